From an optimization exercise on the open Yosys and OpenROAD flow, aimed at small area, a short achievable clock period and few clock cycles; shortcuts taken in it are not production practice.
The RTL was checked by simulation tests, not by an equivalence proof against the original design.
Order is by start time. A run may have started before the one above it ended, and the first run may already hold edits.
The series may have gaps, and a smaller design here may also do less where the tests do not look.
No activity file was given, so power comes from the tool's default toggle rates.

## config.mk

```make
export PLATFORM = sky130hd
export DESIGN_NAME = fhe_vec_top
export DESIGN_NICKNAME = fhe_vec_top
export VERILOG_FILES = /design/flow/design.v
export SDC_FILE = /design/flow/constraint.sdc
export NUM_CORES = 4
export LEC_CHECK = 0
export CAP_MARGIN = 20
export CORE_MARGIN = 2
export CORE_UTILIZATION = 40
export SLEW_MARGIN = 20
```

## constraint.sdc

```tcl
create_clock -name core_clock -period 11.0 [get_ports {clk}]
set_input_delay 2.2000 -clock core_clock [delete_from_list [all_inputs] [get_ports {clk}]]
set_output_delay 2.2000 -clock core_clock [all_outputs]
set_load 0.01 [all_outputs]
```

## design.v

```verilog
package fhe_vec_pkg;
  localparam int FSIZE               = 16;
  localparam int LANES               = 4;
  localparam int VECTOR_SPLIT        = 2;
  localparam int BUFFER_READ_LATENCY = 2;
  localparam int MU_SIZE             = 17;   
  localparam int APB_AW    = 16;
  localparam int APB_DW    = 32;
  localparam int LANE_BITS = $clog2(LANES);
  localparam int ROW_BITS  = APB_AW - 2 - LANE_BITS;
  localparam int REG_BITS  = APB_AW - 1;
  localparam logic [3:0] OP_MULT        = 4'd1;
  localparam logic [3:0] OP_SCALAR_MULT = 4'd2;
  localparam logic [3:0] OP_ADD         = 4'd3;
  localparam logic [3:0] OP_SCALAR_ADD  = 4'd4;
  localparam logic [REG_BITS-1:0] REG_CTRL    = 'd0;   
  localparam logic [REG_BITS-1:0] REG_STATUS  = 'd1;   
  localparam logic [REG_BITS-1:0] REG_MODULUS = 'd2;
  localparam logic [REG_BITS-1:0] REG_MU      = 'd3;
  localparam logic [REG_BITS-1:0] REG_SCALAR  = 'd4;
  typedef struct packed {
    logic                sel;   
    logic [REG_BITS-1:0] idx;
  } reg_addr_t;
  typedef struct packed {
    logic                 sel;
    logic                 bank;   
    logic [ROW_BITS-1:0]  row;
    logic [LANE_BITS-1:0] lane;
  } mem_addr_t;
  typedef union packed {
    reg_addr_t r;
    mem_addr_t m;
  } apb_addr_u;
endpackage
`timescale 1ns/1ns
module delay_line #(
  parameter int DATA_SIZE = 1,
  parameter int DEPTH     = 1
) (
  input  logic                 clk,
  input  logic                 rstn,
  input  logic [DATA_SIZE-1:0] in,
  output logic [DATA_SIZE-1:0] out
);
  logic [DEPTH-1:0][DATA_SIZE-1:0] stage;
  always_ff @(posedge clk) begin
    if (!rstn) begin
      stage <= '0;
    end else begin
      stage[0] <= in;
      for (int i = 1; i < DEPTH; i++) begin
        stage[i] <= stage[i-1];
      end
    end
  end
  assign out = stage[DEPTH-1];
endmodule
`timescale 1ns/1ns
module buffer_ram #(
  parameter int WIDTH = 4
) (
  input  logic                                                    clk,
  input  logic                                                    rstn,
  input  logic                                                    engine,
  input  logic [WIDTH-1:0]                                        eng_raddr,
  input  logic                                                    eng_wren,
  input  logic [WIDTH-1:0]                                        eng_waddr,
  input  logic [fhe_vec_pkg::LANES-1:0][fhe_vec_pkg::FSIZE-1:0]   eng_wdata,
  input  logic [WIDTH-1:0]                                        host_raddr,
  input  logic                                                    host_wren,
  input  logic [WIDTH-1:0]                                        host_waddr,
  input  logic [fhe_vec_pkg::LANE_BITS-1:0]                       host_lane,
  input  logic [fhe_vec_pkg::FSIZE-1:0]                           host_wdata,
  output logic [fhe_vec_pkg::LANES-1:0][fhe_vec_pkg::FSIZE-1:0]   rdata
);
  localparam int ROW_W = fhe_vec_pkg::LANES * fhe_vec_pkg::FSIZE;
  logic [fhe_vec_pkg::LANES-1:0][fhe_vec_pkg::FSIZE-1:0] mem [2**WIDTH];
  logic [WIDTH-1:0] raddr;
  logic [ROW_W-1:0] rd_word;
  assign raddr   = engine ? eng_raddr : host_raddr;
  assign rd_word = mem[raddr];
  always_ff @(posedge clk) begin
    if (eng_wren) begin
      mem[eng_waddr] <= eng_wdata;   
    end else if (host_wren) begin
      mem[host_waddr][host_lane] <= host_wdata;
    end
  end
  delay_line #(.DATA_SIZE(ROW_W), .DEPTH(fhe_vec_pkg::BUFFER_READ_LATENCY)) u_rd_pipe (
    .clk(clk), .rstn(rstn), .in(rd_word), .out(rdata)
  );
endmodule
`timescale 1ns/1ns
module elem_mult (
  input  logic                             clk,
  input  logic                             rstn,
  input  logic                             in_valid,
  input  logic                             in_last,
  input  logic [fhe_vec_pkg::FSIZE-1:0]    op1,
  input  logic [fhe_vec_pkg::FSIZE-1:0]    op2,
  input  logic [fhe_vec_pkg::FSIZE-1:0]    p,
  input  logic [fhe_vec_pkg::MU_SIZE-1:0]  mu,
  output logic [fhe_vec_pkg::FSIZE-1:0]    out,
  output logic                             out_valid,
  output logic                             out_last
);
  localparam int FS = fhe_vec_pkg::FSIZE;
  localparam int MS = fhe_vec_pkg::MU_SIZE;
  logic [2*FS-1:0] prod_s1;
  logic [2*FS-1:0] prod_s2;
  logic [FS+MS:0]  qm;
  logic [FS:0]     q_s2;
  logic [2*FS:0]   qp;
  logic [FS+1:0]   r0;
  logic [FS+1:0]   r1;
  logic [FS+1:0]   r2;
  logic [1:0]      ctl;
  assign qm = prod_s1[2*FS-1:FS-1] * mu;   
  assign qp = q_s2 * p;
  assign r0 = prod_s2[FS+1:0] - qp[FS+1:0];   
  assign r1 = (r0 >= p) ? r0 - p : r0;
  assign r2 = (r1 >= p) ? r1 - p : r1;
  always_ff @(posedge clk) begin
    prod_s1 <= op1 * op2;
    prod_s2 <= prod_s1;
    q_s2    <= qm[FS+MS:MS];
    out     <= r2[FS-1:0];
  end
  delay_line #(.DATA_SIZE(2), .DEPTH(3)) u_ctl (
    .clk(clk), .rstn(rstn), .in({in_valid, in_last}), .out(ctl)
  );
  assign out_valid = ctl[1];
  assign out_last  = ctl[0];
endmodule
`timescale 1ns/1ns
module elem_add (
  input  logic                           clk,
  input  logic                           rstn,
  input  logic                           in_valid,
  input  logic                           in_last,
  input  logic [fhe_vec_pkg::FSIZE-1:0]  op1,
  input  logic [fhe_vec_pkg::FSIZE-1:0]  op2,
  input  logic [fhe_vec_pkg::FSIZE-1:0]  p,
  output logic [fhe_vec_pkg::FSIZE-1:0]  out,
  output logic                           out_valid,
  output logic                           out_last
);
  localparam int FS = fhe_vec_pkg::FSIZE;
  logic [FS:0] sum_s1;   
  logic [FS:0] diff;
  logic [1:0]  ctl;
  assign diff = sum_s1 - p;
  always_ff @(posedge clk) begin
    sum_s1 <= op1 + op2;
    out    <= (sum_s1 >= p) ? diff[FS-1:0] : sum_s1[FS-1:0];
  end
  delay_line #(.DATA_SIZE(2), .DEPTH(2)) u_ctl (
    .clk(clk), .rstn(rstn), .in({in_valid, in_last}), .out(ctl)
  );
  assign out_valid = ctl[1];
  assign out_last  = ctl[0];
endmodule
`timescale 1ns/1ns
module vector_control #(
  parameter int WIDTH = 4
) (
  input  logic                                                   clk,
  input  logic                                                   rstn,
  input  logic                                                   start,
  input  logic [3:0]                                             operation,
  input  logic [fhe_vec_pkg::FSIZE-1:0]                          p,
  input  logic [fhe_vec_pkg::MU_SIZE-1:0]                        mu,
  input  logic [fhe_vec_pkg::FSIZE-1:0]                          scalar,
  input  logic [fhe_vec_pkg::LANES-1:0][fhe_vec_pkg::FSIZE-1:0]  rdata1,
  input  logic [fhe_vec_pkg::LANES-1:0][fhe_vec_pkg::FSIZE-1:0]  rdata2,
  output logic [WIDTH-1:0]                                       raddr,
  output logic                                                   wren,
  output logic [WIDTH-1:0]                                       waddr,
  output logic [fhe_vec_pkg::LANES-1:0][fhe_vec_pkg::FSIZE-1:0]  wdata,
  output logic                                                   working,
  output logic                                                   done,
  output logic                                                   bad_op
);
  localparam int FS   = fhe_vec_pkg::FSIZE;
  localparam int HALF = fhe_vec_pkg::LANES / fhe_vec_pkg::VECTOR_SPLIT;
  localparam int SB   = $clog2(fhe_vec_pkg::VECTOR_SPLIT);
  localparam int LAT  = fhe_vec_pkg::BUFFER_READ_LATENCY;
  logic                 loading;
  logic                 draining;
  logic [WIDTH+SB-1:0]  load_idx;
  logic [WIDTH+SB-1:0]  store_idx;
  logic                 is_mult;
  logic                 is_add;
  logic                 is_scalar;
  logic                 mult_in_valid;
  logic                 add_in_valid;
  logic [SB:0]          rd_ctl;
  logic                 rd_last;
  logic [SB-1:0]        rd_split;
  logic                 unit_last;
  logic [HALF-1:0][FS-1:0] a1;
  logic [HALF-1:0][FS-1:0] a2;
  logic [HALF-1:0][FS-1:0] b_op;
  logic [HALF-1:0][FS-1:0] mult_res;
  logic [HALF-1:0][FS-1:0] add_res;
  logic [HALF-1:0][FS-1:0] res;
  logic [HALF-1:0]      mult_vld;
  logic [HALF-1:0]      mult_lst;
  logic [HALF-1:0]      add_vld;
  logic [HALF-1:0]      add_lst;
  logic                 res_valid;
  logic                 res_last;
  logic                 finishing;   
  assign is_mult   = (operation == fhe_vec_pkg::OP_MULT) ||
                     (operation == fhe_vec_pkg::OP_SCALAR_MULT);
  assign is_add    = (operation == fhe_vec_pkg::OP_ADD) ||
                     (operation == fhe_vec_pkg::OP_SCALAR_ADD);
  assign is_scalar = (operation == fhe_vec_pkg::OP_SCALAR_MULT) ||
                     (operation == fhe_vec_pkg::OP_SCALAR_ADD);
  assign working = loading | draining;
  assign raddr   = load_idx[WIDTH+SB-1:SB];
  delay_line #(.DATA_SIZE(1), .DEPTH(LAT+1)) u_mult_vld (
    .clk(clk), .rstn(rstn), .in(loading & is_mult), .out(mult_in_valid)
  );
  delay_line #(.DATA_SIZE(1), .DEPTH(LAT+1)) u_add_vld (
    .clk(clk), .rstn(rstn), .in(loading & is_add), .out(add_in_valid)
  );
  delay_line #(.DATA_SIZE(SB+1), .DEPTH(LAT)) u_rd_ctl (
    .clk(clk), .rstn(rstn), .in({loading & (&load_idx), load_idx[SB-1:0]}), .out(rd_ctl)
  );
  assign rd_last  = rd_ctl[SB];
  assign rd_split = rd_ctl[SB-1:0];
  for (genvar i = 0; i < HALF; i++) begin : g_unit
    assign b_op[i] = is_scalar ? scalar : a2[i];
    elem_mult u_mult (
      .clk(clk), .rstn(rstn), .in_valid(mult_in_valid), .in_last(unit_last),
      .op1(a1[i]), .op2(b_op[i]), .p(p), .mu(mu),
      .out(mult_res[i]), .out_valid(mult_vld[i]), .out_last(mult_lst[i])
    );
    elem_add u_add (
      .clk(clk), .rstn(rstn), .in_valid(add_in_valid), .in_last(unit_last),
      .op1(a1[i]), .op2(b_op[i]), .p(p),
      .out(add_res[i]), .out_valid(add_vld[i]), .out_last(add_lst[i])
    );
  end
  assign res_valid = is_mult ? &mult_vld : &add_vld;
  assign res_last  = is_mult ? &mult_lst : &add_lst;
  assign res       = is_mult ? mult_res : add_res;
  always_ff @(posedge clk) begin
    for (int i = 0; i < HALF; i++) begin
      a1[i] <= rdata1[rd_split*HALF+i];   
      a2[i] <= rdata2[rd_split*HALF+i];
    end
    if (res_valid) begin
      waddr <= store_idx[WIDTH+SB-1:SB];
      for (int i = 0; i < HALF; i++) begin
        wdata[store_idx[SB-1:0]*HALF+i] <= res[i];
      end
    end
  end
  always_ff @(posedge clk) begin
    if (!rstn) begin
      loading   <= 1'b0;
      draining  <= 1'b0;
      load_idx  <= '0;
      store_idx <= '0;
      unit_last <= 1'b0;
      wren      <= 1'b0;
      done      <= 1'b0;
      bad_op    <= 1'b0;
      finishing <= 1'b0;
    end else begin
      wren      <= 1'b0;
      done      <= 1'b0;
      bad_op    <= 1'b0;
      unit_last <= rd_last;
      if (start && !working) begin
        if (is_mult || is_add) begin
          loading   <= 1'b1;
          load_idx  <= '0;
          store_idx <= '0;
        end else begin
          bad_op <= 1'b1;   
        end
      end
      if (loading) begin
        load_idx <= load_idx + 1'b1;
        if (&load_idx) begin
          loading  <= 1'b0;
          draining <= 1'b1;
        end
      end
      if (res_valid) begin
        store_idx <= store_idx + 1'b1;
        if (store_idx[SB-1:0] == SB'(fhe_vec_pkg::VECTOR_SPLIT - 1)) begin
          wren <= 1'b1;   
        end
        if (res_last) begin
          finishing <= 1'b1;   
        end
      end
      if (finishing) begin
        finishing <= 1'b0;
        draining  <= 1'b0;
        done      <= 1'b1;
      end
    end
  end
endmodule
`timescale 1ns/1ns
module apb_regs #(
  parameter int WIDTH = 4
) (
  input  logic                                                   clk,
  input  logic                                                   rstn,
  input  logic                                                   psel,
  input  logic                                                   penable,
  input  logic                                                   pwrite,
  input  logic [fhe_vec_pkg::APB_AW-1:0]                         paddr,
  input  logic [fhe_vec_pkg::APB_DW-1:0]                         pwdata,
  output logic [fhe_vec_pkg::APB_DW-1:0]                         prdata,
  output logic                                                   pready,
  output logic                                                   pslverr,
  input  logic                                                   working,
  input  logic                                                   done_in,
  input  logic                                                   bad_op,
  output logic                                                   start,
  output logic [3:0]                                             operation,
  output logic [fhe_vec_pkg::FSIZE-1:0]                          p,
  output logic [fhe_vec_pkg::MU_SIZE-1:0]                        mu,
  output logic [fhe_vec_pkg::FSIZE-1:0]                          scalar,
  output logic [WIDTH-1:0]                                       host_raddr,
  output logic [1:0]                                             host_wren,
  output logic [WIDTH-1:0]                                       host_waddr,
  output logic [fhe_vec_pkg::LANE_BITS-1:0]                      host_lane,
  output logic [fhe_vec_pkg::FSIZE-1:0]                          host_wdata,
  input  logic [fhe_vec_pkg::LANES-1:0][fhe_vec_pkg::FSIZE-1:0]  rdata1,
  input  logic [fhe_vec_pkg::LANES-1:0][fhe_vec_pkg::FSIZE-1:0]  rdata2
);
  localparam int FS  = fhe_vec_pkg::FSIZE;
  localparam int LAT = fhe_vec_pkg::BUFFER_READ_LATENCY;
  localparam int CW  = $clog2(LAT + 1);
  fhe_vec_pkg::apb_addr_u addr;
  logic          access;
  logic          busy;
  logic          is_mem;
  logic          reg_wr;
  logic          mem_wr;
  logic          err;
  logic [CW-1:0] wait_cnt;
  assign addr   = paddr;
  assign access = psel & penable;
  assign busy   = working | start;   
  assign is_mem = addr.m.sel;
  assign reg_wr = access & pwrite & ~is_mem & ~busy;
  assign mem_wr = access & pwrite & is_mem & ~busy;
  assign host_raddr   = addr.m.row[WIDTH-1:0];
  assign host_waddr   = addr.m.row[WIDTH-1:0];
  assign host_lane    = addr.m.lane;
  assign host_wdata   = pwdata[FS-1:0];
  assign host_wren[0] = mem_wr & ~addr.m.bank;
  assign host_wren[1] = mem_wr & addr.m.bank;
  assign pready  = access & (~is_mem | pwrite | busy | (wait_cnt == CW'(LAT)));
  assign pslverr = access & is_mem & busy;
  always_ff @(posedge clk) begin
    if (!rstn) begin
      wait_cnt <= '0;
    end else if (access && is_mem && !pwrite && !busy && !pready) begin
      wait_cnt <= wait_cnt + 1'b1;   
    end else begin
      wait_cnt <= '0;
    end
  end
  always_ff @(posedge clk) begin
    if (!rstn) begin
      start     <= 1'b0;
      operation <= '0;
      p         <= '0;
      mu        <= '0;
      scalar    <= '0;
      err       <= 1'b0;
    end else begin
      start <= reg_wr & (addr.r.idx == fhe_vec_pkg::REG_CTRL) & pwdata[8];
      if (bad_op) begin
        err <= 1'b1;
      end else if (done_in) begin
        err <= 1'b0;   
      end
      if (reg_wr) begin
        case (addr.r.idx)
          fhe_vec_pkg::REG_CTRL:    operation <= pwdata[3:0];
          fhe_vec_pkg::REG_MODULUS: p         <= pwdata[FS-1:0];
          fhe_vec_pkg::REG_MU:      mu        <= pwdata[fhe_vec_pkg::MU_SIZE-1:0];
          fhe_vec_pkg::REG_SCALAR:  scalar    <= pwdata[FS-1:0];
          default: ;
        endcase
      end
    end
  end
  always_comb begin
    prdata = '0;
    if (is_mem) begin
      prdata[FS-1:0] = addr.m.bank ? rdata2[addr.m.lane] : rdata1[addr.m.lane];
    end else begin
      case (addr.r.idx)
        fhe_vec_pkg::REG_CTRL:    prdata[3:0]  = operation;
        fhe_vec_pkg::REG_STATUS:  prdata[1:0]  = {err, busy};
        fhe_vec_pkg::REG_MODULUS: prdata[FS-1:0] = p;
        fhe_vec_pkg::REG_MU:      prdata[fhe_vec_pkg::MU_SIZE-1:0] = mu;
        fhe_vec_pkg::REG_SCALAR:  prdata[FS-1:0] = scalar;
        default: ;
      endcase
    end
  end
endmodule
`timescale 1ns/1ns
module fhe_vec_top #(
  parameter int WIDTH = 4
) (
  input  logic                           clk,
  input  logic                           rstn,
  input  logic                           psel,
  input  logic                           penable,
  input  logic                           pwrite,
  input  logic [fhe_vec_pkg::APB_AW-1:0] paddr,
  input  logic [fhe_vec_pkg::APB_DW-1:0] pwdata,
  output logic [fhe_vec_pkg::APB_DW-1:0] prdata,
  output logic                           pready,
  output logic                           pslverr,
  output logic                           done
);
  localparam int FS = fhe_vec_pkg::FSIZE;
  localparam int LN = fhe_vec_pkg::LANES;
  logic                 start;
  logic [3:0]           operation;
  logic [FS-1:0]        p;
  logic [fhe_vec_pkg::MU_SIZE-1:0] mu;
  logic [FS-1:0]        scalar;
  logic                 working;
  logic                 bad_op;
  logic [WIDTH-1:0]     host_raddr;
  logic [1:0]           host_wren;
  logic [WIDTH-1:0]     host_waddr;
  logic [fhe_vec_pkg::LANE_BITS-1:0] host_lane;
  logic [FS-1:0]        host_wdata;
  logic [LN-1:0][FS-1:0] rdata1;
  logic [LN-1:0][FS-1:0] rdata2;
  logic [WIDTH-1:0]     eng_raddr;
  logic                 eng_wren;
  logic [WIDTH-1:0]     eng_waddr;
  logic [LN-1:0][FS-1:0] eng_wdata;
  apb_regs #(.WIDTH(WIDTH)) u_regs (
    .clk(clk), .rstn(rstn), .psel(psel), .penable(penable), .pwrite(pwrite),
    .paddr(paddr), .pwdata(pwdata), .prdata(prdata), .pready(pready), .pslverr(pslverr),
    .working(working), .done_in(done), .bad_op(bad_op),
    .start(start), .operation(operation), .p(p), .mu(mu), .scalar(scalar),
    .host_raddr(host_raddr), .host_wren(host_wren), .host_waddr(host_waddr),
    .host_lane(host_lane), .host_wdata(host_wdata), .rdata1(rdata1), .rdata2(rdata2)
  );
  buffer_ram #(.WIDTH(WIDTH)) u_buf1 (
    .clk(clk), .rstn(rstn), .engine(working),
    .eng_raddr(eng_raddr), .eng_wren(eng_wren), .eng_waddr(eng_waddr), .eng_wdata(eng_wdata),
    .host_raddr(host_raddr), .host_wren(host_wren[0]), .host_waddr(host_waddr),
    .host_lane(host_lane), .host_wdata(host_wdata), .rdata(rdata1)
  );
  buffer_ram #(.WIDTH(WIDTH)) u_buf2 (
    .clk(clk), .rstn(rstn), .engine(working),
    .eng_raddr(eng_raddr), .eng_wren(1'b0), .eng_waddr('0), .eng_wdata('0),
    .host_raddr(host_raddr), .host_wren(host_wren[1]), .host_waddr(host_waddr),
    .host_lane(host_lane), .host_wdata(host_wdata), .rdata(rdata2)
  );
  vector_control #(.WIDTH(WIDTH)) u_ctrl (
    .clk(clk), .rstn(rstn), .start(start), .operation(operation),
    .p(p), .mu(mu), .scalar(scalar), .rdata1(rdata1), .rdata2(rdata2),
    .raddr(eng_raddr), .wren(eng_wren), .waddr(eng_waddr), .wdata(eng_wdata),
    .working(working), .done(done), .bad_op(bad_op)
  );
endmodule
```

## run.sh

```bash
#!/bin/bash
# synth_recipe.tcl (not shown) runs the flow's synth.tcl, then flattens the netlist and writes it again
# the make line also repeats each setting of config.mk as NAME=value (left out here)
make -C /OpenROAD-flow-scripts/flow DESIGN_CONFIG=/design/flow/config.mk WORK_HOME=/design/flow/orfs CLKGATE_MAP_FILE= SYNTH_SCRIPT=/design/flow/synth_recipe.tcl finish
```

==> results of run 1 <==
state kept, by name, indices dropped and copies added, names as in the netlist, 4 cells and up, named ones only:
name	flops
u_regs.p	16
u_ctrl.g_unit.u_add.sum_s1	34
u_ctrl.g_unit.u_mult.prod_s1	64
u_regs.mu	17
u_ctrl.store_idx	5
u_buf2.u_rd_pipe.stage	128
u_buf1.u_rd_pipe.stage	128
u_ctrl.load_idx	5
u_ctrl.g_unit.u_mult.q_s2	34
u_buf1.mem	1024
u_ctrl.g_unit.u_mult.u_ctl.stage	6
u_ctrl.g_unit.u_add.out	32
u_regs.scalar	16
u_ctrl.a2	32
u_ctrl.g_unit.u_mult.prod_s2	36
u_ctrl.a1	32
u_buf2.mem	1024
u_ctrl.u_rd_ctl.stage	4
u_ctrl.waddr	4
u_ctrl.g_unit.u_mult.out	32
u_regs.operation	4
final timing paths:
check | startpoint | to | slack (ns) | cells after the start
worst min register to register | u_ctrl.g_unit[0].u_mult.prod_s1[4] | u_ctrl.g_unit[0].u_mult.prod_s2[4] | 0.32 | 0
worst min-delay path | u_ctrl.g_unit[0].u_mult.prod_s1[4] | u_ctrl.g_unit[0].u_mult.prod_s2[4] | 0.32 | 0
worst max-delay path | u_ctrl.g_unit[1].u_mult.q_s2[0] | u_ctrl.g_unit[1].u_mult.out[2] | 0.48 | 40
worst max register to register | u_ctrl.g_unit[1].u_mult.q_s2[0] | u_ctrl.g_unit[1].u_mult.out[2] | 0.48 | 40
layer usage:
| layer | share of wire (%) | vias up | track usage, % |
|---|---|---|---|
| li1 | - | 39700 | - |
| met1 | 41 | 47900 | 30.2 |
| met5 | 0.0062 | - | 0 |
| met3 | 7.9 | 725 | 4.19 |
| met4 | 4.7 | 4 | 9.55 |
| met2 | 46 | 3704 | 35.6 |
worst max-delay path, delay by kind of cell (launching register included):
family,cells,cell delay (ns)
AOI/OAI and AO/OA,14,2.51
adders and majority gates,10,3.82
xor gates and xnor gates,1,0.35
muxes,2,0.77
and+or+nand+nor,8,1.50
DFF,1,0.89
buffers and inverters,5,0.53
cells in the mapped netlist, types with 8 or more instances:
| cell | instances |
|---|---|
| a31oi_1 | 26 |
| dfxtp_1 | 644 |
| fa_1 | 1092 |
| a21boi_1 | 13 |
| buf_1 | 50 |
| o211a_1 | 131 |
| nand4_1 | 36 |
| o21ai_0 | 91 |
| nand3b_1 | 8 |
| nor2_1 | 285 |
| xor2_1 | 74 |
| xnor2_1 | 212 |
| a222oi_1 | 12 |
| mux2_2 | 216 |
| and2_1 | 774 |
| a21boi_0 | 51 |
| a211o_1 | 11 |
| inv_1 | 1387 |
| a21o_1 | 74 |
| nand2b_1 | 25 |
| mux4_2 | 544 |
| edfxtp_1 | 2116 |
| nor4_1 | 14 |
| mux2_1 | 8 |
| mux2_4 | 29 |
| nor3_1 | 44 |
| a22oi_1 | 9 |
| o21a_1 | 37 |
| a211oi_1 | 9 |
| nand3_1 | 175 |
| o21ai_1 | 15 |
| nand2_1 | 1797 |
| buf_2 | 55 |
| a21oi_1 | 187 |
| nor2b_1 | 39 |
| mux2i_1 | 20 |
| or3_1 | 20 |
| and3_1 | 48 |
| clkbuf_1 | 443 |
| o21bai_1 | 17 |
| or2_2 | 9 |
| ha_1 | 662 |
| o31ai_1 | 8 |
| buf_4 | 15 |
kinds of logic after synthesis:
| logic type | share of synthesized area (%) |
|---|---|
| and+or+nand+nor | 9.94 |
| adders and majority gates | 19.7 |
| muxes | 10.1 |
| xor gates and xnor gates | 1.67 |
| DFF | 50.1 |
| AOI/OAI and AO/OA | 3.54 |
| buffers and inverters | 4.94 |
| other | 0.00246 |
cell type report:
cell class	instances	area, µm²
inverter	1388	5210
clock inverter	137	1590
tap	5016	6280
sequential	2760	76500
multi-input combinational	6924	69100
timing repair buffer	313	2710
clock buffer	385	8180
fill	34000	210000
antenna	24	60.1
per-stage QoR:
| stage | hold WS [ns] | power (mW) | cells | utilization, % |
|---|---|---|---|---|
| finish | 0.321 | 28.5 | 16900 | 44.7 |
| global placement | 0.315 | 18.3 | 16400 | 42.0 |
| global route | 0.330 | 29.6 | 16900 | 44.7 |
| CTS | 0.325 | 28.6 | 16900 | 44.6 |
| floorplan | 0.310 | 16.9 | 11600 | - |
| detailed placement | 0.313 | 18.5 | 16400 | 42.1 |
timing repair:
item	4_1_cts	5_1_grt
gates resized for setup	0	13
hold endpoints to repair	0	0
setup endpoints to repair	0	28
setup buffers	0	0
where the power goes:
part / switching, mW / internal (mW)
registers: 0.372 / 11.5
clock network: 4.10 / 5.98
logic: 3.45 / 3.09
==> results.py, run 1 <==
metrics = {
    "timing": {
        "fin_crit_ns": 10.52,
        "post-route-period-util_pct": 95.6,
        "tightest_slew_ns": 1.19,
        "timing.fmax_mhz": 95.1,
        "finClkSkew_ns": 0.112,
        "slew_headroom_pct": 20.4,
        "hold_viol": 0,
        "fin_ws_ns": 0.482,
        "drv_slew": 0,
        "setup_tns_ns": 0,
        "setup_violations": 0,
    },
    "grt": {
        "grt_pass1_vias": 96500,
        "antenna_found_initial": 33,
        "grt_max_degree": 177,
        "groute.usage.overall_pct": 22.4,
        "gr-total-overflow": 0,
        "grt_pass1_wl_um": 642000,
    },
    "route": {
        "antenna_left": 0,
        "viasPerCell": 5.43,
        "wire_per_inst_um": 25.7,
        "drtPass1Iterations": 8,
        "drc": 0,
        "wirelength_um": 436000,
        "dr_total_vias": 92000,
        "dr.first_iter.drc_count": 8626,
    },
    "setup_path": {
        "cp_common_cell": "fa_1",
        "end_kind": "register",
        "worstSetupPathType": "register to register",
        "critPathRequiredTime_ns": 11.70,
        "worst_ep_arrival_time_ns": 11.22,
        "worst_path_max_delay_cell": "dfxtp_1",
        "critPathLaunchType": "register",
        "cp_max_fo": 16,
        "cpPeakStageDelay_ns": 0.89,
    },
    "synth": {
        "synthArstFlopShare_pct": 0,
        "syn_area_um2": 153000,
        "ys_top_cells_by_area": "edfxtp_1, fa_1, dfxtp_1",
        "yosysTopAreaCell": "edfxtp_1",
        "netlist_instances": 11600,
        "yosysWarnings": 9,
        "syn_area_per_cell_um2": 13.1,
        "synthFlopType": "edfxtp_1",
        "synth_top_cell_area_share_pct": 41.6,
        "ys_seq_area_share_pct": 50.1,
        "synth-seq-cells": 2760,
        "synth_cell_types": 92,
        "synth_edf_count": 2116,
    },
    "place": {
        "dp_hpwl_um": 298000,
        "dpl_cell_area_um2": 160000,
        "gp_congestion": 0.914,
        "post-place-ws_ns": 0.552,
        "port_buffers": 57,
    },
    "die": {
        "placementRows": 226,
        "die_y_um": 622,
        "die_area_um2": 387000,
        "coreArea_um2": 379000,
        "die_w_um": 622,
        "io_pins": 88,
        "start_util_pct": 40.2,
    },
    "pwr": {
        "p_leak_nw": 65.8,
        "ir_drop_mv": 0.235,
        "power_density_nw_per_um2": 168,
    },
    "clock_network": {
        "cts_made_buffers": 291,
        "path_clk_slew_ns": 0.06,
        "cts_num_sinks": 2760,
        "cts_buffer_depth": 4,
        "root_buffer": "clkbuf_16",
        "cts_tree": "built",
        "cts.hold.buffers_added": 0,
        "clkLatencyLatePin_ns": 0.91,
        "htree_levels": 5,
    },
    "finish": {
        "final_cell_mix": "edfxtp_1, nand2_1, inv_1, fa_1, and2_1",
        "layout_commonest_cell": "edfxtp_1",
        "synthToLayoutAreaGrowth_pct": 11.1,
        "nets": 13500,
        "stdcell_area_um2": 170000,
        "drive_gt1_share_pct": 13.7,
    },
    "outcome": {
        "run_status": "finished clean",
    },
    "min_path": {
        "hold_class": "register to register",
    },
    "job": {
        "cap_violations": 0,
    },
}
Testbench counts, summed over its fixed seeds: cycles 29,364.
--- run 2: outline of the changes from run 1 ---
design.v: 479 -> 2731 lines; modules unchanged: 0
  elem_mult: edited, 41 -> 2520 lines, shown in part
  fhe_vec_top: edited, 62 -> 174 lines
  removed: delay_line, buffer_ram, elem_add, vector_control, apb_regs
  code outside the modules changed too, not shown
==> module elem_mult, changes in run 2, first 69 of 2557 lines <==
@@ -1,41 +1,2520 @@
 module elem_mult (
-  input  logic                             clk,
-  input  logic                             rstn,
-  input  logic                             in_valid,
-  input  logic                             in_last,
-  input  logic [fhe_vec_pkg::FSIZE-1:0]    op1,
-  input  logic [fhe_vec_pkg::FSIZE-1:0]    op2,
-  input  logic [fhe_vec_pkg::FSIZE-1:0]    p,
-  input  logic [fhe_vec_pkg::MU_SIZE-1:0]  mu,
-  output logic [fhe_vec_pkg::FSIZE-1:0]    out,
-  output logic                             out_valid,
-  output logic                             out_last
+  input  logic        clk,
+  input  logic [15:0] a_q,
+  input  logic [15:0] b_q,
+  input  logic        mul,
+  input  logic [15:0] p,
+  input  logic [15:0] mu,
+  input  logic [18:0] np3,    
+  output logic [15:0] res
 );
-  localparam int FS = fhe_vec_pkg::FSIZE;
-  localparam int MS = fhe_vec_pkg::MU_SIZE;
-  logic [2*FS-1:0] prod_s1;
-  logic [2*FS-1:0] prod_s2;
-  logic [FS+MS:0]  qm;
-  logic [FS:0]     q_s2;
-  logic [2*FS:0]   qp;
-  logic [FS+1:0]   r0;
-  logic [FS+1:0]   r1;
-  logic [FS+1:0]   r2;
-  logic [1:0]      ctl;
-  assign qm = prod_s1[2*FS-1:FS-1] * mu;   
-  assign qp = q_s2 * p;
-  assign r0 = prod_s2[FS+1:0] - qp[FS+1:0];   
-  assign r1 = (r0 >= p) ? r0 - p : r0;
-  assign r2 = (r1 >= p) ? r1 - p : r1;
+  wire m1s1;
+  wire m1c2;
+  wire m1s3;
+  wire m1c4;
+  wire m1s5;
+  wire m1c6;
+  wire m1s7;
+  wire m1c8;
+  wire m1s9;
+  wire m1c10;
+  wire m1s11;
+  wire m1c12;
+  wire m1s13;
+  wire m1c14;
+  wire m1s15;
+  wire m1c16;
+  wire m1s17;
+  wire m1c18;
+  wire m1s19;
+  wire m1c20;
+  wire m1s21;
+  wire m1c22;
+  wire m1s23;
+  wire m1c24;
+  wire m1s25;
+  wire m1c26;
+  wire m1s27;
+  wire m1c28;
+  wire m1s29;
+  wire m1c30;
+  wire m1s31;
==> module fhe_vec_top as of run 2 <==
module fhe_vec_top #(
  parameter int WIDTH = 4
) (
  input  logic                           clk,
  input  logic                           rstn,
  input  logic                           psel,
  input  logic                           penable,
  input  logic                           pwrite,
  input  logic [fhe_vec_pkg::APB_AW-1:0] paddr,
  input  logic [fhe_vec_pkg::APB_DW-1:0] pwdata,
  output logic [fhe_vec_pkg::APB_DW-1:0] prdata,
  output logic                           pready,
  output logic                           pslverr,
  output logic                           done
);
  localparam int NE   = 64;    
  localparam int LAT  = 8;     
  localparam int LAST = NE + LAT - 1;   
  logic [NE-1:0][15:0] m1;
  logic [NE-1:0][15:0] m2;
  logic [3:0]  op;
  logic [15:0] p;
  logic [16:0] mu;
  logic [15:0] s;
  logic        err;
  logic        run;
  logic        iss;       
  logic [6:0]  cnt;
  logic        setup;
  logic        acc_q;     
  logic        rdw_q;     
  logic        wr_q;
  logic        mem_q;
  logic        bank_q;
  logic [5:0]  ea_q;      
  logic        regok_q;   
  logic [16:0] wd_q;
  logic [16:0] rd_q;
  logic        slverr_q;
  logic        run_next;
  logic        err_next;
  logic        done_next;
  assign setup = psel & ~penable;
  always_ff @(posedge clk) begin
    wr_q    <= pwrite;
    mem_q   <= paddr[15];
    bank_q  <= paddr[14];
    ea_q    <= paddr[5:0];
    regok_q <= ~|paddr[14:3];
    wd_q    <= pwdata[16:0];
    rdw_q   <= setup & ~pwrite;
  end
  logic [NE-1:0]   sel;
  logic [15:0]     e1;
  logic [15:0]     e2;
  always_comb begin
    for (int e = 0; e < NE; e++) begin
      sel[e] = iss ? (cnt[5:0] == 6'(e)) : (ea_q == 6'(e));
    end
    e1 = '0;
    e2 = '0;
    for (int e = 0; e < NE; e++) begin
      e1 = e1 | ({16{sel[e]}} & m1[e]);
      e2 = e2 | ({16{sel[e]}} & m2[e]);
    end
  end
  always_ff @(posedge clk) begin
    if (setup) slverr_q <= paddr[15] & run_next;
  end
  always_ff @(posedge clk) begin
    rd_q <= '0;
    if (mem_q) begin
      rd_q <= {1'b0, bank_q ? e2 : e1};
    end else if (regok_q) begin
      case (ea_q[2:0])
        3'd0: rd_q <= 17'(op);
        3'd1: rd_q <= 17'({err_next, run_next});   
        3'd2: rd_q <= 17'(p);
        3'd3: rd_q <= mu;
        3'd4: rd_q <= 17'(s);
        default: ;
      endcase
    end
  end
  assign pready  = ~rdw_q;
  assign pslverr = slverr_q;
  assign prdata  = {15'd0, rd_q};
  logic       rw;         
  logic       start_ok;
  logic       start_bad;
  logic       op_valid;
  assign rw        = acc_q & wr_q & ~mem_q & regok_q & ~run;
  assign op_valid  = (wd_q[3:0] >= 4'd1) && (wd_q[3:0] <= 4'd4);
  assign start_ok  = rw & (ea_q[2:0] == 3'd0) & wd_q[8] & op_valid;
  assign start_bad = rw & (ea_q[2:0] == 3'd0) & wd_q[8] & ~op_valid;
  assign done_next = run & (cnt == 7'(LAST));
  assign run_next  = start_ok | (run & ~done_next);
  assign err_next  = start_bad | (err & ~done_next);
  always_ff @(posedge clk) begin
    if (!rstn) begin
      op    <= '0;
      p     <= '0;
      mu    <= '0;
      s     <= '0;
      err   <= 1'b0;
      run   <= 1'b0;
      iss   <= 1'b0;
      cnt   <= '0;
      done  <= 1'b0;
      acc_q <= 1'b0;
    end else begin
      acc_q <= setup;
      run   <= run_next;
      err   <= err_next;
      done  <= done_next;
      if (start_ok) begin
        cnt <= '0;
        iss <= 1'b1;
      end else if (run) begin
        cnt <= cnt + 1'b1;
        if (cnt == 7'(NE - 1)) iss <= 1'b0;
      end
      if (rw) begin
        case (ea_q[2:0])
          3'd0: op <= wd_q[3:0];
          3'd2: p  <= wd_q[15:0];
          3'd3: mu <= wd_q[16:0];
          3'd4: s  <= wd_q[15:0];
          default: ;
        endcase
      end
    end
  end
  logic        is_mul;
  logic        is_sc;
  logic [15:0] res_q;
  logic [15:0] a_q, b_q;
  logic [18:0] np3_q;
  assign is_mul = (op == 4'd1) | (op == 4'd2);
  assign is_sc  = (op == 4'd2) | (op == 4'd4);
  always_ff @(posedge clk) begin
    a_q   <= e1;
    b_q   <= is_sc ? s : e2;
    np3_q <= 19'd0 - 19'(p) - {2'd0, p, 1'b0};
  end
  elem_mult u_eng (
    .clk(clk), .a_q(a_q), .b_q(b_q), .mul(is_mul), .p(p), .mu(mu[15:0]),
    .np3(np3_q), .res(res_q)
  );
  logic        ew_q;       
  logic [5:0]  widx_q;
  logic        hw;
  logic        wbank;
  logic [5:0]  widx;
  logic [15:0] wdat;
  always_ff @(posedge clk) begin
    if (!rstn) begin
      ew_q <= 1'b0;
    end else begin
      ew_q <= run & (cnt >= 7'(LAT - 1)) & (cnt < 7'(NE + LAT - 1));
    end
    widx_q <= 6'(cnt - 7'(LAT - 1));
  end
  assign hw    = acc_q & wr_q & mem_q & ~run;
  assign wbank = ew_q ? 1'b0 : bank_q;
  assign widx  = ew_q ? widx_q : ea_q;
  assign wdat  = ew_q ? res_q : wd_q[15:0];
  always_ff @(posedge clk) begin
    for (int e = 0; e < NE; e++) begin
      if ((ew_q | hw) && !wbank && widx == 6'(e)) m1[e] <= wdat;
      if (hw && wbank && widx == 6'(e)) m2[e] <= wdat;
    end
  end
endmodule
removed: run.sh
==> flow/run.sh (new file) <==
#!/bin/bash
export SETUP_SLACK_MARGIN=7.5
bash standard.sh > standard.log 2>&1
==> standard.sh (new file) <==
#!/bin/bash
# synth_recipe.tcl (not shown) runs the flow's synth.tcl, then flattens the netlist and writes it again
# the make line also repeats each setting of config.mk as NAME=value (left out here)
make -C /OpenROAD-flow-scripts/flow DESIGN_CONFIG=/design/flow/config.mk WORK_HOME=/design/flow/orfs CLKGATE_MAP_FILE= SYNTH_SCRIPT=/design/flow/synth_recipe.tcl "${@:-finish}"
==> results.py, run 2 <==
metrics = {
    "synth": {
        "synthMuxAreaShare_pct": 1.01,
        "ys_seq_area_share_pct": 65.5,
        "synthXorXnorAreaFrac_pct": 1.25,
        "synth-seq-cells": 2610,
        "syn_area_um2": 111000,
        "synth_edf_count": 2049,
        "yosys.area_share.simple_pct": 7.41,
        "yosysWarnings": 2,
        "synthFlopType": "edfxtp_1",
        "syn_area_per_cell_um2": 14.9,
        "synth.most_common_cell": "edfxtp_1",
        "synth_cell_types": 84,
        "yosysTopAreaCell": "edfxtp_1",
        "netlist_top_cells_count": "edfxtp_1, dfxtp_1, fa_1",
        "synth_top_cell_area_share_pct": 55.4,
        "ys_top_cells_by_area": "edfxtp_1, dfxtp_1, fa_1",
        "netlist_instances": 7474,
        "synthArstFlopShare_pct": 0,
        "synthAdderAreaFrac_pct": 11.0,
        "synth_comb_area_leader": "adder cells",
        "synth_compound_area_share_pct": 10.7,
    },
    "grt": {
        "grt_pass1_wl_um": 589000,
        "antenna_found_initial": 31,
        "grt_max_degree": 113,
        "grt_pass1_vias": 72000,
        "gr-total-overflow": 0,
        "groute.usage.overall_pct": 30.4,
    },
    "finish": {
        "drive_gt1_share_pct": 20.3,
        "stdcell_area_um2": 135000,
        "final_cell_mix": "edfxtp_1, dfxtp_1, fa_1, buf_4, and2_1",
        "synthToLayoutAreaGrowth_pct": 22.0,
        "nets": 8921,
        "final_core_util_pct": 49.0,
        "fin_cells": 12100,
        "layout_commonest_cell": "edfxtp_1",
        "top_regs": "m1 (1024), m2 (1024), u_eng.ab_q (113)",
    },
    "setup_path": {
        "cp_max_fo": 18,
        "critPathRequiredTime_ns": 11.72,
        "worst_ep_arrival_time_ns": 4.69,
        "reg2regPathDepth": 12,
        "rr_endpoint": "rd_q[8]",
        "crit_start": "iss",
        "end_kind": "register",
        "worstSetupPathType": "register to register",
        "critPathLaunchType": "register",
        "r2r_setup_slack_ns": 7.04,
        "cp-endpoint": "rd_q[8]",
        "r2r-start": "iss",
    },
    "timing": {
        "post-route-period-util_pct": 36.0,
        "finClkSkew_ns": 0.0904,
        "hold_viol": 0,
        "fin_crit_ns": 3.96,
        "rsz0062_at_grt": "true",
        "setup_violations": 0,
        "drv_slew": 0,
        "slew_headroom_pct": 13.5,
        "timing.fmax_mhz": 252,
        "hold_ws_ns": 0.314,
        "setup_tns_ns": 0,
        "tightest_slew_ns": 1.29,
    },
    "clock_network": {
        "clkLatencyLatePin_ns": 0.96,
        "htree_levels": 5,
        "cts_buffer_depth": 4,
        "root_buffer": "clkbuf_16",
        "path_clk_slew_ns": 0.06,
        "cts_num_sinks": 2610,
        "cts_tree": "built",
        "cts_made_buffers": 286,
    },
    "route": {
        "wirelength_um": 453000,
        "wire_per_inst_um": 37.4,
        "drc": 0,
        "drt-met1-wl_um": 153000,
        "dr.first_iter.drc_count": 15000,
        "dr_total_vias": 77900,
        "top_layer_used": "met5",
        "route.met2.wl_um": 191000,
        "drtPass1Iterations": 31,
        "antenna_left": 0,
        "viasPerCell": 6.44,
        "wl_met3_um": 71100,
    },
    "pwr": {
        "p_leak_nw": 48.2,
        "ir_drop_mv": 0.170,
        "power_density_nw_per_um2": 195,
    },
    "place": {
        "gp_congestion": 0.920,
        "dp.cells": 11100,
        "dp_hpwl_um": 252000,
        "port_buffers": 57,
        "dpl_cell_area_um2": 117000,
    },
    "die": {
        "die_area_um2": 282000,
        "coreArea_um2": 276000,
        "die_y_um": 531,
        "placementRows": 193,
        "die_w_um": 531,
        "start_util_pct": 40.2,
        "io_pins": 88,
    },
    "min_path": {
        "hold_class": "register to register",
    },
    "outcome": {
        "run_status": "finished clean",
    },
    "job": {
        "cap_violations": 0,
    },
}
-- run 2: area by class of cell --
type	instances	area, µm²
Tap cell	3705	4640
Fill cell	22900	141000
Clock inverter	125	1080
Timing Repair Buffer	797	9640
Antenna cell	30	75.1
Clock buffer	352	7600
Multi-Input combinational cell	4053	37900
Inverter	431	1620
Sequential cell	2610	72900
-- run 2: cell families after synthesis --
group	after synthesis
adders and majority gates	689
DFF	2610
muxes	108
xor gates and xnor gates	158
other	1
and+or+nand+nor	1562
AOI/OAI and AO/OA	1512
buffers and inverters	834
-- run 2: timing repair --
action,in CTS,in global routing
setup buffers,211,257
gates resized for setup,577,325
cloned,16,21
setup endpoints to repair,1582,661
pin swaps,128,197
hold buffers,0,0
-- run 2: critical path, stage by stage, from the launching register on --
cell and delay, ns:
dfxtp_4 0.42, buf_6 0.12, buf_6 0.10, or3b_4 0.24, buf_8 0.18, a222oi_1 0.15
buf_6 0.28, a22o_1 0.32, a221oi_2 0.28, nand4_1 0.56, or4_4 0.81, mux2i_1 0.17
o22ai_1 0.09
-- run 2: worst min path at each step --
stage | startpoint | to | slack [ns] | cells after the start
floorplan | u_eng.pl2_q[0] | u_eng.pl3_q[0] | 0.31 | 0
CTS | u_eng.pl2_q[14] | u_eng.pl3_q[14] | 0.32 | 0
global route | u_eng.pl2_q[14] | u_eng.pl3_q[14] | 0.32 | 0
detailed placement | u_eng.pl2_q[12] | u_eng.pl3_q[12] | 0.31 | 0
finish | u_eng.pl2_q[14] | u_eng.pl3_q[14] | 0.31 | 0
global placement | u_eng.pl3_q[7] | u_eng.pl4_q[7] | 0.32 | 0
-- run 2: routing by layer --
layer	GRT usage (%)	vias up
met5	0.222	-
met4	18.4	30
met3	11.5	1872
met2	44.5	7085
met1	38.1	39200
li1	-	29700
-- run 2: through the flow --
stage                     power [mW]  worst slack (ns)
after floorplan                 15.0              7.29
after global placement          16.5              5.57
after detailed placement        16.6              5.56
after CTS                       26.0              7.00
after global routing            27.3              6.89
final                           26.4              7.04
-- run 2: power by group --
| group | switching (mW) | internal, mW |
|---|---|---|
| sequential | 0.407 | 11.1 |
| combinational | 3.28 | 2.38 |
| clock | 3.91 | 5.30 |
| total | 7.59 | 18.8 |
Testbench counts for the RTL of run 2, summed over its fixed seeds: cycles 29,762.
--- run 3: outline of the changes from run 2 ---
design.v: 2731 -> 2600 lines; modules unchanged: 0
  elem_mult: edited, 2520 -> 2397 lines, shown in part
  fhe_vec_top: edited, 174 -> 166 lines
==> module elem_mult, changes in run 3, first 111 of 1756 lines <==
@@ -320,58 +320,58 @@
   wire m1c310;
   wire m1s311;
   wire m1c312;
-  wire m2s313;
-  wire m2c314;
-  wire m2s315;
-  wire m2c316;
-  wire m2s317;
-  wire m2c318;
-  wire m2s319;
-  wire m2c320;
-  wire m2s321;
-  wire m2c322;
-  wire m2s323;
-  wire m2c324;
-  wire m2s325;
-  wire m2c326;
-  wire m2s327;
-  wire m2c328;
-  wire m2s329;
-  wire m2c330;
-  wire m2s331;
-  wire m2c332;
-  wire m2s333;
-  wire m2c334;
-  wire m2s335;
-  wire m2c336;
-  wire m2s337;
-  wire m2c338;
-  wire m2s339;
-  wire m2c340;
-  wire m2s341;
-  wire m2c342;
-  wire m2s343;
-  wire m2c344;
-  wire m2s345;
-  wire m2c346;
-  wire m2s347;
-  wire m2c348;
-  wire m2s349;
-  wire m2c350;
-  wire m2s351;
-  wire m2c352;
-  wire m2s353;
-  wire m2c354;
-  wire m2s355;
-  wire m2c356;
-  wire m2s357;
-  wire m2c358;
-  wire m2s359;
-  wire m2c360;
-  wire m2s361;
-  wire m2c362;
-  wire m2s363;
-  wire m2c364;
+  wire m1s313;
+  wire m1c314;
+  wire m1s315;
+  wire m1c316;
+  wire m1s317;
+  wire m1c318;
+  wire m1s319;
+  wire m1c320;
+  wire m1s321;
+  wire m1c322;
+  wire m1s323;
+  wire m1c324;
+  wire m1s325;
+  wire m1c326;
+  wire m1s327;
+  wire m1c328;
+  wire m1s329;
+  wire m1c330;
+  wire m1s331;
+  wire m1c332;
+  wire m1s333;
+  wire m1c334;
+  wire m1s335;
+  wire m1c336;
+  wire m1s337;
+  wire m1c338;
+  wire m1s339;
+  wire m1c340;
+  wire m1s341;
+  wire m1c342;
+  wire m1s343;
+  wire m1c344;
+  wire m1s345;
+  wire m1c346;
+  wire m1s347;
+  wire m1c348;
+  wire m1s349;
+  wire m1c350;
+  wire m1s351;
+  wire m1c352;
+  wire m1s353;
+  wire m1c354;
+  wire m1s355;
+  wire m1c356;
+  wire m1s357;
+  wire m1c358;
+  wire m1s359;
+  wire m1c360;
+  wire m1s361;
+  wire m1c362;
+  wire m1s363;
+  wire m1c364;
   wire m2s365;
   wire m2c366;
   wire m2s367;
==> module fhe_vec_top, changes in run 3 <==
@@ -50,20 +50,12 @@
     wd_q    <= pwdata[16:0];
     rdw_q   <= setup & ~pwrite;
   end
-  logic [NE-1:0]   sel;
+  logic [5:0]      ridx;
   logic [15:0]     e1;
   logic [15:0]     e2;
-  always_comb begin
-    for (int e = 0; e < NE; e++) begin
-      sel[e] = iss ? (cnt[5:0] == 6'(e)) : (ea_q == 6'(e));
-    end
-    e1 = '0;
-    e2 = '0;
-    for (int e = 0; e < NE; e++) begin
-      e1 = e1 | ({16{sel[e]}} & m1[e]);
-      e2 = e2 | ({16{sel[e]}} & m2[e]);
-    end
-  end
+  assign ridx = iss ? cnt[5:0] : ea_q;
+  assign e1   = m1[ridx];
+  assign e2   = m2[ridx];
   always_ff @(posedge clk) begin
     if (setup) slverr_q <= paddr[15] & run_next;
   end
--- a/config.mk
+++ b/config.mk
@@ -8,4 +8,7 @@
 export CAP_MARGIN = 20
 export CORE_MARGIN = 2
 export CORE_UTILIZATION = 40
+export CTS_BUF_LIST = sky130_fd_sc_hd__clkbuf_8 sky130_fd_sc_hd__clkbuf_16
+export CTS_CLUSTER_DIAMETER = 50
+export CTS_CLUSTER_SIZE = 16
 export SLEW_MARGIN = 20
==> results.py, run 3 <==
metrics = {
    "outcome": {
        "run_status": "finished clean",
    },
    "finish": {
        "final_core_util_pct": 47.1,
        "nets": 8322,
        "top_regs": "m1 (1024), m2 (1024), u_eng.ab_q (88)",
        "final_cell_mix": "edfxtp_1, inv_1, mux4_2, fa_1, dfxtp_1",
        "synthToLayoutAreaGrowth_pct": 17.2,
        "drive_gt1_share_pct": 23.1,
        "layout_commonest_cell": "edfxtp_1",
        "fillCellCount": 24200,
    },
    "pwr": {
        "power_switching_mw": 6.96,
        "switching_share_pct": 28.0,
        "ir_drop_mv": 0.150,
        "p_clk_share_pct": 37.1,
        "p_int_mw": 17.9,
        "seqPwrFrac_pct": 44.8,
        "power_frac_comb_pct": 18.0,
        "p_leak_nw": 48.1,
        "power_density_nw_per_um2": 185,
    },
    "synth": {
        "synthFlopType": "edfxtp_1",
        "synth_cell_types": 72,
        "synth.most_common_cell": "edfxtp_1",
        "netlist_top_cells_count": "edfxtp_1, inv_1, mux4_2",
        "yosys.area_share.simple_pct": 6.06,
        "yosysTopAreaCell": "edfxtp_1",
        "netlist_instances": 7187,
        "synth-seq-cells": 2554,
        "synth_top_cell_area_share_pct": 53.7,
        "syn_area_per_cell_um2": 15.9,
        "synth_edf_count": 2049,
        "synth_comb_area_leader": "multiplexers",
        "ys_seq_area_share_pct": 62.5,
        "synthXorXnorAreaFrac_pct": 1.22,
        "synth_compound_area_share_pct": 4.10,
        "synthMuxAreaShare_pct": 12.3,
        "synthArstFlopShare_pct": 0,
        "syn_area_um2": 115000,
        "yosysWarnings": 2,
        "ys_top_cells_by_area": "edfxtp_1, mux4_2, dfxtp_1",
        "synthAdderAreaFrac_pct": 10.5,
    },
    "clock_network": {
        "cts_tree": "built",
        "cts_num_sinks": 2554,
        "htree_levels": 5,
        "cts_buffer_depth": 4,
        "path_clk_slew_ns": 0.06,
        "root_buffer": "clkbuf_16",
        "cts_made_buffers": 269,
        "clkLatencyLatePin_ns": 0.88,
    },
    "grt": {
        "use_met1_pct": 29.2,
        "met2_usage_pct": 34.0,
        "grt_pass1_vias": 64300,
        "gr-total-overflow": 0,
        "grtUsageMet3_pct": 3.59,
        "antenna_found_initial": 16,
        "grt_max_degree": 97,
        "grt_pass1_wl_um": 453000,
        "groute.usage.overall_pct": 21.3,
        "busiest_layer": "met2",
    },
    "die": {
        "io_pins": 88,
        "start_util_pct": 40.2,
        "coreArea_um2": 285000,
        "die_y_um": 539,
        "die_area_um2": 291000,
        "die_w_um": 539,
        "placementRows": 196,
    },
    "place": {
        "port_buffers": 57,
        "dp_hpwl_um": 183000,
        "gp_congestion": 0.890,
    },
    "timing": {
        "post-route-period-util_pct": 33.7,
        "drv_slew": 0,
        "rsz0062_at_grt": "true",
        "setup_violations": 0,
        "hold_viol": 0,
        "slew_headroom_pct": 22.7,
        "tightest_slew_ns": 1.16,
        "finClkSkew_ns": 0.0859,
        "timing.fmax_mhz": 269,
        "fin_crit_ns": 3.71,
        "setup_tns_ns": 0,
    },
    "setup_path": {
        "end_kind": "register",
        "critPathLaunchType": "register",
        "cp_max_fo": 6,
        "critPathRequiredTime_ns": 11.71,
        "worst_ep_arrival_time_ns": 4.42,
        "worstSetupPathType": "register to register",
    },
    "route": {
        "wirelength_um": 316000,
        "dr.first_iter.drc_count": 6454,
        "antenna_left": 0,
        "drc": 0,
        "wire_per_inst_um": 27.3,
        "viasPerCell": 5.51,
        "drtPass1Iterations": 6,
        "dr_total_vias": 63800,
    },
    "min_path": {
        "hold_class": "register to register",
    },
    "job": {
        "cap_violations": 0,
    },
}
[run 3: area by class of cell]
type	count	area (µm²)	share of cell area, %
Sequential cell	2554	71800	53.5
Multi-Input combinational cell	3731	40900	30.5
Clock buffer	283	7030	5.23
Timing Repair Buffer	482	5710	4.26
Tap cell	3762	4710	3.51
Inverter	559	2110	1.57
Clock inverter	182	1890	1.41
Antenna cell	10	25.0	0.0186
[run 3: worst paths after layout]
path	from	to	slack, ns	cells after the start
setup / recovery	iss	rd_q[12]	7.29	13
hold / removal	u_eng.pl2_q[16]	u_eng.pl3_q[16]	0.33	0
setup reg to reg	iss	rd_q[12]	7.29	13
hold reg to reg	u_eng.pl2_q[16]	u_eng.pl3_q[16]	0.33	0
[run 3: layer usage]
metal	up-vias	wire (µm)
li1	27200	-
met1	33600	130000
met2	2448	149000
met3	553	24100
met4	4	12300
met5	-	27
[run 3: logic make-up after synthesis]
| kind of cell | Yosys count |
|---|---|
| multiplexers | 766 |
| flip-flops | 2554 |
| other | 1 |
| adder cells (fa/ha/maj) | 672 |
| XOR/XNOR | 159 |
| AND/OR/NAND/NOR | 1385 |
| AO/OA/AOI/OAI | 732 |
| buffers and inverters | 918 |
[run 3: power groups by stage]
stage	combinational (mW)	sequential, mW	clock, mW
after floorplan	2.91	11.1	0
after global placement	3.93	11.3	0
after detailed placement	4.00	11.3	0
after CTS	4.33	11.1	9.38
after global routing	4.97	11.2	9.76
final	4.48	11.1	9.23
[run 3: metrics by stage]
stage / power [mW] / hold WS, ns / std cells / setup slack, ns / area [µm²]
final: 24.8 / 0.326 / 11600 / 7.29 / 134000
after global routing: 25.9 / 0.330 / 11600 / 7.30 / 134000
after CTS: 24.9 / 0.326 / 11500 / 7.27 / 133000
after detailed placement: 15.3 / 0.312 / 10900 / 5.36 / 120000
after global placement: 15.3 / 0.311 / 10900 / 5.37 / 120000
after floorplan: 14.1 / 0.310 / 7201 / 7.51 / 115000
[run 3: worst max-delay path, cell delays in order, from the launching register on]
cell,delay [ns]
dfxtp_4,0.37
buf_6,0.11
mux2i_4,0.30
buf_12,0.22
buf_12,0.16
buf_16,0.18
mux4_2,0.52
nor2b_1,0.15
a211oi_2,0.34
a21oi_1,0.17
a22oi_2,0.45
nand2_4,0.19
a22oi_1,0.28
o21ai_1,0.11
[run 3: repair_timing]
action | CTS | global route
resized for setup | 517 | 170
setup buffers | 93 | 62
endpoints found under the setup margin | 595 | 250
gates cloned | 42 | 8
hold buffers | 0 | 0
pin swaps | 104 | 70
Testbench counts for the RTL of run 3, summed over its fixed seeds: cycles 29,762.
==> run 4, diff against run 3 <==
--- a/design.v
+++ b/design.v
@@ -2484,14 +2484,28 @@
     wd_q    <= pwdata[16:0];
     rdw_q   <= setup & ~pwrite;
   end
-  logic [5:0]      ridx;
+  logic [NE-1:0]   sel_q;
+  logic            iss_next;
+  logic [5:0]      cnt_next;
+  logic [5:0]      sidx;
   logic [15:0]     e1;
   logic [15:0]     e2;
-  assign ridx = iss ? cnt[5:0] : ea_q;
-  assign e1   = m1[ridx];
-  assign e2   = m2[ridx];
+  assign sidx = iss_next ? cnt_next : paddr[5:0];
   always_ff @(posedge clk) begin
-    if (setup) slverr_q <= paddr[15] & run_next;
+    for (int e = 0; e < NE; e++) begin
+      sel_q[e] <= (sidx == 6'(e));
+    end
+  end
+  always_comb begin
+    e1 = '0;
+    e2 = '0;
+    for (int e = 0; e < NE; e++) begin
+      e1 = e1 | ({16{sel_q[e]}} & m1[e]);
+      e2 = e2 | ({16{sel_q[e]}} & m2[e]);
+    end
+  end
+  always_ff @(posedge clk) begin
+    slverr_q <= paddr[15] & (setup ? run_next : run);
   end
   always_ff @(posedge clk) begin
     rd_q <= '0;
@@ -2522,6 +2536,10 @@
   assign done_next = run & (cnt == 7'(LAST));
   assign run_next  = start_ok | (run & ~done_next);
   assign err_next  = start_bad | (err & ~done_next);
+  logic [6:0] cnt_next7;
+  assign cnt_next7 = start_ok ? 7'd0 : (run ? cnt + 1'b1 : cnt);
+  assign cnt_next  = cnt_next7[5:0];
+  assign iss_next  = start_ok | (iss & ~(run & (cnt == 7'(NE - 1))));
   always_ff @(posedge clk) begin
     if (!rstn) begin
       op    <= '0;
@@ -2539,13 +2557,8 @@
       run   <= run_next;
       err   <= err_next;
       done  <= done_next;
-      if (start_ok) begin
-        cnt <= '0;
-        iss <= 1'b1;
-      end else if (run) begin
-        cnt <= cnt + 1'b1;
-        if (cnt == 7'(NE - 1)) iss <= 1'b0;
-      end
+      cnt <= 7'(cnt_next7);
+      iss <= iss_next;
       if (rw) begin
         case (ea_q[2:0])
           3'd0: op <= wd_q[3:0];
==> flow/run.sh (replaced) <==
#!/bin/bash
export SETUP_SLACK_MARGIN=7.3
bash standard.sh > standard.log 2>&1
--- a/config.mk
+++ b/config.mk
@@ -6,6 +6,8 @@
 export NUM_CORES = 4
 export LEC_CHECK = 0
 export CAP_MARGIN = 20
+export CELL_PAD_IN_SITES_DETAIL_PLACEMENT = 1
+export CELL_PAD_IN_SITES_GLOBAL_PLACEMENT = 1
 export CORE_MARGIN = 2
 export CORE_UTILIZATION = 40
 export CTS_BUF_LIST = sky130_fd_sc_hd__clkbuf_8 sky130_fd_sc_hd__clkbuf_16
==> results.py, run 4 <==
metrics = {
    "synth": {
        "synth_cell_types": 86,
        "synth_edf_count": 2048,
        "syn_area_um2": 110000,
        "netlist_instances": 7472,
        "yosysWarnings": 2,
        "synthArstFlopShare_pct": 0,
        "yosysTopAreaCell": "edfxtp_1",
        "syn_area_per_cell_um2": 14.7,
        "netlist_top_cells_count": "edfxtp_1, dfxtp_1, inv_1",
        "synth.most_common_cell": "edfxtp_1",
        "ys_seq_area_share_pct": 66.3,
        "synth_top_cell_area_share_pct": 55.9,
        "ys_top_cells_by_area": "edfxtp_1, dfxtp_1, fa_1",
        "synth-seq-cells": 2618,
        "synthFlopType": "edfxtp_1",
    },
    "pwr": {
        "power_density_nw_per_um2": 200,
        "switching_share_pct": 28.7,
        "p_clk_share_pct": 40.0,
        "seqPwrFrac_pct": 44.7,
        "ir_drop_mv": 0.127,
        "power_switching_mw": 7.32,
        "p_int_mw": 18.2,
        "p_leak_nw": 45.2,
        "power_frac_comb_pct": 15.3,
    },
    "outcome": {
        "run_status": "finished clean",
    },
    "die": {
        "die_y_um": 528,
        "die_area_um2": 279000,
        "coreArea_um2": 274000,
        "die_w_um": 528,
        "io_pins": 88,
        "placementRows": 192,
        "start_util_pct": 40.2,
    },
    "place": {
        "gp_congestion": 0.874,
        "dpl_cell_area_um2": 117000,
        "dp_hpwl_um": 271000,
        "port_buffers": 57,
        "dp.cells": 11000,
    },
    "clock_network": {
        "cts_made_buffers": 299,
        "htree_levels": 5,
        "cts_buffer_depth": 4,
        "path_clk_slew_ns": 0.06,
        "root_buffer": "clkbuf_16",
        "cts_num_sinks": 2618,
        "cts_tree": "built",
        "clkLatencyLatePin_ns": 0.98,
    },
    "route": {
        "dr.first_iter.drc_count": 11300,
        "drtPass1Iterations": 5,
        "wire_per_inst_um": 39.0,
        "drc": 0,
        "wirelength_um": 453000,
        "viasPerCell": 6.31,
        "dr_total_vias": 73300,
        "antenna_left": 0,
    },
    "finish": {
        "nets": 8516,
        "stdcell_area_um2": 128000,
        "fin_cells": 11600,
        "fillCellCount": 26600,
        "layout_commonest_cell": "edfxtp_1",
        "seqCellArea_um2": 73100,
        "multi_input_area_um2": 34800,
        "final_cell_mix": "edfxtp_1, inv_1, fa_1, nand2_1, dfxtp_1",
        "drive_gt1_share_pct": 14.7,
        "synthToLayoutAreaGrowth_pct": 16.1,
        "final_core_util_pct": 46.7,
        "top_regs": "m1 (1024), m2 (1024), u_eng.ab_q (88)",
    },
    "setup_path": {
        "cp_num_buf_inv": 1,
        "cp_num_cells": 8,
        "worst_path_max_delay_cell": "dfxtp_2",
        "worst_ep_arrival_time_ns": 4.60,
        "r2r_setup_slack_ns": 7.13,
        "crit_start": "sel_q[20]",
        "worstSetupPathType": "register to register",
        "cp-endpoint": "rd_q[11]",
        "end_kind": "register",
        "cp_max_fo": 20,
        "cpPeakStageDelay_ns": 0.89,
        "critPathLaunchType": "register",
        "r2r-start": "sel_q[20]",
        "rr_endpoint": "rd_q[11]",
        "cpLargestDelayFamily": "compound AO/OA/AOI/OAI gates",
        "crit_chain": "buf_4, a22o_1, a221oi_1, nand4_1, or4_1, nor2_1, a31o_2, o22ai_1",
        "critPathRequiredTime_ns": 11.73,
        "reg2regPathDepth": 8,
    },
    "job": {
        "cap_violations": 0,
    },
    "timing": {
        "slew_headroom_pct": 16.7,
        "post-route-period-util_pct": 35.2,
        "rsz0062_at_grt": "true",
        "setup_tns_ns": 0,
        "setup_violations": 0,
        "hold_viol": 0,
        "finClkSkew_ns": 0.119,
        "drv_slew": 0,
        "timing.fmax_mhz": 259,
        "fin_crit_ns": 3.87,
        "tightest_slew_ns": 1.25,
        "hold_ws_ns": 0.295,
    },
    "grt": {
        "groute.usage.overall_pct": 32.1,
        "gr-total-overflow": 0,
        "grt_max_degree": 103,
        "grt_pass1_vias": 73600,
        "grt_pass1_wl_um": 615000,
        "antenna_found_initial": 50,
    },
    "min_path": {
        "min_path_cells": 0,
        "hold_class": "register to register",
    },
}
## run 4: how the worst min path moves through the flow
stage	slack, ns	start	endpoint
2_1_floorplan	0.31	u_eng.pl2_q[0]	u_eng.pl3_q[0]
3_3_place_gp	0.31	u_eng.pl3_q[2]	u_eng.pl4_q[2]
3_5_place_dp	0.31	u_eng.pl2_q[1]	u_eng.pl3_q[1]
4_1_cts	0.29	u_eng.pl3_q[16]	u_eng.pl4_q[16]
5_1_grt	0.30	u_eng.pl3_q[16]	u_eng.pl4_q[16]
6_report	0.30	u_eng.pl3_q[16]	u_eng.pl4_q[16]
## run 4: layout make-up
class,instances,share of cell area (%)
flip-flops and latches,2618,57.2
multi-input cells,4003,27.3
clock buffers,309,6.01
well taps,3589,3.52
repair buffers,366,2.63
clock inverters,224,1.83
inverters,503,1.48
diodes,8,0.0157
## run 4: cells by family (layout without fill, tap and decap cells)
logic type | after synthesis | count (layout) | share of synthesized area (%)
compound gates | 1492 | 1492 | 10.7
xor+xnor | 159 | 159 | 1.28
fa+ha+maj | 672 | 672 | 10.9
buf+inv | 865 | 1402 | 3.01
flops | 2618 | 2618 | 66.3
mux | 59 | 59 | 0.580
other cells | 1 | 23 | 0.00341
simple gates | 1606 | 1606 | 7.19
## run 4: metrics by stage
stage | setup slack [ns] | power, mW
after floorplan | 7.37 | 14.0
after global placement | 6.81 | 15.3
after detailed placement | 6.79 | 15.5
after CTS | 7.17 | 25.6
final | 7.13 | 25.5
after global routing | 7.16 | 26.5
## run 4: what timing repair did
action	in CTS	in global routing
resized for setup	136	96
endpoints found under the hold margin	0	0
setup buffers	17	25
hold buffers	0	0
endpoints found under the setup margin	256	437
pin swaps	12	25
cloned	0	2
## run 4: metal layers
metal | share of wire [%] | vias up | track usage, % | routed length [µm]
met3 | 11 | 1250 | 7.10 | 51900
met2 | 44 | 4779 | 48.5 | 198000
met4 | 6.5 | 16 | 16.8 | 29400
met1 | 38 | 38700 | 43.3 | 174000
li1 | - | 28600 | - | -
met5 | 0.027 | - | 0 | 123
## run 4: power by group through the flow
stage	sequential (mW)	combinational, mW	clock (mW)
2_1_floorplan	11.4	2.60	0
3_3_place_gp	11.6	3.73	0
3_5_place_dp	11.6	3.83	0
4_1_cts	11.4	3.90	10.3
5_1_grt	11.4	4.39	10.6
6_report	11.4	3.91	10.2
## run 4: worst register-to-register path: stages, from the launching register on
cell      delay (ns)
dfxtp_2         0.89
buf_4           0.66
a22o_1          0.39
a221oi_1        0.08
nand4_1         0.16
or4_1           0.71
nor2_1          0.12
a31o_2          0.25
o22ai_1         0.45
Testbench counts for the RTL of run 4, summed over its fixed seeds: cycles 29,762.
==> run 5, diff against run 4 <==
--- a/design.v
+++ b/design.v
@@ -2484,26 +2484,16 @@
     wd_q    <= pwdata[16:0];
     rdw_q   <= setup & ~pwrite;
   end
-  logic [NE-1:0]   sel_q;
+  logic [5:0]      ridx_q;
   logic            iss_next;
   logic [5:0]      cnt_next;
-  logic [5:0]      sidx;
   logic [15:0]     e1;
   logic [15:0]     e2;
-  assign sidx = iss_next ? cnt_next : paddr[5:0];
   always_ff @(posedge clk) begin
-    for (int e = 0; e < NE; e++) begin
-      sel_q[e] <= (sidx == 6'(e));
-    end
-  end
-  always_comb begin
-    e1 = '0;
-    e2 = '0;
-    for (int e = 0; e < NE; e++) begin
-      e1 = e1 | ({16{sel_q[e]}} & m1[e]);
-      e2 = e2 | ({16{sel_q[e]}} & m2[e]);
-    end
+    ridx_q <= iss_next ? cnt_next : paddr[5:0];
   end
+  assign e1 = m1[ridx_q];
+  assign e2 = m2[ridx_q];
   always_ff @(posedge clk) begin
     slverr_q <= paddr[15] & (setup ? run_next : run);
   end
==> flow/run.sh (replaced) <==
#!/bin/bash
export SETUP_SLACK_MARGIN=7.45
bash standard.sh > standard.log 2>&1
--- a/config.mk
+++ b/config.mk
@@ -6,8 +6,6 @@
 export NUM_CORES = 4
 export LEC_CHECK = 0
 export CAP_MARGIN = 20
-export CELL_PAD_IN_SITES_DETAIL_PLACEMENT = 1
-export CELL_PAD_IN_SITES_GLOBAL_PLACEMENT = 1
 export CORE_MARGIN = 2
 export CORE_UTILIZATION = 40
 export CTS_BUF_LIST = sky130_fd_sc_hd__clkbuf_8 sky130_fd_sc_hd__clkbuf_16
==> results.py, run 5 <==
metrics = {
    "outcome": {
        "run_status": "finished clean",
    },
    "route": {
        "drc": 0,
        "dr.first_iter.drc_count": 6030,
        "dr_total_vias": 60600,
        "wire_per_inst_um": 27.2,
        "antenna_left": 0,
        "wirelength_um": 301000,
        "drtPass1Iterations": 5,
        "viasPerCell": 5.48,
    },
    "synth": {
        "synth_top_cell_area_share_pct": 54.1,
        "netlist_top_cells_count": "edfxtp_1, mux4_2, inv_1",
        "ys_top_cells_by_area": "edfxtp_1, mux4_2, dfxtp_1",
        "synth_edf_count": 2048,
        "synthFlopType": "edfxtp_1",
        "synth.most_common_cell": "edfxtp_1",
        "syn_area_per_cell_um2": 16.8,
        "netlist_instances": 6768,
        "yosysWarnings": 2,
        "synth-seq-cells": 2560,
        "ys_seq_area_share_pct": 63.1,
        "yosysTopAreaCell": "edfxtp_1",
        "synthArstFlopShare_pct": 0,
        "syn_area_um2": 114000,
        "synth_cell_types": 79,
    },
    "place": {
        "dp_hpwl_um": 182000,
        "gp_congestion": 0.826,
        "dpl_cell_area_um2": 119000,
        "port_buffers": 57,
        "dp.cells": 10500,
    },
    "finish": {
        "stdcell_area_um2": 131000,
        "synthToLayoutAreaGrowth_pct": 15.1,
        "fin_cells": 11100,
        "final_core_util_pct": 46.3,
        "layout_commonest_cell": "edfxtp_1",
        "top_regs": "m1 (1024), m2 (1024), u_eng.ab_q (88)",
        "drive_gt1_share_pct": 22.4,
        "final_cell_mix": "edfxtp_1, mux4_2, inv_1, nand2_1, fa_1",
        "nets": 7824,
    },
    "clock_network": {
        "htree_levels": 5,
        "path_clk_slew_ns": 0.06,
        "cts.hold.buffers_added": 0,
        "cts_num_sinks": 2560,
        "cts_tree": "built",
        "cts_buffer_depth": 4,
        "root_buffer": "clkbuf_16",
        "cts_made_buffers": 273,
        "clkLatencyLatePin_ns": 0.92,
    },
    "setup_path": {
        "cp_max_fo": 1,
        "critPathRequiredTime_ns": 8.80,
        "critPathLaunchType": "register",
        "end_kind": "output pin",
        "cp_num_buf_inv": 1,
        "worst_path_max_delay_cell": "dfxtp_4",
        "worstSetupPathType": "register to output pin",
        "reg2regPathDepth": 13,
        "cpPeakStageDelay_ns": 0.43,
        "r2r_setup_slack_ns": 7.41,
        "cpLargestDelayFamily": "flip-flops",
        "rr_endpoint": "u_eng.rr_q[51]",
        "r2r-start": "p[3]",
        "worst_ep_arrival_time_ns": 1.45,
        "crit_chain": "buf_6",
    },
    "min_path": {
        "hold_class": "register to register",
        "holdCritStartpoint": "u_eng.pl2_q[1]",
        "min_path_cells": 0,
        "min_to": "u_eng.pl3_q[1]",
    },
    "timing": {
        "rsz0062_at_grt": "true",
        "hold_ws_ns": 0.317,
        "setup_tns_ns": 0,
        "timing.fmax_mhz": 274,
        "drv_slew": 0,
        "hold_viol": 0,
        "setup_violations": 0,
        "tightest_slew_ns": 1.15,
        "finClkSkew_ns": 0.0550,
        "fin_crit_ns": 3.65,
        "slew_headroom_pct": 23.4,
        "post-route-period-util_pct": 33.2,
    },
    "die": {
        "die_y_um": 537,
        "io_pins": 88,
        "placementRows": 195,
        "coreArea_um2": 283000,
        "start_util_pct": 40.3,
        "die_area_um2": 289000,
        "die_w_um": 537,
    },
    "pwr": {
        "p_leak_nw": 46.6,
        "ir_drop_mv": 0.132,
        "power_density_nw_per_um2": 195,
    },
    "grt": {
        "groute.usage.overall_pct": 20.7,
        "antenna_found_initial": 16,
        "grt_pass1_vias": 62600,
        "grt_pass1_wl_um": 433000,
        "gr-total-overflow": 0,
        "grt_max_degree": 115,
    },
    "job": {
        "cap_violations": 0,
    },
}
==> run 5: cell types whose count changed after synthesis, sizes merged, moves of 39 or more <==
cell,previous run,this run
a22oi,290,3
nand3,71,30
nand4,134,7
mux4,2,672
dfxtp,570,512
and2,397,331
clkbuf,294,209
inv,503,569
nor2,333,275
a22o,369,1
mux2,18,63
buf,68,107
a221oi,369,1
==> run 5: per-layer routing <==
metal / share of wire, % / global-route usage, % / up-vias
met5: 0 / 0 / -
met4: 3.7 / 7.57 / 0
met3: 6.4 / 2.96 / 475
met2: 49 / 34.3 / 2097
met1: 41 / 27.8 / 32400
li1: - / - / 25600
==> run 5: worst max path at each step <==
| stage | slack (ns) | endpoint | from | cells past startpoint |
|---|---|---|---|---|
| 2_1_floorplan | 7.43 | u_eng.rr_q[51] | p[6] | 14 |
| 6_report | 7.35 | prdata[2] | rd_q[2] | 1 |
| 3_3_place_gp | 5.97 | rd_q[11] | ridx_q[0] | 8 |
| 3_5_place_dp | 5.94 | rd_q[11] | ridx_q[0] | 8 |
| 4_1_cts | 7.30 | prdata[4] | rd_q[4] | 1 |
| 5_1_grt | 7.34 | prdata[4] | rd_q[4] | 1 |
==> run 5: cells by family (layout without fill, tap and decap cells) <==
family          after synthesis  count (layout)  share of synthesized area (%)
other cells                   1              24                        0.00330
compound gates              422             422                           2.44
simple gates               1306            1307                           5.44
flops                      2560            2560                           63.1
mux                         766             766                           14.2
xor+xnor                    156             156                           1.20
fa+ha+maj                   672             672                           10.6
buf+inv                     885            1416                           3.08
==> run 5: area by class of cell <==
| type | instances | area, µm² |
|---|---|---|
| timing repair buffer | 357 | 3840 |
| multi-input combinational | 3338 | 38900 |
| clock buffer | 285 | 7030 |
| clock inverter | 205 | 2380 |
| fill | 23900 | 152000 |
| inverter | 569 | 2150 |
| antenna | 9 | 22.5 |
| sequential | 2560 | 71900 |
| tap | 3743 | 4680 |
==> run 5: what timing repair did <==
item	4_1_cts	5_1_grt
gates cloned	17	9
gates resized for setup	270	61
setup buffers	32	33
setup endpoints to repair	208	131
pin swaps	11	20
==> run 5: power by group <==
group | internal [mW] | switching [mW] | total [mW]
logic | 2.07 | 2.76 | 4.83
clock network | 5.28 | 4.24 | 9.52
registers | 10.9 | 0.363 | 11.2
==> run 5: through the flow <==
stage	worst slack [ns]	power (mW)
6_report	7.35	25.6
5_1_grt	7.34	26.8
4_1_cts	7.30	25.8
3_5_place_dp	5.94	16.1
3_3_place_gp	5.97	16.0
2_1_floorplan	7.43	14.7
Testbench counts for the RTL of run 5, summed over its fixed seeds: cycles 29,762.
==> run 6, diff against run 5 <==
--- a/config.mk
+++ b/config.mk
@@ -8,7 +8,7 @@
 export CAP_MARGIN = 20
 export CORE_MARGIN = 2
 export CORE_UTILIZATION = 40
-export CTS_BUF_LIST = sky130_fd_sc_hd__clkbuf_8 sky130_fd_sc_hd__clkbuf_16
-export CTS_CLUSTER_DIAMETER = 50
-export CTS_CLUSTER_SIZE = 16
+export CTS_BUF_LIST = sky130_fd_sc_hd__clkbuf_16
+export CTS_CLUSTER_DIAMETER = 100
+export CTS_CLUSTER_SIZE = 30
 export SLEW_MARGIN = 20
==> results.py, run 6 <==
metrics = {
    "outcome": {
        "run_status": "finished clean",
    },
    "setup_path": {
        "worst_path_max_delay_cell": "dfxtp_4",
        "cp_num_buf_inv": 1,
        "cp_max_fo": 1,
        "worst_ep_arrival_time_ns": 1.41,
        "cpPeakStageDelay_ns": 0.43,
        "end_kind": "output pin",
        "crit_chain": "buf_6",
        "worstSetupPathType": "register to output pin",
        "critPathLaunchType": "register",
        "critPathRequiredTime_ns": 8.80,
        "cpLargestDelayFamily": "flip-flops",
    },
    "timing": {
        "tightest_slew_ns": 1.15,
        "hold_ws_ns": 0.337,
        "setup_violations": 0,
        "post-route-period-util_pct": 32.8,
        "finClkSkew_ns": 0.0659,
        "rsz0062_at_grt": "true",
        "slew_headroom_pct": 23.2,
        "drv_slew": 0,
        "fin_crit_ns": 3.61,
        "setup_tns_ns": 0,
        "timing.fmax_mhz": 277,
        "hold_viol": 0,
        "fin_ws_ns": 7.39,
    },
    "finish": {
        "nets": 7653,
        "fillCellCount": 24500,
        "layout_commonest_cell": "edfxtp_1",
        "synthToLayoutAreaGrowth_pct": 9.90,
        "top_regs": "m1 (1024), m2 (1024), u_eng.ab_q (88)",
        "drive_gt1_share_pct": 18.9,
        "final_cell_mix": "edfxtp_1, mux4_2, inv_1, nand2_1, fa_1",
        "fin_cells": 10800,
        "final_core_util_pct": 44.2,
    },
    "grt": {
        "gr-total-overflow": 0,
        "grt_max_degree": 115,
        "groute.usage.overall_pct": 20.3,
        "antenna_found_initial": 18,
        "grt_pass1_vias": 60500,
        "grt_pass1_wl_um": 424000,
    },
    "synth": {
        "synth_edf_count": 2048,
        "synth_top_cell_area_share_pct": 54.1,
        "synth_cell_types": 79,
        "syn_area_per_cell_um2": 16.8,
        "yosysWarnings": 2,
        "synth.most_common_cell": "edfxtp_1",
        "ys_seq_area_share_pct": 63.1,
        "yosysTopAreaCell": "edfxtp_1",
        "netlist_instances": 6768,
        "synth-seq-cells": 2560,
        "netlist_top_cells_count": "edfxtp_1, mux4_2, inv_1",
        "syn_area_um2": 114000,
        "synthArstFlopShare_pct": 0,
        "ys_top_cells_by_area": "edfxtp_1, mux4_2, dfxtp_1",
        "synthFlopType": "edfxtp_1",
    },
    "die": {
        "die_y_um": 537,
        "start_util_pct": 40.3,
        "die_w_um": 537,
        "io_pins": 88,
        "placementRows": 195,
        "coreArea_um2": 283000,
        "die_area_um2": 289000,
    },
    "route": {
        "dr_total_vias": 59200,
        "drc": 0,
        "wire_per_inst_um": 27.6,
        "drtPass1Iterations": 5,
        "antenna_left": 0,
        "viasPerCell": 5.51,
        "dr.first_iter.drc_count": 6060,
        "wirelength_um": 297000,
    },
    "place": {
        "post-place-ws_ns": 5.94,
        "gp_congestion": 0.826,
        "dp.cells": 10500,
        "port_buffers": 57,
        "dp_hpwl_um": 182000,
    },
    "clock_network": {
        "cts_made_buffers": 106,
        "clkLatencyLatePin_ns": 0.85,
        "cts_tree": "built",
        "cts_num_sinks": 2560,
        "root_buffer": "clkbuf_16",
        "cts.hold.buffers_added": 0,
        "path_clk_slew_ns": 0.12,
        "cts_buffer_depth": 3,
        "htree_levels": 3,
    },
    "pwr": {
        "p_clk_share_pct": 23.8,
        "power_switching_mw": 6.23,
        "ir_drop_mv": 0.183,
        "switching_share_pct": 29.6,
        "p_int_mw": 14.8,
        "power_frac_comb_pct": 22.9,
        "power_density_nw_per_um2": 168,
        "seqPwrFrac_pct": 53.3,
        "p_leak_nw": 43.8,
    },
    "job": {
        "cap_violations": 0,
    },
    "min_path": {
        "hold_class": "register to register",
    },
}
## run 6: cell counts after synthesis
No cell type changed its count.
## run 6: cell type report
class                           count  area (µm²)  share of cell area [%]
Clock inverter                     72         719                   0.575
Timing Repair Buffer              353        3880                    3.10
Clock buffer                      107        2680                    2.14
Antenna cell                       10        25.0                  0.0200
Tap cell                         3743        4680                    3.75
Multi-Input combinational cell   3338       38900                    31.1
Sequential cell                  2560       72000                    57.6
Inverter                          569        2150                    1.72
## run 6: layer usage
metal	share of wire (%)	vias up	track usage [%]	routed length [µm]
met4	3.1	2	5.57	9060
li1	-	25100	-	-
met3	6.3	367	2.71	18600
met1	41	31800	27.5	121000
met2	50	1995	34.6	148000
met5	0.0044	-	0	13
## run 6: worst paths after layout
path | startpoint | to | slack (ns) | cells after the start
max | slverr_q | pslverr | 7.39 | 1
max reg2reg | p[3] | u_eng.rr_q[51] | 7.43 | 13
min | u_eng.pl2_q[13] | u_eng.pl3_q[13] | 0.34 | 0
min reg2reg | u_eng.pl2_q[13] | u_eng.pl3_q[13] | 0.34 | 0
## run 6: logic make-up after synthesis
kind of cell               count (synthesis)  share of synthesized area, %
DFF                                     2560                          63.1
other                                      1                       0.00330
and+or+nand+nor                         1306                          5.44
muxes                                    766                          14.2
adders and majority gates                672                          10.6
AOI/OAI and AO/OA                        422                          2.44
xor gates and xnor gates                 156                          1.20
buffers and inverters                    885                          3.08
## run 6: repair_timing
item | 4_1_cts | 5_1_grt
resized for setup | 276 | 79
cloned | 17 | 10
setup buffers | 40 | 21
pin swaps | 12 | 25
endpoints found under the setup margin | 202 | 119
## run 6: power groups by stage
stage | Sequential (mW) | Combinational [mW] | Clock [mW]
final | 11.2 | 4.82 | 5.00
after global routing | 11.3 | 5.42 | 5.41
after CTS | 11.2 | 4.79 | 5.12
after detailed placement | 11.5 | 4.67 | 0
after global placement | 11.5 | 4.58 | 0
after floorplan | 11.2 | 3.43 | 0
## run 6: stage by stage
stage,total power [mW],cell area [µm²]
2_1_floorplan,14.7,114000
3_3_place_gp,16.0,119000
3_5_place_dp,16.1,119000
4_1_cts,21.2,124000
5_1_grt,22.1,125000
6_report,21.0,125000
==> run 7, diff against run 6 <==
--- a/design.v
+++ b/design.v
@@ -2462,7 +2462,7 @@
   logic [6:0]  cnt;
   logic        setup;
   logic        acc_q;     
-  logic        rdw_q;     
+  logic        prdy_q;    
   logic        wr_q;
   logic        mem_q;
   logic        bank_q;
@@ -2482,7 +2482,7 @@
     ea_q    <= paddr[5:0];
     regok_q <= ~|paddr[14:3];
     wd_q    <= pwdata[16:0];
-    rdw_q   <= setup & ~pwrite;
+    prdy_q  <= ~(setup & ~pwrite);
   end
   logic [5:0]      ridx_q;
   logic            iss_next;
@@ -2512,7 +2512,7 @@
       endcase
     end
   end
-  assign pready  = ~rdw_q;
+  assign pready  = prdy_q;
   assign pslverr = slverr_q;
   assign prdata  = {15'd0, rd_q};
   logic       rw;         
@@ -2576,28 +2576,30 @@
     .clk(clk), .a_q(a_q), .b_q(b_q), .mul(is_mul), .p(p), .mu(mu[15:0]),
     .np3(np3_q), .res(res_q)
   );
+  logic        ew_d;
   logic        ew_q;       
-  logic [5:0]  widx_q;
+  logic [5:0]  wi_q;
+  logic        wb_q;
   logic        hw;
-  logic        wbank;
-  logic [5:0]  widx;
+  logic        wen;
   logic [15:0] wdat;
+  assign ew_d = run & (cnt >= 7'(LAT - 1)) & (cnt < 7'(NE + LAT - 1));
   always_ff @(posedge clk) begin
     if (!rstn) begin
       ew_q <= 1'b0;
     end else begin
-      ew_q <= run & (cnt >= 7'(LAT - 1)) & (cnt < 7'(NE + LAT - 1));
+      ew_q <= ew_d;
     end
-    widx_q <= 6'(cnt - 7'(LAT - 1));
+    wi_q <= ew_d ? 6'(cnt - 7'(LAT - 1)) : paddr[5:0];
+    wb_q <= ~ew_d & paddr[14];
   end
-  assign hw    = acc_q & wr_q & mem_q & ~run;
-  assign wbank = ew_q ? 1'b0 : bank_q;
-  assign widx  = ew_q ? widx_q : ea_q;
-  assign wdat  = ew_q ? res_q : wd_q[15:0];
+  assign hw   = acc_q & wr_q & mem_q & ~run;   
+  assign wen  = ew_q | hw;
+  assign wdat = ew_q ? res_q : wd_q[15:0];
   always_ff @(posedge clk) begin
     for (int e = 0; e < NE; e++) begin
-      if ((ew_q | hw) && !wbank && widx == 6'(e)) m1[e] <= wdat;
-      if (hw && wbank && widx == 6'(e)) m2[e] <= wdat;
+      if (wen && !wb_q && wi_q == 6'(e)) m1[e] <= wdat;
+      if (wen && wb_q && wi_q == 6'(e)) m2[e] <= wdat;
     end
   end
 endmodule
==> results.py, run 7 <==
metrics = {
    "outcome": {
        "run_status": "finished clean",
    },
    "clock_network": {
        "cts.hold.buffers_added": 0,
        "cts_num_sinks": 2558,
        "cts_buffer_depth": 3,
        "htree_levels": 3,
        "path_clk_slew_ns": 0.11,
        "cts_made_buffers": 105,
        "cts_tree": "built",
        "clkLatencyLatePin_ns": 0.83,
        "root_buffer": "clkbuf_16",
    },
    "place": {
        "dpl_cell_area_um2": 119000,
        "gp_congestion": 0.846,
        "dp_hpwl_um": 181000,
        "port_buffers": 57,
    },
    "die": {
        "die_w_um": 537,
        "die_area_um2": 288000,
        "start_util_pct": 40.2,
        "placementRows": 195,
        "coreArea_um2": 282000,
        "io_pins": 88,
        "die_y_um": 537,
    },
    "route": {
        "top_layer_used": "met5",
        "route.met2.wl_um": 145000,
        "dr_total_vias": 59400,
        "wl_met3_um": 19000,
        "antenna_left": 0,
        "drc": 0,
        "wirelength_um": 293000,
        "dr.first_iter.drc_count": 5911,
        "wire_per_inst_um": 27.4,
        "viasPerCell": 5.54,
        "drt-met1-wl_um": 120000,
        "drtPass1Iterations": 6,
    },
    "grt": {
        "grt_pass1_wl_um": 423000,
        "grt_pass1_vias": 60300,
        "grt_max_degree": 120,
        "antenna_found_initial": 17,
        "groute.usage.overall_pct": 20.3,
        "gr-total-overflow": 0,
    },
    "pwr": {
        "finalPower_mw": 20.9,
        "power_frac_comb_pct": 22.7,
        "p_int_mw": 14.7,
        "power_switching_mw": 6.18,
        "p_leak_nw": 43.3,
        "p_clk_share_pct": 23.4,
        "seqPwrFrac_pct": 53.9,
        "switching_share_pct": 29.6,
        "ir_drop_mv": 0.170,
        "power_density_nw_per_um2": 168,
    },
    "finish": {
        "stdcell_area_um2": 124000,
        "final_core_util_pct": 44.1,
        "drive_gt1_share_pct": 18.8,
        "final_cell_mix": "edfxtp_1, mux4_2, inv_1, nand2_1, fa_1",
        "synthToLayoutAreaGrowth_pct": 9.67,
        "layout_commonest_cell": "edfxtp_1",
        "nets": 7640,
        "top_regs": "m1 (1024), m2 (1024), u_eng.ab_q (88)",
    },
    "timing": {
        "fin_crit_ns": 3.62,
        "slew_headroom_pct": 22.9,
        "tightest_slew_ns": 1.16,
        "timing.fmax_mhz": 277,
        "hold_viol": 0,
        "drv_slew": 0,
        "finClkSkew_ns": 0.0760,
        "post-route-period-util_pct": 32.9,
        "setup_tns_ns": 0,
        "hold_ws_ns": 0.336,
        "rsz0062_at_grt": "true",
        "setup_violations": 0,
    },
    "setup_path": {
        "end_kind": "output pin",
        "crit_chain": "buf_6",
        "critPathLaunchType": "register",
        "cp_num_buf_inv": 1,
        "worst_path_max_delay_cell": "dfxtp_4",
        "critPathRequiredTime_ns": 8.80,
        "cp_max_fo": 1,
        "worst_ep_arrival_time_ns": 1.42,
        "worstSetupPathType": "register to output pin",
        "cpPeakStageDelay_ns": 0.47,
        "cpLargestDelayFamily": "flip-flops",
    },
    "min_path": {
        "hold_class": "register to register",
    },
    "synth": {
        "yosysWarnings": 2,
        "yosysTopAreaCell": "edfxtp_1",
        "synth.most_common_cell": "edfxtp_1",
        "netlist_instances": 6762,
        "syn_area_um2": 114000,
        "syn_area_per_cell_um2": 16.8,
        "netlist_top_cells_count": "edfxtp_1, mux4_2, inv_1",
        "synth_edf_count": 2048,
        "ys_seq_area_share_pct": 63.2,
        "synth-seq-cells": 2558,
        "synth_top_cell_area_share_pct": 54.2,
        "synthArstFlopShare_pct": 0,
        "synthFlopType": "edfxtp_1",
        "synth_cell_types": 66,
        "ys_top_cells_by_area": "edfxtp_1, mux4_2, dfxtp_1",
    },
    "job": {
        "cap_violations": 0,
    },
}
run 7: changes by cell type in the layout (fill, tap and decap cells not counted), sizes merged, moves of 10 or more:
cell | previous run | this run
nand3 | 30 | 49
inv | 620 | 591
and3 | 16 | 27
a21oi | 106 | 155
mux2 | 63 | 50
a211oi | 15 | 31
mux2i | 31 | 21
nor2 | 275 | 257
o211ai | 4 | 15
o21ai | 75 | 109
a21boi | 56 | 4
run 7: logic make-up after synthesis:
family	after synthesis	synth area share (%)
xor gates and xnor gates	161	1.24
and+or+nand+nor	1305	5.47
other	1	0.00330
DFF	2558	63.2
buffers and inverters	865	2.99
adders and majority gates	672	10.6
AOI/OAI and AO/OA	455	2.48
muxes	745	14.1
run 7: repair_timing:
item / CTS / global route
gates resized for setup: 292 / 61
pin swaps: 12 / 22
gates cloned: 15 / 7
setup buffers: 41 / 15
endpoints found under the hold margin: 0 / 0
setup endpoints to repair: 145 / 126
run 7: power by group through the flow:
stage               clock network [mW]  registers (mW)  logic, mW
floorplan                            0            11.2       3.35
global placement                     0            11.5       4.51
detailed placement                   0            11.5       4.59
CTS                               5.01            11.2       4.70
global route                      5.30            11.3       5.33
finish                            4.89            11.2       4.73
run 7: final timing paths:
path,slack [ns],endpoint,start,depth (start not counted)
worst max-delay path,7.38,prdata[3],rd_q[3],1
worst min-delay path,0.34,u_eng.pl4_q[10],u_eng.pl3_q[10],0
worst max register to register,7.39,u_eng.rr_q[51],p[10],13
worst min register to register,0.34,u_eng.pl4_q[10],u_eng.pl3_q[10],0
run 7: metal layers:
layer / global-route usage [%] / vias to the layer above
met4: 6.11 / 2
met2: 34.1 / 2010
li1: - / 25100
met1: 27.6 / 31900
met5: 0 / -
met3: 2.46 / 341
run 7: metrics by stage:
step / instances / worst slack [ns]
floorplan: 6776 / 7.43
global placement: 10500 / 5.75
detailed placement: 10500 / 5.79
CTS: 10700 / 7.31
global route: 10700 / 7.30
finish: 10700 / 7.38
run 7: cell type report:
| class | count | area [µm²] |
|---|---|---|
| Fill cell | 24300 | 158000 |
| Sequential cell | 2558 | 71900 |
| Multi-Input combinational cell | 3353 | 38800 |
| Tap cell | 3743 | 4680 |
| Timing Repair Buffer | 341 | 3770 |
| Clock buffer | 107 | 2680 |
| Inverter | 556 | 2090 |
| Clock inverter | 47 | 517 |
| Antenna cell | 10 | 25.0 |
run 7: worst register-to-register path, stage by stage, from the launching register on:
cell and delay [ns]:
dfxtp_2 0.34, buf_12 0.12, and2_4 0.14, fa_1 0.55, inv_2 0.05, fa_1 0.52, fa_1 0.50, inv_1 0.05
fa_2 0.37, xnor2_2 0.17, xnor2_2 0.15, xnor2_2 0.17, xnor2_2 0.15, xnor2_1 0.20
Testbench counts for the RTL of run 7, summed over its fixed seeds: cycles 29,762.
==> run 8, diff against run 7 <==
--- a/design.v
+++ b/design.v
@@ -2484,16 +2484,26 @@
     wd_q    <= pwdata[16:0];
     prdy_q  <= ~(setup & ~pwrite);
   end
-  logic [5:0]      ridx_q;
+  logic [NE-1:0]   sel_q;
   logic            iss_next;
   logic [5:0]      cnt_next;
+  logic [5:0]      sidx;
   logic [15:0]     e1;
   logic [15:0]     e2;
+  assign sidx = iss_next ? cnt_next : paddr[5:0];
   always_ff @(posedge clk) begin
-    ridx_q <= iss_next ? cnt_next : paddr[5:0];
+    for (int e = 0; e < NE; e++) begin
+      sel_q[e] <= (sidx == 6'(e));
+    end
+  end
+  always_comb begin
+    e1 = '0;
+    e2 = '0;
+    for (int e = 0; e < NE; e++) begin
+      e1 = e1 | ({16{sel_q[e]}} & m1[e]);
+      e2 = e2 | ({16{sel_q[e]}} & m2[e]);
+    end
   end
-  assign e1 = m1[ridx_q];
-  assign e2 = m2[ridx_q];
   always_ff @(posedge clk) begin
     slverr_q <= paddr[15] & (setup ? run_next : run);
   end
--- a/config.mk
+++ b/config.mk
@@ -6,6 +6,8 @@
 export NUM_CORES = 4
 export LEC_CHECK = 0
 export CAP_MARGIN = 20
+export CELL_PAD_IN_SITES_DETAIL_PLACEMENT = 1
+export CELL_PAD_IN_SITES_GLOBAL_PLACEMENT = 1
 export CORE_MARGIN = 2
 export CORE_UTILIZATION = 40
 export CTS_BUF_LIST = sky130_fd_sc_hd__clkbuf_16
==> results.py, run 8 <==
metrics = {
    "pwr": {
        "switching_share_pct": 29.8,
        "seqPwrFrac_pct": 54.8,
        "finalPower_mw": 20.9,
        "power_density_nw_per_um2": 172,
        "p_int_mw": 14.6,
        "p_leak_nw": 42.2,
        "power_frac_comb_pct": 19.3,
        "p_clk_share_pct": 25.9,
        "power_switching_mw": 6.22,
        "ir_drop_mv": 0.168,
    },
    "setup_path": {
        "r2r-start": "sel_q[25]",
        "worstSetupPathType": "register to register",
        "crit_start": "sel_q[25]",
        "cp_max_fo": 20,
        "reg2regPathDepth": 9,
        "worst_ep_arrival_time_ns": 4.44,
        "rr_endpoint": "rd_q[8]",
        "r2r_setup_slack_ns": 7.27,
        "critPathLaunchType": "register",
        "end_kind": "register",
        "critPathRequiredTime_ns": 11.70,
    },
    "timing": {
        "hold_viol": 0,
        "hold_ws_ns": 0.334,
        "drv_slew": 0,
        "fin_ws_ns": 7.27,
        "finClkSkew_ns": 0.121,
        "rsz0062_at_grt": "true",
        "fin_crit_ns": 3.73,
        "setup_violations": 0,
        "post-route-period-util_pct": 33.9,
        "setup_tns_ns": 0,
        "timing.fmax_mhz": 268,
        "slew_headroom_pct": 14.1,
        "tightest_slew_ns": 1.29,
    },
    "synth": {
        "netlist_instances": 7507,
        "synthArstFlopShare_pct": 0,
        "netlist_top_cells_count": "edfxtp_1, dfxtp_1, inv_1",
        "yosysTopAreaCell": "edfxtp_1",
        "synthFlopType": "edfxtp_1",
        "synth_top_cell_area_share_pct": 55.9,
        "yosysWarnings": 2,
        "ys_seq_area_share_pct": 66.3,
        "synth-seq-cells": 2616,
        "syn_area_um2": 110000,
        "synth.most_common_cell": "edfxtp_1",
        "ys_top_cells_by_area": "edfxtp_1, dfxtp_1, fa_1",
        "synth_edf_count": 2048,
        "syn_area_per_cell_um2": 14.6,
        "synth_cell_types": 80,
    },
    "route": {
        "drc": 0,
        "dr.first_iter.drc_count": 10500,
        "viasPerCell": 6.37,
        "dr_total_vias": 71900,
        "antenna_left": 0,
        "wire_per_inst_um": 39.9,
        "drtPass1Iterations": 5,
        "wirelength_um": 450000,
    },
    "die": {
        "io_pins": 88,
        "die_w_um": 528,
        "placementRows": 192,
        "start_util_pct": 40.2,
        "die_area_um2": 279000,
        "coreArea_um2": 273000,
        "die_y_um": 528,
    },
    "min_path": {
        "min_path_cells": 0,
        "hold_class": "register to register",
        "min_to": "u_eng.pl4_q[12]",
        "holdCritStartpoint": "u_eng.pl3_q[12]",
    },
    "finish": {
        "nets": 8359,
        "final_core_util_pct": 44.4,
        "synthToLayoutAreaGrowth_pct": 10.3,
        "drive_gt1_share_pct": 11.0,
        "top_regs": "m1 (1024), m2 (1024), u_eng.ab_q (88)",
        "layout_commonest_cell": "edfxtp_1",
        "stdcell_area_um2": 121000,
        "final_cell_mix": "edfxtp_1, inv_1, fa_1, nand2_1, dfxtp_1",
        "fillCellCount": 27000,
        "fin_cells": 11300,
    },
    "clock_network": {
        "cts_num_sinks": 2616,
        "htree_levels": 3,
        "cts_buffer_depth": 3,
        "root_buffer": "clkbuf_16",
        "cts_made_buffers": 111,
        "path_clk_slew_ns": 0.12,
        "cts_tree": "built",
        "clkLatencyLatePin_ns": 0.91,
    },
    "place": {
        "dp.cells": 11100,
        "dp_hpwl_um": 277000,
        "gp_congestion": 0.891,
        "dpl_cell_area_um2": 116000,
        "port_buffers": 57,
        "post-place-ws_ns": 6.97,
    },
    "grt": {
        "grt_max_degree": 124,
        "grt_pass1_vias": 71000,
        "gr-total-overflow": 0,
        "antenna_found_initial": 27,
        "grt_pass1_wl_um": 605000,
        "groute.usage.overall_pct": 31.7,
    },
    "outcome": {
        "run_status": "finished clean",
    },
    "job": {
        "cap_violations": 0,
    },
}
==> run 8: power by group through the flow <==
stage / registers (mW) / logic, mW / clock network, mW
after floorplan: 11.4 / 2.63 / 0
after global placement: 11.7 / 3.75 / 0
after detailed placement: 11.7 / 3.87 / 0
after CTS: 11.5 / 3.95 / 5.42
after global routing: 11.5 / 4.49 / 5.69
final: 11.4 / 4.02 / 5.40
==> run 8: cell families (layout without fill, tap and decap cells) <==
logic type	after synthesis	in the layout	share of synthesized area [%]
AO/OA/AOI/OAI	1495	1495	10.5
XOR/XNOR	160	160	1.27
adder cells (fa/ha/maj)	672	672	10.9
buffers and inverters	853	1024	2.98
flip-flops	2616	2616	66.3
multiplexers	53	53	0.532
other	1	27	0.00341
AND/OR/NAND/NOR	1657	1657	7.44
==> run 8: worst max path at each step <==
| stage | to | slack, ns | cells past startpoint |
|---|---|---|---|
| 2_1_floorplan | u_eng.rr_q[51] | 7.48 | 14 |
| 3_3_place_gp | sel_q[10] | 6.96 | 5 |
| 3_5_place_dp | sel_q[1] | 6.97 | 5 |
| 4_1_cts | prdata[5] | 7.34 | 1 |
| 5_1_grt | u_eng.rr_q[51] | 7.25 | 13 |
| 6_report | rd_q[8] | 7.27 | 9 |
==> run 8: area by class of cell <==
class	count	area (µm²)	share of cell area (%)
antenna	12	30.0	0.0248
clock buffer	112	2800	2.31
clock inverter	59	815	0.672
inverter	496	1860	1.54
multi-input combinational	4052	34800	28.7
sequential	2616	73200	60.3
tap	3589	4490	3.70
timing repair buffer	357	3280	2.71
==> run 8: per-layer routing <==
layer  up-vias  wire length, µm  GRT usage [%]
met3      1157            41700           5.26
met1     38400           168000           40.8
li1      28100                -              -
met4         8            32000           18.3
met2      4324           208000           50.9
met5         -               56              0
==> run 8: worst max-delay path: stages, from the launching register on <==
cell	delay, ns
dfxtp_2	0.33
buf_4	0.27
buf_4	0.36
a22o_1	0.29
a221oi_1	0.22
nand4_1	0.76
or4_4	0.90
nor2_1	0.13
a31o_2	0.17
o22ai_1	0.10
==> run 8: repair_timing <==
| item | 4_1_cts | 5_1_grt |
|---|---|---|
| resized for setup | 253 | 64 |
| pin swaps | 22 | 37 |
| hold buffers | 0 | 0 |
| setup buffers | 18 | 35 |
| gates cloned | 2 | 3 |
| endpoints found under the setup margin | 100 | 87 |
Testbench counts for the RTL of run 8, summed over its fixed seeds: cycles 29,762.
==> run 9, diff against run 8 <==
--- a/design.v
+++ b/design.v
@@ -1048,42 +1048,42 @@
   wire m5c1002;
   wire m5s1003;
   wire m5c1004;
-  wire m5s1005;
-  wire m5c1006;
-  wire m5s1007;
-  wire m5c1008;
-  wire m5s1009;
-  wire m5c1010;
-  wire m5s1011;
-  wire m5c1012;
-  wire m5s1013;
-  wire m5c1014;
-  wire m5s1015;
-  wire m5c1016;
-  wire m5s1017;
-  wire m5c1018;
-  wire m5s1019;
-  wire m5c1020;
-  wire m5s1021;
-  wire m5c1022;
-  wire m5s1023;
-  wire m5c1024;
-  wire m5s1025;
-  wire m5c1026;
-  wire m5s1027;
-  wire m5c1028;
-  wire m5s1029;
-  wire m5c1030;
-  wire m5s1031;
-  wire m5c1032;
-  wire m5s1033;
-  wire m5c1034;
-  wire m5s1035;
-  wire m5c1036;
-  wire m5s1037;
-  wire m5c1038;
-  wire m5s1039;
-  wire m5c1040;
+  wire m6s1005;
+  wire m6c1006;
+  wire m6s1007;
+  wire m6c1008;
+  wire m6s1009;
+  wire m6c1010;
+  wire m6s1011;
+  wire m6c1012;
+  wire m6s1013;
+  wire m6c1014;
+  wire m6s1015;
+  wire m6c1016;
+  wire m6s1017;
+  wire m6c1018;
+  wire m6s1019;
+  wire m6c1020;
+  wire m6s1021;
+  wire m6c1022;
+  wire m6s1023;
+  wire m6c1024;
+  wire m6s1025;
+  wire m6c1026;
+  wire m6s1027;
+  wire m6c1028;
+  wire m6s1029;
+  wire m6c1030;
+  wire m6s1031;
+  wire m6c1032;
+  wire m6s1033;
+  wire m6c1034;
+  wire m6s1035;
+  wire m6c1036;
+  wire m6s1037;
+  wire m6c1038;
+  wire m6s1039;
+  wire m6c1040;
   wire m6s1041;
   wire m6c1042;
   wire m6s1043;
@@ -1114,13 +1114,9 @@
   wire m6c1068;
   wire m6s1069;
   wire m6c1070;
-  wire m6s1071;
-  wire m6c1072;
-  wire m6s1073;
-  wire m6c1074;
   logic [87:0] ab_q, ab_q_d;
   logic [57:0] xm_q, xm_q_d;
-  logic [52:0] rr_q, rr_q_d;
+  logic [68:0] rr_q, rr_q_d;
   logic [16:0] sum2_q;
   logic [17:0] pl2_q, pl3_q, pl4_q;
   logic [16:0] x_q;
@@ -2284,131 +2280,143 @@
   assign m5c1002 = (m5c930 & m5c932) | (m5c930 & m5c934) | (m5c932 & m5c934);
   assign m5s1003 = m5c936 ^ m5c938;
   assign m5c1004 = m5c936 & m5c938;
-  assign m5s1005 = (q_q[2] & p[0]) ^ (q_q[1] & p[1]);
-  assign m5c1006 = (q_q[2] & p[0]) & (q_q[1] & p[1]);
-  assign m5s1007 = (q_q[1] & p[2]) ^ (q_q[0] & p[3]) ^ ~pl4_q[3];
-  assign m5c1008 = ((q_q[1] & p[2]) & (q_q[0] & p[3])) | ((q_q[1] & p[2]) & ~pl4_q[3]) | ((q_q[0] & p[3]) & ~pl4_q[3]);
-  assign m5s1009 = ~pl4_q[4] ^ m5s943 ^ m5s945;
-  assign m5c1010 = (~pl4_q[4] & m5s943) | (~pl4_q[4] & m5s945) | (m5s943 & m5s945);
-  assign m5s1011 = m5s947 ^ m5s949 ^ m5c944;
-  assign m5c1012 = (m5s947 & m5s949) | (m5s947 & m5c944) | (m5s949 & m5c944);
-  assign m5s1013 = m5s951 ^ m5s953 ^ m5c948;
-  assign m5c1014 = (m5s951 & m5s953) | (m5s951 & m5c948) | (m5s953 & m5c948);
-  assign m5s1015 = m5s955 ^ m5s957 ^ m5c952;
-  assign m5c1016 = (m5s955 & m5s957) | (m5s955 & m5c952) | (m5s957 & m5c952);
-  assign m5s1017 = m5s959 ^ m5s961 ^ m5c956;
-  assign m5c1018 = (m5s959 & m5s961) | (m5s959 & m5c956) | (m5s961 & m5c956);
-  assign m5s1019 = m5s963 ^ m5s965 ^ m5c960;
-  assign m5c1020 = (m5s963 & m5s965) | (m5s963 & m5c960) | (m5s965 & m5c960);
-  assign m5s1021 = m5s967 ^ m5s969 ^ m5c964;
-  assign m5c1022 = (m5s967 & m5s969) | (m5s967 & m5c964) | (m5s969 & m5c964);
-  assign m5s1023 = m5s971 ^ m5s973 ^ m5c968;
-  assign m5c1024 = (m5s971 & m5s973) | (m5s971 & m5c968) | (m5s973 & m5c968);
-  assign m5s1025 = m5s975 ^ m5s977 ^ m5c972;
-  assign m5c1026 = (m5s975 & m5s977) | (m5s975 & m5c972) | (m5s977 & m5c972);
-  assign m5s1027 = m5s979 ^ m5s981 ^ m5c976;
-  assign m5c1028 = (m5s979 & m5s981) | (m5s979 & m5c976) | (m5s981 & m5c976);
-  assign m5s1029 = m5s983 ^ m5s985 ^ m5c980;
-  assign m5c1030 = (m5s983 & m5s985) | (m5s983 & m5c980) | (m5s985 & m5c980);
-  assign m5s1031 = m5s987 ^ m5s989 ^ m5c984;
-  assign m5c1032 = (m5s987 & m5s989) | (m5s987 & m5c984) | (m5s989 & m5c984);
-  assign m5s1033 = m5s991 ^ m5s993 ^ m5c988;
-  assign m5c1034 = (m5s991 & m5s993) | (m5s991 & m5c988) | (m5s993 & m5c988);
-  assign m5s1035 = m5s995 ^ m5s997 ^ m5c992;
-  assign m5c1036 = (m5s995 & m5s997) | (m5s995 & m5c992) | (m5s997 & m5c992);
-  assign m5s1037 = m5s999 ^ m5s1001 ^ m5c996;
-  assign m5c1038 = (m5s999 & m5s1001) | (m5s999 & m5c996) | (m5s1001 & m5c996);
-  assign m5s1039 = m5c940 ^ m5s1003 ^ m5c1000;
-  assign m5c1040 = (m5c940 & m5s1003) | (m5c940 & m5c1000) | (m5s1003 & m5c1000);
   assign rr_q_d[0] = (q_q[0] & p[0]);
   assign rr_q_d[1] = ~pl4_q[0];
   assign rr_q_d[2] = (q_q[1] & p[0]);
   assign rr_q_d[3] = (q_q[0] & p[1]);
   assign rr_q_d[4] = ~pl4_q[1];
-  assign rr_q_d[5] = (q_q[0] & p[2]);
-  assign rr_q_d[6] = ~pl4_q[2];
-  assign rr_q_d[7] = m5s1005;
-  assign rr_q_d[8] = m5s941;
-  assign rr_q_d[9] = m5s1007;
-  assign rr_q_d[10] = m5c1006;
-  assign rr_q_d[11] = m5c942;
-  assign rr_q_d[12] = m5s1009;
-  assign rr_q_d[13] = m5c1008;
-  assign rr_q_d[14] = m5c946;
-  assign rr_q_d[15] = m5s1011;
-  assign rr_q_d[16] = m5c1010;
-  assign rr_q_d[17] = m5c950;
-  assign rr_q_d[18] = m5s1013;
-  assign rr_q_d[19] = m5c1012;
-  assign rr_q_d[20] = m5c954;
-  assign rr_q_d[21] = m5s1015;
-  assign rr_q_d[22] = m5c1014;
-  assign rr_q_d[23] = m5c958;
-  assign rr_q_d[24] = m5s1017;
-  assign rr_q_d[25] = m5c1016;
-  assign rr_q_d[26] = m5c962;
-  assign rr_q_d[27] = m5s1019;
-  assign rr_q_d[28] = m5c1018;
-  assign rr_q_d[29] = m5c966;
-  assign rr_q_d[30] = m5s1021;
-  assign rr_q_d[31] = m5c1020;
-  assign rr_q_d[32] = m5c970;
-  assign rr_q_d[33] = m5s1023;
-  assign rr_q_d[34] = m5c1022;
-  assign rr_q_d[35] = m5c974;
-  assign rr_q_d[36] = m5s1025;
-  assign rr_q_d[37] = m5c1024;
-  assign rr_q_d[38] = m5c978;
-  assign rr_q_d[39] = m5s1027;
-  assign rr_q_d[40] = m5c1026;
-  assign rr_q_d[41] = m5c982;
-  assign rr_q_d[42] = m5s1029;
-  assign rr_q_d[43] = m5c1028;
-  assign rr_q_d[44] = m5c986;
-  assign rr_q_d[45] = m5s1031;
-  assign rr_q_d[46] = m5c1030;
-  assign rr_q_d[47] = m5c990;
-  assign rr_q_d[48] = m5s1033;
-  assign rr_q_d[49] = m5c1032;
-  assign rr_q_d[50] = m5c994;
-  assign rr_q_d[51] = m5s1035;
-  assign rr_q_d[52] = m5c1034;
-  assign m6s1041 = rr_q[2] ^ rr_q[3];
-  assign m6c1042 = rr_q[2] & rr_q[3];
-  assign m6s1043 = rr_q[5] ^ rr_q[6] ^ rr_q[7];
-  assign m6c1044 = (rr_q[5] & rr_q[6]) | (rr_q[5] & rr_q[7]) | (rr_q[6] & rr_q[7]);
-  assign m6s1045 = rr_q[8] ^ rr_q[9] ^ rr_q[10];
-  assign m6c1046 = (rr_q[8] & rr_q[9]) | (rr_q[8] & rr_q[10]) | (rr_q[9] & rr_q[10]);
-  assign m6s1047 = rr_q[11] ^ rr_q[12] ^ rr_q[13];
-  assign m6c1048 = (rr_q[11] & rr_q[12]) | (rr_q[11] & rr_q[13]) | (rr_q[12] & rr_q[13]);
-  assign m6s1049 = rr_q[14] ^ rr_q[15] ^ rr_q[16];
-  assign m6c1050 = (rr_q[14] & rr_q[15]) | (rr_q[14] & rr_q[16]) | (rr_q[15] & rr_q[16]);
-  assign m6s1051 = rr_q[17] ^ rr_q[18] ^ rr_q[19];
-  assign m6c1052 = (rr_q[17] & rr_q[18]) | (rr_q[17] & rr_q[19]) | (rr_q[18] & rr_q[19]);
-  assign m6s1053 = rr_q[20] ^ rr_q[21] ^ rr_q[22];
-  assign m6c1054 = (rr_q[20] & rr_q[21]) | (rr_q[20] & rr_q[22]) | (rr_q[21] & rr_q[22]);
-  assign m6s1055 = rr_q[23] ^ rr_q[24] ^ rr_q[25];
-  assign m6c1056 = (rr_q[23] & rr_q[24]) | (rr_q[23] & rr_q[25]) | (rr_q[24] & rr_q[25]);
-  assign m6s1057 = rr_q[26] ^ rr_q[27] ^ rr_q[28];
-  assign m6c1058 = (rr_q[26] & rr_q[27]) | (rr_q[26] & rr_q[28]) | (rr_q[27] & rr_q[28]);
-  assign m6s1059 = rr_q[29] ^ rr_q[30] ^ rr_q[31];
-  assign m6c1060 = (rr_q[29] & rr_q[30]) | (rr_q[29] & rr_q[31]) | (rr_q[30] & rr_q[31]);
-  assign m6s1061 = rr_q[32] ^ rr_q[33] ^ rr_q[34];
-  assign m6c1062 = (rr_q[32] & rr_q[33]) | (rr_q[32] & rr_q[34]) | (rr_q[33] & rr_q[34]);
-  assign m6s1063 = rr_q[35] ^ rr_q[36] ^ rr_q[37];
-  assign m6c1064 = (rr_q[35] & rr_q[36]) | (rr_q[35] & rr_q[37]) | (rr_q[36] & rr_q[37]);
-  assign m6s1065 = rr_q[38] ^ rr_q[39] ^ rr_q[40];
-  assign m6c1066 = (rr_q[38] & rr_q[39]) | (rr_q[38] & rr_q[40]) | (rr_q[39] & rr_q[40]);
-  assign m6s1067 = rr_q[41] ^ rr_q[42] ^ rr_q[43];
-  assign m6c1068 = (rr_q[41] & rr_q[42]) | (rr_q[41] & rr_q[43]) | (rr_q[42] & rr_q[43]);
-  assign m6s1069 = rr_q[44] ^ rr_q[45] ^ rr_q[46];
-  assign m6c1070 = (rr_q[44] & rr_q[45]) | (rr_q[44] & rr_q[46]) | (rr_q[45] & rr_q[46]);
-  assign m6s1071 = rr_q[47] ^ rr_q[48] ^ rr_q[49];
-  assign m6c1072 = (rr_q[47] & rr_q[48]) | (rr_q[47] & rr_q[49]) | (rr_q[48] & rr_q[49]);
-  assign m6s1073 = rr_q[50] ^ rr_q[51] ^ rr_q[52];
-  assign m6c1074 = (rr_q[50] & rr_q[51]) | (rr_q[50] & rr_q[52]) | (rr_q[51] & rr_q[52]);
-  wire [17:0] t0_a = {m6s1073, m6s1071, m6s1069, m6s1067, m6s1065, m6s1063, m6s1061, m6s1059, m6s1057, m6s1055, m6s1053, m6s1051, m6s1049, m6s1047, m6s1045, m6s1043, rr_q[4], rr_q[0]};
-  wire [17:0] t0_b = {m6c1072, m6c1070, m6c1068, m6c1066, m6c1064, m6c1062, m6c1060, m6c1058, m6c1056, m6c1054, m6c1052, m6c1050, m6c1048, m6c1046, m6c1044, m6c1042, m6s1041, rr_q[1]};
+  assign rr_q_d[5] = (q_q[2] & p[0]);
+  assign rr_q_d[6] = (q_q[1] & p[1]);
+  assign rr_q_d[7] = (q_q[0] & p[2]);
+  assign rr_q_d[8] = ~pl4_q[2];
+  assign rr_q_d[9] = (q_q[1] & p[2]);
+  assign rr_q_d[10] = (q_q[0] & p[3]);
+  assign rr_q_d[11] = ~pl4_q[3];
+  assign rr_q_d[12] = m5s941;
+  assign rr_q_d[13] = ~pl4_q[4];
+  assign rr_q_d[14] = m5s943;
+  assign rr_q_d[15] = m5s945;
+  assign rr_q_d[16] = m5c942;
+  assign rr_q_d[17] = m5s947;
+  assign rr_q_d[18] = m5s949;
+  assign rr_q_d[19] = m5c944;
+  assign rr_q_d[20] = m5c946;
+  assign rr_q_d[21] = m5s951;
+  assign rr_q_d[22] = m5s953;
+  assign rr_q_d[23] = m5c948;
+  assign rr_q_d[24] = m5c950;
+  assign rr_q_d[25] = m5s955;
+  assign rr_q_d[26] = m5s957;
+  assign rr_q_d[27] = m5c952;
+  assign rr_q_d[28] = m5c954;
+  assign rr_q_d[29] = m5s959;
+  assign rr_q_d[30] = m5s961;
+  assign rr_q_d[31] = m5c956;
+  assign rr_q_d[32] = m5c958;
+  assign rr_q_d[33] = m5s963;
+  assign rr_q_d[34] = m5s965;
+  assign rr_q_d[35] = m5c960;
+  assign rr_q_d[36] = m5c962;
+  assign rr_q_d[37] = m5s967;
+  assign rr_q_d[38] = m5s969;
+  assign rr_q_d[39] = m5c964;
+  assign rr_q_d[40] = m5c966;
+  assign rr_q_d[41] = m5s971;
+  assign rr_q_d[42] = m5s973;
+  assign rr_q_d[43] = m5c968;
+  assign rr_q_d[44] = m5c970;
+  assign rr_q_d[45] = m5s975;
+  assign rr_q_d[46] = m5s977;
+  assign rr_q_d[47] = m5c972;
+  assign rr_q_d[48] = m5c974;
+  assign rr_q_d[49] = m5s979;
+  assign rr_q_d[50] = m5s981;
+  assign rr_q_d[51] = m5c976;
+  assign rr_q_d[52] = m5c978;
+  assign rr_q_d[53] = m5s983;
+  assign rr_q_d[54] = m5s985;
+  assign rr_q_d[55] = m5c980;
+  assign rr_q_d[56] = m5c982;
+  assign rr_q_d[57] = m5s987;
+  assign rr_q_d[58] = m5s989;
+  assign rr_q_d[59] = m5c984;
+  assign rr_q_d[60] = m5c986;
+  assign rr_q_d[61] = m5s991;
+  assign rr_q_d[62] = m5s993;
+  assign rr_q_d[63] = m5c988;
+  assign rr_q_d[64] = m5c990;
+  assign rr_q_d[65] = m5s995;
+  assign rr_q_d[66] = m5s997;
+  assign rr_q_d[67] = m5c992;
+  assign rr_q_d[68] = m5c994;
+  assign m6s1005 = rr_q[5] ^ rr_q[6];
+  assign m6c1006 = rr_q[5] & rr_q[6];
+  assign m6s1007 = rr_q[9] ^ rr_q[10] ^ rr_q[11];
+  assign m6c1008 = (rr_q[9] & rr_q[10]) | (rr_q[9] & rr_q[11]) | (rr_q[10] & rr_q[11]);
+  assign m6s1009 = rr_q[13] ^ rr_q[14] ^ rr_q[15];
+  assign m6c1010 = (rr_q[13] & rr_q[14]) | (rr_q[13] & rr_q[15]) | (rr_q[14] & rr_q[15]);
+  assign m6s1011 = rr_q[17] ^ rr_q[18] ^ rr_q[19];
+  assign m6c1012 = (rr_q[17] & rr_q[18]) | (rr_q[17] & rr_q[19]) | (rr_q[18] & rr_q[19]);
+  assign m6s1013 = rr_q[21] ^ rr_q[22] ^ rr_q[23];
+  assign m6c1014 = (rr_q[21] & rr_q[22]) | (rr_q[21] & rr_q[23]) | (rr_q[22] & rr_q[23]);
+  assign m6s1015 = rr_q[25] ^ rr_q[26] ^ rr_q[27];
+  assign m6c1016 = (rr_q[25] & rr_q[26]) | (rr_q[25] & rr_q[27]) | (rr_q[26] & rr_q[27]);
+  assign m6s1017 = rr_q[29] ^ rr_q[30] ^ rr_q[31];
+  assign m6c1018 = (rr_q[29] & rr_q[30]) | (rr_q[29] & rr_q[31]) | (rr_q[30] & rr_q[31]);
+  assign m6s1019 = rr_q[33] ^ rr_q[34] ^ rr_q[35];
+  assign m6c1020 = (rr_q[33] & rr_q[34]) | (rr_q[33] & rr_q[35]) | (rr_q[34] & rr_q[35]);
+  assign m6s1021 = rr_q[37] ^ rr_q[38] ^ rr_q[39];
+  assign m6c1022 = (rr_q[37] & rr_q[38]) | (rr_q[37] & rr_q[39]) | (rr_q[38] & rr_q[39]);
+  assign m6s1023 = rr_q[41] ^ rr_q[42] ^ rr_q[43];
+  assign m6c1024 = (rr_q[41] & rr_q[42]) | (rr_q[41] & rr_q[43]) | (rr_q[42] & rr_q[43]);
+  assign m6s1025 = rr_q[45] ^ rr_q[46] ^ rr_q[47];
+  assign m6c1026 = (rr_q[45] & rr_q[46]) | (rr_q[45] & rr_q[47]) | (rr_q[46] & rr_q[47]);
+  assign m6s1027 = rr_q[49] ^ rr_q[50] ^ rr_q[51];
+  assign m6c1028 = (rr_q[49] & rr_q[50]) | (rr_q[49] & rr_q[51]) | (rr_q[50] & rr_q[51]);
+  assign m6s1029 = rr_q[53] ^ rr_q[54] ^ rr_q[55];
+  assign m6c1030 = (rr_q[53] & rr_q[54]) | (rr_q[53] & rr_q[55]) | (rr_q[54] & rr_q[55]);
+  assign m6s1031 = rr_q[57] ^ rr_q[58] ^ rr_q[59];
+  assign m6c1032 = (rr_q[57] & rr_q[58]) | (rr_q[57] & rr_q[59]) | (rr_q[58] & rr_q[59]);
+  assign m6s1033 = rr_q[61] ^ rr_q[62] ^ rr_q[63];
+  assign m6c1034 = (rr_q[61] & rr_q[62]) | (rr_q[61] & rr_q[63]) | (rr_q[62] & rr_q[63]);
+  assign m6s1035 = rr_q[65] ^ rr_q[66] ^ rr_q[67];
+  assign m6c1036 = (rr_q[65] & rr_q[66]) | (rr_q[65] & rr_q[67]) | (rr_q[66] & rr_q[67]);
+  assign m6s1037 = rr_q[2] ^ rr_q[3];
+  assign m6c1038 = rr_q[2] & rr_q[3];
+  assign m6s1039 = rr_q[7] ^ rr_q[8] ^ m6s1005;
+  assign m6c1040 = (rr_q[7] & rr_q[8]) | (rr_q[7] & m6s1005) | (rr_q[8] & m6s1005);
+  assign m6s1041 = rr_q[12] ^ m6s1007 ^ m6c1006;
+  assign m6c1042 = (rr_q[12] & m6s1007) | (rr_q[12] & m6c1006) | (m6s1007 & m6c1006);
+  assign m6s1043 = rr_q[16] ^ m6s1009 ^ m6c1008;
+  assign m6c1044 = (rr_q[16] & m6s1009) | (rr_q[16] & m6c1008) | (m6s1009 & m6c1008);
+  assign m6s1045 = rr_q[20] ^ m6s1011 ^ m6c1010;
+  assign m6c1046 = (rr_q[20] & m6s1011) | (rr_q[20] & m6c1010) | (m6s1011 & m6c1010);
+  assign m6s1047 = rr_q[24] ^ m6s1013 ^ m6c1012;
+  assign m6c1048 = (rr_q[24] & m6s1013) | (rr_q[24] & m6c1012) | (m6s1013 & m6c1012);
+  assign m6s1049 = rr_q[28] ^ m6s1015 ^ m6c1014;
+  assign m6c1050 = (rr_q[28] & m6s1015) | (rr_q[28] & m6c1014) | (m6s1015 & m6c1014);
+  assign m6s1051 = rr_q[32] ^ m6s1017 ^ m6c1016;
+  assign m6c1052 = (rr_q[32] & m6s1017) | (rr_q[32] & m6c1016) | (m6s1017 & m6c1016);
+  assign m6s1053 = rr_q[36] ^ m6s1019 ^ m6c1018;
+  assign m6c1054 = (rr_q[36] & m6s1019) | (rr_q[36] & m6c1018) | (m6s1019 & m6c1018);
+  assign m6s1055 = rr_q[40] ^ m6s1021 ^ m6c1020;
+  assign m6c1056 = (rr_q[40] & m6s1021) | (rr_q[40] & m6c1020) | (m6s1021 & m6c1020);
+  assign m6s1057 = rr_q[44] ^ m6s1023 ^ m6c1022;
+  assign m6c1058 = (rr_q[44] & m6s1023) | (rr_q[44] & m6c1022) | (m6s1023 & m6c1022);
+  assign m6s1059 = rr_q[48] ^ m6s1025 ^ m6c1024;
+  assign m6c1060 = (rr_q[48] & m6s1025) | (rr_q[48] & m6c1024) | (m6s1025 & m6c1024);
+  assign m6s1061 = rr_q[52] ^ m6s1027 ^ m6c1026;
+  assign m6c1062 = (rr_q[52] & m6s1027) | (rr_q[52] & m6c1026) | (m6s1027 & m6c1026);
+  assign m6s1063 = rr_q[56] ^ m6s1029 ^ m6c1028;
+  assign m6c1064 = (rr_q[56] & m6s1029) | (rr_q[56] & m6c1028) | (m6s1029 & m6c1028);
+  assign m6s1065 = rr_q[60] ^ m6s1031 ^ m6c1030;
+  assign m6c1066 = (rr_q[60] & m6s1031) | (rr_q[60] & m6c1030) | (m6s1031 & m6c1030);
+  assign m6s1067 = rr_q[64] ^ m6s1033 ^ m6c1032;
+  assign m6c1068 = (rr_q[64] & m6s1033) | (rr_q[64] & m6c1032) | (m6s1033 & m6c1032);
+  assign m6s1069 = rr_q[68] ^ m6s1035 ^ m6c1034;
+  assign m6c1070 = (rr_q[68] & m6s1035) | (rr_q[68] & m6c1034) | (m6s1035 & m6c1034);
+  wire [17:0] t0_a = {m6s1069, m6s1067, m6s1065, m6s1063, m6s1061, m6s1059, m6s1057, m6s1055, m6s1053, m6s1051, m6s1049, m6s1047, m6s1045, m6s1043, m6s1041, m6s1039, rr_q[4], rr_q[0]};
+  wire [17:0] t0_b = {m6c1068, m6c1066, m6c1064, m6c1062, m6c1060, m6c1058, m6c1056, m6c1054, m6c1052, m6c1050, m6c1048, m6c1046, m6c1044, m6c1042, m6c1040, m6c1038, m6s1037, rr_q[1]};
   wire [17:0] t0 = t0_a + t0_b;
   wire [17:0] r0 = ~t0;
   assign d1 = {1'b0, r0_q} - {3'b0, p};
@@ -2484,26 +2492,16 @@
     wd_q    <= pwdata[16:0];
     prdy_q  <= ~(setup & ~pwrite);
   end
-  logic [NE-1:0]   sel_q;
+  logic [5:0]      ridx_q;
   logic            iss_next;
   logic [5:0]      cnt_next;
-  logic [5:0]      sidx;
   logic [15:0]     e1;
   logic [15:0]     e2;
-  assign sidx = iss_next ? cnt_next : paddr[5:0];
   always_ff @(posedge clk) begin
-    for (int e = 0; e < NE; e++) begin
-      sel_q[e] <= (sidx == 6'(e));
-    end
-  end
-  always_comb begin
-    e1 = '0;
-    e2 = '0;
-    for (int e = 0; e < NE; e++) begin
-      e1 = e1 | ({16{sel_q[e]}} & m1[e]);
-      e2 = e2 | ({16{sel_q[e]}} & m2[e]);
-    end
+    ridx_q <= iss_next ? cnt_next : paddr[5:0];
   end
+  assign e1 = m1[ridx_q];
+  assign e2 = m2[ridx_q];
   always_ff @(posedge clk) begin
     slverr_q <= paddr[15] & (setup ? run_next : run);
   end
--- a/config.mk
+++ b/config.mk
@@ -6,8 +6,6 @@
 export NUM_CORES = 4
 export LEC_CHECK = 0
 export CAP_MARGIN = 20
-export CELL_PAD_IN_SITES_DETAIL_PLACEMENT = 1
-export CELL_PAD_IN_SITES_GLOBAL_PLACEMENT = 1
 export CORE_MARGIN = 2
 export CORE_UTILIZATION = 40
 export CTS_BUF_LIST = sky130_fd_sc_hd__clkbuf_16
==> results.py, run 9 <==
metrics = {
    "timing": {
        "timing.fmax_mhz": 271,
        "drv_slew": 0,
        "hold_ws_ns": 0.329,
        "tightest_slew_ns": 1.13,
        "fin_ws_ns": 7.31,
        "setup_tns_ns": 0,
        "fin_crit_ns": 3.69,
        "rsz0062_at_grt": "true",
        "slew_headroom_pct": 24.9,
        "hold_viol": 0,
        "setup_violations": 0,
        "post-route-period-util_pct": 33.5,
        "finClkSkew_ns": 0.0608,
    },
    "route": {
        "dr.first_iter.drc_count": 6346,
        "wirelength_um": 295000,
        "wire_per_inst_um": 27.5,
        "drtPass1Iterations": 6,
        "antenna_left": 0,
        "viasPerCell": 5.51,
        "dr_total_vias": 59200,
        "drc": 0,
    },
    "die": {
        "start_util_pct": 40.1,
        "die_y_um": 538,
        "die_w_um": 538,
        "die_area_um2": 290000,
        "placementRows": 196,
        "io_pins": 88,
        "coreArea_um2": 284000,
    },
    "synth": {
        "synthFlopType": "edfxtp_1",
        "netlist_instances": 6765,
        "synth_top_cell_area_share_pct": 53.8,
        "synth_cell_types": 75,
        "yosysWarnings": 2,
        "syn_area_um2": 114000,
        "ys_seq_area_share_pct": 63.1,
        "netlist_top_cells_count": "edfxtp_1, mux4_2, inv_1",
        "synth-seq-cells": 2574,
        "ys_top_cells_by_area": "edfxtp_1, mux4_2, dfxtp_1",
        "synth_edf_count": 2048,
        "syn_area_per_cell_um2": 16.9,
        "yosysTopAreaCell": "edfxtp_1",
        "synthArstFlopShare_pct": 0,
        "synth.most_common_cell": "edfxtp_1",
    },
    "clock_network": {
        "cts_num_sinks": 2574,
        "path_clk_slew_ns": 0.12,
        "cts_made_buffers": 104,
        "cts_buffer_depth": 3,
        "clkLatencyLatePin_ns": 0.82,
        "root_buffer": "clkbuf_16",
        "htree_levels": 3,
        "cts_tree": "built",
    },
    "pwr": {
        "power_density_nw_per_um2": 170,
        "p_leak_nw": 43.5,
        "ir_drop_mv": 0.145,
    },
    "place": {
        "dp_hpwl_um": 180000,
        "dpl_cell_area_um2": 120000,
        "gp_congestion": 0.825,
        "port_buffers": 57,
        "post-place-ws_ns": 6.19,
    },
    "finish": {
        "stdcell_area_um2": 125000,
        "nets": 7622,
        "final_cell_mix": "edfxtp_1, mux4_2, inv_1, fa_1, dfxtp_1",
        "layout_commonest_cell": "edfxtp_1",
        "drive_gt1_share_pct": 18.6,
        "final_core_util_pct": 44.0,
        "top_regs": "m1 (1024), m2 (1024), u_eng.ab_q (88)",
        "synthToLayoutAreaGrowth_pct": 9.58,
    },
    "outcome": {
        "run_status": "finished clean",
    },
    "job": {
        "cap_violations": 0,
    },
    "setup_path": {
        "cp_max_fo": 16,
        "reg2regPathDepth": 7,
        "worst_ep_arrival_time_ns": 4.20,
        "r2r-start": "run",
        "critPathLaunchType": "register",
        "crit_start": "run",
        "worstSetupPathType": "register to register",
        "end_kind": "register",
        "critPathRequiredTime_ns": 11.51,
    },
    "grt": {
        "antenna_found_initial": 16,
        "grt_pass1_wl_um": 421000,
        "grt_pass1_vias": 60000,
        "groute.usage.overall_pct": 19.9,
        "grt_max_degree": 105,
        "gr-total-overflow": 0,
    },
    "min_path": {
        "min_path_cells": 0,
        "hold_class": "register to register",
        "holdCritStartpoint": "u_eng.pl2_q[6]",
    },
}
run 9: changes by cell type in the layout (fill, tap and decap cells not counted), sizes merged, moves of 61 or more:
cell and change:
inv +108, a22oi -311, a22o -358, nor2 -61, a221oi -356, nand2 -107, mux4 +671, nand4 -130
run 9: area by class of cell:
| class | count | area (µm²) |
|---|---|---|
| well taps | 3762 | 4710 |
| inverters | 594 | 2230 |
| diodes | 11 | 27.5 |
| multi-input cells | 3306 | 39200 |
| flip-flops and latches | 2574 | 72200 |
| clock buffers | 105 | 2630 |
| repair buffers | 317 | 3560 |
| clock inverters | 65 | 608 |
| fillers | 24800 | 159000 |
run 9: final timing paths:
check	endpoint	slack (ns)
worst min register to register	u_eng.pl3_q[6]	0.33
worst max-delay path	m1[708]	7.31
worst max register to register	m1[708]	7.31
worst min-delay path	u_eng.pl3_q[6]	0.33
run 9: power by group:
part	switching [mW]	internal (mW)
combinational	2.86	2.15
sequential	0.378	10.9
clock	3.05	1.88
run 9: per-layer routing:
layer / up-vias / share of wire, % / GRT usage [%]
met5: - / 0.015 / 0
met4: 6 / 3.7 / 6.81
met3: 332 / 6.3 / 2.65
met2: 1891 / 49 / 33.3
met1: 32000 / 41 / 26.8
li1: 25000 / - / -
run 9: stage by stage:
stage	total power, mW	cells
floorplan	14.8	6779
global placement	16.2	10500
detailed placement	16.3	10500
CTS	21.3	10700
global route	22.3	10700
finish	21.2	10700
run 9: timing repair:
action                                  4_1_cts  5_1_grt
gates cloned                                 10       14
endpoints found under the setup margin      375      332
hold buffers                                  0        0
endpoints found under the hold margin         0        0
gates resized for setup                     261       92
pin swaps                                     6       15
setup buffers                                23       30
run 9: kinds of logic (layout without fill, tap and decap cells):
family          after synthesis  after routing  synth area share (%)
simple gates               1240           1241                  5.33
mux                         809            809                  14.5
flops                      2574           2574                  63.1
other cells                   1             26               0.00328
xor+xnor                    162            162                  1.24
compound gates              405            407                  2.21
buf+inv                     902           1081                  3.11
fa+ha+maj                   672            672                  10.5
run 9: critical path, stage by stage (launching register included):
cell and delay [ns]:
dfxtp_1 0.51, nand3b_1 0.46, inv_1 0.12, a21oi_1 0.18
nor2_1 0.42, nand2_1 0.62, nor2_2 0.71, buf_4 0.35
Testbench counts for the RTL of run 9, summed over its fixed seeds: cycles 29,762.
==> run 10, diff against run 9 <==
--- a/design.v
+++ b/design.v
@@ -2492,16 +2492,26 @@
     wd_q    <= pwdata[16:0];
     prdy_q  <= ~(setup & ~pwrite);
   end
-  logic [5:0]      ridx_q;
+  logic [NE-1:0]   sel_q;
   logic            iss_next;
   logic [5:0]      cnt_next;
+  logic [5:0]      sidx;
   logic [15:0]     e1;
   logic [15:0]     e2;
+  assign sidx = iss_next ? cnt_next : paddr[5:0];
   always_ff @(posedge clk) begin
-    ridx_q <= iss_next ? cnt_next : paddr[5:0];
+    for (int e = 0; e < NE; e++) begin
+      sel_q[e] <= (sidx == 6'(e));
+    end
+  end
+  always_comb begin
+    e1 = '0;
+    e2 = '0;
+    for (int e = 0; e < NE; e++) begin
+      e1 = e1 | ({16{sel_q[e]}} & m1[e]);
+      e2 = e2 | ({16{sel_q[e]}} & m2[e]);
+    end
   end
-  assign e1 = m1[ridx_q];
-  assign e2 = m2[ridx_q];
   always_ff @(posedge clk) begin
     slverr_q <= paddr[15] & (setup ? run_next : run);
   end
==> flow/run.sh (replaced) <==
#!/bin/bash
export SETUP_SLACK_MARGIN=7.5
bash standard.sh > standard.log 2>&1
--- a/config.mk
+++ b/config.mk
@@ -6,9 +6,11 @@
 export NUM_CORES = 4
 export LEC_CHECK = 0
 export CAP_MARGIN = 20
+export CELL_PAD_IN_SITES_DETAIL_PLACEMENT = 1
+export CELL_PAD_IN_SITES_GLOBAL_PLACEMENT = 1
 export CORE_MARGIN = 2
 export CORE_UTILIZATION = 40
 export CTS_BUF_LIST = sky130_fd_sc_hd__clkbuf_16
-export CTS_CLUSTER_DIAMETER = 100
-export CTS_CLUSTER_SIZE = 30
+export CTS_CLUSTER_DIAMETER = 80
+export CTS_CLUSTER_SIZE = 24
 export SLEW_MARGIN = 20
==> results.py, run 10 <==
metrics = {
    "setup_path": {
        "cp_max_fo": 20,
        "worstSetupPathType": "register to register",
        "critPathLaunchType": "register",
        "end_kind": "register",
        "worst_ep_arrival_time_ns": 4.27,
        "critPathRequiredTime_ns": 11.66,
    },
    "synth": {
        "synth.most_common_cell": "edfxtp_1",
        "ys_top_cells_by_area": "edfxtp_1, dfxtp_1, fa_1",
        "ys_seq_area_share_pct": 66.5,
        "netlist_top_cells_count": "edfxtp_1, dfxtp_1, fa_1",
        "synth_top_cell_area_share_pct": 55.9,
        "yosysWarnings": 2,
        "synthArstFlopShare_pct": 0,
        "synth-seq-cells": 2632,
        "synth_edf_count": 2048,
        "netlist_instances": 7450,
        "yosysTopAreaCell": "edfxtp_1",
        "synth_cell_types": 78,
        "syn_area_um2": 110000,
        "syn_area_per_cell_um2": 14.8,
        "synthFlopType": "edfxtp_1",
    },
    "job": {
        "cap_violations": 0,
    },
    "finish": {
        "layout_commonest_cell": "edfxtp_1",
        "synthToLayoutAreaGrowth_pct": 11.8,
        "final_core_util_pct": 45.0,
        "top_regs": "m1 (1024), m2 (1024), u_eng.ab_q (88)",
        "final_cell_mix": "edfxtp_1, inv_1, fa_1, dfxtp_1, and2_1",
        "drive_gt1_share_pct": 12.3,
        "nets": 8384,
    },
    "timing": {
        "hold_ws_ns": 0.333,
        "rsz0062_at_grt": "true",
        "tightest_slew_ns": 1.44,
        "hold_viol": 0,
        "slew_headroom_pct": 2.96,
        "drv_slew": 0,
        "setup_tns_ns": 0,
        "setup_violations": 0,
        "fin_crit_ns": 3.61,
        "post-route-period-util_pct": 32.9,
        "finClkSkew_ns": 0.0830,
        "timing.fmax_mhz": 277,
    },
    "die": {
        "placementRows": 192,
        "die_w_um": 528,
        "die_y_um": 528,
        "die_area_um2": 279000,
        "coreArea_um2": 274000,
        "start_util_pct": 40.2,
        "io_pins": 88,
    },
    "clock_network": {
        "htree_levels": 4,
        "root_buffer": "clkbuf_16",
        "clkLatencyLatePin_ns": 0.88,
        "cts_tree": "built",
        "cts_num_sinks": 2632,
        "cts_made_buffers": 143,
        "path_clk_slew_ns": 0.10,
        "cts.hold.buffers_added": 0,
        "cts_buffer_depth": 3,
    },
    "route": {
        "drtPass1Iterations": 6,
        "antenna_left": 0,
        "viasPerCell": 6.35,
        "dr_total_vias": 72000,
        "drc": 0,
        "wire_per_inst_um": 39.5,
        "wirelength_um": 449000,
        "dr.first_iter.drc_count": 10700,
    },
    "grt": {
        "grt_max_degree": 115,
        "grt_pass1_vias": 71700,
        "antenna_found_initial": 23,
        "grt_pass1_wl_um": 605000,
        "gr-total-overflow": 0,
        "groute.usage.overall_pct": 31.7,
    },
    "pwr": {
        "power_density_nw_per_um2": 177,
        "ir_drop_mv": 0.144,
        "p_leak_nw": 43.1,
    },
    "place": {
        "port_buffers": 57,
        "dp_hpwl_um": 277000,
        "gp_congestion": 0.888,
    },
    "outcome": {
        "run_status": "finished clean",
    },
    "min_path": {
        "hold_class": "register to register",
    },
}
run 10: critical path, stage by stage, from the launching register on:
cell,delay (ns)
dfxtp_2,0.33
buf_4,0.33
buf_4,0.36
a22o_1,0.26
a221oi_1,0.35
nand4_1,0.47
or4_4,0.77
nor2_1,0.14
a31o_2,0.11
o22ai_1,0.18
run 10: through the flow:
stage / cells / instance area [µm²] / power [mW] / setup WS (ns)
final: 11400 / 123000 / 21.8 / 7.39
after global routing: 11300 / 123000 / 22.6 / 7.37
after CTS: 11300 / 122000 / 21.7 / 7.38
after detailed placement: 11000 / 117000 / 15.7 / 6.61
after global placement: 11000 / 117000 / 15.6 / 6.52
after floorplan: 7464 / 110000 / 14.1 / 7.50
run 10: repair_timing:
item,CTS,global route
endpoints found under the setup margin,574,138
setup buffers,40,25
cloned,0,2
pin swaps,33,49
gates resized for setup,236,116
run 10: logic make-up after synthesis:
family,Yosys count,share of synthesized area [%]
fa+ha+maj,672,10.9
xor+xnor,172,1.38
compound gates,1465,10.3
mux,66,0.656
other cells,1,0.00341
buf+inv,825,2.88
flops,2632,66.5
simple gates,1617,7.29
run 10: power by group:
part | internal (mW) | switching, mW | leakage (nW)
sequential | 11.1 | 0.332 | 23.3
clock | 2.63 | 3.51 | 2.31
combinational | 1.64 | 2.57 | 17.5
total | 15.4 | 6.41 | 43.1
run 10: final cells by class:
class / count / area (µm²)
Sequential cell: 2632 / 73400
Multi-Input combinational cell: 4009 / 35000
Tap cell: 3589 / 4490
Clock inverter: 93 / 1020
Clock buffer: 143 / 3580
Antenna cell: 12 / 30.0
Inverter: 468 / 1760
Timing Repair Buffer: 405 / 3750
Fill cell: 27000 / 151000
run 10: per-layer routing:
| metal | routed length (µm) | GRT usage (%) |
|---|---|---|
| met1 | 168000 | 41.2 |
| met2 | 206000 | 50.0 |
| met3 | 46000 | 6.42 |
| met4 | 29100 | 17.0 |
| met5 | 61 | 0 |
run 10: worst paths after layout:
| check | startpoint | endpoint | slack (ns) | cells past startpoint |
|---|---|---|---|---|
| hold / removal | u_eng.pl3_q[5] | u_eng.pl4_q[5] | 0.33 | 0 |
| setup reg to reg | sel_q[20] | rd_q[4] | 7.39 | 9 |
| setup / recovery | sel_q[20] | rd_q[4] | 7.39 | 9 |
| hold reg to reg | u_eng.pl3_q[5] | u_eng.pl4_q[5] | 0.33 | 0 |
Testbench counts for the RTL of run 10, summed over its fixed seeds: cycles 29,762.
==> run 11, diff against run 10 <==
--- a/design.v
+++ b/design.v
@@ -2596,28 +2596,27 @@
   );
   logic        ew_d;
   logic        ew_q;       
+  logic        wen_q;      
   logic [5:0]  wi_q;
   logic        wb_q;
-  logic        hw;
-  logic        wen;
   logic [15:0] wdat;
   assign ew_d = run & (cnt >= 7'(LAT - 1)) & (cnt < 7'(NE + LAT - 1));
   always_ff @(posedge clk) begin
     if (!rstn) begin
-      ew_q <= 1'b0;
+      ew_q  <= 1'b0;
+      wen_q <= 1'b0;
     end else begin
-      ew_q <= ew_d;
+      ew_q  <= ew_d;
+      wen_q <= ew_d | (setup & pwrite & paddr[15] & ~run_next);
     end
     wi_q <= ew_d ? 6'(cnt - 7'(LAT - 1)) : paddr[5:0];
     wb_q <= ~ew_d & paddr[14];
   end
-  assign hw   = acc_q & wr_q & mem_q & ~run;   
-  assign wen  = ew_q | hw;
   assign wdat = ew_q ? res_q : wd_q[15:0];
   always_ff @(posedge clk) begin
     for (int e = 0; e < NE; e++) begin
-      if (wen && !wb_q && wi_q == 6'(e)) m1[e] <= wdat;
-      if (wen && wb_q && wi_q == 6'(e)) m2[e] <= wdat;
+      if (wen_q && !wb_q && wi_q == 6'(e)) m1[e] <= wdat;
+      if (wen_q && wb_q && wi_q == 6'(e)) m2[e] <= wdat;
     end
   end
 endmodule
==> results.py, run 11 <==
metrics = {
    "route": {
        "drtPass1Iterations": 6,
        "dr_total_vias": 72100,
        "antenna_left": 0,
        "wirelength_um": 451000,
        "dr.first_iter.drc_count": 9942,
        "drc": 0,
        "wire_per_inst_um": 39.6,
        "viasPerCell": 6.35,
    },
    "setup_path": {
        "worstSetupPathType": "register to register",
        "cp_num_buf_inv": 2,
        "end_kind": "register",
        "cp_max_fo": 12,
        "rr_endpoint": "rd_q[7]",
        "crit_start": "sel_q[53]",
        "cpLargestDelayFamily": "compound AO/OA/AOI/OAI gates",
        "reg2regPathDepth": 7,
        "crit_chain": "buf_4, buf_4, a221oi_1, nand4_1, nor3_2, a31o_2, o22ai_1",
        "critPathLaunchType": "register",
        "worst_ep_arrival_time_ns": 4.37,
        "r2r_setup_slack_ns": 7.31,
        "cp_common_cell": "buf_4",
        "cpPeakStageDelay_ns": 0.85,
        "worst_path_max_delay_cell": "dfxtp_2",
        "r2r-start": "sel_q[53]",
        "critPathRequiredTime_ns": 11.67,
    },
    "timing": {
        "fin_crit_ns": 3.69,
        "hold_ws_ns": 0.291,
        "tightest_slew_ns": 1.27,
        "rsz0062_at_grt": "true",
        "finClkSkew_ns": 0.135,
        "slew_headroom_pct": 15.4,
        "drv_slew": 0,
        "hold_viol": 0,
        "setup_violations": 0,
        "timing.fmax_mhz": 271,
        "setup_tns_ns": 0,
        "post-route-period-util_pct": 33.6,
    },
    "finish": {
        "drive_gt1_share_pct": 12.8,
        "synthToLayoutAreaGrowth_pct": 11.6,
        "multi_input_area_um2": 35000,
        "layout_commonest_cell": "edfxtp_1",
        "nets": 8418,
        "top_regs": "m1 (1024), m2 (1024), u_eng.ab_q (88)",
        "fillCellCount": 27000,
        "seqCellArea_um2": 73500,
        "final_cell_mix": "edfxtp_1, inv_1, fa_1, dfxtp_1, nand2_1",
    },
    "synth": {
        "ys_seq_area_share_pct": 66.4,
        "syn_area_um2": 110000,
        "synth.most_common_cell": "edfxtp_1",
        "synthFlopType": "edfxtp_1",
        "synth-seq-cells": 2633,
        "yosysWarnings": 2,
        "synth_edf_count": 2048,
        "netlist_top_cells_count": "edfxtp_1, dfxtp_1, inv_1",
        "syn_area_per_cell_um2": 14.8,
        "yosysTopAreaCell": "edfxtp_1",
        "netlist_instances": 7474,
        "synth_cell_types": 89,
        "synthArstFlopShare_pct": 0,
        "synth_top_cell_area_share_pct": 55.8,
        "ys_top_cells_by_area": "edfxtp_1, dfxtp_1, fa_1",
    },
    "grt": {
        "grt_max_degree": 121,
        "groute.usage.overall_pct": 31.8,
        "gr-total-overflow": 0,
        "antenna_found_initial": 25,
        "grt_pass1_wl_um": 609000,
        "grt_pass1_vias": 72600,
    },
    "die": {
        "die_y_um": 529,
        "die_w_um": 529,
        "placementRows": 192,
        "die_area_um2": 280000,
        "io_pins": 88,
        "coreArea_um2": 274000,
        "start_util_pct": 40.3,
    },
    "min_path": {
        "holdCritStartpoint": "u_eng.pl3_q[16]",
        "min_to": "u_eng.pl4_q[16]",
        "min_path_cells": 0,
        "hold_class": "register to register",
    },
    "pwr": {
        "power_density_nw_per_um2": 179,
        "p_leak_nw": 43.2,
        "ir_drop_mv": 0.165,
    },
    "clock_network": {
        "cts_made_buffers": 156,
        "htree_levels": 4,
        "cts.hold.buffers_added": 0,
        "cts_tree": "built",
        "path_clk_slew_ns": 0.10,
        "cts_num_sinks": 2633,
        "root_buffer": "clkbuf_16",
        "clkLatencyLatePin_ns": 0.94,
        "cts_buffer_depth": 4,
    },
    "place": {
        "dp_hpwl_um": 279000,
        "gp_congestion": 0.880,
        "port_buffers": 57,
    },
    "outcome": {
        "run_status": "finished clean",
    },
    "job": {
        "cap_violations": 0,
    },
}
run 11: changes by cell type after synthesis, sizes merged, moves of 5 or more:
cell    before  now
mux2i       35   40
xor2        58   45
o21a        18   24
inv        468  483
nor2       377  369
o21bai       7   12
nor4        23   28
nor3        52   47
a21oi      149  159
o21ai       92   83
nand2      410  419
nor2b       33   28
run 11: logic make-up (layout without fill, tap and decap cells):
kind of cell               after synthesis  in the layout  synth area share, %
AOI/OAI and AO/OA                     1487           1487                 10.6
xor gates and xnor gates               159            159                 1.27
adders and majority gates              672            672                 10.9
buffers and inverters                  843           1123                 2.94
DFF                                   2633           2633                 66.4
muxes                                   70             70                0.694
other                                    1             23              0.00340
and+or+nand+nor                       1609           1609                 7.25
run 11: metal layers:
metal	GRT usage [%]	up-vias	wire length [µm]
met1	39.1	38400	162000
li1	-	28200	-
met2	51.9	4350	212000
met4	18.5	4	32200
met3	6.46	1240	44600
met5	0	-	28
run 11: layout make-up:
| type | count | share of cell area, % |
|---|---|---|
| Antenna cell | 8 | 0.0163 |
| Clock buffer | 160 | 3.25 |
| Clock inverter | 73 | 0.628 |
| Inverter | 483 | 1.48 |
| Multi-Input combinational cell | 4012 | 28.4 |
| Sequential cell | 2633 | 59.7 |
| Tap cell | 3589 | 3.65 |
| Timing Repair Buffer | 407 | 2.90 |
run 11: through the flow:
step	cell area [µm²]	utilization [%]	worst slack, ns	std cells	power [mW]
final	123000	45.0	7.31	11400	22.0
after global routing	123000	44.9	7.41	11400	22.9
after CTS	122000	44.6	7.32	11300	22.0
after detailed placement	117000	42.7	6.92	11000	15.7
after global placement	117000	42.6	6.96	11000	15.6
after floorplan	110000	-	7.49	7488	14.2
run 11: how the worst max path moves through the flow:
stage / to / slack [ns] / cells after the start
3_3_place_gp: u_eng.xm_q[22] / 6.96 / 9
6_report: rd_q[7] / 7.31 / 7
2_1_floorplan: u_eng.xm_q[22] / 7.49 / 11
4_1_cts: u_eng.ab_q[46] / 7.32 / 8
5_1_grt: u_eng.ab_q[52] / 7.41 / 10
3_5_place_dp: u_eng.xm_q[22] / 6.92 / 9
run 11: repair_timing:
action / in CTS / in global routing
cloned: 1 / 1
setup endpoints to repair: 110 / 160
pin swaps: 12 / 62
setup buffers: 11 / 62
gates resized for setup: 208 / 138
run 11: power breakdown:
group          internal, mW  switching (mW)
Clock                  2.84            3.52
Combinational          1.68            2.51
Sequential             11.1           0.353
Total                  15.6            6.38
run 11: worst reg2reg max path: cells and delay by family, from the launching register on:
family,cells,cell delay (ns)
flops,1,0.85
buf+inv,2,0.99
compound gates,3,1.01
simple gates,2,0.62
Testbench counts for the RTL of run 11, summed over its fixed seeds: cycles 29,762.
==> run 12, diff against run 11 <==
--- a/design.v
+++ b/design.v
@@ -1048,42 +1048,42 @@
   wire m5c1002;
   wire m5s1003;
   wire m5c1004;
-  wire m6s1005;
-  wire m6c1006;
-  wire m6s1007;
-  wire m6c1008;
-  wire m6s1009;
-  wire m6c1010;
-  wire m6s1011;
-  wire m6c1012;
-  wire m6s1013;
-  wire m6c1014;
-  wire m6s1015;
-  wire m6c1016;
-  wire m6s1017;
-  wire m6c1018;
-  wire m6s1019;
-  wire m6c1020;
-  wire m6s1021;
-  wire m6c1022;
-  wire m6s1023;
-  wire m6c1024;
-  wire m6s1025;
-  wire m6c1026;
-  wire m6s1027;
-  wire m6c1028;
-  wire m6s1029;
-  wire m6c1030;
-  wire m6s1031;
-  wire m6c1032;
-  wire m6s1033;
-  wire m6c1034;
-  wire m6s1035;
-  wire m6c1036;
-  wire m6s1037;
-  wire m6c1038;
-  wire m6s1039;
-  wire m6c1040;
+  wire m5s1005;
+  wire m5c1006;
+  wire m5s1007;
+  wire m5c1008;
+  wire m5s1009;
+  wire m5c1010;
+  wire m5s1011;
+  wire m5c1012;
+  wire m5s1013;
+  wire m5c1014;
+  wire m5s1015;
+  wire m5c1016;
+  wire m5s1017;
+  wire m5c1018;
+  wire m5s1019;
+  wire m5c1020;
+  wire m5s1021;
+  wire m5c1022;
+  wire m5s1023;
+  wire m5c1024;
+  wire m5s1025;
+  wire m5c1026;
+  wire m5s1027;
+  wire m5c1028;
+  wire m5s1029;
+  wire m5c1030;
+  wire m5s1031;
+  wire m5c1032;
+  wire m5s1033;
+  wire m5c1034;
+  wire m5s1035;
+  wire m5c1036;
+  wire m5s1037;
+  wire m5c1038;
+  wire m5s1039;
+  wire m5c1040;
   wire m6s1041;
   wire m6c1042;
   wire m6s1043;
@@ -1114,9 +1114,13 @@
   wire m6c1068;
   wire m6s1069;
   wire m6c1070;
+  wire m6s1071;
+  wire m6c1072;
+  wire m6s1073;
+  wire m6c1074;
   logic [87:0] ab_q, ab_q_d;
   logic [57:0] xm_q, xm_q_d;
-  logic [68:0] rr_q, rr_q_d;
+  logic [52:0] rr_q, rr_q_d;
   logic [16:0] sum2_q;
   logic [17:0] pl2_q, pl3_q, pl4_q;
   logic [16:0] x_q;
@@ -2280,143 +2284,131 @@
   assign m5c1002 = (m5c930 & m5c932) | (m5c930 & m5c934) | (m5c932 & m5c934);
   assign m5s1003 = m5c936 ^ m5c938;
   assign m5c1004 = m5c936 & m5c938;
+  assign m5s1005 = (q_q[2] & p[0]) ^ (q_q[1] & p[1]);
+  assign m5c1006 = (q_q[2] & p[0]) & (q_q[1] & p[1]);
+  assign m5s1007 = (q_q[1] & p[2]) ^ (q_q[0] & p[3]) ^ ~pl4_q[3];
+  assign m5c1008 = ((q_q[1] & p[2]) & (q_q[0] & p[3])) | ((q_q[1] & p[2]) & ~pl4_q[3]) | ((q_q[0] & p[3]) & ~pl4_q[3]);
+  assign m5s1009 = ~pl4_q[4] ^ m5s943 ^ m5s945;
+  assign m5c1010 = (~pl4_q[4] & m5s943) | (~pl4_q[4] & m5s945) | (m5s943 & m5s945);
+  assign m5s1011 = m5s947 ^ m5s949 ^ m5c944;
+  assign m5c1012 = (m5s947 & m5s949) | (m5s947 & m5c944) | (m5s949 & m5c944);
+  assign m5s1013 = m5s951 ^ m5s953 ^ m5c948;
+  assign m5c1014 = (m5s951 & m5s953) | (m5s951 & m5c948) | (m5s953 & m5c948);
+  assign m5s1015 = m5s955 ^ m5s957 ^ m5c952;
+  assign m5c1016 = (m5s955 & m5s957) | (m5s955 & m5c952) | (m5s957 & m5c952);
+  assign m5s1017 = m5s959 ^ m5s961 ^ m5c956;
+  assign m5c1018 = (m5s959 & m5s961) | (m5s959 & m5c956) | (m5s961 & m5c956);
+  assign m5s1019 = m5s963 ^ m5s965 ^ m5c960;
+  assign m5c1020 = (m5s963 & m5s965) | (m5s963 & m5c960) | (m5s965 & m5c960);
+  assign m5s1021 = m5s967 ^ m5s969 ^ m5c964;
+  assign m5c1022 = (m5s967 & m5s969) | (m5s967 & m5c964) | (m5s969 & m5c964);
+  assign m5s1023 = m5s971 ^ m5s973 ^ m5c968;
+  assign m5c1024 = (m5s971 & m5s973) | (m5s971 & m5c968) | (m5s973 & m5c968);
+  assign m5s1025 = m5s975 ^ m5s977 ^ m5c972;
+  assign m5c1026 = (m5s975 & m5s977) | (m5s975 & m5c972) | (m5s977 & m5c972);
+  assign m5s1027 = m5s979 ^ m5s981 ^ m5c976;
+  assign m5c1028 = (m5s979 & m5s981) | (m5s979 & m5c976) | (m5s981 & m5c976);
+  assign m5s1029 = m5s983 ^ m5s985 ^ m5c980;
+  assign m5c1030 = (m5s983 & m5s985) | (m5s983 & m5c980) | (m5s985 & m5c980);
+  assign m5s1031 = m5s987 ^ m5s989 ^ m5c984;
+  assign m5c1032 = (m5s987 & m5s989) | (m5s987 & m5c984) | (m5s989 & m5c984);
+  assign m5s1033 = m5s991 ^ m5s993 ^ m5c988;
+  assign m5c1034 = (m5s991 & m5s993) | (m5s991 & m5c988) | (m5s993 & m5c988);
+  assign m5s1035 = m5s995 ^ m5s997 ^ m5c992;
+  assign m5c1036 = (m5s995 & m5s997) | (m5s995 & m5c992) | (m5s997 & m5c992);
+  assign m5s1037 = m5s999 ^ m5s1001 ^ m5c996;
+  assign m5c1038 = (m5s999 & m5s1001) | (m5s999 & m5c996) | (m5s1001 & m5c996);
+  assign m5s1039 = m5c940 ^ m5s1003 ^ m5c1000;
+  assign m5c1040 = (m5c940 & m5s1003) | (m5c940 & m5c1000) | (m5s1003 & m5c1000);
   assign rr_q_d[0] = (q_q[0] & p[0]);
   assign rr_q_d[1] = ~pl4_q[0];
   assign rr_q_d[2] = (q_q[1] & p[0]);
   assign rr_q_d[3] = (q_q[0] & p[1]);
   assign rr_q_d[4] = ~pl4_q[1];
-  assign rr_q_d[5] = (q_q[2] & p[0]);
-  assign rr_q_d[6] = (q_q[1] & p[1]);
-  assign rr_q_d[7] = (q_q[0] & p[2]);
-  assign rr_q_d[8] = ~pl4_q[2];
-  assign rr_q_d[9] = (q_q[1] & p[2]);
-  assign rr_q_d[10] = (q_q[0] & p[3]);
-  assign rr_q_d[11] = ~pl4_q[3];
-  assign rr_q_d[12] = m5s941;
-  assign rr_q_d[13] = ~pl4_q[4];
-  assign rr_q_d[14] = m5s943;
-  assign rr_q_d[15] = m5s945;
-  assign rr_q_d[16] = m5c942;
-  assign rr_q_d[17] = m5s947;
-  assign rr_q_d[18] = m5s949;
-  assign rr_q_d[19] = m5c944;
-  assign rr_q_d[20] = m5c946;
-  assign rr_q_d[21] = m5s951;
-  assign rr_q_d[22] = m5s953;
-  assign rr_q_d[23] = m5c948;
-  assign rr_q_d[24] = m5c950;
-  assign rr_q_d[25] = m5s955;
-  assign rr_q_d[26] = m5s957;
-  assign rr_q_d[27] = m5c952;
-  assign rr_q_d[28] = m5c954;
-  assign rr_q_d[29] = m5s959;
-  assign rr_q_d[30] = m5s961;
-  assign rr_q_d[31] = m5c956;
-  assign rr_q_d[32] = m5c958;
-  assign rr_q_d[33] = m5s963;
-  assign rr_q_d[34] = m5s965;
-  assign rr_q_d[35] = m5c960;
-  assign rr_q_d[36] = m5c962;
-  assign rr_q_d[37] = m5s967;
-  assign rr_q_d[38] = m5s969;
-  assign rr_q_d[39] = m5c964;
-  assign rr_q_d[40] = m5c966;
-  assign rr_q_d[41] = m5s971;
-  assign rr_q_d[42] = m5s973;
-  assign rr_q_d[43] = m5c968;
-  assign rr_q_d[44] = m5c970;
-  assign rr_q_d[45] = m5s975;
-  assign rr_q_d[46] = m5s977;
-  assign rr_q_d[47] = m5c972;
-  assign rr_q_d[48] = m5c974;
-  assign rr_q_d[49] = m5s979;
-  assign rr_q_d[50] = m5s981;
-  assign rr_q_d[51] = m5c976;
-  assign rr_q_d[52] = m5c978;
-  assign rr_q_d[53] = m5s983;
-  assign rr_q_d[54] = m5s985;
-  assign rr_q_d[55] = m5c980;
-  assign rr_q_d[56] = m5c982;
-  assign rr_q_d[57] = m5s987;
-  assign rr_q_d[58] = m5s989;
-  assign rr_q_d[59] = m5c984;
-  assign rr_q_d[60] = m5c986;
-  assign rr_q_d[61] = m5s991;
-  assign rr_q_d[62] = m5s993;
-  assign rr_q_d[63] = m5c988;
-  assign rr_q_d[64] = m5c990;
-  assign rr_q_d[65] = m5s995;
-  assign rr_q_d[66] = m5s997;
-  assign rr_q_d[67] = m5c992;
-  assign rr_q_d[68] = m5c994;
-  assign m6s1005 = rr_q[5] ^ rr_q[6];
-  assign m6c1006 = rr_q[5] & rr_q[6];
-  assign m6s1007 = rr_q[9] ^ rr_q[10] ^ rr_q[11];
-  assign m6c1008 = (rr_q[9] & rr_q[10]) | (rr_q[9] & rr_q[11]) | (rr_q[10] & rr_q[11]);
-  assign m6s1009 = rr_q[13] ^ rr_q[14] ^ rr_q[15];
-  assign m6c1010 = (rr_q[13] & rr_q[14]) | (rr_q[13] & rr_q[15]) | (rr_q[14] & rr_q[15]);
-  assign m6s1011 = rr_q[17] ^ rr_q[18] ^ rr_q[19];
-  assign m6c1012 = (rr_q[17] & rr_q[18]) | (rr_q[17] & rr_q[19]) | (rr_q[18] & rr_q[19]);
-  assign m6s1013 = rr_q[21] ^ rr_q[22] ^ rr_q[23];
-  assign m6c1014 = (rr_q[21] & rr_q[22]) | (rr_q[21] & rr_q[23]) | (rr_q[22] & rr_q[23]);
-  assign m6s1015 = rr_q[25] ^ rr_q[26] ^ rr_q[27];
-  assign m6c1016 = (rr_q[25] & rr_q[26]) | (rr_q[25] & rr_q[27]) | (rr_q[26] & rr_q[27]);
-  assign m6s1017 = rr_q[29] ^ rr_q[30] ^ rr_q[31];
-  assign m6c1018 = (rr_q[29] & rr_q[30]) | (rr_q[29] & rr_q[31]) | (rr_q[30] & rr_q[31]);
-  assign m6s1019 = rr_q[33] ^ rr_q[34] ^ rr_q[35];
-  assign m6c1020 = (rr_q[33] & rr_q[34]) | (rr_q[33] & rr_q[35]) | (rr_q[34] & rr_q[35]);
-  assign m6s1021 = rr_q[37] ^ rr_q[38] ^ rr_q[39];
-  assign m6c1022 = (rr_q[37] & rr_q[38]) | (rr_q[37] & rr_q[39]) | (rr_q[38] & rr_q[39]);
-  assign m6s1023 = rr_q[41] ^ rr_q[42] ^ rr_q[43];
-  assign m6c1024 = (rr_q[41] & rr_q[42]) | (rr_q[41] & rr_q[43]) | (rr_q[42] & rr_q[43]);
-  assign m6s1025 = rr_q[45] ^ rr_q[46] ^ rr_q[47];
-  assign m6c1026 = (rr_q[45] & rr_q[46]) | (rr_q[45] & rr_q[47]) | (rr_q[46] & rr_q[47]);
-  assign m6s1027 = rr_q[49] ^ rr_q[50] ^ rr_q[51];
-  assign m6c1028 = (rr_q[49] & rr_q[50]) | (rr_q[49] & rr_q[51]) | (rr_q[50] & rr_q[51]);
-  assign m6s1029 = rr_q[53] ^ rr_q[54] ^ rr_q[55];
-  assign m6c1030 = (rr_q[53] & rr_q[54]) | (rr_q[53] & rr_q[55]) | (rr_q[54] & rr_q[55]);
-  assign m6s1031 = rr_q[57] ^ rr_q[58] ^ rr_q[59];
-  assign m6c1032 = (rr_q[57] & rr_q[58]) | (rr_q[57] & rr_q[59]) | (rr_q[58] & rr_q[59]);
-  assign m6s1033 = rr_q[61] ^ rr_q[62] ^ rr_q[63];
-  assign m6c1034 = (rr_q[61] & rr_q[62]) | (rr_q[61] & rr_q[63]) | (rr_q[62] & rr_q[63]);
-  assign m6s1035 = rr_q[65] ^ rr_q[66] ^ rr_q[67];
-  assign m6c1036 = (rr_q[65] & rr_q[66]) | (rr_q[65] & rr_q[67]) | (rr_q[66] & rr_q[67]);
-  assign m6s1037 = rr_q[2] ^ rr_q[3];
-  assign m6c1038 = rr_q[2] & rr_q[3];
-  assign m6s1039 = rr_q[7] ^ rr_q[8] ^ m6s1005;
-  assign m6c1040 = (rr_q[7] & rr_q[8]) | (rr_q[7] & m6s1005) | (rr_q[8] & m6s1005);
-  assign m6s1041 = rr_q[12] ^ m6s1007 ^ m6c1006;
-  assign m6c1042 = (rr_q[12] & m6s1007) | (rr_q[12] & m6c1006) | (m6s1007 & m6c1006);
-  assign m6s1043 = rr_q[16] ^ m6s1009 ^ m6c1008;
-  assign m6c1044 = (rr_q[16] & m6s1009) | (rr_q[16] & m6c1008) | (m6s1009 & m6c1008);
-  assign m6s1045 = rr_q[20] ^ m6s1011 ^ m6c1010;
-  assign m6c1046 = (rr_q[20] & m6s1011) | (rr_q[20] & m6c1010) | (m6s1011 & m6c1010);
-  assign m6s1047 = rr_q[24] ^ m6s1013 ^ m6c1012;
-  assign m6c1048 = (rr_q[24] & m6s1013) | (rr_q[24] & m6c1012) | (m6s1013 & m6c1012);
-  assign m6s1049 = rr_q[28] ^ m6s1015 ^ m6c1014;
-  assign m6c1050 = (rr_q[28] & m6s1015) | (rr_q[28] & m6c1014) | (m6s1015 & m6c1014);
-  assign m6s1051 = rr_q[32] ^ m6s1017 ^ m6c1016;
-  assign m6c1052 = (rr_q[32] & m6s1017) | (rr_q[32] & m6c1016) | (m6s1017 & m6c1016);
-  assign m6s1053 = rr_q[36] ^ m6s1019 ^ m6c1018;
-  assign m6c1054 = (rr_q[36] & m6s1019) | (rr_q[36] & m6c1018) | (m6s1019 & m6c1018);
-  assign m6s1055 = rr_q[40] ^ m6s1021 ^ m6c1020;
-  assign m6c1056 = (rr_q[40] & m6s1021) | (rr_q[40] & m6c1020) | (m6s1021 & m6c1020);
-  assign m6s1057 = rr_q[44] ^ m6s1023 ^ m6c1022;
-  assign m6c1058 = (rr_q[44] & m6s1023) | (rr_q[44] & m6c1022) | (m6s1023 & m6c1022);
-  assign m6s1059 = rr_q[48] ^ m6s1025 ^ m6c1024;
-  assign m6c1060 = (rr_q[48] & m6s1025) | (rr_q[48] & m6c1024) | (m6s1025 & m6c1024);
-  assign m6s1061 = rr_q[52] ^ m6s1027 ^ m6c1026;
-  assign m6c1062 = (rr_q[52] & m6s1027) | (rr_q[52] & m6c1026) | (m6s1027 & m6c1026);
-  assign m6s1063 = rr_q[56] ^ m6s1029 ^ m6c1028;
-  assign m6c1064 = (rr_q[56] & m6s1029) | (rr_q[56] & m6c1028) | (m6s1029 & m6c1028);
-  assign m6s1065 = rr_q[60] ^ m6s1031 ^ m6c1030;
-  assign m6c1066 = (rr_q[60] & m6s1031) | (rr_q[60] & m6c1030) | (m6s1031 & m6c1030);
-  assign m6s1067 = rr_q[64] ^ m6s1033 ^ m6c1032;
-  assign m6c1068 = (rr_q[64] & m6s1033) | (rr_q[64] & m6c1032) | (m6s1033 & m6c1032);
-  assign m6s1069 = rr_q[68] ^ m6s1035 ^ m6c1034;
-  assign m6c1070 = (rr_q[68] & m6s1035) | (rr_q[68] & m6c1034) | (m6s1035 & m6c1034);
-  wire [17:0] t0_a = {m6s1069, m6s1067, m6s1065, m6s1063, m6s1061, m6s1059, m6s1057, m6s1055, m6s1053, m6s1051, m6s1049, m6s1047, m6s1045, m6s1043, m6s1041, m6s1039, rr_q[4], rr_q[0]};
-  wire [17:0] t0_b = {m6c1068, m6c1066, m6c1064, m6c1062, m6c1060, m6c1058, m6c1056, m6c1054, m6c1052, m6c1050, m6c1048, m6c1046, m6c1044, m6c1042, m6c1040, m6c1038, m6s1037, rr_q[1]};
+  assign rr_q_d[5] = (q_q[0] & p[2]);
+  assign rr_q_d[6] = ~pl4_q[2];
+  assign rr_q_d[7] = m5s1005;
+  assign rr_q_d[8] = m5s941;
+  assign rr_q_d[9] = m5s1007;
+  assign rr_q_d[10] = m5c1006;
+  assign rr_q_d[11] = m5c942;
+  assign rr_q_d[12] = m5s1009;
+  assign rr_q_d[13] = m5c1008;
+  assign rr_q_d[14] = m5c946;
+  assign rr_q_d[15] = m5s1011;
+  assign rr_q_d[16] = m5c1010;
+  assign rr_q_d[17] = m5c950;
+  assign rr_q_d[18] = m5s1013;
+  assign rr_q_d[19] = m5c1012;
+  assign rr_q_d[20] = m5c954;
+  assign rr_q_d[21] = m5s1015;
+  assign rr_q_d[22] = m5c1014;
+  assign rr_q_d[23] = m5c958;
+  assign rr_q_d[24] = m5s1017;
+  assign rr_q_d[25] = m5c1016;
+  assign rr_q_d[26] = m5c962;
+  assign rr_q_d[27] = m5s1019;
+  assign rr_q_d[28] = m5c1018;
+  assign rr_q_d[29] = m5c966;
+  assign rr_q_d[30] = m5s1021;
+  assign rr_q_d[31] = m5c1020;
+  assign rr_q_d[32] = m5c970;
+  assign rr_q_d[33] = m5s1023;
+  assign rr_q_d[34] = m5c1022;
+  assign rr_q_d[35] = m5c974;
+  assign rr_q_d[36] = m5s1025;
+  assign rr_q_d[37] = m5c1024;
+  assign rr_q_d[38] = m5c978;
+  assign rr_q_d[39] = m5s1027;
+  assign rr_q_d[40] = m5c1026;
+  assign rr_q_d[41] = m5c982;
+  assign rr_q_d[42] = m5s1029;
+  assign rr_q_d[43] = m5c1028;
+  assign rr_q_d[44] = m5c986;
+  assign rr_q_d[45] = m5s1031;
+  assign rr_q_d[46] = m5c1030;
+  assign rr_q_d[47] = m5c990;
+  assign rr_q_d[48] = m5s1033;
+  assign rr_q_d[49] = m5c1032;
+  assign rr_q_d[50] = m5c994;
+  assign rr_q_d[51] = m5s1035;
+  assign rr_q_d[52] = m5c1034;
+  assign m6s1041 = rr_q[2] ^ rr_q[3];
+  assign m6c1042 = rr_q[2] & rr_q[3];
+  assign m6s1043 = rr_q[5] ^ rr_q[6] ^ rr_q[7];
+  assign m6c1044 = (rr_q[5] & rr_q[6]) | (rr_q[5] & rr_q[7]) | (rr_q[6] & rr_q[7]);
+  assign m6s1045 = rr_q[8] ^ rr_q[9] ^ rr_q[10];
+  assign m6c1046 = (rr_q[8] & rr_q[9]) | (rr_q[8] & rr_q[10]) | (rr_q[9] & rr_q[10]);
+  assign m6s1047 = rr_q[11] ^ rr_q[12] ^ rr_q[13];
+  assign m6c1048 = (rr_q[11] & rr_q[12]) | (rr_q[11] & rr_q[13]) | (rr_q[12] & rr_q[13]);
+  assign m6s1049 = rr_q[14] ^ rr_q[15] ^ rr_q[16];
+  assign m6c1050 = (rr_q[14] & rr_q[15]) | (rr_q[14] & rr_q[16]) | (rr_q[15] & rr_q[16]);
+  assign m6s1051 = rr_q[17] ^ rr_q[18] ^ rr_q[19];
+  assign m6c1052 = (rr_q[17] & rr_q[18]) | (rr_q[17] & rr_q[19]) | (rr_q[18] & rr_q[19]);
+  assign m6s1053 = rr_q[20] ^ rr_q[21] ^ rr_q[22];
+  assign m6c1054 = (rr_q[20] & rr_q[21]) | (rr_q[20] & rr_q[22]) | (rr_q[21] & rr_q[22]);
+  assign m6s1055 = rr_q[23] ^ rr_q[24] ^ rr_q[25];
+  assign m6c1056 = (rr_q[23] & rr_q[24]) | (rr_q[23] & rr_q[25]) | (rr_q[24] & rr_q[25]);
+  assign m6s1057 = rr_q[26] ^ rr_q[27] ^ rr_q[28];
+  assign m6c1058 = (rr_q[26] & rr_q[27]) | (rr_q[26] & rr_q[28]) | (rr_q[27] & rr_q[28]);
+  assign m6s1059 = rr_q[29] ^ rr_q[30] ^ rr_q[31];
+  assign m6c1060 = (rr_q[29] & rr_q[30]) | (rr_q[29] & rr_q[31]) | (rr_q[30] & rr_q[31]);
+  assign m6s1061 = rr_q[32] ^ rr_q[33] ^ rr_q[34];
+  assign m6c1062 = (rr_q[32] & rr_q[33]) | (rr_q[32] & rr_q[34]) | (rr_q[33] & rr_q[34]);
+  assign m6s1063 = rr_q[35] ^ rr_q[36] ^ rr_q[37];
+  assign m6c1064 = (rr_q[35] & rr_q[36]) | (rr_q[35] & rr_q[37]) | (rr_q[36] & rr_q[37]);
+  assign m6s1065 = rr_q[38] ^ rr_q[39] ^ rr_q[40];
+  assign m6c1066 = (rr_q[38] & rr_q[39]) | (rr_q[38] & rr_q[40]) | (rr_q[39] & rr_q[40]);
+  assign m6s1067 = rr_q[41] ^ rr_q[42] ^ rr_q[43];
+  assign m6c1068 = (rr_q[41] & rr_q[42]) | (rr_q[41] & rr_q[43]) | (rr_q[42] & rr_q[43]);
+  assign m6s1069 = rr_q[44] ^ rr_q[45] ^ rr_q[46];
+  assign m6c1070 = (rr_q[44] & rr_q[45]) | (rr_q[44] & rr_q[46]) | (rr_q[45] & rr_q[46]);
+  assign m6s1071 = rr_q[47] ^ rr_q[48] ^ rr_q[49];
+  assign m6c1072 = (rr_q[47] & rr_q[48]) | (rr_q[47] & rr_q[49]) | (rr_q[48] & rr_q[49]);
+  assign m6s1073 = rr_q[50] ^ rr_q[51] ^ rr_q[52];
+  assign m6c1074 = (rr_q[50] & rr_q[51]) | (rr_q[50] & rr_q[52]) | (rr_q[51] & rr_q[52]);
+  wire [17:0] t0_a = {m6s1073, m6s1071, m6s1069, m6s1067, m6s1065, m6s1063, m6s1061, m6s1059, m6s1057, m6s1055, m6s1053, m6s1051, m6s1049, m6s1047, m6s1045, m6s1043, rr_q[4], rr_q[0]};
+  wire [17:0] t0_b = {m6c1072, m6c1070, m6c1068, m6c1066, m6c1064, m6c1062, m6c1060, m6c1058, m6c1056, m6c1054, m6c1052, m6c1050, m6c1048, m6c1046, m6c1044, m6c1042, m6s1041, rr_q[1]};
   wire [17:0] t0 = t0_a + t0_b;
   wire [17:0] r0 = ~t0;
   assign d1 = {1'b0, r0_q} - {3'b0, p};
@@ -2492,26 +2484,16 @@
     wd_q    <= pwdata[16:0];
     prdy_q  <= ~(setup & ~pwrite);
   end
-  logic [NE-1:0]   sel_q;
+  logic [5:0]      ridx_q;
   logic            iss_next;
   logic [5:0]      cnt_next;
-  logic [5:0]      sidx;
   logic [15:0]     e1;
   logic [15:0]     e2;
-  assign sidx = iss_next ? cnt_next : paddr[5:0];
   always_ff @(posedge clk) begin
-    for (int e = 0; e < NE; e++) begin
-      sel_q[e] <= (sidx == 6'(e));
-    end
-  end
-  always_comb begin
-    e1 = '0;
-    e2 = '0;
-    for (int e = 0; e < NE; e++) begin
-      e1 = e1 | ({16{sel_q[e]}} & m1[e]);
-      e2 = e2 | ({16{sel_q[e]}} & m2[e]);
-    end
+    ridx_q <= iss_next ? cnt_next : paddr[5:0];
   end
+  assign e1 = m1[ridx_q];
+  assign e2 = m2[ridx_q];
   always_ff @(posedge clk) begin
     slverr_q <= paddr[15] & (setup ? run_next : run);
   end
==> flow/run.sh (replaced) <==
#!/bin/bash
export SETUP_SLACK_MARGIN=7.45
bash standard.sh > standard.log 2>&1
==> config.mk (replaced) <==
export PLATFORM = sky130hd
export DESIGN_NAME = fhe_vec_top
export DESIGN_NICKNAME = fhe_vec_top
export VERILOG_FILES = /design/flow/design.v
export SDC_FILE = /design/flow/constraint.sdc
export NUM_CORES = 4
export LEC_CHECK = 0
export CAP_MARGIN = 20
export CORE_MARGIN = 2
export CORE_UTILIZATION = 40
export CTS_BUF_LIST = sky130_fd_sc_hd__clkbuf_16
export CTS_CLUSTER_DIAMETER = 100
export CTS_CLUSTER_SIZE = 30
export SLEW_MARGIN = 20
==> results.py, run 12 <==
metrics = {
    "outcome": {
        "run_status": "finished clean",
    },
    "finish": {
        "top_regs": "m1 (1024), m2 (1024), u_eng.ab_q (88)",
        "drive_gt1_share_pct": 19.2,
        "layout_commonest_cell": "edfxtp_1",
        "seqCellArea_um2": 71900,
        "nets": 7653,
        "final_cell_mix": "edfxtp_1, mux4_2, inv_1, nand2_1, fa_1",
        "final_core_util_pct": 44.2,
        "multi_input_area_um2": 38800,
        "fillCellCount": 24300,
        "stdcell_area_um2": 125000,
        "synthToLayoutAreaGrowth_pct": 9.94,
    },
    "synth": {
        "syn_area_per_cell_um2": 16.8,
        "yosys.area_share.simple_pct": 5.49,
        "synthXorXnorAreaFrac_pct": 1.23,
        "synth-seq-cells": 2559,
        "synth_compound_area_share_pct": 2.26,
        "ys_seq_area_share_pct": 63.2,
        "ys_top_cells_by_area": "edfxtp_1, mux4_2, dfxtp_1",
        "syn_area_um2": 114000,
        "synth.most_common_cell": "edfxtp_1",
        "yosysTopAreaCell": "edfxtp_1",
        "synth_cell_types": 72,
        "yosysWarnings": 2,
        "synthFlopType": "edfxtp_1",
        "synthMuxAreaShare_pct": 14.2,
        "synth_edf_count": 2048,
        "netlist_instances": 6748,
        "synth_top_cell_area_share_pct": 54.2,
        "netlist_top_cells_count": "edfxtp_1, mux4_2, inv_1",
        "synthArstFlopShare_pct": 0,
        "synthAdderAreaFrac_pct": 10.6,
        "synth_comb_area_leader": "multiplexers",
    },
    "setup_path": {
        "cpLargestDelayFamily": "flip-flops",
        "end_kind": "output pin",
        "cp_num_buf_inv": 1,
        "critPathLaunchType": "register",
        "cp_max_fo": 1,
        "worstSetupPathType": "register to output pin",
        "critPathRequiredTime_ns": 8.80,
        "worst_ep_arrival_time_ns": 1.41,
        "worst_path_max_delay_cell": "dfxtp_4",
        "cpPeakStageDelay_ns": 0.46,
        "crit_chain": "buf_6",
    },
    "grt": {
        "use_met1_pct": 28.1,
        "gr-total-overflow": 0,
        "antenna_found_initial": 22,
        "met2_usage_pct": 34.2,
        "groute.usage.overall_pct": 20.5,
        "busiest_layer": "met2",
        "grt_pass1_wl_um": 425000,
        "grt_max_degree": 98,
        "grt_pass1_vias": 60000,
        "grtUsageMet3_pct": 2.84,
    },
    "job": {
        "cap_violations": 0,
    },
    "route": {
        "wirelength_um": 298000,
        "dr_total_vias": 59300,
        "viasPerCell": 5.52,
        "wire_per_inst_um": 27.8,
        "drtPass1Iterations": 5,
        "antenna_left": 0,
        "drc": 0,
        "dr.first_iter.drc_count": 6361,
    },
    "clock_network": {
        "cts_made_buffers": 104,
        "cts_buffer_depth": 3,
        "cts_num_sinks": 2559,
        "cts_tree": "built",
        "root_buffer": "clkbuf_16",
        "htree_levels": 3,
        "path_clk_slew_ns": 0.11,
        "clkLatencyLatePin_ns": 0.85,
    },
    "timing": {
        "finClkSkew_ns": 0.0736,
        "setup_violations": 0,
        "drv_slew": 0,
        "setup_tns_ns": 0,
        "fin_crit_ns": 3.61,
        "hold_viol": 0,
        "timing.fmax_mhz": 277,
        "tightest_slew_ns": 1.23,
        "hold_ws_ns": 0.327,
        "post-route-period-util_pct": 32.8,
        "slew_headroom_pct": 17.6,
        "rsz0062_at_grt": "true",
    },
    "pwr": {
        "ir_drop_mv": 0.143,
        "power_density_nw_per_um2": 169,
        "p_leak_nw": 43.4,
    },
    "die": {
        "start_util_pct": 40.2,
        "placementRows": 195,
        "coreArea_um2": 282000,
        "die_y_um": 537,
        "io_pins": 88,
        "die_area_um2": 288000,
        "die_w_um": 537,
    },
    "place": {
        "dp_hpwl_um": 183000,
        "gp_congestion": 0.835,
        "port_buffers": 57,
        "dpl_cell_area_um2": 119000,
    },
    "min_path": {
        "hold_class": "register to register",
    },
}
## run 12: cell count changes after synthesis, sizes merged, moves of 35 or more
cell    previous run  this run
nand2            419       492
mux4               1       674
a22oi            290         3
inv              483       557
and2             420       338
buf               64        99
dfxtp            585       511
a22o             368         1
clkbuf           296       213
nor2             369       264
a221oi           370         1
nand4            139         9
nand3             84        46
## run 12: what timing repair did
action                     CTS  global route
hold buffers                 0             0
setup endpoints to repair  140            80
pin swaps                   21            34
setup buffers               55            27
cloned                      15             8
gates resized for setup    283            86
## run 12: stage by stage
step	std cells	setup WS [ns]	power (mW)
2_1_floorplan	6762	7.44	14.6
3_3_place_gp	10500	5.88	16.1
3_5_place_dp	10500	5.90	16.2
4_1_cts	10700	7.32	21.1
5_1_grt	10700	7.33	22.1
6_report	10700	7.39	21.0
## run 12: power breakdown
part,leakage [nW],internal [mW],switching [mW]
logic,19.1,2.07,2.89
registers,22.7,10.9,0.329
clock network,1.67,1.84,3.06
total,43.4,14.8,6.28
## run 12: cell families after synthesis
logic type / Yosys count
AOI/OAI and AO/OA: 419
muxes: 761
adders and majority gates: 672
xor gates and xnor gates: 159
and+or+nand+nor: 1308
DFF: 2559
buffers and inverters: 869
other: 1
## run 12: routing by layer
| layer | up-vias | part of all wire, % |
|---|---|---|
| li1 | 25100 | - |
| met4 | 4 | 3.0 |
| met5 | - | 0.0091 |
| met2 | 2038 | 49 |
| met3 | 345 | 7.0 |
| met1 | 31800 | 41 |
## run 12: worst paths after layout
| path | startpoint | endpoint | slack (ns) | cells past startpoint |
|---|---|---|---|---|
| max reg2reg | p[2] | u_eng.rr_q[39] | 7.42 | 12 |
| min | u_eng.pl2_q[12] | u_eng.pl3_q[12] | 0.33 | 0 |
| max | rd_q[15] | prdata[15] | 7.39 | 1 |
| min reg2reg | u_eng.pl2_q[12] | u_eng.pl3_q[12] | 0.33 | 0 |
## run 12: cell type report
| type | count | area share, % |
|---|---|---|
| sequential | 2559 | 57.6 |
| multi-input combinational | 3334 | 31.1 |
| tap | 3743 | 3.75 |
| timing repair buffer | 372 | 3.24 |
| clock buffer | 106 | 2.13 |
| inverter | 557 | 1.68 |
| clock inverter | 59 | 0.461 |
| antenna | 7 | 0.0140 |
Testbench counts for the RTL of run 12, summed over its fixed seeds: cycles 29,762.
==> run 13, diff against run 12 <==
--- a/design.v
+++ b/design.v
@@ -1048,42 +1048,42 @@
   wire m5c1002;
   wire m5s1003;
   wire m5c1004;
-  wire m5s1005;
-  wire m5c1006;
-  wire m5s1007;
-  wire m5c1008;
-  wire m5s1009;
-  wire m5c1010;
-  wire m5s1011;
-  wire m5c1012;
-  wire m5s1013;
-  wire m5c1014;
-  wire m5s1015;
-  wire m5c1016;
-  wire m5s1017;
-  wire m5c1018;
-  wire m5s1019;
-  wire m5c1020;
-  wire m5s1021;
-  wire m5c1022;
-  wire m5s1023;
-  wire m5c1024;
-  wire m5s1025;
-  wire m5c1026;
-  wire m5s1027;
-  wire m5c1028;
-  wire m5s1029;
-  wire m5c1030;
-  wire m5s1031;
-  wire m5c1032;
-  wire m5s1033;
-  wire m5c1034;
-  wire m5s1035;
-  wire m5c1036;
-  wire m5s1037;
-  wire m5c1038;
-  wire m5s1039;
-  wire m5c1040;
+  wire m6s1005;
+  wire m6c1006;
+  wire m6s1007;
+  wire m6c1008;
+  wire m6s1009;
+  wire m6c1010;
+  wire m6s1011;
+  wire m6c1012;
+  wire m6s1013;
+  wire m6c1014;
+  wire m6s1015;
+  wire m6c1016;
+  wire m6s1017;
+  wire m6c1018;
+  wire m6s1019;
+  wire m6c1020;
+  wire m6s1021;
+  wire m6c1022;
+  wire m6s1023;
+  wire m6c1024;
+  wire m6s1025;
+  wire m6c1026;
+  wire m6s1027;
+  wire m6c1028;
+  wire m6s1029;
+  wire m6c1030;
+  wire m6s1031;
+  wire m6c1032;
+  wire m6s1033;
+  wire m6c1034;
+  wire m6s1035;
+  wire m6c1036;
+  wire m6s1037;
+  wire m6c1038;
+  wire m6s1039;
+  wire m6c1040;
   wire m6s1041;
   wire m6c1042;
   wire m6s1043;
@@ -1114,13 +1114,9 @@
   wire m6c1068;
   wire m6s1069;
   wire m6c1070;
-  wire m6s1071;
-  wire m6c1072;
-  wire m6s1073;
-  wire m6c1074;
   logic [87:0] ab_q, ab_q_d;
   logic [57:0] xm_q, xm_q_d;
-  logic [52:0] rr_q, rr_q_d;
+  logic [68:0] rr_q, rr_q_d;
   logic [16:0] sum2_q;
   logic [17:0] pl2_q, pl3_q, pl4_q;
   logic [16:0] x_q;
@@ -2284,131 +2280,143 @@
   assign m5c1002 = (m5c930 & m5c932) | (m5c930 & m5c934) | (m5c932 & m5c934);
   assign m5s1003 = m5c936 ^ m5c938;
   assign m5c1004 = m5c936 & m5c938;
-  assign m5s1005 = (q_q[2] & p[0]) ^ (q_q[1] & p[1]);
-  assign m5c1006 = (q_q[2] & p[0]) & (q_q[1] & p[1]);
-  assign m5s1007 = (q_q[1] & p[2]) ^ (q_q[0] & p[3]) ^ ~pl4_q[3];
-  assign m5c1008 = ((q_q[1] & p[2]) & (q_q[0] & p[3])) | ((q_q[1] & p[2]) & ~pl4_q[3]) | ((q_q[0] & p[3]) & ~pl4_q[3]);
-  assign m5s1009 = ~pl4_q[4] ^ m5s943 ^ m5s945;
-  assign m5c1010 = (~pl4_q[4] & m5s943) | (~pl4_q[4] & m5s945) | (m5s943 & m5s945);
-  assign m5s1011 = m5s947 ^ m5s949 ^ m5c944;
-  assign m5c1012 = (m5s947 & m5s949) | (m5s947 & m5c944) | (m5s949 & m5c944);
-  assign m5s1013 = m5s951 ^ m5s953 ^ m5c948;
-  assign m5c1014 = (m5s951 & m5s953) | (m5s951 & m5c948) | (m5s953 & m5c948);
-  assign m5s1015 = m5s955 ^ m5s957 ^ m5c952;
-  assign m5c1016 = (m5s955 & m5s957) | (m5s955 & m5c952) | (m5s957 & m5c952);
-  assign m5s1017 = m5s959 ^ m5s961 ^ m5c956;
-  assign m5c1018 = (m5s959 & m5s961) | (m5s959 & m5c956) | (m5s961 & m5c956);
-  assign m5s1019 = m5s963 ^ m5s965 ^ m5c960;
-  assign m5c1020 = (m5s963 & m5s965) | (m5s963 & m5c960) | (m5s965 & m5c960);
-  assign m5s1021 = m5s967 ^ m5s969 ^ m5c964;
-  assign m5c1022 = (m5s967 & m5s969) | (m5s967 & m5c964) | (m5s969 & m5c964);
-  assign m5s1023 = m5s971 ^ m5s973 ^ m5c968;
-  assign m5c1024 = (m5s971 & m5s973) | (m5s971 & m5c968) | (m5s973 & m5c968);
-  assign m5s1025 = m5s975 ^ m5s977 ^ m5c972;
-  assign m5c1026 = (m5s975 & m5s977) | (m5s975 & m5c972) | (m5s977 & m5c972);
-  assign m5s1027 = m5s979 ^ m5s981 ^ m5c976;
-  assign m5c1028 = (m5s979 & m5s981) | (m5s979 & m5c976) | (m5s981 & m5c976);
-  assign m5s1029 = m5s983 ^ m5s985 ^ m5c980;
-  assign m5c1030 = (m5s983 & m5s985) | (m5s983 & m5c980) | (m5s985 & m5c980);
-  assign m5s1031 = m5s987 ^ m5s989 ^ m5c984;
-  assign m5c1032 = (m5s987 & m5s989) | (m5s987 & m5c984) | (m5s989 & m5c984);
-  assign m5s1033 = m5s991 ^ m5s993 ^ m5c988;
-  assign m5c1034 = (m5s991 & m5s993) | (m5s991 & m5c988) | (m5s993 & m5c988);
-  assign m5s1035 = m5s995 ^ m5s997 ^ m5c992;
-  assign m5c1036 = (m5s995 & m5s997) | (m5s995 & m5c992) | (m5s997 & m5c992);
-  assign m5s1037 = m5s999 ^ m5s1001 ^ m5c996;
-  assign m5c1038 = (m5s999 & m5s1001) | (m5s999 & m5c996) | (m5s1001 & m5c996);
-  assign m5s1039 = m5c940 ^ m5s1003 ^ m5c1000;
-  assign m5c1040 = (m5c940 & m5s1003) | (m5c940 & m5c1000) | (m5s1003 & m5c1000);
   assign rr_q_d[0] = (q_q[0] & p[0]);
   assign rr_q_d[1] = ~pl4_q[0];
   assign rr_q_d[2] = (q_q[1] & p[0]);
   assign rr_q_d[3] = (q_q[0] & p[1]);
   assign rr_q_d[4] = ~pl4_q[1];
-  assign rr_q_d[5] = (q_q[0] & p[2]);
-  assign rr_q_d[6] = ~pl4_q[2];
-  assign rr_q_d[7] = m5s1005;
-  assign rr_q_d[8] = m5s941;
-  assign rr_q_d[9] = m5s1007;
-  assign rr_q_d[10] = m5c1006;
-  assign rr_q_d[11] = m5c942;
-  assign rr_q_d[12] = m5s1009;
-  assign rr_q_d[13] = m5c1008;
-  assign rr_q_d[14] = m5c946;
-  assign rr_q_d[15] = m5s1011;
-  assign rr_q_d[16] = m5c1010;
-  assign rr_q_d[17] = m5c950;
-  assign rr_q_d[18] = m5s1013;
-  assign rr_q_d[19] = m5c1012;
-  assign rr_q_d[20] = m5c954;
-  assign rr_q_d[21] = m5s1015;
-  assign rr_q_d[22] = m5c1014;
-  assign rr_q_d[23] = m5c958;
-  assign rr_q_d[24] = m5s1017;
-  assign rr_q_d[25] = m5c1016;
-  assign rr_q_d[26] = m5c962;
-  assign rr_q_d[27] = m5s1019;
-  assign rr_q_d[28] = m5c1018;
-  assign rr_q_d[29] = m5c966;
-  assign rr_q_d[30] = m5s1021;
-  assign rr_q_d[31] = m5c1020;
-  assign rr_q_d[32] = m5c970;
-  assign rr_q_d[33] = m5s1023;
-  assign rr_q_d[34] = m5c1022;
-  assign rr_q_d[35] = m5c974;
-  assign rr_q_d[36] = m5s1025;
-  assign rr_q_d[37] = m5c1024;
-  assign rr_q_d[38] = m5c978;
-  assign rr_q_d[39] = m5s1027;
-  assign rr_q_d[40] = m5c1026;
-  assign rr_q_d[41] = m5c982;
-  assign rr_q_d[42] = m5s1029;
-  assign rr_q_d[43] = m5c1028;
-  assign rr_q_d[44] = m5c986;
-  assign rr_q_d[45] = m5s1031;
-  assign rr_q_d[46] = m5c1030;
-  assign rr_q_d[47] = m5c990;
-  assign rr_q_d[48] = m5s1033;
-  assign rr_q_d[49] = m5c1032;
-  assign rr_q_d[50] = m5c994;
-  assign rr_q_d[51] = m5s1035;
-  assign rr_q_d[52] = m5c1034;
-  assign m6s1041 = rr_q[2] ^ rr_q[3];
-  assign m6c1042 = rr_q[2] & rr_q[3];
-  assign m6s1043 = rr_q[5] ^ rr_q[6] ^ rr_q[7];
-  assign m6c1044 = (rr_q[5] & rr_q[6]) | (rr_q[5] & rr_q[7]) | (rr_q[6] & rr_q[7]);
-  assign m6s1045 = rr_q[8] ^ rr_q[9] ^ rr_q[10];
-  assign m6c1046 = (rr_q[8] & rr_q[9]) | (rr_q[8] & rr_q[10]) | (rr_q[9] & rr_q[10]);
-  assign m6s1047 = rr_q[11] ^ rr_q[12] ^ rr_q[13];
-  assign m6c1048 = (rr_q[11] & rr_q[12]) | (rr_q[11] & rr_q[13]) | (rr_q[12] & rr_q[13]);
-  assign m6s1049 = rr_q[14] ^ rr_q[15] ^ rr_q[16];
-  assign m6c1050 = (rr_q[14] & rr_q[15]) | (rr_q[14] & rr_q[16]) | (rr_q[15] & rr_q[16]);
-  assign m6s1051 = rr_q[17] ^ rr_q[18] ^ rr_q[19];
-  assign m6c1052 = (rr_q[17] & rr_q[18]) | (rr_q[17] & rr_q[19]) | (rr_q[18] & rr_q[19]);
-  assign m6s1053 = rr_q[20] ^ rr_q[21] ^ rr_q[22];
-  assign m6c1054 = (rr_q[20] & rr_q[21]) | (rr_q[20] & rr_q[22]) | (rr_q[21] & rr_q[22]);
-  assign m6s1055 = rr_q[23] ^ rr_q[24] ^ rr_q[25];
-  assign m6c1056 = (rr_q[23] & rr_q[24]) | (rr_q[23] & rr_q[25]) | (rr_q[24] & rr_q[25]);
-  assign m6s1057 = rr_q[26] ^ rr_q[27] ^ rr_q[28];
-  assign m6c1058 = (rr_q[26] & rr_q[27]) | (rr_q[26] & rr_q[28]) | (rr_q[27] & rr_q[28]);
-  assign m6s1059 = rr_q[29] ^ rr_q[30] ^ rr_q[31];
-  assign m6c1060 = (rr_q[29] & rr_q[30]) | (rr_q[29] & rr_q[31]) | (rr_q[30] & rr_q[31]);
-  assign m6s1061 = rr_q[32] ^ rr_q[33] ^ rr_q[34];
-  assign m6c1062 = (rr_q[32] & rr_q[33]) | (rr_q[32] & rr_q[34]) | (rr_q[33] & rr_q[34]);
-  assign m6s1063 = rr_q[35] ^ rr_q[36] ^ rr_q[37];
-  assign m6c1064 = (rr_q[35] & rr_q[36]) | (rr_q[35] & rr_q[37]) | (rr_q[36] & rr_q[37]);
-  assign m6s1065 = rr_q[38] ^ rr_q[39] ^ rr_q[40];
-  assign m6c1066 = (rr_q[38] & rr_q[39]) | (rr_q[38] & rr_q[40]) | (rr_q[39] & rr_q[40]);
-  assign m6s1067 = rr_q[41] ^ rr_q[42] ^ rr_q[43];
-  assign m6c1068 = (rr_q[41] & rr_q[42]) | (rr_q[41] & rr_q[43]) | (rr_q[42] & rr_q[43]);
-  assign m6s1069 = rr_q[44] ^ rr_q[45] ^ rr_q[46];
-  assign m6c1070 = (rr_q[44] & rr_q[45]) | (rr_q[44] & rr_q[46]) | (rr_q[45] & rr_q[46]);
-  assign m6s1071 = rr_q[47] ^ rr_q[48] ^ rr_q[49];
-  assign m6c1072 = (rr_q[47] & rr_q[48]) | (rr_q[47] & rr_q[49]) | (rr_q[48] & rr_q[49]);
-  assign m6s1073 = rr_q[50] ^ rr_q[51] ^ rr_q[52];
-  assign m6c1074 = (rr_q[50] & rr_q[51]) | (rr_q[50] & rr_q[52]) | (rr_q[51] & rr_q[52]);
-  wire [17:0] t0_a = {m6s1073, m6s1071, m6s1069, m6s1067, m6s1065, m6s1063, m6s1061, m6s1059, m6s1057, m6s1055, m6s1053, m6s1051, m6s1049, m6s1047, m6s1045, m6s1043, rr_q[4], rr_q[0]};
-  wire [17:0] t0_b = {m6c1072, m6c1070, m6c1068, m6c1066, m6c1064, m6c1062, m6c1060, m6c1058, m6c1056, m6c1054, m6c1052, m6c1050, m6c1048, m6c1046, m6c1044, m6c1042, m6s1041, rr_q[1]};
+  assign rr_q_d[5] = (q_q[2] & p[0]);
+  assign rr_q_d[6] = (q_q[1] & p[1]);
+  assign rr_q_d[7] = (q_q[0] & p[2]);
+  assign rr_q_d[8] = ~pl4_q[2];
+  assign rr_q_d[9] = (q_q[1] & p[2]);
+  assign rr_q_d[10] = (q_q[0] & p[3]);
+  assign rr_q_d[11] = ~pl4_q[3];
+  assign rr_q_d[12] = m5s941;
+  assign rr_q_d[13] = ~pl4_q[4];
+  assign rr_q_d[14] = m5s943;
+  assign rr_q_d[15] = m5s945;
+  assign rr_q_d[16] = m5c942;
+  assign rr_q_d[17] = m5s947;
+  assign rr_q_d[18] = m5s949;
+  assign rr_q_d[19] = m5c944;
+  assign rr_q_d[20] = m5c946;
+  assign rr_q_d[21] = m5s951;
+  assign rr_q_d[22] = m5s953;
+  assign rr_q_d[23] = m5c948;
+  assign rr_q_d[24] = m5c950;
+  assign rr_q_d[25] = m5s955;
+  assign rr_q_d[26] = m5s957;
+  assign rr_q_d[27] = m5c952;
+  assign rr_q_d[28] = m5c954;
+  assign rr_q_d[29] = m5s959;
+  assign rr_q_d[30] = m5s961;
+  assign rr_q_d[31] = m5c956;
+  assign rr_q_d[32] = m5c958;
+  assign rr_q_d[33] = m5s963;
+  assign rr_q_d[34] = m5s965;
+  assign rr_q_d[35] = m5c960;
+  assign rr_q_d[36] = m5c962;
+  assign rr_q_d[37] = m5s967;
+  assign rr_q_d[38] = m5s969;
+  assign rr_q_d[39] = m5c964;
+  assign rr_q_d[40] = m5c966;
+  assign rr_q_d[41] = m5s971;
+  assign rr_q_d[42] = m5s973;
+  assign rr_q_d[43] = m5c968;
+  assign rr_q_d[44] = m5c970;
+  assign rr_q_d[45] = m5s975;
+  assign rr_q_d[46] = m5s977;
+  assign rr_q_d[47] = m5c972;
+  assign rr_q_d[48] = m5c974;
+  assign rr_q_d[49] = m5s979;
+  assign rr_q_d[50] = m5s981;
+  assign rr_q_d[51] = m5c976;
+  assign rr_q_d[52] = m5c978;
+  assign rr_q_d[53] = m5s983;
+  assign rr_q_d[54] = m5s985;
+  assign rr_q_d[55] = m5c980;
+  assign rr_q_d[56] = m5c982;
+  assign rr_q_d[57] = m5s987;
+  assign rr_q_d[58] = m5s989;
+  assign rr_q_d[59] = m5c984;
+  assign rr_q_d[60] = m5c986;
+  assign rr_q_d[61] = m5s991;
+  assign rr_q_d[62] = m5s993;
+  assign rr_q_d[63] = m5c988;
+  assign rr_q_d[64] = m5c990;
+  assign rr_q_d[65] = m5s995;
+  assign rr_q_d[66] = m5s997;
+  assign rr_q_d[67] = m5c992;
+  assign rr_q_d[68] = m5c994;
+  assign m6s1005 = rr_q[5] ^ rr_q[6];
+  assign m6c1006 = rr_q[5] & rr_q[6];
+  assign m6s1007 = rr_q[9] ^ rr_q[10] ^ rr_q[11];
+  assign m6c1008 = (rr_q[9] & rr_q[10]) | (rr_q[9] & rr_q[11]) | (rr_q[10] & rr_q[11]);
+  assign m6s1009 = rr_q[13] ^ rr_q[14] ^ rr_q[15];
+  assign m6c1010 = (rr_q[13] & rr_q[14]) | (rr_q[13] & rr_q[15]) | (rr_q[14] & rr_q[15]);
+  assign m6s1011 = rr_q[17] ^ rr_q[18] ^ rr_q[19];
+  assign m6c1012 = (rr_q[17] & rr_q[18]) | (rr_q[17] & rr_q[19]) | (rr_q[18] & rr_q[19]);
+  assign m6s1013 = rr_q[21] ^ rr_q[22] ^ rr_q[23];
+  assign m6c1014 = (rr_q[21] & rr_q[22]) | (rr_q[21] & rr_q[23]) | (rr_q[22] & rr_q[23]);
+  assign m6s1015 = rr_q[25] ^ rr_q[26] ^ rr_q[27];
+  assign m6c1016 = (rr_q[25] & rr_q[26]) | (rr_q[25] & rr_q[27]) | (rr_q[26] & rr_q[27]);
+  assign m6s1017 = rr_q[29] ^ rr_q[30] ^ rr_q[31];
+  assign m6c1018 = (rr_q[29] & rr_q[30]) | (rr_q[29] & rr_q[31]) | (rr_q[30] & rr_q[31]);
+  assign m6s1019 = rr_q[33] ^ rr_q[34] ^ rr_q[35];
+  assign m6c1020 = (rr_q[33] & rr_q[34]) | (rr_q[33] & rr_q[35]) | (rr_q[34] & rr_q[35]);
+  assign m6s1021 = rr_q[37] ^ rr_q[38] ^ rr_q[39];
+  assign m6c1022 = (rr_q[37] & rr_q[38]) | (rr_q[37] & rr_q[39]) | (rr_q[38] & rr_q[39]);
+  assign m6s1023 = rr_q[41] ^ rr_q[42] ^ rr_q[43];
+  assign m6c1024 = (rr_q[41] & rr_q[42]) | (rr_q[41] & rr_q[43]) | (rr_q[42] & rr_q[43]);
+  assign m6s1025 = rr_q[45] ^ rr_q[46] ^ rr_q[47];
+  assign m6c1026 = (rr_q[45] & rr_q[46]) | (rr_q[45] & rr_q[47]) | (rr_q[46] & rr_q[47]);
+  assign m6s1027 = rr_q[49] ^ rr_q[50] ^ rr_q[51];
+  assign m6c1028 = (rr_q[49] & rr_q[50]) | (rr_q[49] & rr_q[51]) | (rr_q[50] & rr_q[51]);
+  assign m6s1029 = rr_q[53] ^ rr_q[54] ^ rr_q[55];
+  assign m6c1030 = (rr_q[53] & rr_q[54]) | (rr_q[53] & rr_q[55]) | (rr_q[54] & rr_q[55]);
+  assign m6s1031 = rr_q[57] ^ rr_q[58] ^ rr_q[59];
+  assign m6c1032 = (rr_q[57] & rr_q[58]) | (rr_q[57] & rr_q[59]) | (rr_q[58] & rr_q[59]);
+  assign m6s1033 = rr_q[61] ^ rr_q[62] ^ rr_q[63];
+  assign m6c1034 = (rr_q[61] & rr_q[62]) | (rr_q[61] & rr_q[63]) | (rr_q[62] & rr_q[63]);
+  assign m6s1035 = rr_q[65] ^ rr_q[66] ^ rr_q[67];
+  assign m6c1036 = (rr_q[65] & rr_q[66]) | (rr_q[65] & rr_q[67]) | (rr_q[66] & rr_q[67]);
+  assign m6s1037 = rr_q[2] ^ rr_q[3];
+  assign m6c1038 = rr_q[2] & rr_q[3];
+  assign m6s1039 = rr_q[7] ^ rr_q[8] ^ m6s1005;
+  assign m6c1040 = (rr_q[7] & rr_q[8]) | (rr_q[7] & m6s1005) | (rr_q[8] & m6s1005);
+  assign m6s1041 = rr_q[12] ^ m6s1007 ^ m6c1006;
+  assign m6c1042 = (rr_q[12] & m6s1007) | (rr_q[12] & m6c1006) | (m6s1007 & m6c1006);
+  assign m6s1043 = rr_q[16] ^ m6s1009 ^ m6c1008;
+  assign m6c1044 = (rr_q[16] & m6s1009) | (rr_q[16] & m6c1008) | (m6s1009 & m6c1008);
+  assign m6s1045 = rr_q[20] ^ m6s1011 ^ m6c1010;
+  assign m6c1046 = (rr_q[20] & m6s1011) | (rr_q[20] & m6c1010) | (m6s1011 & m6c1010);
+  assign m6s1047 = rr_q[24] ^ m6s1013 ^ m6c1012;
+  assign m6c1048 = (rr_q[24] & m6s1013) | (rr_q[24] & m6c1012) | (m6s1013 & m6c1012);
+  assign m6s1049 = rr_q[28] ^ m6s1015 ^ m6c1014;
+  assign m6c1050 = (rr_q[28] & m6s1015) | (rr_q[28] & m6c1014) | (m6s1015 & m6c1014);
+  assign m6s1051 = rr_q[32] ^ m6s1017 ^ m6c1016;
+  assign m6c1052 = (rr_q[32] & m6s1017) | (rr_q[32] & m6c1016) | (m6s1017 & m6c1016);
+  assign m6s1053 = rr_q[36] ^ m6s1019 ^ m6c1018;
+  assign m6c1054 = (rr_q[36] & m6s1019) | (rr_q[36] & m6c1018) | (m6s1019 & m6c1018);
+  assign m6s1055 = rr_q[40] ^ m6s1021 ^ m6c1020;
+  assign m6c1056 = (rr_q[40] & m6s1021) | (rr_q[40] & m6c1020) | (m6s1021 & m6c1020);
+  assign m6s1057 = rr_q[44] ^ m6s1023 ^ m6c1022;
+  assign m6c1058 = (rr_q[44] & m6s1023) | (rr_q[44] & m6c1022) | (m6s1023 & m6c1022);
+  assign m6s1059 = rr_q[48] ^ m6s1025 ^ m6c1024;
+  assign m6c1060 = (rr_q[48] & m6s1025) | (rr_q[48] & m6c1024) | (m6s1025 & m6c1024);
+  assign m6s1061 = rr_q[52] ^ m6s1027 ^ m6c1026;
+  assign m6c1062 = (rr_q[52] & m6s1027) | (rr_q[52] & m6c1026) | (m6s1027 & m6c1026);
+  assign m6s1063 = rr_q[56] ^ m6s1029 ^ m6c1028;
+  assign m6c1064 = (rr_q[56] & m6s1029) | (rr_q[56] & m6c1028) | (m6s1029 & m6c1028);
+  assign m6s1065 = rr_q[60] ^ m6s1031 ^ m6c1030;
+  assign m6c1066 = (rr_q[60] & m6s1031) | (rr_q[60] & m6c1030) | (m6s1031 & m6c1030);
+  assign m6s1067 = rr_q[64] ^ m6s1033 ^ m6c1032;
+  assign m6c1068 = (rr_q[64] & m6s1033) | (rr_q[64] & m6c1032) | (m6s1033 & m6c1032);
+  assign m6s1069 = rr_q[68] ^ m6s1035 ^ m6c1034;
+  assign m6c1070 = (rr_q[68] & m6s1035) | (rr_q[68] & m6c1034) | (m6s1035 & m6c1034);
+  wire [17:0] t0_a = {m6s1069, m6s1067, m6s1065, m6s1063, m6s1061, m6s1059, m6s1057, m6s1055, m6s1053, m6s1051, m6s1049, m6s1047, m6s1045, m6s1043, m6s1041, m6s1039, rr_q[4], rr_q[0]};
+  wire [17:0] t0_b = {m6c1068, m6c1066, m6c1064, m6c1062, m6c1060, m6c1058, m6c1056, m6c1054, m6c1052, m6c1050, m6c1048, m6c1046, m6c1044, m6c1042, m6c1040, m6c1038, m6s1037, rr_q[1]};
   wire [17:0] t0 = t0_a + t0_b;
   wire [17:0] r0 = ~t0;
   assign d1 = {1'b0, r0_q} - {3'b0, p};
==> results.py, run 13 <==
metrics = {
    "grt": {
        "grt_pass1_wl_um": 426000,
        "groute.usage.overall_pct": 20.5,
        "grt_max_degree": 109,
        "gr-total-overflow": 0,
        "antenna_found_initial": 23,
        "grt_pass1_vias": 60200,
    },
    "clock_network": {
        "clkLatencyLatePin_ns": 0.81,
        "root_buffer": "clkbuf_16",
        "cts_buffer_depth": 3,
        "htree_levels": 3,
        "cts_tree": "built",
        "path_clk_slew_ns": 0.11,
        "cts_num_sinks": 2575,
        "cts_made_buffers": 102,
    },
    "route": {
        "wirelength_um": 298000,
        "dr.first_iter.drc_count": 6063,
        "viasPerCell": 5.52,
        "antenna_left": 0,
        "drtPass1Iterations": 5,
        "dr_total_vias": 59100,
        "wire_per_inst_um": 27.8,
        "drc": 0,
    },
    "finish": {
        "layout_commonest_cell": "edfxtp_1",
        "top_regs": "m1 (1024), m2 (1024), u_eng.ab_q (88)",
        "final_core_util_pct": 44.3,
        "nets": 7613,
        "synthToLayoutAreaGrowth_pct": 9.86,
        "fillCellCount": 24400,
        "final_cell_mix": "edfxtp_1, mux4_2, inv_1, fa_1, dfxtp_1",
        "drive_gt1_share_pct": 19.3,
    },
    "die": {
        "placementRows": 195,
        "coreArea_um2": 283000,
        "io_pins": 88,
        "die_y_um": 538,
        "die_w_um": 538,
        "start_util_pct": 40.3,
        "die_area_um2": 289000,
    },
    "synth": {
        "yosysTopAreaCell": "edfxtp_1",
        "synth_edf_count": 2048,
        "synthArstFlopShare_pct": 0,
        "ys_top_cells_by_area": "edfxtp_1, mux4_2, dfxtp_1",
        "ys_seq_area_share_pct": 63.2,
        "synth-seq-cells": 2575,
        "synthFlopType": "edfxtp_1",
        "syn_area_um2": 114000,
        "syn_area_per_cell_um2": 17.0,
        "yosysWarnings": 2,
        "synth_top_cell_area_share_pct": 54.0,
        "netlist_top_cells_count": "edfxtp_1, mux4_2, inv_1",
        "synth_cell_types": 73,
        "netlist_instances": 6718,
        "synth.most_common_cell": "edfxtp_1",
    },
    "place": {
        "port_buffers": 57,
        "dp_hpwl_um": 182000,
        "gp_congestion": 0.848,
        "post-place-ws_ns": 6.05,
    },
    "timing": {
        "rsz0062_at_grt": "true",
        "fin_crit_ns": 3.63,
        "tightest_slew_ns": 1.18,
        "fin_ws_ns": 7.37,
        "finClkSkew_ns": 0.0578,
        "slew_headroom_pct": 21.3,
        "setup_tns_ns": 0,
        "post-route-period-util_pct": 33.0,
        "hold_viol": 0,
        "timing.fmax_mhz": 276,
        "drv_slew": 0,
        "setup_violations": 0,
    },
    "pwr": {
        "p_leak_nw": 43.8,
        "power_density_nw_per_um2": 168,
        "ir_drop_mv": 0.145,
    },
    "setup_path": {
        "cpPeakStageDelay_ns": 0.48,
        "worst_ep_arrival_time_ns": 1.43,
        "critPathRequiredTime_ns": 8.80,
        "end_kind": "output pin",
        "cp_num_cells": 1,
        "critPathLaunchType": "register",
        "cpLargestDelayFamily": "flip-flops",
        "worst_path_max_delay_cell": "dfxtp_4",
        "crit_chain": "buf_6",
        "cp_max_fo": 1,
        "cp_num_buf_inv": 1,
        "reg2regPathDepth": 13,
        "worstSetupPathType": "register to output pin",
    },
    "outcome": {
        "run_status": "finished clean",
    },
    "min_path": {
        "hold_class": "register to register",
        "min_path_cells": 0,
    },
    "job": {
        "cap_violations": 0,
    },
}
run 13: power by group:
part           leakage (nW)  switching, mW  internal (mW)  total [mW]
combinational          19.4           2.84           2.09        4.93
sequential             22.8          0.369           10.9        11.3
clock                  1.66           3.01           1.85        4.86
run 13: timing repair:
item | in CTS | in global routing
setup buffers | 31 | 27
resized for setup | 259 | 99
gates cloned | 18 | 4
endpoints found under the setup margin | 129 | 88
hold buffers | 0 | 0
pin swaps | 10 | 12
run 13: cell families (layout without fill, tap and decap cells):
kind of cell | Yosys count | count (layout) | synth area share, %
AOI/OAI and AO/OA | 387 | 387 | 2.14
xor gates and xnor gates | 171 | 171 | 1.32
adders and majority gates | 672 | 672 | 10.5
buffers and inverters | 888 | 1105 | 3.03
DFF | 2575 | 2575 | 63.2
muxes | 804 | 804 | 14.5
other | 1 | 28 | 0.00329
and+or+nand+nor | 1220 | 1220 | 5.25
run 13: per-layer routing:
layer	wire, µm	vias to the layer above	global-route usage (%)
met5	38	-	0
met4	11600	6	7.45
met3	19600	392	2.73
met2	146000	2029	34.1
met1	121000	31700	27.6
li1	-	24900	-
run 13: worst paths after layout:
kind,startpoint,to,slack [ns]
min reg2reg,u_eng.pl2_q[9],u_eng.pl3_q[9],0.33
min,u_eng.pl2_q[9],u_eng.pl3_q[9],0.33
max,rd_q[15],prdata[15],7.37
max reg2reg,p[3],u_eng.res[6],7.52
run 13: layout make-up:
class	count	area (µm²)	area share [%]
Multi-Input combinational cell	3269	39000	31.2
Tap cell	3743	4680	3.74
Sequential cell	2575	72200	57.7
Antenna cell	13	32.5	0.0260
Timing Repair Buffer	358	3880	3.10
Clock inverter	60	526	0.420
Inverter	582	2190	1.75
Clock buffer	105	2630	2.10
run 13: metrics by stage:
stage | instances | area [µm²] | hold slack (ns) | power (mW)
final | 10700 | 125000 | 0.334 | 21.1
after global routing | 10700 | 125000 | 0.341 | 22.1
after CTS | 10700 | 124000 | 0.339 | 21.1
after detailed placement | 10400 | 120000 | 0.314 | 16.2
after global placement | 10400 | 120000 | 0.311 | 16.2
after floorplan | 6732 | 114000 | 0.310 | 14.7
Testbench counts for the RTL of run 13, summed over its fixed seeds: cycles 29,762.
==> run 14, diff against run 13 <==
==> design.v: back to that of run 12 <==
==> flow/run.sh (replaced) <==
#!/bin/bash
export SETUP_SLACK_MARGIN=7.6
bash standard.sh > standard.log 2>&1
==> results.py, run 14 <==
metrics = {
    "route": {
        "drtPass1Iterations": 8,
        "dr_total_vias": 59500,
        "antenna_left": 0,
        "wire_per_inst_um": 27.5,
        "wl_met3_um": 18200,
        "dr.first_iter.drc_count": 6449,
        "top_layer_used": "met5",
        "route.met2.wl_um": 150000,
        "drc": 0,
        "viasPerCell": 5.49,
        "drt-met1-wl_um": 121000,
        "wirelength_um": 298000,
    },
    "place": {
        "gp_congestion": 0.847,
        "port_buffers": 57,
        "dp_hpwl_um": 181000,
    },
    "grt": {
        "groute.usage.overall_pct": 20.4,
        "gr-total-overflow": 0,
        "antenna_found_initial": 18,
        "grt_pass1_wl_um": 426000,
        "grt_pass1_vias": 60400,
        "grt_max_degree": 113,
    },
    "synth": {
        "ys_top_cells_by_area": "edfxtp_1, mux4_2, dfxtp_1",
        "synth_cell_types": 72,
        "yosysWarnings": 2,
        "synth_edf_count": 2048,
        "ys_seq_area_share_pct": 63.2,
        "syn_area_per_cell_um2": 16.8,
        "synthFlopType": "edfxtp_1",
        "syn_area_um2": 114000,
        "synthArstFlopShare_pct": 0,
        "yosysTopAreaCell": "edfxtp_1",
        "synth_top_cell_area_share_pct": 54.2,
        "netlist_instances": 6748,
        "synth-seq-cells": 2559,
        "synth.most_common_cell": "edfxtp_1",
        "netlist_top_cells_count": "edfxtp_1, mux4_2, inv_1",
    },
    "die": {
        "die_w_um": 537,
        "start_util_pct": 40.2,
        "die_y_um": 537,
        "placementRows": 195,
        "io_pins": 88,
        "die_area_um2": 288000,
        "coreArea_um2": 282000,
    },
    "setup_path": {
        "critPathRequiredTime_ns": 8.80,
        "critPathLaunchType": "register",
        "cp_max_fo": 1,
        "end_kind": "output pin",
        "crit_chain": "buf_6",
        "cp_num_buf_inv": 1,
        "worst_path_max_delay_cell": "dfxtp_4",
        "worstSetupPathType": "register to output pin",
        "cpLargestDelayFamily": "flip-flops",
        "worst_ep_arrival_time_ns": 1.40,
        "cpPeakStageDelay_ns": 0.44,
    },
    "timing": {
        "hold_ws_ns": 0.325,
        "tightest_slew_ns": 1.20,
        "drv_slew": 0,
        "setup_tns_ns": 0,
        "rsz0062_at_grt": "true",
        "fin_crit_ns": 3.60,
        "slew_headroom_pct": 20.2,
        "timing.fmax_mhz": 278,
        "finClkSkew_ns": 0.0702,
        "setup_violations": 0,
        "hold_viol": 0,
        "post-route-period-util_pct": 32.7,
    },
    "clock_network": {
        "cts_made_buffers": 104,
        "root_buffer": "clkbuf_16",
        "cts_tree": "built",
        "clkLatencyLatePin_ns": 0.85,
        "htree_levels": 3,
        "cts.hold.buffers_added": 0,
        "path_clk_slew_ns": 0.11,
        "cts_buffer_depth": 3,
        "cts_num_sinks": 2559,
    },
    "outcome": {
        "run_status": "finished clean",
    },
    "finish": {
        "layout_commonest_cell": "edfxtp_1",
        "seqCellArea_um2": 72000,
        "synthToLayoutAreaGrowth_pct": 11.4,
        "multi_input_area_um2": 39200,
        "fillCellCount": 24200,
        "top_regs": "m1 (1024), m2 (1024), u_eng.ab_q (88)",
        "nets": 7744,
        "drive_gt1_share_pct": 21.5,
        "final_cell_mix": "edfxtp_1, mux4_2, inv_1, nand2_1, fa_1",
    },
    "min_path": {
        "hold_class": "register to register",
    },
    "pwr": {
        "p_leak_nw": 44.2,
        "ir_drop_mv": 0.140,
        "power_density_nw_per_um2": 169,
    },
    "job": {
        "cap_violations": 0,
    },
}
==> run 14: cell types whose count changed in the layout (fill, tap and decap cells not counted), moves of 35 or more <==
cell	delta
mux2i_1	-41
buf_4	+53
inv_1	-35
nand2_1	+148
dfxtp_1	-46
and2_1	-77
==> run 14: cells by family (layout without fill, tap and decap cells) <==
kind of cell,Yosys count,in the layout,share of synthesized area (%)
AO/OA/AOI/OAI,419,419,2.26
multiplexers,761,761,14.2
AND/OR/NAND/NOR,1308,1308,5.49
other,1,25,0.00330
flip-flops,2559,2559,63.2
XOR/XNOR,159,159,1.23
adder cells (fa/ha/maj),672,672,10.6
buffers and inverters,869,1190,3.04
==> run 14: layer usage <==
metal / track usage (%) / up-vias
met5: 0 / -
met4: 6.06 / 4
met3: 2.57 / 313
met2: 34.7 / 1887
met1: 27.5 / 32100
li1: - / 25200
==> run 14: path summary, 6_finish.rpt <==
kind	from	endpoint	slack, ns	depth (start not counted)
max	rd_q[0]	prdata[0]	7.40	1
min	u_eng.pl2_q[11]	u_eng.pl3_q[11]	0.32	0
max reg2reg	p[11]	u_eng.rr_q[51]	7.40	13
min reg2reg	u_eng.pl2_q[11]	u_eng.pl3_q[11]	0.32	0
==> run 14: what timing repair did <==
action	in CTS	in global routing
setup endpoints to repair	149	105
gates cloned	22	16
setup buffers	90	69
pin swaps	32	78
resized for setup	352	192
==> run 14: where the power goes <==
group          switching [mW]  internal [mW]
Clock                    3.06           1.86
Combinational            2.98           2.26
Sequential              0.338           10.9
Total                    6.38           15.0
==> run 14: cell type report <==
cell class | instances | area share (%)
antenna | 10 | 0.0198
clock buffer | 105 | 2.08
clock inverter | 65 | 0.522
inverter | 557 | 1.67
multi-input combinational | 3334 | 31.0
sequential | 2559 | 56.9
tap | 3743 | 3.70
timing repair buffer | 463 | 4.13
==> run 14: stage by stage <==
stage | cell area, µm² | worst slack, ns | utilization, % | cells | power, mW
2_1_floorplan | 114000 | 7.54 | - | 6762 | 14.6
3_3_place_gp | 119000 | 6.00 | 42.2 | 10500 | 16.0
3_5_place_dp | 119000 | 6.03 | 42.2 | 10500 | 16.1
4_1_cts | 125000 | 7.35 | 44.2 | 10700 | 21.1
5_1_grt | 126000 | 7.28 | 44.8 | 10800 | 22.4
6_report | 126000 | 7.40 | 44.8 | 10800 | 21.3
Testbench counts for the RTL of run 14, summed over its fixed seeds: cycles 29,762.

## port drivers added, routing unchanged
How much do the figures lean on ideal ports? The routed layouts below were timed once more, with nothing changed but the port constraints.
Step 1 (the two cells are an assumption about what drives the block):
set clk [get_ports {clk}]
set_driving_cell -lib_cell sky130_fd_sc_hd__clkbuf_16 $clk
set_driving_cell -lib_cell sky130_fd_sc_hd__buf_2 [delete_from_list [all_inputs] $clk]
Step 2 adds t to the input delays and takes it off the output delays; t is the mean of the earliest and latest rising clock arrival at the registers after step 1. Input paths then give back, and output paths get back, about the clock's delay inside the block.
Three values: no drivers, after step 1, after step 2; two values: the first two.
run | t (ns) | setup WS [ns] | clock arrival spread, ns
run 1 | 0.945 | 0.482 / 0.482 / 0.482 | 0.114 / 0.114
run 2 | 1.032 | 7.036 / 7.036 / 7.036 | 0.097 / 0.096
run 3 | 0.928 | 7.288 / 7.288 / 7.161 | 0.091 / 0.092
run 4 | 1.019 | 7.132 / 7.132 / 6.788 | 0.128 / 0.128
run 5 | 0.983 | 7.353 / 7.255 / 6.982 | 0.070 / 0.070
run 6 | 0.903 | 7.391 / 7.296 / 7.030 | 0.091 / 0.090
run 7 | 0.889 | 7.384 / 7.291 / 6.738 | 0.079 / 0.079
run 8 | 0.964 | 7.266 / 7.266 / 7.026 | 0.129 / 0.129
run 9 | 0.895 | 7.313 / 7.298 / 6.864 | 0.070 / 0.070
run 10 | 0.945 | 7.386 / 7.321 / 6.882 | 0.099 / 0.100
run 11 | 0.975 | 7.307 / 7.307 / 6.982 | 0.135 / 0.136
run 12 | 0.898 | 7.387 / 7.293 / 6.813 | 0.094 / 0.094
run 13 | 0.889 | 7.374 / 7.280 / 6.795 | 0.079 / 0.078
run 14 | 0.918 | 7.399 / 7.293 / 6.888 | 0.085 / 0.084
After both steps setup and hold are still met in every run listed. For run 7, which loses most, drivers alone change the setup slack by -0.093 ns; drivers and shift together by -0.646 ns.
